What follows belongs to an exercise in optimizing a design on an open flow for small area; a production flow would make more cautious choices.
At most, simulation tests tie the RTL to the original design; equivalence was not proved.
The runs stand in the order in which they began. Some may have run side by side, so a run need not build on the results above it, and the first need not be the original design.
Not every run is shown, and edits may drop behaviour that the tests do not exercise.
Only the layout flow was run in runs 3 and 4; the RTL was not checked for function there.
The flow treats the clock pin as an ideal source, which a real chip does not have.
Power and IR drop assume default switching activity.

==> flow/design.v <==
package proto_pkg;
    localparam logic [7:0] HOST_MAGIC = 8'h77;   
    typedef enum logic [1:0] {
        RX_TLP  = 2'b00,   
        RX_CFG  = 2'b01,   
        RX_LOOP = 2'b10,
        RX_CMD  = 2'b11
    } rx_type_t;
    typedef enum logic [1:0] {
        TAG_LOOP = 2'b10,
        TAG_RESP = 2'b11
    } tx_tag_t;
    typedef struct packed {
        logic [31:0] payload;    
        logic [19:0] rsvd;       
        logic [1:0]  ctx;        
        rx_type_t    rtype;      
        logic [7:0]  magic;      
    } rx_loop_t;
    typedef struct packed {
        logic [15:0] value;      
        logic [15:0] mask;       
        logic [15:0] addr;       
        logic [1:0]  rsvd_hi;    
        logic        wr;         
        logic        rd;         
        logic [1:0]  rsvd_lo;    
        rx_type_t    rtype;      
        logic [7:0]  magic;      
    } rx_cmd_t;
    typedef union packed {
        rx_loop_t loop;
        rx_cmd_t  cmd;
    } rx_word_u;
    typedef struct packed {
        logic [1:0]  ctx;
        logic [31:0] data;
    } fifo_entry_t;
endpackage
package regmap_pkg;
    localparam int unsigned RO_BYTES = 16;
    localparam int unsigned RW_BYTES = 8;
    localparam int unsigned RO_AW    = $clog2(RO_BYTES);   
    localparam int unsigned RW_AW    = $clog2(RW_BYTES);   
    localparam logic [15:0] RO_MAGIC      = 16'hab89;
    localparam logic [15:0] RW_MAGIC      = 16'hefcd;
    localparam logic [7:0]  VERSION_MAJOR = 8'h01;
    localparam logic [7:0]  VERSION_MINOR = 8'h02;
    localparam logic [7:0]  DEVICE_ID     = 8'h05;
    localparam logic [31:0] CUSTOM_VALUE  = 32'hc0ffee01;
    localparam int unsigned RW_ADDR_CTRL    = 2;
    localparam int unsigned RW_ADDR_COUNT   = 4;
    localparam int unsigned RW_ADDR_SCRATCH = 6;
    localparam int unsigned CTRL_SEND_EN    = 0;   
    localparam logic [15:0] COUNT_TAG_ADDR = 16'hfffe;   
    localparam logic [RO_BYTES*8-1:0] RO_IMAGE = {
        CUSTOM_VALUE,                                    
        8'h00, DEVICE_ID,                                
        VERSION_MINOR, VERSION_MAJOR,                    
        32'(RO_BYTES),                                   
        16'h0000,                                        
        RO_MAGIC                                         
    };
    localparam logic [RW_BYTES*8-1:0] RW_RESET = {
        16'h0000,                                        
        16'h0000,                                        
        16'h0000,                                        
        RW_MAGIC                                         
    };
    localparam int unsigned FIFO_DEPTH = 16;
    localparam int unsigned FIFO_AFULL = 12;
    localparam int unsigned FIFO_PTR_W = $clog2(FIFO_DEPTH);
endpackage
`timescale 1ns/100ps
import proto_pkg::*;
import regmap_pkg::*;
module cmd_engine
(
    input  logic     clk,
    input  logic     rst,
    input  proto_pkg::rx_word_u i_rx_data,
    input  logic     i_rx_valid,
    output logic        loop_q_wr_en,
    output proto_pkg::fifo_entry_t loop_q_wr_data,
    input  logic        loop_q_almost_full,
    output logic        resp_q_wr_en,
    output proto_pkg::fifo_entry_t resp_q_wr_data,
    input  logic        resp_q_almost_full
);
    logic        magic_ok;
    logic        is_loop;
    logic        is_cmd;
    assign magic_ok = i_rx_valid && (i_rx_data.loop.magic == HOST_MAGIC);
    assign is_loop  = magic_ok && (i_rx_data.loop.rtype == RX_LOOP);
    assign is_cmd   = magic_ok && (i_rx_data.cmd.rtype == RX_CMD);   
    logic [RW_BYTES*8-1:0] rw_q;         
    logic [15:0]           cmd_addr;
    logic [14:0]           byte_off;
    logic                  bank_rw;
    logic [15:0]           cmd_value;
    logic [15:0]           cmd_mask;
    logic                  ro_hit;
    logic                  rw_hit;
    logic [RO_AW+2:0]      ro_bit;       
    logic [RW_AW+2:0]      rw_bit;       
    logic [15:0]           rd_word;
    logic [15:0]           rw_old;
    logic [15:0]           rw_new;
    logic                  do_read;
    logic                  do_write;
    assign cmd_addr  = i_rx_data.cmd.addr;
    assign bank_rw   = cmd_addr[15];
    assign byte_off  = cmd_addr[14:0];
    assign cmd_value = {i_rx_data.cmd.value[7:0], i_rx_data.cmd.value[15:8]};   
    assign cmd_mask  = {i_rx_data.cmd.mask[7:0], i_rx_data.cmd.mask[15:8]};
    assign ro_hit = !bank_rw && (byte_off <= 15'(RO_BYTES - 2));
    assign rw_hit =  bank_rw && (byte_off <= 15'(RW_BYTES - 2));
    assign ro_bit = {byte_off[RO_AW-1:0], 3'b000};
    assign rw_bit = {byte_off[RW_AW-1:0], 3'b000};
    assign rd_word = ro_hit ? regmap_pkg::RO_IMAGE[ro_bit +: 16] :
                     rw_hit ? rw_q[rw_bit +: 16]     : 16'h0000;   
    assign rw_old = rw_q[rw_bit +: 16];
    assign rw_new = (rw_old & ~cmd_mask) | (cmd_value & cmd_mask);
    assign do_read  = is_cmd && i_rx_data.cmd.rd;
    assign do_write = is_cmd && i_rx_data.cmd.wr && rw_hit;      
    logic [15:0] send_count;
    logic        send_en;
    logic        do_count;
    assign send_count = rw_q[RW_ADDR_COUNT*8 +: 16];
    assign send_en    = rw_q[RW_ADDR_CTRL*8 + CTRL_SEND_EN];
    assign do_count   = !do_read && !do_write && !resp_q_almost_full &&
                        send_en && (send_count != 16'h0000);    
    always_ff @(posedge clk)
    begin
        if (rst)
        begin
            loop_q_wr_en <= 1'b0;
            resp_q_wr_en <= 1'b0;
            rw_q         <= RW_RESET;                    
        end
        else
        begin
            loop_q_wr_en <= is_loop;
            resp_q_wr_en <= do_read || do_count;
            if (do_write)
                rw_q[rw_bit +: 16] <= rw_new;
            else if (do_count)
                rw_q[RW_ADDR_COUNT*8 +: 16] <= send_count - 16'd1;   
        end
    end
    always_ff @(posedge clk)
    begin
        loop_q_wr_data.ctx  <= i_rx_data.loop.ctx;
        loop_q_wr_data.data <= i_rx_data.loop.payload;
        resp_q_wr_data.ctx  <= 2'b00;
        if (do_read)
            resp_q_wr_data.data <= {cmd_addr, rd_word[7:0], rd_word[15:8]};   
        else
            resp_q_wr_data.data <= {COUNT_TAG_ADDR, send_count};
    end
endmodule
`timescale 1ns/100ps
import proto_pkg::*;
import regmap_pkg::*;
module sync_fifo
(
    input  logic        clk,
    input  logic        rst,
    input  logic        q_wr_en,         
    input  proto_pkg::fifo_entry_t q_wr_data,
    output logic        q_almost_full,   
    input  logic        q_rd_en,         
    output proto_pkg::fifo_entry_t q_rd_data,       
    output logic        q_rd_valid
);
    logic [33:0]           store [0:FIFO_DEPTH-1];   
    logic [FIFO_PTR_W-1:0] wr_ptr;           
    logic [FIFO_PTR_W-1:0] rd_ptr;
    logic [FIFO_PTR_W:0]   fill;             
    logic                  full;
    logic                  push;
    logic                  pop;
    assign full = (fill == (FIFO_PTR_W+1)'(FIFO_DEPTH));
    assign push = q_wr_en && !full;          
    assign pop  = q_rd_en && q_rd_valid;
    always_ff @(posedge clk)
    begin
        if (rst)
        begin
            wr_ptr <= '0;
            rd_ptr <= '0;
            fill   <= '0;
        end
        else
        begin
            if (push)
                wr_ptr <= wr_ptr + 1'b1;
            if (pop)
                rd_ptr <= rd_ptr + 1'b1;
            fill <= fill + (FIFO_PTR_W+1)'(push) - (FIFO_PTR_W+1)'(pop);
        end
    end
    always_ff @(posedge clk)
    begin
        if (push)
            store[wr_ptr] <= q_wr_data;
    end
    assign q_rd_data     = store[rd_ptr];
    assign q_rd_valid    = (fill != '0);
    assign q_almost_full = (fill >= (FIFO_PTR_W+1)'(FIFO_AFULL));   
endmodule
`timescale 1ns/100ps
import proto_pkg::*;
module tx_arbiter
(
    input  logic        clk,
    input  logic        rst,
    output logic        loop_q_rd_en,
    input  proto_pkg::fifo_entry_t loop_q_rd_data,
    input  logic        loop_q_rd_valid,
    output logic        resp_q_rd_en,
    input  proto_pkg::fifo_entry_t resp_q_rd_data,
    input  logic        resp_q_rd_valid,
    output logic [31:0] o_tx_data,
    output proto_pkg::tx_tag_t     o_tx_tag,
    output logic [1:0]  o_tx_ctx,
    output logic        o_tx_valid,
    input  logic        i_tx_ready
);
    logic        load_ok;                    
    logic        pop_any;
    proto_pkg::fifo_entry_t pick;
    assign load_ok = !o_tx_valid || i_tx_ready;
    assign pop_any = load_ok && (loop_q_rd_valid || resp_q_rd_valid);
    assign pick    = loop_q_rd_valid ? loop_q_rd_data : resp_q_rd_data;
    assign loop_q_rd_en = load_ok && loop_q_rd_valid;
    assign resp_q_rd_en = load_ok && !loop_q_rd_valid && resp_q_rd_valid;   
    always_ff @(posedge clk)
    begin
        if (rst)
        begin
            o_tx_valid <= 1'b0;
            o_tx_tag   <= TAG_LOOP;
        end
        else if (load_ok)
        begin
            o_tx_valid <= pop_any;
            if (pop_any)
                o_tx_tag <= loop_q_rd_valid ? TAG_LOOP : TAG_RESP;
        end
    end
    always_ff @(posedge clk)
    begin
        if (pop_any)
        begin
            o_tx_data <= pick.data;
            o_tx_ctx  <= pick.ctx;
        end
    end
endmodule
`timescale 1ns/100ps
import proto_pkg::*;
module fifo_ctl_top
(
    input  logic        clk,
    input  logic        rst,
    input  logic [63:0] i_rx_data,           
    input  logic        i_rx_valid,
    output logic [31:0] o_tx_data,
    output logic [1:0]  o_tx_tag,            
    output logic [1:0]  o_tx_ctx,
    output logic        o_tx_valid,
    input  logic        i_tx_ready
);
    logic        loop_q_wr_en,   resp_q_wr_en;
    proto_pkg::fifo_entry_t loop_q_wr_data, resp_q_wr_data;
    logic        loop_q_almost_full, resp_q_almost_full;
    logic        loop_q_rd_en,   resp_q_rd_en;
    proto_pkg::fifo_entry_t loop_q_rd_data, resp_q_rd_data;
    logic        loop_q_rd_valid, resp_q_rd_valid;
    cmd_engine u_cmd_engine (
        .clk        (clk),
        .rst        (rst),
        .i_rx_data  (i_rx_data),
        .i_rx_valid (i_rx_valid),
        .loop_q_wr_en       (loop_q_wr_en),
        .loop_q_wr_data     (loop_q_wr_data),
        .loop_q_almost_full (loop_q_almost_full),
        .resp_q_wr_en       (resp_q_wr_en),
        .resp_q_wr_data     (resp_q_wr_data),
        .resp_q_almost_full (resp_q_almost_full)
    );
    sync_fifo u_loop_fifo (
        .clk (clk),
        .rst (rst),
        .q_wr_en       (loop_q_wr_en),
        .q_wr_data     (loop_q_wr_data),
        .q_almost_full (loop_q_almost_full),
        .q_rd_en       (loop_q_rd_en),
        .q_rd_data     (loop_q_rd_data),
        .q_rd_valid    (loop_q_rd_valid)
    );
    sync_fifo u_resp_fifo (
        .clk (clk),
        .rst (rst),
        .q_wr_en       (resp_q_wr_en),
        .q_wr_data     (resp_q_wr_data),
        .q_almost_full (resp_q_almost_full),
        .q_rd_en       (resp_q_rd_en),
        .q_rd_data     (resp_q_rd_data),
        .q_rd_valid    (resp_q_rd_valid)
    );
    tx_arbiter u_tx_arbiter (
        .clk        (clk),
        .rst        (rst),
        .loop_q_rd_en    (loop_q_rd_en),
        .loop_q_rd_data  (loop_q_rd_data),
        .loop_q_rd_valid (loop_q_rd_valid),
        .resp_q_rd_en    (resp_q_rd_en),
        .resp_q_rd_data  (resp_q_rd_data),
        .resp_q_rd_valid (resp_q_rd_valid),
        .o_tx_data  (o_tx_data),
        .o_tx_tag   (o_tx_tag),
        .o_tx_ctx   (o_tx_ctx),
        .o_tx_valid (o_tx_valid),
        .i_tx_ready (i_tx_ready)
    );
endmodule
==> flow/run.sh <==
#!/bin/bash
# synth_recipe.tcl (not shown) runs the flow's synth.tcl, then flattens the netlist and writes it again
# the make line also repeats each setting of config.mk as NAME=value (left out here)
make -C /OpenROAD-flow-scripts/flow DESIGN_CONFIG=/design/flow/config.mk WORK_HOME=/design/flow/orfs CLKGATE_MAP_FILE= SYNTH_SCRIPT=/design/flow/synth_recipe.tcl finish
==> flow/config.mk <==
export PLATFORM = sky130hd
export DESIGN_NAME = fifo_ctl_top
export DESIGN_NICKNAME = fifo_ctl_top
export VERILOG_FILES = /design/flow/design.v
export SDC_FILE = /design/flow/constraint.sdc
export NUM_CORES = 4
export LEC_CHECK = 0
export CAP_MARGIN = 20
export CORE_MARGIN = 2
export CORE_UTILIZATION = 40
export SLEW_MARGIN = 20
==> flow/constraint.sdc <==
create_clock -name core_clock -period 4.0 [get_ports {clk}]
set_input_delay 0.8000 -clock core_clock [delete_from_list [all_inputs] [get_ports {clk}]]
set_output_delay 0.8000 -clock core_clock [all_outputs]
set_load 0.01 [all_outputs]
==> flow_summary.json, run 1 <==
{
  "placed_cells": 4279,
  "grt_max_degree": 65,
  "hold_ws_ns": 0.4661,
  "h-tree-depth": 4,
  "grt_remaining_overflow": 0,
  "synth-edff-count": 1090,
  "grt_pass1_wl_um": 187600,
  "fin_cells": 4528,
  "gp_congestion": 0.9262,
  "required_ns": 4.69,
  "final.period_utilization_pct": 77.80,
  "cap_violations": 0,
  "antenna_found_initial": 9,
  "wl_um": 131400,
  "wire_per_inst_um": 29.02,
  "die_width_um": 356.5,
  "netlist_instances": 2528,
  "drtIter0Drc": 2783,
  "power_density_nw_per_um2": 559.3,
  "syn_nets": 2632,
  "holdBufCountCts": 0,
  "io_buffers": 101,
  "peakVddDrop_uv": 460.2,
  "synth_area_um2": 49690,
  "hold_path_class": "flop to flop",
  "drive_gt1_share_pct": 27.83,
  "relSlewSlack_pct": 34.44,
  "status": "complete, no violations",
  "r2r-start": "u_loop_fifo.fill[3]$_SDFF_PP0_",
  "die_h_um": 356.5,
  "clkSinkCount": 1258,
  "startpoint_type": "primary input",
  "netlist.area_leader.share_pct": 65.87,
  "p_total_w": 0.03255,
  "io_pins": 105,
  "crit_type": "primary input to flop",
  "vias": 25725,
  "via_per_inst": 5.681,
  "reg2reg_slack_ns": 0.99,
  "ys_warn_count": 3,
  "fin_setup_tns_ns": 0,
  "dieArea_um2": 127100,
  "netlist_top_cells_count": "edfxtp_1 (1090), mux4_2 (334), dfxtp_1 (168)",
  "critPathArrivalTime_ns": 3.80,
  "p_leak_nw": 18.74,
  "worst_r2r_endpoint": "u_loop_fifo.fill[4]$_SDFF_PP0_",
  "ant_nets": 0,
  "fmax_mhz": 321.4,
  "reg2reg_depth": 14,
  "min-delay-start": "u_tx_arbiter.o_tx_tag[0]$_SDFFE_PP0P_",
  "start_util_pct": 40.24,
  "async_reset_ff_share_pct": 0,
  "fin_crit_ns": 3.112,
  "synth_ff_type": "edfxtp_1",
  "worst_pin_slew_ns": 0.9834,
  "ys_ff_latch": 1258,
  "slew_violations": 0,
  "crit_start": "i_rx_data[17]",
  "fin_skew_ns": 0.02625,
  "ys_types": 86,
  "end_kind": "flop",
  "insertion_delay_ns": 0.74,
  "grt_usage_pct": 20.82,
  "synthToLayoutAreaGrowth_pct": 17.14,
  "numCtsBuffers": 133,
  "dp_hpwl_um": 82660,
  "ctsResizeCount": 0,
  "rsz0062_at_grt": "false",
  "synthMostInstantiatedCell": "edfxtp_1",
  "clk_pin_slew_ns": 0.06,
  "coreArea_um2": 123500,
  "cts_tree": "done",
  "drc": 0,
  "firstDrtPassIters": 6,
  "crit_path_max_fanout": 14,
  "hold_viol": 0,
  "yosysTopAreaCell": "edfxtp_1",
  "post-cts-setup-buffers": 0,
  "grt_pass1_vias": 26411,
  "ys_seq_area_share_pct": 72.64,
  "synth_area_per_cell_um2": 19.66,
  "fin_nets": 2881,
  "synth.area.top_cells": "edfxtp_1 (66%), mux4_2 (15%), dfxtp_1 (6.8%)",
  "clk_path_buf_depth": 3,
  "endpoint": "u_cmd_engine.rw_q[22]$_SDFFE_PP0N_",
  "setup_viol": 0,
  "num_rows": 129,
  "clock-root-buffer": "clkbuf_16"
}
-- power breakdown --
group	leakage [nW]	switching (W)	internal (W)	total, W
combinational	4.94	0.00255	0.00268	0.00523
clock	2.13	0.00499	0.00729	0.0123
sequential	11.7	0.000476	0.0146	0.0151
-- per-layer routing --
| layer | routed length, um | GRT usage, % | vias up |
|---|---|---|---|
| li1 | - | - | 10907 |
| met1 | 56330 | 29.34 | 13624 |
| met2 | 60790 | 31.81 | 988 |
| met3 | 9869 | 4.752 | 206 |
| met4 | 4412 | 7.654 | 0 |
| met5 | 0 | 0 | - |
-- worst max-delay path, cell delays in order --
cell and delay [ns]:
clkdlybuf4s50_1 0.43, clkinv_1 0.08, ha_1 0.32, ha_1 0.35, inv_1 0.14, ha_1 0.49
buf_4 0.27, a21oi_1 0.18, o21ai_0 0.25, o22ai_1 0.31, a22o_1 0.16
-- cell type report --
class,count,area (um2)
fill,10173,65270
sequential,1258,36110
multi-input combinational,1086,13040
clock buffer,189,3760
timing repair buffer,248,2437
tap,1637,2048
clock inverter,58,613.1
inverter,50,187.7
antenna,2,5.005
-- sequential cells by signal, summed over array words and instances (netlist names), named ones only --
signal / count
u_cmd_engine.rw_q: 64
u_loop_fifo.wr_ptr: 4
u_resp_fifo.wr_ptr: 4
u_tx_arbiter.o_tx_valid: 1
u_cmd_engine.resp_q_wr_en: 1
u_cmd_engine.resp_q_wr_data: 32
u_resp_fifo.fill: 5
u_cmd_engine.loop_q_wr_data: 34
u_tx_arbiter.o_tx_tag: 1
u_cmd_engine.loop_q_wr_en: 1
u_loop_fifo.store: 544
u_tx_arbiter.o_tx_ctx: 2
u_tx_arbiter.o_tx_data: 32
u_loop_fifo.fill: 5
u_resp_fifo.rd_ptr: 4
u_resp_fifo.store: 512
u_loop_fifo.rd_ptr: 4
-- cell families after synthesis --
group	after synthesis	share of synthesized area, %
compound gates	236	3.384
flops	1258	72.64
xor+xnor	26	0.4583
other cells	1	0.007547
simple gates	356	3.719
buf+inv	184	1.639
mux	431	17.21
fa+ha+maj	36	0.9367
-- cells in the final DEF (no fill, tap or decap), types with 26 or more instances in the layout --
| cell | Yosys | final |
|---|---|---|
| mux2i_1 | 49 | 49 |
| mux4_2 | 334 | 334 |
| inv_1 | 47 | 47 |
| o21ai_0 | 39 | 39 |
| mux2_2 | 48 | 48 |
| nor2_1 | 94 | 70 |
| dfxtp_1 | 168 | 160 |
| clkbuf_1 | 78 | 40 |
| clkbuf_16 | 0 | 139 |
| buf_12 | 0 | 27 |
| edfxtp_1 | 1090 | 1090 |
| buf_4 | 8 | 120 |
| nand2_1 | 81 | 80 |
| a21oi_1 | 40 | 40 |
| nand3_1 | 26 | 26 |
| clkdlybuf4s50_1 | 0 | 98 |
| ha_1 | 34 | 34 |
-- how the worst min path moves through the flow --
stage | endpoint | slack [ns] | cells after the start
floorplan | u_cmd_engine.rw_q[5]$_SDFFE_PP0N_ | 0.43 | 2
global placement | u_tx_arbiter.o_tx_tag[0]$_SDFFE_PP0P_ | 0.45 | 2
detailed placement | u_tx_arbiter.o_tx_tag[0]$_SDFFE_PP0P_ | 0.45 | 2
CTS | u_tx_arbiter.o_tx_tag[0]$_SDFFE_PP0P_ | 0.47 | 2
global route | u_cmd_engine.loop_q_wr_data[33]$_DFF_P_ | 0.50 | 1
finish | u_tx_arbiter.o_tx_tag[0]$_SDFFE_PP0P_ | 0.47 | 2
-- metrics by stage --
step | utilization (%) | worst slack, ns | area, um2
final | 47.14 | 0.8882 | 58210
after global routing | 47.14 | 0.6791 | 58200
after CTS | 47.14 | 0.9606 | 58200
after detailed placement | 43.59 | 0.1623 | 53830
after global placement | 43.59 | 0.1890 | 53830
after floorplan | - | 0.09781 | 49710
==> run 2, diff against run 1 <==
==> flow/design.v (replaced) <==
`timescale 1ns/100ps
module fifo_ctl_top
(
    input  logic        clk,
    input  logic        rst,
    input  logic [63:0] i_rx_data,           
    input  logic        i_rx_valid,
    output logic [31:0] o_tx_data,
    output logic [1:0]  o_tx_tag,            
    output logic [1:0]  o_tx_ctx,
    output logic        o_tx_valid,
    input  logic        i_tx_ready
);
    logic        magic_ok;
    logic        is_loop;
    logic        is_cmd;
    logic [15:0] cmd_addr;
    logic [15:0] cmd_mask;
    logic [15:0] cmd_value;
    logic [2:0]  off;
    logic        rw_hit;
    logic        do_read;
    logic        do_write;
    assign magic_ok  = i_rx_valid && (i_rx_data[7:0] == 8'h77);
    assign is_loop   = magic_ok && (i_rx_data[9:8] == 2'b10);
    assign is_cmd    = magic_ok && (i_rx_data[9:8] == 2'b11);
    assign cmd_addr  = i_rx_data[31:16];
    assign cmd_mask  = {i_rx_data[39:32], i_rx_data[47:40]};
    assign cmd_value = {i_rx_data[55:48], i_rx_data[63:56]};
    assign off       = cmd_addr[2:0];
    assign rw_hit    = cmd_addr[15] && (cmd_addr[14:3] == 12'd0) && (off != 3'd7);
    assign do_read   = is_cmd && i_rx_data[12];
    assign do_write  = is_cmd && i_rx_data[13] && rw_hit;
    logic [7:0]  rw_b [0:7];
    logic [15:0] send_count;
    logic        send_en;
    logic        do_count;
    logic        resp_afull;
    assign send_count = {rw_b[5], rw_b[4]};
    assign send_en    = rw_b[2][0];
    assign do_count   = !do_read && !do_write && !resp_afull && send_en &&
                        (send_count != 16'h0000);
    logic [15:0] count_dec;
    assign count_dec = send_count - 16'd1;
    always_ff @(posedge clk)
    begin
        for (int b = 0; b < 8; b++)
            for (int j = 0; j < 8; j++)
            begin
                if (rst)
                    rw_b[b][j] <= (b == 0) ? 1'((8'hcd >> j) & 1) :
                                  (b == 1) ? 1'((8'hef >> j) & 1) : 1'b0;
                else if (do_write && b < 7 && off == 3'(b) && cmd_mask[j])
                    rw_b[b][j] <= cmd_value[j];
                else if (do_write && b > 0 && off == 3'(b - 1) && cmd_mask[8 + j])
                    rw_b[b][j] <= cmd_value[8 + j];
                else if (do_count && (b == 4 || b == 5))
                    rw_b[b][j] <= count_dec[(b - 4) * 8 + j];
            end
    end
    logic [15:0] rw_rd;          
    logic [19:0] resp_in;
    always_comb
    begin
        rw_rd = 16'h0000;
        for (int b = 0; b < 7; b++)
            if (off == 3'(b))
                rw_rd = {rw_b[b], rw_b[b + 1]};
    end
    always_comb
    begin
        if (do_read)
            resp_in = rw_hit ? {1'b1, off, rw_rd} : {4'b0000, cmd_addr};
        else
            resp_in = {4'b1111, send_count};
    end
    function automatic logic [15:0] ro_data(input logic [15:0] a);
        logic [127:0] img;
        logic [7:0]   lo;
        logic [7:0]   hi;
        img = 128'hc0ffee01_0005_0201_00000010_0000_ab89;
        lo  = img[{a[3:0], 3'b000} +: 8];
        hi  = img[{a[3:0] + 4'd1, 3'b000} +: 8];
        if (a[15:4] == 12'd0 && a[3:0] != 4'hf)
            ro_data = {lo, hi};
        else
            ro_data = 16'h0000;
    endfunction
    logic [33:0] loop_mem [0:15];
    logic [19:0] resp_mem [0:15];
    logic [3:0]  loop_wp, loop_rp, resp_wp, resp_rp;
    logic [4:0]  loop_cnt, resp_cnt;         
    logic        loop_pend, resp_pend;       
    logic [4:0]  loop_cnt_nx, resp_cnt_nx;
    logic        loop_wr, resp_wr;
    logic        loop_pop, resp_pop;
    logic        load_ok;
    assign resp_afull = (resp_cnt >= 5'd12);
    assign load_ok  = !o_tx_valid || i_tx_ready;
    assign loop_pop = load_ok && (loop_cnt != 5'd0);
    assign resp_pop = load_ok && (loop_cnt == 5'd0) && (resp_cnt != 5'd0);
    assign loop_cnt_nx = loop_cnt + 5'(loop_pend) - 5'(loop_pop);
    assign resp_cnt_nx = resp_cnt + 5'(resp_pend) - 5'(resp_pop);
    assign loop_wr = !rst && is_loop && (loop_cnt_nx != 5'd16);
    assign resp_wr = !rst && (do_read || do_count) && (resp_cnt_nx != 5'd16);
    always_ff @(posedge clk)
    begin
        if (rst)
        begin
            loop_wp   <= '0;
            loop_rp   <= '0;
            loop_cnt  <= '0;
            loop_pend <= 1'b0;
            resp_wp   <= '0;
            resp_rp   <= '0;
            resp_cnt  <= '0;
            resp_pend <= 1'b0;
        end
        else
        begin
            loop_cnt  <= loop_cnt_nx;
            loop_pend <= loop_wr;
            resp_cnt  <= resp_cnt_nx;
            resp_pend <= resp_wr;
            if (loop_wr)
                loop_wp <= loop_wp + 4'd1;
            if (resp_wr)
                resp_wp <= resp_wp + 4'd1;
            if (loop_pop)
                loop_rp <= loop_rp + 4'd1;
            if (resp_pop)
                resp_rp <= resp_rp + 4'd1;
        end
    end
    always_ff @(posedge clk)
    begin
        if (loop_wr)
            loop_mem[loop_wp] <= {i_rx_data[11:10], i_rx_data[63:32]};
        if (resp_wr)
            resp_mem[resp_wp] <= resp_in;
    end
    logic [33:0] loop_head;
    logic [19:0] resp_head;
    logic [31:0] resp_word;
    assign loop_head = loop_mem[loop_rp];
    assign resp_head = resp_mem[resp_rp];
    always_comb
    begin
        if (!resp_head[19])
            resp_word = {resp_head[15:0], ro_data(resp_head[15:0])};
        else if (resp_head[18:16] == 3'd7)
            resp_word = {16'hfffe, resp_head[15:0]};
        else
            resp_word = {13'h1000, resp_head[18:16], resp_head[15:0]};
    end
    logic tag_resp;
    always_ff @(posedge clk)
    begin
        if (rst)
            o_tx_valid <= 1'b0;
        else if (load_ok)
            o_tx_valid <= loop_pop || resp_pop;
    end
    always_ff @(posedge clk)
    begin
        if (loop_pop)
        begin
            o_tx_data <= loop_head[31:0];
            o_tx_ctx  <= loop_head[33:32];
            tag_resp  <= 1'b0;
        end
        else if (resp_pop)
        begin
            o_tx_data <= resp_word;
            o_tx_ctx  <= 2'b00;
            tag_resp  <= 1'b1;
        end
    end
    assign o_tx_tag = {1'b1, tag_resp};
endmodule
==> flow_summary.json, run 2 <==
{
  "fin_skew_ns": 0.03528,
  "netlist_instances": 2400,
  "ys_ff_latch": 1000,
  "grt_remaining_overflow": 0,
  "relSlewSlack_pct": 23.48,
  "synthXorXnorAreaFrac_pct": 0.7859,
  "final.period_utilization_pct": 94.63,
  "synth-compound-area-share_pct": 4.904,
  "slowest_stage": "or4b_4",
  "rsz0062_at_grt": "false",
  "startpoint_type": "flop",
  "setup_viol": 0,
  "fin_nets": 2750,
  "power_density_nw_per_um2": 562.2,
  "coreArea_um2": 102000,
  "final_common_cell": "edfxtp_1",
  "async_reset_ff_share_pct": 0,
  "synth_adder_area_share_pct": 1.038,
  "syn_nets": 2501,
  "ys_warn_count": 50,
  "grt_pass1_vias": 23697,
  "wire_per_inst_um": 26.69,
  "antenna_found_initial": 2,
  "required_ns": 4.36,
  "route.met2.wl_um": 51840,
  "numCtsBuffers": 99,
  "end_kind": "flop",
  "synth-edff-count": 898,
  "io_buffers": 101,
  "hold_path_class": "flop to flop",
  "hold_ws_ns": 0.4592,
  "cts_tree": "done",
  "netlist.area_leader.share_pct": 65.40,
  "worst_pin_slew_ns": 1.144,
  "dieArea_um2": 105700,
  "synth.area.top_cells": "edfxtp_1 (65%), mux4_2 (14%), dfxtp_1 (5.0%)",
  "final_cell_area_um2": 49170,
  "dpl_worst_slack_ns": -0.3343,
  "drtIter0Drc": 2655,
  "peakVddDrop_uv": 678.4,
  "p_leak_nw": 15.94,
  "ant_nets": 0,
  "crit_type": "flop to flop",
  "wl_met1_um": 47820,
  "crit_path_max_fanout": 10,
  "h-tree-depth": 3,
  "synth_ff_type": "edfxtp_1",
  "cp_cell_sequence": "inv_2 -> ha_2 -> or4b_4 -> nor3_4 -> xor2_1 -> ha_2 -> fa_2 -> a21oi_2 -> o21bai_1 -> xor2_1 -> a41oi_1 -> a21boi_4 -> nand2_1 -> buf_4 -> nor3_4 -> buf_12 -> buf_12",
  "yosysTopAreaCell": "edfxtp_1",
  "via_per_inst": 5.760,
  "synth_area_um2": 41230,
  "netlist_top_cells_count": "edfxtp_1 (898), mux4_2 (249), nand2_1 (191)",
  "clkSinkCount": 1000,
  "reg2reg_slack_ns": 0.21,
  "fmax_mhz": 264.2,
  "clk_path_buf_depth": 3,
  "die_h_um": 325.1,
  "vias": 23617,
  "clock-root-buffer": "clkbuf_16",
  "wl_um": 109400,
  "critPathArrivalTime_ns": 4.14,
  "finalWorstSetupSlack_ns": 0.2148,
  "slew_violations": 0,
  "dp_hpwl_um": 73040,
  "synth_comb_area_leader": "multiplexers",
  "firstDrtPassIters": 9,
  "synthToLayoutAreaGrowth_pct": 19.24,
  "start_util_pct": 40.41,
  "hold_viol": 0,
  "place_area_um2": 45910,
  "ys_types": 72,
  "fin_crit_ns": 3.785,
  "synth_area_per_cell_um2": 17.18,
  "slowest_delay_ns": 0.50,
  "synth.mux.area_fraction_pct": 15.40,
  "grt_usage_pct": 20.48,
  "status": "complete, no violations",
  "highest_layer": "met4",
  "ys_seq_area_share_pct": 70.35,
  "die_width_um": 325.1,
  "insertion_delay_ns": 0.67,
  "largest_register_ffs": 544,
  "io_pins": 105,
  "drc": 0,
  "synthMostInstantiatedCell": "edfxtp_1",
  "num_rows": 117,
  "fin_setup_tns_ns": 0,
  "gp_congestion": 0.8867,
  "clk_pin_slew_ns": 0.06,
  "holdBufCountCts": 0,
  "grt_max_degree": 75,
  "final_cell_mix": "edfxtp_1 (898), mux4_2 (249), nand2_1 (187)",
  "yosys.area_share.simple_pct": 5.708,
  "grt_pass1_wl_um": 160700,
  "cap_violations": 0,
  "wl_met3_um": 7607,
  "drive_gt1_share_pct": 25.05
}
[run 2: changes by cell type after synthesis, sizes merged, moves of 16 or more]
cell	before	now
inv	49	29
edfxtp	1090	898
nand2	81	191
mux4	334	249
clkbuf	78	97
or2	18	2
a211oi	7	27
mux2i	49	65
dfxtp	168	102
nand3	27	56
a21oi	41	99
mux2	48	8
nor2	94	163
[run 2: final timing paths]
check                                from                         to  cells after the start
hold reg to reg   rw_b[0][4]$_SDFFE_PP0P_    rw_b[0][4]$_SDFFE_PP0P_                      2
setup / recovery   loop_cnt[3]$_SDFF_PP0_  resp_mem[2][13]$_DFFE_PP_                     17
hold / removal    rw_b[0][4]$_SDFFE_PP0P_    rw_b[0][4]$_SDFFE_PP0P_                      2
setup reg to reg   loop_cnt[3]$_SDFF_PP0_  resp_mem[2][13]$_DFFE_PP_                     17
[run 2: timing repair]
item	CTS	global route
setup buffers	0	3
pin swaps	0	4
cloned	0	2
resized for setup	0	9
setup endpoints to repair	1	300
[run 2: logic make-up (layout without fill, tap and decap cells)]
kind of cell,Yosys count,after routing
mux,322,322
flops,1000,1000
compound gates,305,305
buf+inv,182,513
fa+ha+maj,33,33
other cells,1,2
simple gates,520,520
xor+xnor,37,37
[run 2: critical path, delay by kind of cell (launching register included)]
kind | cells | cell delay (ns)
AND/OR/NAND/NOR | 4 | 0.99
adder cells (fa/ha/maj) | 3 | 0.71
buffers and inverters | 4 | 0.52
AO/OA/AOI/OAI | 4 | 0.70
XOR/XNOR | 2 | 0.25
flip-flops | 1 | 0.33
[run 2: layer usage]
metal  vias up  track usage [%]
li1      10068                -
met1     12491            29.65
met4         0            4.962
met5         -                0
met2       923            32.64
met3       135            3.171
[run 2: area by class of cell]
cell class / count / area, um2
Multi-Input combinational cell: 1218 / 11930
Fill cell: 8462 / 52860
Sequential cell: 1000 / 29030
Tap cell: 1368 / 1712
Inverter: 30 / 115.1
Clock buffer: 121 / 2634
Antenna cell: 1 / 2.502
Clock inverter: 62 / 535.5
Timing Repair Buffer: 300 / 3216
[run 2: per-stage QoR]
step,total power (W),util (%),std cells
after global placement,0.01876,44.99,3912
final,0.02764,48.19,4100
after floorplan,0.01629,-,2400
after global routing,0.02867,48.19,4100
after detailed placement,0.01884,44.99,3912
after CTS,0.02781,48.10,4095
[run 2: report_power, final]
group,switching (W),internal [W]
combinational,0.00353,0.00314
sequential,0.000225,0.0117
clock,0.00392,0.00509
==> run 3, diff against run 2 <==
--- a/flow/design.v
+++ b/flow/design.v
@@ -91,18 +91,21 @@
     logic [3:0]  loop_wp, loop_rp, resp_wp, resp_rp;
     logic [4:0]  loop_cnt, resp_cnt;         
     logic        loop_pend, resp_pend;       
+    logic        loop_ne, resp_ne;           
+    logic        loop_full, resp_full;       
+    logic        resp_af;                    
     logic [4:0]  loop_cnt_nx, resp_cnt_nx;
     logic        loop_wr, resp_wr;
     logic        loop_pop, resp_pop;
     logic        load_ok;
-    assign resp_afull = (resp_cnt >= 5'd12);
+    assign resp_afull = resp_af;
     assign load_ok  = !o_tx_valid || i_tx_ready;
-    assign loop_pop = load_ok && (loop_cnt != 5'd0);
-    assign resp_pop = load_ok && (loop_cnt == 5'd0) && (resp_cnt != 5'd0);
+    assign loop_pop = load_ok && loop_ne;
+    assign resp_pop = load_ok && !loop_ne && resp_ne;
     assign loop_cnt_nx = loop_cnt + 5'(loop_pend) - 5'(loop_pop);
     assign resp_cnt_nx = resp_cnt + 5'(resp_pend) - 5'(resp_pop);
-    assign loop_wr = !rst && is_loop && (loop_cnt_nx != 5'd16);
-    assign resp_wr = !rst && (do_read || do_count) && (resp_cnt_nx != 5'd16);
+    assign loop_wr = !rst && is_loop && (!loop_full || loop_pop);
+    assign resp_wr = !rst && (do_read || do_count) && (!resp_full || resp_pop);
     always_ff @(posedge clk)
     begin
         if (rst)
@@ -111,17 +114,27 @@
             loop_rp   <= '0;
             loop_cnt  <= '0;
             loop_pend <= 1'b0;
+            loop_ne   <= 1'b0;
+            loop_full <= 1'b0;
             resp_wp   <= '0;
             resp_rp   <= '0;
             resp_cnt  <= '0;
             resp_pend <= 1'b0;
+            resp_ne   <= 1'b0;
+            resp_full <= 1'b0;
+            resp_af   <= 1'b0;
         end
         else
         begin
             loop_cnt  <= loop_cnt_nx;
             loop_pend <= loop_wr;
+            loop_ne   <= (loop_cnt_nx != 5'd0);
+            loop_full <= (loop_cnt_nx + 5'(loop_wr) == 5'd16);
             resp_cnt  <= resp_cnt_nx;
             resp_pend <= resp_wr;
+            resp_ne   <= (resp_cnt_nx != 5'd0);
+            resp_full <= (resp_cnt_nx + 5'(resp_wr) == 5'd16);
+            resp_af   <= (resp_cnt_nx >= 5'd12);
             if (loop_wr)
                 loop_wp <= loop_wp + 4'd1;
             if (resp_wr)
@@ -142,8 +155,16 @@
     logic [33:0] loop_head;
     logic [19:0] resp_head;
     logic [31:0] resp_word;
-    assign loop_head = loop_mem[loop_rp];
-    assign resp_head = resp_mem[resp_rp];
+    always_comb
+    begin
+        loop_head = '0;
+        resp_head = '0;
+        for (int i = 0; i < 16; i++)
+        begin
+            loop_head = loop_head | ({34{loop_rp == 4'(i)}} & loop_mem[i]);
+            resp_head = resp_head | ({20{resp_rp == 4'(i)}} & resp_mem[i]);
+        end
+    end
     always_comb
     begin
         if (!resp_head[19])
==> flow_summary.json, run 3 <==
{
  "required_ns": 4.48,
  "crit_start": "resp_rp[1]$_SDFFE_PP0P_",
  "crit_path_max_fanout": 27,
  "ys_seq_area_share_pct": 71.66,
  "finalWorstSetupSlack_ns": 0.1154,
  "status": "complete, no violations",
  "worst_r2r_endpoint": "o_tx_data[0]$_DFFE_PP_",
  "hold_ws_ns": 0.4597,
  "final_common_cell": "edfxtp_1",
  "ys_types": 88,
  "peakVddDrop_uv": 354.2,
  "fin_nets": 3106,
  "yosysTopAreaCell": "edfxtp_1",
  "p_total_w": 0.02579,
  "dieArea_um2": 103500,
  "drive_gt1_share_pct": 15.46,
  "wl_um": 127100,
  "end_kind": "flop",
  "netlist_top_cells_count": "edfxtp_1 (898), nand2_1 (197), a22oi_1 (147)",
  "fmax_mhz": 257.4,
  "dpl_worst_slack_ns": -0.05121,
  "wire_per_inst_um": 28.99,
  "vias": 27007,
  "holdBufCountCts": 0,
  "final_cell_mix": "edfxtp_1 (898), nand2_1 (195), buf_4 (195)",
  "critPathArrivalTime_ns": 4.36,
  "rsz0062_at_grt": "false",
  "num_rows": 116,
  "ant_nets": 0,
  "worst_pin_slew_ns": 1.167,
  "reg2reg_slack_ns": 0.12,
  "r2r-start": "resp_rp[1]$_SDFFE_PP0P_",
  "p_leak_nw": 15.64,
  "h-tree-depth": 3,
  "slew_violations": 0,
  "ctsResizeCount": 0,
  "setup_viol": 0,
  "start_util_pct": 40.34,
  "relSlewSlack_pct": 22.13,
  "num-fill-cells": 8561,
  "async_reset_ff_share_pct": 0,
  "netlist.area_leader.share_pct": 66.76,
  "final.period_utilization_pct": 97.12,
  "clk_path_buf_depth": 3,
  "antenna_found_initial": 8,
  "ys_ff_latch": 997,
  "io_pins": 105,
  "cts_tree": "done",
  "fin_skew_ns": 0.02887,
  "cap_violations": 0,
  "drc": 0,
  "netlist_instances": 2773,
  "synth_adder_area_share_pct": 1.276,
  "startpoint_type": "flop",
  "synthToLayoutAreaGrowth_pct": 18.63,
  "gp_congestion": 0.8613,
  "ys_warn_count": 50,
  "coreArea_um2": 100100,
  "synth_area_um2": 40390,
  "hold_path_class": "flop to flop",
  "insertion_delay_ns": 0.69,
  "syn_nets": 2881,
  "synth_ff_type": "edfxtp_1",
  "firstDrtPassIters": 6,
  "synth_area_per_cell_um2": 14.57,
  "grt_usage_pct": 24.25,
  "via_per_inst": 6.159,
  "power_density_nw_per_um2": 538.2,
  "grt_max_degree": 59,
  "clk_pin_slew_ns": 0.06,
  "crit_type": "flop to flop",
  "synthXorXnorAreaFrac_pct": 0.7589,
  "final_core_utilization_pct": 47.85,
  "numCtsBuffers": 101,
  "die_width_um": 321.8,
  "die_h_um": 321.8,
  "drtIter0Drc": 3962,
  "clock-root-buffer": "clkbuf_16",
  "synthMostInstantiatedCell": "edfxtp_1",
  "hold_viol": 0,
  "clkSinkCount": 997,
  "post-cts-setup-buffers": 0,
  "grt_pass1_wl_um": 183100,
  "dp_hpwl_um": 76950,
  "largest_register_ffs": 544,
  "reg2reg_depth": 11,
  "yosys.area_share.simple_pct": 7.081,
  "synth-edff-count": 898,
  "fin_crit_ns": 3.885,
  "io_buffers": 101,
  "endpoint": "o_tx_data[0]$_DFFE_PP_",
  "synth.mux.area_fraction_pct": 2.472,
  "synth.area.top_cells": "edfxtp_1 (67%), dfxtp_1 (4.9%), a22oi_1 (2.7%)",
  "synth_comb_area_leader": "compound AO/OA/AOI/OAI gates",
  "grt_pass1_vias": 26350,
  "grt_remaining_overflow": 0,
  "synth-compound-area-share_pct": 14.27
}
run 3: cell count changes after synthesis, moves of 29 or more:
| cell | change |
|---|---|
| mux4_2 | -243 |
| a22oi_1 | +125 |
| a22o_1 | +68 |
| a221oi_1 | +65 |
| a21oi_1 | +47 |
| a222oi_1 | +40 |
| clkbuf_1 | +38 |
| nand4_1 | +29 |
run 3: worst min-delay path by stage:
stage | start | end | slack, ns | depth (start not counted)
5_1_grt | rw_b[7][2]$_SDFFE_PP0P_ | rw_b[7][2]$_SDFFE_PP0P_ | 0.47 | 2
2_1_floorplan | rw_b[0][1]$_SDFFE_PP0P_ | rw_b[0][1]$_SDFFE_PP0P_ | 0.43 | 2
3_5_place_dp | rw_b[7][6]$_SDFFE_PP0P_ | rw_b[7][6]$_SDFFE_PP0P_ | 0.45 | 2
6_report | rw_b[7][6]$_SDFFE_PP0P_ | rw_b[7][6]$_SDFFE_PP0P_ | 0.46 | 2
4_1_cts | rw_b[7][6]$_SDFFE_PP0P_ | rw_b[7][6]$_SDFFE_PP0P_ | 0.46 | 2
3_3_place_gp | rw_b[0][5]$_SDFFE_PP0P_ | rw_b[0][5]$_SDFFE_PP0P_ | 0.44 | 2
run 3: per-stage QoR:
step	area, um2	std cells	setup TNS [ns]
after floorplan	40440	2773	-87.55
after global placement	44450	4193	-0.4353
after detailed placement	44450	4193	-0.3092
after CTS	47880	4383	0
after global routing	47920	4384	0
final	47920	4385	0
run 3: area by class of cell:
type,instances,area (um2),share of cell area [%]
Antenna cell,2,5.005,0.01044
Clock buffer,120,2620,5.467
Clock inverter,70,809.5,1.689
Inverter,44,165.2,0.3446
Multi-Input combinational cell,1531,10750,22.44
Sequential cell,997,28950,60.42
Tap cell,1298,1624,3.389
Timing Repair Buffer,323,2992,6.243
run 3: cell families after synthesis:
kind of cell | Yosys count
AO/OA/AOI/OAI | 772
buffers and inverters | 245
AND/OR/NAND/NOR | 593
other | 1
multiplexers | 90
adder cells (fa/ha/maj) | 40
flip-flops | 997
XOR/XNOR | 35
run 3: where the power goes:
part           internal [W]  switching [W]  total, W
Sequential           0.0116       0.000110    0.0117
Combinational       0.00165        0.00267   0.00432
Clock               0.00573        0.00402   0.00975
run 3: worst max-delay path, cell delays in order (launching register included):
cell,delay [ns]
dfxtp_1,0.36
inv_1,0.13
ha_2,0.44
buf_6,0.32
a22o_1,0.20
a221oi_1,0.05
o2111ai_1,0.66
buf_4,0.32
nand3_1,0.20
xnor2_1,0.24
or4_1,0.43
a31oi_1,0.30
run 3: per-layer routing:
metal | up-vias | part of all wire, % | GRT usage [%]
li1 | 11549 | - | -
met1 | 13769 | 40 | 33.77
met2 | 1491 | 47 | 39.04
met3 | 188 | 9.7 | 3.854
met4 | 10 | 2.8 | 7.580
met5 | - | 0.056 | 0
==> run 4, diff against run 3 <==
--- a/flow/config.mk
+++ b/flow/config.mk
@@ -8,4 +8,7 @@
 export CAP_MARGIN = 20
 export CORE_MARGIN = 2
 export CORE_UTILIZATION = 40
+export CTS_BUF_LIST = sky130_fd_sc_hd__clkbuf_16
+export CTS_CLUSTER_DIAMETER = 120
+export CTS_CLUSTER_SIZE = 30
 export SLEW_MARGIN = 20
==> flow_summary.json, run 4 <==
{
  "min-delay-start": "rw_b[7][6]$_SDFFE_PP0P_",
  "grt_pass1_vias": 25714,
  "startpoint_type": "flop",
  "worst_pin_slew_ns": 1.116,
  "netlist.area_leader.share_pct": 66.76,
  "gp_congestion": 0.8613,
  "netlist_instances": 2773,
  "holdBufCountCts": 0,
  "finalWorstSetupSlack_ns": 0.1555,
  "num_rows": 116,
  "crit_path_max_fanout": 12,
  "netlist_top_cells_count": "edfxtp_1 (898), nand2_1 (197), a22oi_1 (147)",
  "numCtsBuffers": 39,
  "io_pins": 105,
  "required_ns": 4.43,
  "insertion_delay_ns": 0.62,
  "wl_um": 125400,
  "clk_path_buf_depth": 3,
  "fin_crit_ns": 3.845,
  "cap_violations": 0,
  "wire_per_inst_um": 29.45,
  "cts_tree": "done",
  "slowest_delay_ns": 0.55,
  "grt_remaining_overflow": 0,
  "ys_types": 88,
  "r2r-start": "resp_rp[0]$_SDFFE_PP0P_",
  "yosysTopAreaCell": "edfxtp_1",
  "syn_nets": 2881,
  "drtIter0Drc": 3818,
  "synth-edff-count": 898,
  "synthToLayoutAreaGrowth_pct": 12.87,
  "grt_max_degree": 59,
  "fin_setup_tns_ns": 0,
  "dieArea_um2": 103500,
  "place_area_um2": 44450,
  "crit_start": "resp_rp[0]$_SDFFE_PP0P_",
  "synth.area.top_cells": "edfxtp_1 (67%), dfxtp_1 (4.9%), a22oi_1 (2.7%)",
  "critPathArrivalTime_ns": 4.27,
  "synthMostInstantiatedCell": "edfxtp_1",
  "relSlewSlack_pct": 25.55,
  "cp_cell_sequence": "inv_1 -> ha_2 -> buf_12 -> a222oi_1 -> mux4_2 -> nand3_1 -> or4b_4 -> nor4b_4 -> nand2_1 -> or4_1 -> a31oi_1",
  "slowest_stage": "or4b_4",
  "die_width_um": 321.8,
  "fin_skew_ns": 0.02110,
  "die_h_um": 321.8,
  "crit_type": "flop to flop",
  "hold_path_class": "flop to flop",
  "dp_hpwl_um": 76950,
  "async_reset_ff_share_pct": 0,
  "power_density_nw_per_um2": 459.0,
  "fmax_mhz": 260.1,
  "slew_violations": 0,
  "largest_register_ffs": 544,
  "drc": 0,
  "clk_pin_slew_ns": 0.12,
  "drive_gt1_share_pct": 12.51,
  "final_cell_area_um2": 45600,
  "hold_viol": 0,
  "synth_area_per_cell_um2": 14.57,
  "coreArea_um2": 100100,
  "final.period_utilization_pct": 96.11,
  "rsz0062_at_grt": "false",
  "ys_warn_count": 50,
  "clock-root-buffer": "clkbuf_16",
  "grt_usage_pct": 23.85,
  "dpl_worst_slack_ns": -0.05121,
  "firstDrtPassIters": 7,
  "peakVddDrop_uv": 300.3,
  "vias": 26397,
  "synth_area_um2": 40390,
  "h-tree-depth": 2,
  "ys_seq_area_share_pct": 71.66,
  "ys_ff_latch": 997,
  "ant_nets": 0,
  "via_per_inst": 6.201,
  "final_common_cell": "edfxtp_1",
  "setup_viol": 0,
  "grt_pass1_wl_um": 180500,
  "status": "complete, no violations",
  "clkSinkCount": 997,
  "end_kind": "flop",
  "fin_nets": 3044,
  "start_util_pct": 40.34,
  "io_buffers": 101,
  "synth_ff_type": "edfxtp_1",
  "antenna_found_initial": 7,
  "final_cell_mix": "edfxtp_1 (898), nand2_1 (195), buf_4 (195)",
  "p_leak_nw": 14.58
}
==> run 4: layout make-up <==
| class | count | area [um2] |
|---|---|---|
| clock inverter | 23 | 111.4 |
| clock buffer | 39 | 975.9 |
| sequential | 997 | 28950 |
| inverter | 44 | 165.2 |
| fill | 8743 | 54550 |
| multi-input combinational | 1531 | 10770 |
| antenna | 2 | 5.005 |
| timing repair buffer | 323 | 2992 |
| tap | 1298 | 1624 |
==> run 4: what timing repair did <==
| action | CTS | global route |
|---|---|---|
| endpoints found under the setup margin | 0 | 6 |
| endpoints found under the hold margin | 0 | 0 |
| gates resized for setup | 0 | 9 |
| setup buffers | 0 | 0 |
==> run 4: stage by stage <==
stage | hold slack [ns] | std cells | total power (W) | utilization, %
3_5_place_dp | 0.4511 | 4193 | 0.01619 | 44.39
4_1_cts | 0.4664 | 4255 | 0.02094 | 45.47
3_3_place_gp | 0.4427 | 4193 | 0.01613 | 44.39
5_1_grt | 0.4810 | 4256 | 0.02167 | 45.53
2_1_floorplan | 0.4312 | 2773 | 0.01423 | -
6_report | 0.4657 | 4257 | 0.02093 | 45.53
==> run 4: power by group <==
part	switching (W)	leakage (nW)	internal, W
clock	0.00308	0.605	0.00182
sequential	0.000113	8.86	0.0116
combinational	0.00266	5.12	0.00166
total	0.00586	14.6	0.0151
==> run 4: metal layers <==
layer,up-vias,part of all wire [%],routed length (um),track usage [%]
met2,1400,47,59160,38.82
met4,8,2.4,2975,5.639
met1,13519,41,51650,33.91
met5,-,0.037,46,0
met3,139,9.2,11550,3.288
li1,11331,-,-,-
==> run 4: cell families after synthesis <==
family	synth area share (%)
buf+inv	2.469
other cells	0.009283
fa+ha+maj	1.276
flops	71.66
compound gates	14.27
mux	2.472
simple gates	7.081
xor+xnor	0.7589
==> run 4: path summary, 6_finish.rpt <==
check	to	slack [ns]	cells after the start
setup / recovery	o_tx_data[0]$_DFFE_PP_	0.16	11
hold / removal	rw_b[7][6]$_SDFFE_PP0P_	0.47	2
setup reg to reg	o_tx_data[0]$_DFFE_PP_	0.16	11
hold reg to reg	rw_b[7][6]$_SDFFE_PP0P_	0.47	2
==> run 4: worst max-delay path, delay by kind of cell (launching register included) <==
kind	cells	cell delay [ns]
AO/OA/AOI/OAI	2	0.63
AND/OR/NAND/NOR	5	1.68
flip-flops	1	0.42
buffers and inverters	2	0.29
multiplexers	1	0.35
adder cells (fa/ha/maj)	1	0.29
==> run 5, diff against run 4 <==
--- a/flow/design.v
+++ b/flow/design.v
@@ -19,6 +19,7 @@
     logic [15:0] cmd_value;
     logic [2:0]  off;
     logic        rw_hit;
+    logic        ro_hit;
     logic        do_read;
     logic        do_write;
     assign magic_ok  = i_rx_valid && (i_rx_data[7:0] == 8'h77);
@@ -29,6 +30,7 @@
     assign cmd_value = {i_rx_data[55:48], i_rx_data[63:56]};
     assign off       = cmd_addr[2:0];
     assign rw_hit    = cmd_addr[15] && (cmd_addr[14:3] == 12'd0) && (off != 3'd7);
+    assign ro_hit    = !cmd_addr[15] && (cmd_addr[14:4] == 11'd0) && (cmd_addr[3:0] != 4'hf);
     assign do_read   = is_cmd && i_rx_data[12];
     assign do_write  = is_cmd && i_rx_data[13] && rw_hit;
     logic [7:0]  rw_b [0:7];
@@ -42,6 +44,16 @@
                         (send_count != 16'h0000);
     logic [15:0] count_dec;
     assign count_dec = send_count - 16'd1;
+    logic [7:0] v_par [0:1];
+    logic [7:0] m_par [0:1];
+    logic [7:0] touch;
+    assign v_par[0] = off[0] ? cmd_value[15:8] : cmd_value[7:0];
+    assign v_par[1] = off[0] ? cmd_value[7:0]  : cmd_value[15:8];
+    assign m_par[0] = off[0] ? cmd_mask[15:8]  : cmd_mask[7:0];
+    assign m_par[1] = off[0] ? cmd_mask[7:0]   : cmd_mask[15:8];
+    always_comb
+        for (int b = 0; b < 8; b++)
+            touch[b] = do_write && ((b < 7 && off == 3'(b)) || (b > 0 && off == 3'(b - 1)));
     always_ff @(posedge clk)
     begin
         for (int b = 0; b < 8; b++)
@@ -50,10 +62,8 @@
                 if (rst)
                     rw_b[b][j] <= (b == 0) ? 1'((8'hcd >> j) & 1) :
                                   (b == 1) ? 1'((8'hef >> j) & 1) : 1'b0;
-                else if (do_write && b < 7 && off == 3'(b) && cmd_mask[j])
-                    rw_b[b][j] <= cmd_value[j];
-                else if (do_write && b > 0 && off == 3'(b - 1) && cmd_mask[8 + j])
-                    rw_b[b][j] <= cmd_value[8 + j];
+                else if (touch[b] && m_par[b % 2][j])
+                    rw_b[b][j] <= v_par[b % 2][j];
                 else if (do_count && (b == 4 || b == 5))
                     rw_b[b][j] <= count_dec[(b - 4) * 8 + j];
             end
@@ -62,26 +72,27 @@
     logic [19:0] resp_in;
     always_comb
     begin
-        rw_rd = 16'h0000;
-        for (int b = 0; b < 7; b++)
-            if (off == 3'(b))
-                rw_rd = {rw_b[b], rw_b[b + 1]};
+        logic [7:0] ev;
+        logic [7:0] od;
+        ev = rw_b[{off[2:1] + 2'(off[0]), 1'b0}];
+        od = rw_b[{off[2:1], 1'b1}];
+        rw_rd = off[0] ? {od, ev} : {ev, od};
     end
     always_comb
     begin
         if (do_read)
-            resp_in = rw_hit ? {1'b1, off, rw_rd} : {4'b0000, cmd_addr};
+            resp_in = rw_hit ? {1'b1, off, rw_rd} : {3'b000, ro_hit, cmd_addr};
         else
             resp_in = {4'b1111, send_count};
     end
-    function automatic logic [15:0] ro_data(input logic [15:0] a);
+    function automatic logic [15:0] ro_data(input logic hit, input logic [3:0] a);
         logic [127:0] img;
         logic [7:0]   lo;
         logic [7:0]   hi;
         img = 128'hc0ffee01_0005_0201_00000010_0000_ab89;
-        lo  = img[{a[3:0], 3'b000} +: 8];
-        hi  = img[{a[3:0] + 4'd1, 3'b000} +: 8];
-        if (a[15:4] == 12'd0 && a[3:0] != 4'hf)
+        lo  = img[{a, 3'b000} +: 8];
+        hi  = img[{a + 4'd1, 3'b000} +: 8];
+        if (hit)
             ro_data = {lo, hi};
         else
             ro_data = 16'h0000;
@@ -168,7 +179,7 @@
     always_comb
     begin
         if (!resp_head[19])
-            resp_word = {resp_head[15:0], ro_data(resp_head[15:0])};
+            resp_word = {resp_head[15:0], ro_data(resp_head[16], resp_head[3:0])};
         else if (resp_head[18:16] == 3'd7)
             resp_word = {16'hfffe, resp_head[15:0]};
         else
--- a/flow/config.mk
+++ b/flow/config.mk
@@ -9,6 +9,6 @@
 export CORE_MARGIN = 2
 export CORE_UTILIZATION = 40
 export CTS_BUF_LIST = sky130_fd_sc_hd__clkbuf_16
-export CTS_CLUSTER_DIAMETER = 120
+export CTS_CLUSTER_DIAMETER = 100
 export CTS_CLUSTER_SIZE = 30
 export SLEW_MARGIN = 20
==> flow_summary.json, run 5 <==
{
  "drc": 0,
  "syn_nets": 2691,
  "io_pins": 105,
  "grt_usage_pct": 23.01,
  "firstDrtPassIters": 6,
  "startpoint_type": "flop",
  "worst_pin_slew_ns": 1.148,
  "clock-root-buffer": "clkbuf_16",
  "relSlewSlack_pct": 23.14,
  "coreArea_um2": 98130,
  "antenna_found_initial": 13,
  "synth-edff-count": 898,
  "hold_viol": 0,
  "synth_ff_type": "edfxtp_1",
  "cpMostUsedCell": "buf_4",
  "cp_cell_sequence": "ha_1 -> buf_4 -> nor3b_1 -> a32o_1 -> a221oi_1 -> nand3_1 -> nand2_1 -> o21ai_1 -> buf_4 -> a2bb2oi_1",
  "start_util_pct": 40.24,
  "fin_crit_ns": 3.756,
  "cap_violations": 0,
  "synth_area_per_cell_um2": 15.32,
  "synth_area_um2": 39490,
  "dpl_worst_slack_ns": 0.1112,
  "critPathArrivalTime_ns": 4.17,
  "clk_pin_slew_ns": 0.11,
  "ant_nets": 0,
  "h-tree-depth": 2,
  "largest_register_ffs": 544,
  "ys_types": 80,
  "clkSinkCount": 997,
  "ys_ff_latch": 997,
  "synth_comb_area_leader": "compound AO/OA/AOI/OAI gates",
  "synth.area.top_cells": "edfxtp_1 (68%), dfxtp_1 (5.0%), a22oi_1 (3.4%)",
  "peakVddDrop_uv": 329.1,
  "final_cell_mix": "edfxtp_1 (898), a22oi_1 (179), buf_4 (151)",
  "r2r-start": "resp_rp[0]$_SDFFE_PP0P_",
  "netlist_instances": 2578,
  "reg2reg_slack_ns": 0.24,
  "worst_r2r_endpoint": "o_tx_data[24]$_DFFE_PP_",
  "slowest_stage": "nor3b_1",
  "slew_violations": 0,
  "netlist.area_leader.share_pct": 68.28,
  "required_ns": 4.41,
  "vias": 24764,
  "yosysTopAreaCell": "edfxtp_1",
  "cts_tree": "done",
  "wire_per_inst_um": 29.48,
  "yosys.area_share.simple_pct": 7.005,
  "netlist_top_cells_count": "edfxtp_1 (898), a22oi_1 (179), nand2_1 (152)",
  "io_buffers": 101,
  "post-cts-setup-buffers": 0,
  "synthToLayoutAreaGrowth_pct": 13.22,
  "grt_pass1_vias": 24112,
  "synth_adder_area_share_pct": 1.464,
  "final_common_cell": "edfxtp_1",
  "clk_path_buf_depth": 3,
  "fin_nets": 2854,
  "reg2reg_depth": 10,
  "drive_gt1_share_pct": 12.86,
  "p_leak_nw": 14.09,
  "num-fill-cells": 8525,
  "die_width_um": 318.2,
  "synth.mux.area_fraction_pct": 2.972,
  "finalWorstSetupSlack_ns": 0.2435,
  "via_per_inst": 6.110,
  "grt_max_degree": 81,
  "holdBufCountCts": 0,
  "numCtsBuffers": 41,
  "wl_um": 119500,
  "status": "complete, no violations",
  "async_reset_ff_share_pct": 0,
  "fmax_mhz": 266.2,
  "ctsResizeCount": 0,
  "endpoint": "o_tx_data[24]$_DFFE_PP_",
  "rsz0062_at_grt": "false",
  "ys_warn_count": 52,
  "crit_path_max_fanout": 19,
  "gp_congestion": 0.8577,
  "synth-compound-area-share_pct": 12.41,
  "slowest_delay_ns": 0.93,
  "dp_hpwl_um": 74750,
  "setup_viol": 0,
  "final.period_utilization_pct": 93.91,
  "power_density_nw_per_um2": 469.1,
  "dieArea_um2": 101300,
  "crit_type": "flop to flop",
  "hold_path_class": "flop to flop",
  "die_h_um": 318.2,
  "synthXorXnorAreaFrac_pct": 0.8174,
  "synthMostInstantiatedCell": "edfxtp_1",
  "grt_remaining_overflow": 0,
  "insertion_delay_ns": 0.64,
  "hold_ws_ns": 0.4683,
  "drtIter0Drc": 3684,
  "end_kind": "flop",
  "crit_start": "resp_rp[0]$_SDFFE_PP0P_",
  "ys_seq_area_share_pct": 73.30,
  "num_rows": 115,
  "grt_pass1_wl_um": 169300,
  "fin_skew_ns": 0.04024
}
## run 5: through the flow
step                      instance area [um2]  util [%]  instances  setup TNS (ns)  total power [W]
final                                   44710     45.56       4053               0          0.02097
after floorplan                         39540         -       2578          -97.24          0.01405
after detailed placement                43440     44.26       3985               0          0.01590
after global routing                    44700     45.55       4049               0          0.02165
after CTS                               44690     45.54       4047               0          0.02101
after global placement                  43410     44.24       3983               0          0.01584
## run 5: cell type report
cell class,count,area (um2),share of cell area [%]
sequential,997,28950,64.75
multi-input combinational,1380,9997,22.36
timing repair buffer,282,2745,6.139
tap,1287,1610,3.601
clock buffer,41,1026,2.295
clock inverter,21,222.7,0.4981
inverter,39,146.4,0.3274
antenna,6,15.01,0.03358
## run 5: worst min path at each step
stage,start,depth (start not counted),to
2_1_floorplan,rw_b[1][7]$_SDFFE_PP1P_,2,rw_b[1][7]$_SDFFE_PP1P_
4_1_cts,rw_b[3][7]$_SDFFE_PP0P_,2,rw_b[3][7]$_SDFFE_PP0P_
3_3_place_gp,rw_b[3][7]$_SDFFE_PP0P_,2,rw_b[3][7]$_SDFFE_PP0P_
6_report,rw_b[3][7]$_SDFFE_PP0P_,2,rw_b[3][7]$_SDFFE_PP0P_
5_1_grt,rst,2,resp_rp[2]$_SDFFE_PP0P_
3_5_place_dp,rw_b[3][7]$_SDFFE_PP0P_,2,rw_b[3][7]$_SDFFE_PP0P_
## run 5: kinds of logic (layout without fill, tap and decap cells)
logic type | Yosys count | in the layout
buffers and inverters | 201 | 383
AO/OA/AOI/OAI | 656 | 656
other | 1 | 7
AND/OR/NAND/NOR | 554 | 554
multiplexers | 88 | 88
flip-flops | 997 | 997
XOR/XNOR | 36 | 36
adder cells (fa/ha/maj) | 45 | 45
## run 5: routing by layer
metal | global-route usage (%) | wire length [um] | up-vias
met2 | 36.07 | 54460 | 1300
met4 | 7.246 | 3946 | 6
li1 | - | - | 10603
met5 | 0 | 39 | -
met3 | 3.771 | 11570 | 152
met1 | 32.88 | 49480 | 12703
## run 5: report_power, final
part	switching, W	leakage [nW]	internal, W
Clock	0.00323	0.648	0.00204
Sequential	0.000216	8.84	0.0116
Combinational	0.00238	4.60	0.00150
Total	0.00583	14.1	0.0151
## run 5: worst max-delay path: cells and delay by family, from the launching register on
kind / cells / cell delay [ns]
compound gates: 4 / 0.83
fa+ha+maj: 1 / 0.35
flops: 1 / 0.43
buf+inv: 2 / 0.61
simple gates: 3 / 1.29
==> run 6, diff against run 5 <==
==> flow/config.mk (replaced) <==
export PLATFORM = sky130hd
export DESIGN_NAME = fifo_ctl_top
export DESIGN_NICKNAME = fifo_ctl_top
export VERILOG_FILES = /design/flow/design.v
export SDC_FILE = /design/flow/constraint.sdc
export NUM_CORES = 4
export LEC_CHECK = 0
export CAP_MARGIN = 0
export CORE_MARGIN = 2
export CORE_UTILIZATION = 55
export CTS_BUF_LIST = sky130_fd_sc_hd__clkbuf_16
export CTS_CLUSTER_DIAMETER = 100
export CTS_CLUSTER_SIZE = 30
export SLEW_MARGIN = 0
==> flow_summary.json, run 6 <==
{
  "status": "complete, no violations",
  "synth_ff_type": "edfxtp_1",
  "grt_busiest_layer": "met2",
  "coreArea_um2": 71240,
  "gp_congestion": 0.8914,
  "peakVddDrop_uv": 410.8,
  "grt_pass1_vias": 23996,
  "ys_warn_count": 52,
  "use_met1_pct": 44.23,
  "end_kind": "flop",
  "wire_per_inst_um": 31.53,
  "netlist_top_cells_count": "edfxtp_1 (898), a22oi_1 (179), nand2_1 (152)",
  "synth_area_um2": 39490,
  "startpoint_type": "flop",
  "numCtsBuffers": 40,
  "io_buffers": 101,
  "grt_remaining_overflow": 0,
  "ant_nets": 0,
  "critPathArrivalTime_ns": 4.11,
  "synth-edff-count": 898,
  "drc": 0,
  "antenna_found_initial": 6,
  "p_total_w": 0.02069,
  "grt_usage_pct": 31.42,
  "drive_gt1_share_pct": 12.70,
  "rsz0062_at_grt": "false",
  "syn_nets": 2691,
  "clkSinkCount": 997,
  "final_common_cell": "edfxtp_1",
  "start_util_pct": 55.43,
  "grt_pass1_wl_um": 167100,
  "slew_violations": 0,
  "holdBufCountCts": 0,
  "hold_viol": 0,
  "yosysTopAreaCell": "edfxtp_1",
  "ctsResizeCount": 0,
  "synth_area_per_cell_um2": 15.32,
  "required_ns": 4.41,
  "async_reset_ff_share_pct": 0,
  "multi_input_area_um2": 9992,
  "fin_cells": 3714,
  "final_cell_area_um2": 44190,
  "synth.area.top_cells": "edfxtp_1 (68%), dfxtp_1 (5.0%), a22oi_1 (3.4%)",
  "die_width_um": 272.0,
  "gr-usage-met3_pct": 4.011,
  "synthToLayoutAreaGrowth_pct": 11.89,
  "final_cell_mix": "edfxtp_1 (898), a22oi_1 (179), buf_4 (151)",
  "fmax_mhz": 270.0,
  "die_h_um": 272.0,
  "ys_types": 80,
  "fin_skew_ns": 0.03608,
  "use_met2_pct": 52.58,
  "power_density_nw_per_um2": 468.3,
  "place_area_um2": 43030,
  "post-cts-setup-buffers": 0,
  "clk_path_buf_depth": 3,
  "cts_tree": "done",
  "relSlewSlack_pct": 15.81,
  "dp_hpwl_um": 71740,
  "ys_seq_area_share_pct": 73.30,
  "vias": 24937,
  "clk_pin_slew_ns": 0.11,
  "hold_path_class": "flop to flop",
  "setup_viol": 0,
  "placed_cells": 3648,
  "hold_ws_ns": 0.4728,
  "netlist_instances": 2578,
  "via_per_inst": 6.714,
  "final.period_utilization_pct": 92.59,
  "synthMostInstantiatedCell": "edfxtp_1",
  "fin_nets": 2853,
  "antenna_cells": 0,
  "firstDrtPassIters": 6,
  "num-fill-cells": 5330,
  "worst_pin_slew_ns": 1.254,
  "h-tree-depth": 2,
  "crit_type": "flop to flop",
  "ys_ff_latch": 997,
  "num_rows": 98,
  "insertion_delay_ns": 0.63,
  "drtIter0Drc": 3614,
  "io_pins": 105,
  "netlist.area_leader.share_pct": 68.28,
  "dieArea_um2": 73960,
  "register_area_um2": 28950,
  "p_leak_nw": 14.08,
  "fin_crit_ns": 3.704,
  "largest_register_ffs": 544,
  "wl_um": 117100,
  "clock-root-buffer": "clkbuf_16",
  "cap_violations": 0,
  "crit_path_max_fanout": 10,
  "grt_max_degree": 79
}
-- run 6: cell counts after synthesis --
Identical to the previous run, type by type.
-- run 6: final timing paths --
check | start | endpoint | slack (ns) | cells after the start
worst min register to register | rw_b[3][7]$_SDFFE_PP0P_ | rw_b[3][7]$_SDFFE_PP0P_ | 0.47 | 2
worst max register to register | resp_rp[0]$_SDFFE_PP0P_ | o_tx_data[2]$_DFFE_PP_ | 0.30 | 13
worst min-delay path | rw_b[3][7]$_SDFFE_PP0P_ | rw_b[3][7]$_SDFFE_PP0P_ | 0.47 | 2
worst max-delay path | resp_rp[0]$_SDFFE_PP0P_ | o_tx_data[2]$_DFFE_PP_ | 0.30 | 13
-- run 6: per-stage QoR --
step | util, % | setup WS (ns) | TNS (ns)
detailed placement | 60.40 | 0.02084 | 0
finish | 62.02 | 0.2964 | 0
global route | 62.02 | 0.03614 | 0
floorplan | - | -0.2782 | -97.24
global placement | 60.40 | 0.003613 | 0
CTS | 62.02 | 0.3557 | 0
-- run 6: logic make-up (layout without fill, tap and decap cells) --
logic type               Yosys count  count (layout)  share of synthesized area (%)
flip-flops                       997             997                          73.30
AO/OA/AOI/OAI                    656             656                          12.41
AND/OR/NAND/NOR                  554             554                          7.005
buffers and inverters            201             387                          2.021
multiplexers                      88              88                          2.972
adder cells (fa/ha/maj)           45              45                          1.464
XOR/XNOR                          36              36                         0.8174
other                              1               1                       0.009496
-- run 6: where the power goes --
group / switching [W] / internal, W
Clock: 0.00312 / 0.00189
Combinational: 0.00242 / 0.00154
Sequential: 0.000130 / 0.0116
Total: 0.00567 / 0.0150
-- run 6: per-layer routing --
metal  vias up  part of all wire, %
met5         -                0.035
met4         6                  2.6
met3       159                  8.7
met2      1346                   49
met1     12826                   40
li1      10600                    -
-- run 6: final cells by class --
| type | instances | share of cell area, % |
|---|---|---|
| sequential | 997 | 65.52 |
| multi-input combinational | 1380 | 22.61 |
| clock inverter | 26 | 0.3568 |
| clock buffer | 40 | 2.265 |
| timing repair buffer | 282 | 6.224 |
| inverter | 39 | 0.3313 |
| tap | 950 | 2.690 |
-- run 6: worst max-delay path, stage by stage (launching register included) --
cell and delay [ns]:
dfxtp_1 0.39, inv_1 0.11, ha_1 0.44, buf_4 0.28, nand2_1 0.06, mux4_2 0.44, o211a_1 0.24, inv_1 0.21
ha_1 0.17, inv_1 0.04, ha_1 0.39, mux2i_1 0.15, or3_1 0.30, a21oi_1 0.29
==> run 7, diff against run 6 <==
--- a/flow/config.mk
+++ b/flow/config.mk
@@ -7,8 +7,10 @@
 export LEC_CHECK = 0
 export CAP_MARGIN = 0
 export CORE_MARGIN = 2
-export CORE_UTILIZATION = 55
+export CORE_UTILIZATION = 65
 export CTS_BUF_LIST = sky130_fd_sc_hd__clkbuf_16
 export CTS_CLUSTER_DIAMETER = 100
 export CTS_CLUSTER_SIZE = 30
+export GPL_TIMING_DRIVEN = 0
+export PLACE_DENSITY = 0.75
 export SLEW_MARGIN = 0
==> flow_summary.json, run 7 <==
{
  "status": "finished with violations",
  "so_faults": "max-capacitance violations, max-slew violations, negative setup slack",
  "ys_seq_area_share_pct": 73.30,
  "cts_tree": "done",
  "slew_violations": 17,
  "startpoint_type": "primary input",
  "async_reset_ff_share_pct": 0,
  "synth_area_per_cell_um2": 15.32,
  "insertion_delay_ns": 0.64,
  "clkSinkCount": 997,
  "antenna_found_initial": 4,
  "end_kind": "flop",
  "firstDrtPassIters": 8,
  "hold_viol": 0,
  "grt_pass1_vias": 24981,
  "coreArea_um2": 60250,
  "h-tree-depth": 2,
  "synth-compound-area-share_pct": 12.41,
  "ys_types": 80,
  "critPathArrivalTime_ns": 4.39,
  "p_leak_nw": 13.93,
  "syn_nets": 2691,
  "io_buffers": 100,
  "min-delay-start": "rw_b[3][7]$_SDFFE_PP0P_",
  "hold_ws_ns": 0.4729,
  "gp_congestion": 0.9595,
  "synthToLayoutAreaGrowth_pct": 12.02,
  "fin_nets": 2900,
  "synth_area_um2": 39490,
  "cpMostUsedCell": "ha_1",
  "cp_cell_sequence": "clkdlybuf4s50_1 -> ha_1 -> ha_1 -> nor3b_1 -> and4_1 -> buf_2 -> nand3_2 -> a21boi_4 -> nor2_2 -> nand2_1 -> nor3_4 -> buf_4",
  "clk_pin_slew_ns": 0.12,
  "io_pins": 105,
  "drtIter0Drc": 4996,
  "die_h_um": 250.5,
  "final_cell_area_um2": 44240,
  "numCtsBuffers": 39,
  "crit_start": "i_rx_data[17]",
  "rsz0062_at_grt": "true",
  "worst_pin_slew_ns": 1.502,
  "start_util_pct": 65.55,
  "dieArea_um2": 62750,
  "required_ns": 4.32,
  "synth_comb_area_leader": "compound AO/OA/AOI/OAI gates",
  "grt_remaining_overflow": 0,
  "drc": 0,
  "synth-edff-count": 898,
  "ys_warn_count": 52,
  "vias": 26356,
  "wl_um": 124000,
  "num_rows": 90,
  "yosys.area_share.simple_pct": 7.005,
  "final_core_utilization_pct": 73.43,
  "peakVddDrop_uv": 464.3,
  "dp_hpwl_um": 80350,
  "clock-root-buffer": "clkbuf_16",
  "synth_ff_type": "edfxtp_1",
  "slowest_delay_ns": 0.72,
  "synth.mux.area_fraction_pct": 2.972,
  "finalWorstSetupSlack_ns": -0.07316,
  "hold_path_class": "flop to flop",
  "fin_setup_tns_ns": -1.006,
  "die_width_um": 250.5,
  "fmax_mhz": 245.5,
  "synthXorXnorAreaFrac_pct": 0.8174,
  "drive_gt1_share_pct": 10.81,
  "final_common_cell": "edfxtp_1",
  "grt_pass1_wl_um": 172800,
  "fin_crit_ns": 4.073,
  "final_cell_mix": "edfxtp_1 (898), a22oi_1 (179), nand2_1 (150)",
  "crit_type": "primary input to flop",
  "crit_path_max_fanout": 9,
  "largest_register_ffs": 544,
  "wire_per_inst_um": 34.61,
  "synth.area.top_cells": "edfxtp_1 (68%), dfxtp_1 (5.0%), a22oi_1 (3.4%)",
  "place_area_um2": 42340,
  "num-fill-cells": 3668,
  "fin_skew_ns": 0.03612,
  "setup_viol": 33,
  "netlist_instances": 2578,
  "final.period_utilization_pct": 101.8,
  "antenna_cells": 0,
  "relSlewSlack_pct": -0.5455,
  "synthMostInstantiatedCell": "edfxtp_1",
  "placed_cells": 3487,
  "netlist.area_leader.share_pct": 68.28,
  "synth_adder_area_share_pct": 1.464,
  "fin_cells": 3584,
  "grt_max_degree": 35,
  "yosysTopAreaCell": "edfxtp_1",
  "cap_violations": 1,
  "via_per_inst": 7.354,
  "r2r-start": "resp_rp[0]$_SDFFE_PP0P_",
  "clk_path_buf_depth": 3,
  "slowest_stage": "clkdlybuf4s50_1",
  "ant_nets": 0,
  "grt_usage_pct": 39.02,
  "power_density_nw_per_um2": 466.6,
  "ys_ff_latch": 997,
  "netlist_top_cells_count": "edfxtp_1 (898), a22oi_1 (179), nand2_1 (152)"
}
run 7: cell counts after synthesis:
Identical to the previous run, type by type.
run 7: critical path, delay by kind of cell:
family,cells,cell delay (ns)
and+or+nand+nor,6,1.75
buffers and inverters,3,1.15
adders and majority gates,2,0.55
AOI/OAI and AO/OA,1,0.11
run 7: repair_timing:
action                     4_1_cts  5_1_grt
gates cloned                     2        6
setup endpoints to repair      682      589
resized for setup               41       59
setup buffers                   24       13
hold buffers                     0        0
pin swaps                       15       10
run 7: routing by layer:
metal	vias to the layer above	share of wire, %	GRT usage, %
met3	296	16	9.353
met1	13028	35	56.53
met5	-	0.022	0
met2	2317	44	58.29
li1	10711	-	-
met4	4	4.4	14.85
run 7: area by class of cell:
class	count	area [um2]	area share, %
inverter	39	153.9	0.3479
sequential	997	28950	65.44
timing repair buffer	164	2100	4.746
clock buffer	40	1001	2.263
multi-input combinational	1388	10280	23.24
buffer	158	685.7	1.550
tap	782	978.4	2.212
clock inverter	16	91.34	0.2065
run 7: through the flow:
stage          setup slack, ns  total power (W)
2_1_floorplan          -0.2782          0.01405
3_3_place_gp            -2.913          0.01567
3_5_place_dp            -2.326          0.01577
4_1_cts                -0.1675          0.02044
5_1_grt                -0.1073          0.02114
6_report              -0.07316          0.02064
run 7: cell families after synthesis:
family,Yosys count
mux,88
other cells,1
simple gates,554
fa+ha+maj,45
buf+inv,201
flops,997
compound gates,656
xor+xnor,36
run 7: report_power, final:
part	leakage, nW	internal, W	switching, W
clock	0.577	0.00185	0.00307
sequential	8.84	0.0116	0.000186
combinational	4.51	0.00142	0.00251
total	13.9	0.0149	0.00576
run 7: final timing paths:
check                                                end  slack (ns)  cells past startpoint
worst max-delay path            resp_mem[2][0]$_DFFE_PP_       -0.07                     12
worst min-delay path             rw_b[3][7]$_SDFFE_PP0P_        0.47                      2
worst max register to register   o_tx_data[14]$_DFFE_PP_        0.02                     12
worst min register to register   rw_b[3][7]$_SDFFE_PP0P_        0.47                      2
==> run 8, diff against run 7 <==
--- a/flow/design.v
+++ b/flow/design.v
@@ -172,8 +172,8 @@
         resp_head = '0;
         for (int i = 0; i < 16; i++)
         begin
-            loop_head = loop_head | ({34{loop_rp == 4'(i)}} & loop_mem[i]);
-            resp_head = resp_head | ({20{resp_rp == 4'(i)}} & resp_mem[i]);
+            loop_head = loop_head | ({34{loop_ne && loop_rp == 4'(i)}} & loop_mem[i]);
+            resp_head = resp_head | ({20{!loop_ne && resp_rp == 4'(i)}} & resp_mem[i]);
         end
     end
     always_comb
@@ -195,17 +195,11 @@
     end
     always_ff @(posedge clk)
     begin
-        if (loop_pop)
-        begin
-            o_tx_data <= loop_head[31:0];
+        if (loop_pop || resp_pop)
+        begin
+            o_tx_data <= loop_head[31:0] | resp_word;
             o_tx_ctx  <= loop_head[33:32];
-            tag_resp  <= 1'b0;
-        end
-        else if (resp_pop)
-        begin
-            o_tx_data <= resp_word;
-            o_tx_ctx  <= 2'b00;
-            tag_resp  <= 1'b1;
+            tag_resp  <= !loop_ne;
         end
     end
     assign o_tx_tag = {1'b1, tag_resp};
--- a/flow/config.mk
+++ b/flow/config.mk
@@ -7,10 +7,8 @@
 export LEC_CHECK = 0
 export CAP_MARGIN = 0
 export CORE_MARGIN = 2
-export CORE_UTILIZATION = 65
+export CORE_UTILIZATION = 55
 export CTS_BUF_LIST = sky130_fd_sc_hd__clkbuf_16
 export CTS_CLUSTER_DIAMETER = 100
 export CTS_CLUSTER_SIZE = 30
-export GPL_TIMING_DRIVEN = 0
-export PLACE_DENSITY = 0.75
 export SLEW_MARGIN = 0
==> flow_summary.json, run 8 <==
{
  "synth_area_um2": 39170,
  "worst_pin_slew_ns": 1.392,
  "hold_viol": 0,
  "power_density_nw_per_um2": 458.2,
  "final_core_utilization_pct": 62.94,
  "slowest_stage": "a2111o_1",
  "fin_nets": 2796,
  "clk_path_buf_depth": 3,
  "ys_warn_count": 52,
  "io_pins": 105,
  "synth-edff-count": 899,
  "required_ns": 4.34,
  "status": "complete, no violations",
  "ys_types": 82,
  "synthMostInstantiatedCell": "edfxtp_1",
  "insertion_delay_ns": 0.62,
  "vias": 24274,
  "final_cell_mix": "edfxtp_1 (899), a22oi_1 (196), buf_4 (148)",
  "dp_hpwl_um": 73950,
  "crit_type": "flop to flop",
  "end_kind": "flop",
  "final_common_cell": "edfxtp_1",
  "register_area_um2": 28960,
  "critPathArrivalTime_ns": 4.08,
  "grt_pass1_vias": 23279,
  "cts_tree": "done",
  "crit_path_max_fanout": 15,
  "fin_crit_ns": 3.737,
  "wire_per_inst_um": 32.18,
  "netlist_top_cells_count": "edfxtp_1 (899), a22oi_1 (196), nor2_1 (131)",
  "largest_register_ffs": 544,
  "cp_top_family": "simple AND/OR/NAND/NOR gates",
  "slew_violations": 0,
  "clkSinkCount": 997,
  "drtIter0Drc": 3596,
  "rsz0062_at_grt": "false",
  "grt_usage_pct": 31.89,
  "fmax_mhz": 267.6,
  "netlist_instances": 2488,
  "start_util_pct": 55.74,
  "final_cell_area_um2": 44230,
  "cap_violations": 0,
  "place_area_um2": 43020,
  "antenna_found_initial": 6,
  "synthToLayoutAreaGrowth_pct": 12.91,
  "yosysTopAreaCell": "edfxtp_1",
  "die_h_um": 270.9,
  "io_buffers": 101,
  "synth_ff_type": "edfxtp_1",
  "reg2reg_depth": 12,
  "min-delay-start": "resp_ne$_SDFF_PP0_",
  "netlist.area_leader.share_pct": 68.92,
  "num-fill-cells": 5102,
  "firstDrtPassIters": 8,
  "startpoint_type": "flop",
  "ant_nets": 0,
  "ys_seq_area_share_pct": 73.92,
  "die_width_um": 270.9,
  "reg2reg_slack_ns": 0.26,
  "synth_area_per_cell_um2": 15.74,
  "synth.area.top_cells": "edfxtp_1 (69%), dfxtp_1 (5.0%), a22oi_1 (3.8%)",
  "clock-root-buffer": "clkbuf_16",
  "hold_end": "o_tx_valid$_SDFFE_PP0N_",
  "via_per_inst": 6.667,
  "num_rows": 97,
  "holdPathStages": 2,
  "grt_max_degree": 81,
  "drc": 0,
  "p_leak_nw": 14.07,
  "dieArea_um2": 73370,
  "r2r-start": "resp_rp[0]$_SDFFE_PP0P_",
  "grt_remaining_overflow": 0,
  "cp_cell_sequence": "buf_4 -> inv_1 -> ha_1 -> nor4bb_4 -> buf_4 -> a22oi_1 -> nand2_1 -> nor3_2 -> buf_4 -> nand2b_1 -> o21ai_0 -> a2111o_1",
  "fin_setup_tns_ns": 0,
  "multi_input_area_um2": 9859,
  "ys_ff_latch": 997,
  "hold_path_class": "flop to flop",
  "clk_pin_slew_ns": 0.11,
  "finalWorstSetupSlack_ns": 0.2632,
  "setup_viol": 0,
  "coreArea_um2": 70270,
  "async_reset_ff_share_pct": 0,
  "worst_r2r_endpoint": "o_tx_data[13]$_DFFE_PP_",
  "syn_nets": 2602,
  "peakVddDrop_uv": 405.7,
  "dpl_worst_slack_ns": -0.1309,
  "drive_gt1_share_pct": 13.68,
  "numCtsBuffers": 40,
  "relSlewSlack_pct": 7.167,
  "fin_skew_ns": 0.03686,
  "grt_pass1_wl_um": 167500,
  "slowest_delay_ns": 0.55,
  "final.period_utilization_pct": 93.42,
  "cpMostUsedCell": "buf_4",
  "h-tree-depth": 2,
  "wl_um": 117200,
  "critical_path_buf_inv_count": 4,
  "gp_congestion": 0.8768
}
-- run 8: timing repair --
action	4_1_cts	5_1_grt
endpoints found under the hold margin	0	0
gates resized for setup	0	1
hold buffers	0	0
setup buffers	0	2
setup endpoints to repair	0	1
-- run 8: worst max-delay path by stage --
| stage | from | to | slack (ns) | cells past startpoint |
|---|---|---|---|---|
| 4_1_cts | resp_rp[1]$_SDFFE_PP0P_ | o_tx_data[8]$_DFFE_PP_ | 0.18 | 11 |
| 3_3_place_gp | i_rx_data[17] | resp_mem[8][11]$_DFFE_PP_ | -0.02 | 8 |
| 2_1_floorplan | i_rx_data[7] | loop_mem[7][0]$_DFFE_PP_ | -0.30 | 5 |
| 5_1_grt | resp_rp[1]$_SDFFE_PP0P_ | o_tx_data[8]$_DFFE_PP_ | 0.20 | 12 |
| 6_report | resp_rp[0]$_SDFFE_PP0P_ | o_tx_data[13]$_DFFE_PP_ | 0.26 | 12 |
| 3_5_place_dp | i_rx_data[17] | resp_mem[8][11]$_DFFE_PP_ | -0.13 | 8 |
-- run 8: metrics by stage --
stage | cells | power [W] | hold slack, ns
final | 3641 | 0.02026 | 0.4953
after global placement | 3578 | 0.01531 | 0.4613
after global routing | 3637 | 0.02093 | 0.5281
after detailed placement | 3578 | 0.01535 | 0.4749
after CTS | 3635 | 0.02028 | 0.4955
after floorplan | 2488 | 0.01369 | 0.4451
-- run 8: report_power, final --
group          switching [W]  total (W)  internal [W]
combinational        0.00205    0.00337       0.00133
clock                0.00308    0.00507       0.00199
sequential          0.000198     0.0118        0.0116
-- run 8: worst min-delay path: stages (launching register included) --
cell	delay [ns]
dfxtp_1	0.34
nor3_1	0.06
nor2_1	0.07
-- run 8: final cells by class --
cell class                 count  area share [%]
clock inverter                14          0.2404
antenna                        4         0.02263
clock buffer                  43           2.433
tap                          940           2.659
timing repair buffer         288           6.540
inverter                      40          0.3395
multi-input combinational   1315           22.29
sequential                   997           65.47
-- run 8: kinds of logic after synthesis --
group                    after synthesis  synth area share, %
AO/OA/AOI/OAI                        622                12.17
flip-flops                           997                73.92
XOR/XNOR                              34               0.7602
multiplexers                          85                2.862
AND/OR/NAND/NOR                      527                6.880
other                                  1             0.009573
buffers and inverters                176                1.891
adder cells (fa/ha/maj)               46                1.508
-- run 8: layer usage --
metal	GRT usage (%)	vias up	routed length, um
met1	49.30	12426	49780
li1	-	10395	-
met2	48.24	1333	53050
met5	0	-	30
met3	5.822	116	12370
met4	5.379	4	1929
==> run 9, diff against run 8 <==
==> flow/flow/run.sh (new file) <==
#!/bin/bash
# Standard layout, with the port buffers made from buf_2 cells instead of the
# default delay buffer. Every tool's output goes to its own log in this folder.
set -o pipefail
cp standard.sh standard_sh_copy.txt
export BUFFER_PORTS_ARGS="-buffer_cell sky130_fd_sc_hd__buf_2"
bash standard.sh > standard.log 2>&1
==> flow/standard.sh (new file) <==
#!/bin/bash
# synth_recipe.tcl (not shown) runs the flow's synth.tcl, then flattens the netlist and writes it again
# the make line also repeats each setting of config.mk as NAME=value (left out here)
make -C /OpenROAD-flow-scripts/flow DESIGN_CONFIG=/design/flow/config.mk WORK_HOME=/design/flow/orfs CLKGATE_MAP_FILE= SYNTH_SCRIPT=/design/flow/synth_recipe.tcl "${@:-finish}"
removed: flow/run.sh
==> flow_summary.json, run 9 <==
{
  "critical_path_buf_inv_count": 3,
  "final_common_cell": "edfxtp_1",
  "wl_um": 115700,
  "h-tree-depth": 2,
  "fin_skew_ns": 0.03114,
  "netlist_instances": 2488,
  "hold_path_class": "primary input to flop",
  "slowest_stage": "o311ai_1",
  "slowest_delay_ns": 0.68,
  "clkSinkCount": 997,
  "post-cts-setup-buffers": 0,
  "netlist.area_leader.share_pct": 68.92,
  "io_pins": 105,
  "async_reset_ff_share_pct": 0,
  "ys_seq_area_share_pct": 73.92,
  "synth_ff_type": "edfxtp_1",
  "io_buffers": 101,
  "vias": 24183,
  "fin_cells": 3591,
  "crit_path_max_fanout": 8,
  "hold_ws_ns": 0.4128,
  "final.period_utilization_pct": 93.88,
  "clk_path_buf_depth": 3,
  "synth_area_um2": 39170,
  "gp_congestion": 0.8969,
  "use_met1_pct": 47.01,
  "ys_warn_count": 52,
  "firstDrtPassIters": 5,
  "gr-usage-met3_pct": 7.198,
  "dp_hpwl_um": 70790,
  "ys_types": 82,
  "grt_usage_pct": 31.34,
  "grt_remaining_overflow": 0,
  "cap_violations": 0,
  "startpoint_type": "flop",
  "yosysTopAreaCell": "edfxtp_1",
  "fin_crit_ns": 3.755,
  "slew_violations": 0,
  "netlist_top_cells_count": "edfxtp_1 (899), a22oi_1 (196), nor2_1 (131)",
  "dieArea_um2": 73370,
  "hold_viol": 0,
  "final_cell_mix": "edfxtp_1 (899), a22oi_1 (196), buf_4 (122)",
  "cp_cell_sequence": "ha_1 -> nor3b_1 -> a22oi_1 -> nand4_1 -> a211oi_2 -> buf_4 -> clkinv_1 -> ha_1 -> inv_1 -> ha_1 -> nand2_1 -> o311ai_1",
  "num-fill-cells": 5258,
  "drc": 0,
  "register_area_um2": 28960,
  "drive_gt1_share_pct": 15.92,
  "via_per_inst": 6.734,
  "use_met2_pct": 46.76,
  "setup_viol": 0,
  "synth-edff-count": 899,
  "num_rows": 97,
  "crit_type": "flop to flop",
  "relSlewSlack_pct": 8.514,
  "grt_pass1_wl_um": 163900,
  "fin_nets": 2752,
  "grt_max_degree": 81,
  "die_h_um": 270.9,
  "cts_tree": "done",
  "place_area_um2": 42010,
  "power_density_nw_per_um2": 459.8,
  "peakVddDrop_uv": 337.0,
  "antenna_found_initial": 4,
  "start_util_pct": 55.74,
  "grt_pass1_vias": 23063,
  "insertion_delay_ns": 0.62,
  "clock-root-buffer": "clkbuf_16",
  "synthMostInstantiatedCell": "edfxtp_1",
  "largest_register_ffs": 544,
  "drtIter0Drc": 3298,
  "grt_busiest_layer": "met1",
  "rsz0062_at_grt": "false",
  "synth_area_per_cell_um2": 15.74,
  "ctsResizeCount": 0,
  "clk_pin_slew_ns": 0.11,
  "numCtsBuffers": 39,
  "critPathArrivalTime_ns": 4.07,
  "syn_nets": 2602,
  "ys_ff_latch": 997,
  "worst_pin_slew_ns": 1.363,
  "ant_nets": 0,
  "antenna_cells": 0,
  "coreArea_um2": 70270,
  "cpMostUsedCell": "ha_1",
  "multi_input_area_um2": 9863,
  "holdBufCountCts": 0,
  "final_cell_area_um2": 43070,
  "end_kind": "flop",
  "placed_cells": 3537,
  "fmax_mhz": 266.3,
  "cp_top_family": "adder cells",
  "die_width_um": 270.9,
  "wire_per_inst_um": 32.23,
  "required_ns": 4.31,
  "p_leak_nw": 13.76,
  "synthToLayoutAreaGrowth_pct": 9.940,
  "status": "complete, no violations",
  "synth.area.top_cells": "edfxtp_1 (69%), dfxtp_1 (5.0%), a22oi_1 (3.8%)"
}
[run 9: cell families (layout without fill, tap and decap cells)]
kind of cell / after synthesis / count (layout) / synth area share (%)
buffers and inverters: 176 / 339 / 1.891
AND/OR/NAND/NOR: 527 / 527 / 6.880
XOR/XNOR: 34 / 34 / 0.7602
flip-flops: 997 / 997 / 73.92
adder cells (fa/ha/maj): 46 / 46 / 1.508
AO/OA/AOI/OAI: 622 / 622 / 12.17
multiplexers: 85 / 85 / 2.862
other: 1 / 1 / 0.009573
[run 9: report_power, final]
| part | switching, W | total [W] | internal, W |
|---|---|---|---|
| logic | 0.00207 | 0.00315 | 0.00108 |
| clock network | 0.00303 | 0.00484 | 0.00181 |
| registers | 0.000195 | 0.0118 | 0.0116 |
| total | 0.00530 | 0.0198 | 0.0145 |
[run 9: layer usage]
layer / wire length, um / up-vias
li1: - / 10296
met1: 48170 / 12383
met2: 51700 / 1340
met3: 12920 / 158
met4: 2887 / 6
met5: 49 / -
[run 9: layout make-up]
type	instances	share of cell area (%)
multi-input combinational	1315	22.90
tap	940	2.731
clock buffer	39	2.266
timing repair buffer	245	4.323
inverter	40	0.3486
clock inverter	15	0.1801
sequential	997	67.25
[run 9: stage by stage]
step | setup slack, ns | utilization (%) | total power (W) | setup TNS [ns]
floorplan | -0.2985 | - | 0.01369 | -86.01
global placement | 0.06437 | 59.78 | 0.01506 | 0
detailed placement | 0.01277 | 59.78 | 0.01511 | 0
CTS | 0.4445 | 61.28 | 0.01978 | 0
global route | 0.09917 | 61.29 | 0.02045 | 0
finish | 0.2447 | 61.29 | 0.01980 | 0
[run 9: worst paths after layout]
check	from	end	slack [ns]	cells past startpoint
worst max-delay path	resp_rp[0]$_SDFFE_PP0P_	o_tx_data[5]$_DFFE_PP_	0.24	12
worst min-delay path	i_rx_data[8]	loop_pend$_SDFF_PP0_	0.41	2
worst max register to register	resp_rp[0]$_SDFFE_PP0P_	o_tx_data[5]$_DFFE_PP_	0.24	12
worst min register to register	loop_full$_SDFF_PP0_	loop_pend$_SDFF_PP0_	0.50	1
==> run 10, diff against run 9 <==
==> flow/flow/run.sh (replaced) <==
#!/bin/bash
# Standard layout with three changes: the port buffers are buf_2 cells instead of
# the default delay buffer; power recovery downsizes gates off the critical paths
# after global routing; and a hook after global routing repairs any slew,
# capacitance or setup violations that left. Every tool's output goes to its own
# log in this folder.
set -o pipefail
export BUFFER_PORTS_ARGS="-buffer_cell sky130_fd_sc_hd__buf_2"
export RECOVER_POWER=100
export POST_GLOBAL_ROUTE_TCL="$(pwd)/flow/post_grt.tcl"
bash standard.sh > standard.log 2>&1
==> flow/flow/post_grt.tcl (new file) <==
# Runs at the end of global routing, after power recovery has downsized gates off the
# critical paths: fix any slew, capacitance or setup violations the downsizing left,
# then route the changed nets again and rewrite the route guides.
puts "post_grt: repair after power recovery"
log_cmd estimate_parasitics -global_routing
log_cmd global_route -start_incremental
log_cmd repair_design -slew_margin 10 -cap_margin 10 -match_cell_footprint -verbose
log_cmd detailed_placement
log_cmd global_route -end_incremental -congestion_report_file $::env(REPORTS_DIR)/congestion_post_grt_hook1.rpt
log_cmd estimate_parasitics -global_routing
log_cmd global_route -start_incremental
log_cmd repair_timing -setup -setup_margin 0.1 -repair_tns 100 -match_cell_footprint -verbose
log_cmd detailed_placement
log_cmd global_route -end_incremental -congestion_report_file $::env(REPORTS_DIR)/congestion_post_grt_hook2.rpt
log_cmd estimate_parasitics -global_routing
report_tns
report_wns
log_cmd write_guides $::env(RESULTS_DIR)/route.guide
==> flow_summary.json, run 10 <==
{
  "synth-edff-count": 899,
  "peakVddDrop_uv": 317.4,
  "hold_path_class": "primary input to flop",
  "insertion_delay_ns": 0.62,
  "crit_path_max_fanout": 19,
  "hold_viol": 0,
  "wl_um": 115700,
  "worst_pin_slew_ns": 1.286,
  "p_int_w": 0.01444,
  "largest_register_ffs": 544,
  "slew_violations": 0,
  "io_pins": 105,
  "ys_warn_count": 52,
  "h-tree-depth": 2,
  "antenna_found_initial": 3,
  "synth_area_per_cell_um2": 15.74,
  "relSlewSlack_pct": 14.29,
  "synthToLayoutAreaGrowth_pct": 8.707,
  "grt_pass1_wl_um": 163900,
  "async_reset_ff_share_pct": 0,
  "p_clk_share_pct": 24.5,
  "power_frac_seq_pct": 59.9,
  "vias": 24132,
  "dp_hpwl_um": 70790,
  "required_ns": 4.20,
  "final_common_cell": "edfxtp_1",
  "power_density_nw_per_um2": 463.3,
  "setup_viol": 0,
  "ys_seq_area_share_pct": 73.92,
  "coreArea_um2": 70270,
  "clk_pin_slew_ns": 0.11,
  "ys_ff_latch": 997,
  "syn_nets": 2602,
  "gp_congestion": 0.8969,
  "grt_pass1_vias": 23063,
  "fin_cells": 3592,
  "wire_per_inst_um": 32.20,
  "critPathArrivalTime_ns": 3.94,
  "multi_input_area_um2": 9748,
  "ant_nets": 0,
  "firstDrtPassIters": 5,
  "fin_skew_ns": 0.02803,
  "p_leak_nw": 13.42,
  "clkSinkCount": 997,
  "holdBufCountCts": 0,
  "combPwrFrac_pct": 15.6,
  "io_buffers": 101,
  "fmax_mhz": 267.3,
  "die_width_um": 270.9,
  "synth_ff_type": "edfxtp_1",
  "netlist_instances": 2488,
  "swShare_pct": 26.80,
  "num_rows": 97,
  "cap_violations": 0,
  "netlist_top_cells_count": "edfxtp_1 (899), a22oi_1 (196), nor2_1 (131)",
  "startpoint_type": "flop",
  "start_util_pct": 55.74,
  "fin_nets": 2752,
  "drtIter0Drc": 3248,
  "drive_gt1_share_pct": 11.96,
  "grt_max_degree": 81,
  "cts_tree": "done",
  "p_switching_w": 0.005287,
  "final_core_utilization_pct": 60.60,
  "post-cts-setup-buffers": 0,
  "fin_setup_tns_ns": 0,
  "clock-root-buffer": "clkbuf_16",
  "status": "complete, no violations",
  "placed_cells": 3537,
  "drc": 0,
  "fin_crit_ns": 3.741,
  "synth_area_um2": 39170,
  "via_per_inst": 6.718,
  "final.period_utilization_pct": 93.53,
  "reg2reg_slack_ns": 0.26,
  "synthMostInstantiatedCell": "edfxtp_1",
  "register_area_um2": 28960,
  "end_kind": "flop",
  "final_cell_mix": "edfxtp_1 (899), a22oi_1 (196), nand2_1 (116)",
  "yosysTopAreaCell": "edfxtp_1",
  "numCtsBuffers": 39,
  "ys_types": 82,
  "grt_usage_pct": 31.34,
  "grt_remaining_overflow": 0,
  "crit_type": "flop to flop",
  "synth.area.top_cells": "edfxtp_1 (69%), dfxtp_1 (5.0%), a22oi_1 (3.8%)",
  "num-fill-cells": 5376,
  "die_h_um": 270.9,
  "clk_path_buf_depth": 3,
  "netlist.area_leader.share_pct": 68.92,
  "dieArea_um2": 73370,
  "ctsResizeCount": 0
}
==> run 10: changes by cell type in the layout (fill, tap and decap cells not counted), moves of 9 or more <==
cell,change
buf_2,-70
clkbuf_2,+35
nor2_4,-9
clkbuf_1,+93
buf_4,-57
nor2_1,+9
buf_12,-9
o21ai_1,-10
==> run 10: logic make-up (layout without fill, tap and decap cells) <==
group	count (synthesis)	after routing	synth area share, %
AO/OA/AOI/OAI	622	622	12.17
multiplexers	85	85	2.862
flip-flops	997	997	73.92
other	1	2	0.009573
XOR/XNOR	34	34	0.7602
buffers and inverters	176	339	1.891
AND/OR/NAND/NOR	527	527	6.880
adder cells (fa/ha/maj)	46	46	1.508
==> run 10: area by class of cell <==
type                       instances  area share [%]
antenna                            1        0.005876
clock inverter                    15          0.1822
tap                              940           2.762
multi-input combinational       1315           22.89
sequential                       997           68.01
timing repair buffer             245           3.502
inverter                          40          0.3526
clock buffer                      39           2.292
==> run 10: worst max-delay path, stage by stage (launching register included) <==
cell	delay, ns
dfxtp_1	0.39
or4_1	0.61
or4_1	0.55
nor4_1	0.40
buf_4	0.19
o32ai_2	0.13
nand2_1	0.13
clkbuf_1	0.24
nor2_1	0.15
clkbuf_2	0.51
==> run 10: power by group through the flow <==
stage / Combinational, W / Sequential (W) / Clock (W)
final: 0.00308 / 0.0118 / 0.00483
after CTS: 0.00310 / 0.0118 / 0.00488
after detailed placement: 0.00308 / 0.0120 / 0
after global placement: 0.00302 / 0.0120 / 0
after floorplan: 0.00165 / 0.0120 / 0
==> run 10: metrics by stage <==
step / power (W) / cell area [um2] / setup slack, ns / hold slack, ns
floorplan: 0.01369 / 39250 / -0.2985 / 0.4451
global placement: 0.01506 / 42010 / 0.06437 / 0.4595
detailed placement: 0.01511 / 42010 / 0.01277 / 0.4781
CTS: 0.01978 / 43060 / 0.4445 / 0.3923
finish: 0.01973 / 42580 / 0.2588 / 0.4017
==> run 10: path summary, 6_finish.rpt <==
kind,from,to,depth (start not counted)
max,rw_b[5][2]$_SDFFE_PP0P_,resp_mem[12][9]$_DFFE_PP_,9
min,i_rx_data[8],loop_pend$_SDFF_PP0_,2
max reg2reg,rw_b[5][2]$_SDFFE_PP0P_,resp_mem[12][9]$_DFFE_PP_,9
min reg2reg,loop_full$_SDFF_PP0_,loop_pend$_SDFF_PP0_,1
==> run 10: per-layer routing <==
metal / GRT usage (%) / routed length [um] / part of all wire, % / vias to the layer above
li1: - / - / - / 10302
met1: 47.01 / 48350 / 42 / 12400
met2: 46.76 / 51840 / 45 / 1276
met3: 7.198 / 12640 / 11 / 152
met4: 7.589 / 2804 / 2.4 / 2
met5: 0.3289 / 34 / 0.029 / -
==> run 11, diff against run 10 <==
--- a/flow/config.mk
+++ b/flow/config.mk
@@ -8,7 +8,7 @@
 export CAP_MARGIN = 0
 export CORE_MARGIN = 2
 export CORE_UTILIZATION = 55
-export CTS_BUF_LIST = sky130_fd_sc_hd__clkbuf_16
-export CTS_CLUSTER_DIAMETER = 100
-export CTS_CLUSTER_SIZE = 30
+export CTS_BUF_LIST = sky130_fd_sc_hd__clkbuf_8
+export CTS_CLUSTER_DIAMETER = 60
+export CTS_CLUSTER_SIZE = 20
 export SLEW_MARGIN = 0
==> flow_summary.json, run 11 <==
{
  "status": "complete, no violations",
  "gp_congestion": 0.8969,
  "netlist_instances": 2488,
  "final_cell_mix": "edfxtp_1 (899), a22oi_1 (196), nand2_1 (116)",
  "synth_area_per_cell_um2": 15.74,
  "post-cts-setup-buffers": 0,
  "ant_nets": 0,
  "netlist_top_cells_count": "edfxtp_1 (899), a22oi_1 (196), nor2_1 (131)",
  "via_per_inst": 6.697,
  "fin_nets": 2780,
  "cts_tree": "done",
  "relSlewSlack_pct": 11.75,
  "insertion_delay_ns": 0.70,
  "async_reset_ff_share_pct": 0,
  "final_common_cell": "edfxtp_1",
  "synth.area.top_cells": "edfxtp_1 (69%), dfxtp_1 (5.0%), a22oi_1 (3.8%)",
  "slowest_stage": "or4_1",
  "dp_hpwl_um": 70790,
  "syn_nets": 2602,
  "grt_pass1_vias": 23371,
  "final.period_utilization_pct": 93.47,
  "grt_usage_pct": 31.61,
  "crit_start": "rw_b[5][2]$_SDFFE_PP0P_",
  "crit_path_max_fanout": 19,
  "hold_path_class": "primary input to flop",
  "hold_viol": 0,
  "final_core_utilization_pct": 60.95,
  "grt_remaining_overflow": 0,
  "antenna_found_initial": 3,
  "grt_pass1_wl_um": 165600,
  "die_h_um": 270.9,
  "synth_area_um2": 39170,
  "num_rows": 97,
  "cp_cell_sequence": "or4_1 -> or4_1 -> nor4_1 -> buf_4 -> o32ai_2 -> nand2_1 -> clkbuf_1 -> nor2_1 -> clkbuf_2",
  "io_buffers": 101,
  "clk_path_buf_depth": 3,
  "place_area_um2": 42010,
  "yosysTopAreaCell": "edfxtp_1",
  "synth_ff_type": "edfxtp_1",
  "fin_skew_ns": 0.03722,
  "synthToLayoutAreaGrowth_pct": 9.330,
  "drive_gt1_share_pct": 13.63,
  "critPathArrivalTime_ns": 4.00,
  "numCtsBuffers": 67,
  "clkSinkCount": 997,
  "clk_pin_slew_ns": 0.12,
  "r2r-start": "rw_b[5][2]$_SDFFE_PP0P_",
  "drc": 0,
  "slowest_delay_ns": 0.61,
  "h-tree-depth": 3,
  "final_cell_area_um2": 42830,
  "synthMostInstantiatedCell": "edfxtp_1",
  "ys_seq_area_share_pct": 73.92,
  "wl_um": 116300,
  "largest_register_ffs": 544,
  "critical_path_buf_inv_count": 3,
  "io_pins": 105,
  "cpMostUsedCell": "or4_1",
  "ys_types": 82,
  "worst_pin_slew_ns": 1.324,
  "slew_violations": 0,
  "cp_top_family": "simple AND/OR/NAND/NOR gates",
  "wire_per_inst_um": 31.90,
  "cap_violations": 0,
  "ys_warn_count": 52,
  "coreArea_um2": 70270,
  "required_ns": 4.26,
  "fin_crit_ns": 3.739,
  "clock-root-buffer": "clkbuf_8",
  "ys_ff_latch": 997,
  "drtIter0Drc": 3182,
  "die_width_um": 270.9,
  "netlist.area_leader.share_pct": 68.92,
  "ctsResizeCount": 0,
  "synth-edff-count": 899,
  "fmax_mhz": 267.5,
  "vias": 24404,
  "startpoint_type": "flop",
  "grt_max_degree": 81,
  "start_util_pct": 55.74,
  "end_kind": "flop",
  "crit_type": "flop to flop",
  "firstDrtPassIters": 6,
  "min-delay-start": "i_rx_data[8]",
  "holdBufCountCts": 0,
  "peakVddDrop_uv": 329.9,
  "power_density_nw_per_um2": 468.3,
  "dieArea_um2": 73370,
  "p_leak_nw": 13.55,
  "setup_viol": 0
}
## run 11: final cells by class
cell class	count	area, um2
tap	940	1176
fill	5342	27440
timing repair buffer	245	1495
multi-input combinational	1315	9757
antenna	4	10.01
clock inverter	34	325.3
sequential	997	28960
clock buffer	69	949.7
inverter	40	150.1
## run 11: final timing paths
check,end,slack (ns),cells past startpoint
worst min-delay path,loop_pend$_SDFF_PP0_,0.33,2
worst max-delay path,resp_mem[12][5]$_DFFE_PP_,0.26,9
worst min register to register,loop_pend$_SDFF_PP0_,0.49,1
worst max register to register,resp_mem[12][5]$_DFFE_PP_,0.26,9
## run 11: worst reg2reg max path: stages (launching register included)
cell and delay, ns:
dfxtp_1 0.40, or4_1 0.61, or4_1 0.54, nor4_1 0.38, buf_4 0.19, o32ai_2 0.13, nand2_1 0.13, clkbuf_1 0.24
nor2_1 0.15, clkbuf_2 0.52
## run 11: metrics by stage
stage	TNS, ns	total power [W]	setup slack (ns)	hold slack (ns)	instances
6_report	0	0.02006	0.2610	0.3349	3644
4_1_cts	0	0.02014	0.4324	0.2964	3640
3_5_place_dp	0	0.01511	0.01277	0.4781	3537
3_3_place_gp	0	0.01506	0.06437	0.4595	3537
2_1_floorplan	-86.01	0.01369	-0.2985	0.4451	2488
## run 11: power breakdown
group	switching (W)	internal (W)
Combinational	0.00205	0.00101
Sequential	0.000199	0.0116
Clock	0.00328	0.00189
Total	0.00554	0.0145
## run 11: cell families after synthesis
kind of cell	count (synthesis)	share of synthesized area, %
flops	997	73.92
mux	85	2.862
compound gates	622	12.17
other cells	1	0.009573
buf+inv	176	1.891
xor+xnor	34	0.7602
simple gates	527	6.880
fa+ha+maj	46	1.508
## run 11: per-layer routing
layer | vias up | track usage [%] | share of wire [%]
met3 | 158 | 6.293 | 11
met2 | 1335 | 47.86 | 45
li1 | 10371 | - | -
met1 | 12540 | 47.92 | 42
met4 | 0 | 6.615 | 2.1
met5 | - | 0 | 0
==> run 12, diff against run 11 <==
==> flow/flow/run.sh (replaced) <==
#!/bin/bash
# Standard layout with these changes: the port buffers are buf_2 cells instead of
# the default delay buffer; the resizer may use every buffer size; power recovery
# downsizes gates off the critical paths after global routing; and a hook after
# global routing repairs any slew, capacitance or setup violations that left.
# Every tool's output goes to its own log in this folder.
set -o pipefail
F="$(pwd)/flow"
export BUFFER_PORTS_ARGS="-buffer_cell sky130_fd_sc_hd__buf_2"
export RECOVER_POWER=100
export PRE_FLOORPLAN_TCL="$F/opt_config.tcl"
export PRE_GLOBAL_PLACE_TCL="$F/opt_config.tcl"
export PRE_RESIZE_TCL="$F/opt_config.tcl"
export PRE_CTS_TCL="$F/opt_config.tcl"
export PRE_GLOBAL_ROUTE_TCL="$F/opt_config.tcl"
export POST_GLOBAL_ROUTE_TCL="$F/post_grt.tcl"
bash standard.sh > standard.log 2>&1
==> flow/flow/opt_config.tcl (new file) <==
# Let the resizer choose among all buffer sizes, not only a pruned few
set_opt_config -disable_buffer_pruning
--- a/flow/config.mk
+++ b/flow/config.mk
@@ -8,7 +8,7 @@
 export CAP_MARGIN = 0
 export CORE_MARGIN = 2
 export CORE_UTILIZATION = 55
-export CTS_BUF_LIST = sky130_fd_sc_hd__clkbuf_8
-export CTS_CLUSTER_DIAMETER = 60
-export CTS_CLUSTER_SIZE = 20
+export CTS_BUF_LIST = sky130_fd_sc_hd__clkbuf_16
+export CTS_CLUSTER_DIAMETER = 100
+export CTS_CLUSTER_SIZE = 30
 export SLEW_MARGIN = 0
==> flow_summary.json, run 12 <==
{
  "stop_stage": "2_1_floorplan",
  "ys_warn_count": 52,
  "firstError": "[ERROR STA-0560] set_opt_config -disable_buffer_pruning missing value.",
  "status": "did not finish"
}
==> run 13, diff against run 12 <==
--- a/flow/design.v
+++ b/flow/design.v
@@ -99,13 +99,12 @@
     endfunction
     logic [33:0] loop_mem [0:15];
     logic [19:0] resp_mem [0:15];
-    logic [3:0]  loop_wp, loop_rp, resp_wp, resp_rp;
-    logic [4:0]  loop_cnt, resp_cnt;         
-    logic        loop_pend, resp_pend;       
+    logic [4:0]  loop_wp, loop_rp, resp_wp, resp_rp;
+    logic [4:0]  loop_wp_nx, loop_rp_nx, resp_wp_nx, resp_rp_nx;
+    logic [4:0]  resp_cnt_nx;                
     logic        loop_ne, resp_ne;           
     logic        loop_full, resp_full;       
     logic        resp_af;                    
-    logic [4:0]  loop_cnt_nx, resp_cnt_nx;
     logic        loop_wr, resp_wr;
     logic        loop_pop, resp_pop;
     logic        load_ok;
@@ -113,55 +112,46 @@
     assign load_ok  = !o_tx_valid || i_tx_ready;
     assign loop_pop = load_ok && loop_ne;
     assign resp_pop = load_ok && !loop_ne && resp_ne;
-    assign loop_cnt_nx = loop_cnt + 5'(loop_pend) - 5'(loop_pop);
-    assign resp_cnt_nx = resp_cnt + 5'(resp_pend) - 5'(resp_pop);
     assign loop_wr = !rst && is_loop && (!loop_full || loop_pop);
     assign resp_wr = !rst && (do_read || do_count) && (!resp_full || resp_pop);
+    assign loop_wp_nx  = loop_wp + 5'(loop_wr);
+    assign loop_rp_nx  = loop_rp + 5'(loop_pop);
+    assign resp_wp_nx  = resp_wp + 5'(resp_wr);
+    assign resp_rp_nx  = resp_rp + 5'(resp_pop);
+    assign resp_cnt_nx = resp_wp - resp_rp_nx;
     always_ff @(posedge clk)
     begin
         if (rst)
         begin
             loop_wp   <= '0;
             loop_rp   <= '0;
-            loop_cnt  <= '0;
-            loop_pend <= 1'b0;
             loop_ne   <= 1'b0;
             loop_full <= 1'b0;
             resp_wp   <= '0;
             resp_rp   <= '0;
-            resp_cnt  <= '0;
-            resp_pend <= 1'b0;
             resp_ne   <= 1'b0;
             resp_full <= 1'b0;
             resp_af   <= 1'b0;
         end
         else
         begin
-            loop_cnt  <= loop_cnt_nx;
-            loop_pend <= loop_wr;
-            loop_ne   <= (loop_cnt_nx != 5'd0);
-            loop_full <= (loop_cnt_nx + 5'(loop_wr) == 5'd16);
-            resp_cnt  <= resp_cnt_nx;
-            resp_pend <= resp_wr;
-            resp_ne   <= (resp_cnt_nx != 5'd0);
-            resp_full <= (resp_cnt_nx + 5'(resp_wr) == 5'd16);
+            loop_wp   <= loop_wp_nx;
+            loop_rp   <= loop_rp_nx;
+            loop_ne   <= (loop_wp != loop_rp_nx);
+            loop_full <= ((loop_wp_nx ^ loop_rp_nx) == 5'b10000);
+            resp_wp   <= resp_wp_nx;
+            resp_rp   <= resp_rp_nx;
+            resp_ne   <= (resp_wp != resp_rp_nx);
+            resp_full <= ((resp_wp_nx ^ resp_rp_nx) == 5'b10000);
             resp_af   <= (resp_cnt_nx >= 5'd12);
-            if (loop_wr)
-                loop_wp <= loop_wp + 4'd1;
-            if (resp_wr)
-                resp_wp <= resp_wp + 4'd1;
-            if (loop_pop)
-                loop_rp <= loop_rp + 4'd1;
-            if (resp_pop)
-                resp_rp <= resp_rp + 4'd1;
         end
     end
     always_ff @(posedge clk)
     begin
         if (loop_wr)
-            loop_mem[loop_wp] <= {i_rx_data[11:10], i_rx_data[63:32]};
+            loop_mem[loop_wp[3:0]] <= {i_rx_data[11:10], i_rx_data[63:32]};
         if (resp_wr)
-            resp_mem[resp_wp] <= resp_in;
+            resp_mem[resp_wp[3:0]] <= resp_in;
     end
     logic [33:0] loop_head;
     logic [19:0] resp_head;
@@ -172,8 +162,8 @@
         resp_head = '0;
         for (int i = 0; i < 16; i++)
         begin
-            loop_head = loop_head | ({34{loop_ne && loop_rp == 4'(i)}} & loop_mem[i]);
-            resp_head = resp_head | ({20{!loop_ne && resp_rp == 4'(i)}} & resp_mem[i]);
+            loop_head = loop_head | ({34{loop_ne && loop_rp[3:0] == 4'(i)}} & loop_mem[i]);
+            resp_head = resp_head | ({20{!loop_ne && resp_rp[3:0] == 4'(i)}} & resp_mem[i]);
         end
     end
     always_comb
==> flow/flow/run.sh (replaced) <==
#!/bin/bash
# Standard layout with three changes: the port buffers are buf_2 cells instead of
# the default delay buffer; power recovery downsizes gates off the critical paths
# after global routing; and a hook after global routing repairs any slew,
# capacitance or setup violations that left. Every tool's output goes to its own
# log in this folder.
set -o pipefail
export BUFFER_PORTS_ARGS="-buffer_cell sky130_fd_sc_hd__buf_2"
export RECOVER_POWER=100
export POST_GLOBAL_ROUTE_TCL="$(pwd)/flow/post_grt.tcl"
bash standard.sh > standard.log 2>&1
removed: flow/flow/opt_config.tcl
==> flow_summary.json, run 13 <==
{
  "synth.area.top_cells": "edfxtp_1 (69%), dfxtp_1 (4.6%), a22oi_1 (3.6%)",
  "hold_viol": 0,
  "drtIter0Drc": 3406,
  "relSlewSlack_pct": 11.53,
  "final_common_cell": "edfxtp_1",
  "multi_input_area_um2": 9625,
  "required_ns": 4.18,
  "async_reset_ff_share_pct": 0,
  "fin_crit_ns": 3.753,
  "dpl_worst_slack_ns": 0.1149,
  "grt_usage_pct": 31.81,
  "startpoint_type": "flop",
  "final_cell_area_um2": 42400,
  "finalWorstSetupSlack_ns": 0.2471,
  "firstDrtPassIters": 6,
  "vias": 24512,
  "synth-edff-count": 899,
  "ctsResizeCount": 0,
  "wire_per_inst_um": 32.13,
  "ys_seq_area_share_pct": 74.13,
  "place_area_um2": 41760,
  "wl_um": 117100,
  "slew_violations": 0,
  "p_int_w": 0.01368,
  "clk_path_buf_depth": 3,
  "ant_nets": 0,
  "antenna_cells": 0,
  "power_density_nw_per_um2": 419.1,
  "clock-root-buffer": "clkbuf_16",
  "clkSinkCount": 989,
  "dp_hpwl_um": 71550,
  "final.period_utilization_pct": 93.82,
  "drive_gt1_share_pct": 12.06,
  "p_leak_nw": 13.92,
  "setup_viol": 0,
  "ys_types": 74,
  "h-tree-depth": 2,
  "drc": 0,
  "largest_register_ffs": 544,
  "holdBufCountCts": 0,
  "synth_area_um2": 38850,
  "swShare_pct": 23.04,
  "synthMostInstantiatedCell": "edfxtp_1",
  "io_pins": 105,
  "num_rows": 97,
  "synthToLayoutAreaGrowth_pct": 9.150,
  "ys_warn_count": 52,
  "grt_pass1_wl_um": 166000,
  "combPwrFrac_pct": 8.0,
  "io_buffers": 101,
  "cts_tree": "done",
  "p_clk_share_pct": 28.1,
  "grt_max_degree": 63,
  "netlist_instances": 2530,
  "clk_pin_slew_ns": 0.12,
  "status": "complete, no violations",
  "final_cell_mix": "edfxtp_1 (899), nand2_1 (199), a22oi_1 (184)",
  "register_area_um2": 28800,
  "start_util_pct": 55.47,
  "num-fill-cells": 5403,
  "synth_area_per_cell_um2": 15.35,
  "netlist.area_leader.share_pct": 69.49,
  "insertion_delay_ns": 0.64,
  "die_width_um": 269.8,
  "p_total_w": 0.01777,
  "grt_remaining_overflow": 0,
  "p_switching_w": 0.004094,
  "worst_pin_slew_ns": 1.324,
  "hold_path_class": "flop to flop",
  "synth_ff_type": "edfxtp_1",
  "dieArea_um2": 72770,
  "critPathArrivalTime_ns": 3.93,
  "syn_nets": 2624,
  "coreArea_um2": 70030,
  "fin_nets": 2782,
  "via_per_inst": 6.727,
  "fmax_mhz": 266.5,
  "antenna_found_initial": 2,
  "power_frac_seq_pct": 63.9,
  "cap_violations": 0,
  "crit_type": "flop to flop",
  "grt_pass1_vias": 23765,
  "crit_path_max_fanout": 20,
  "end_kind": "flop",
  "post-cts-setup-buffers": 0,
  "peakVddDrop_uv": 305.3,
  "gp_congestion": 0.8672,
  "numCtsBuffers": 39,
  "die_h_um": 269.8,
  "ys_ff_latch": 989,
  "fin_skew_ns": 0.03842,
  "yosysTopAreaCell": "edfxtp_1",
  "netlist_top_cells_count": "edfxtp_1 (899), nand2_1 (200), a22oi_1 (184)"
}
-- run 13: final cells by class --
cell class,count,share of cell area (%)
Timing Repair Buffer,260,3.736
Clock buffer,40,2.361
Sequential cell,989,67.92
Tap cell,940,2.774
Clock inverter,17,0.3098
Multi-Input combinational cell,1376,22.70
Inverter,22,0.1948
-- run 13: stage by stage --
step / std cells / hold slack (ns) / util, % / TNS, ns
floorplan: 2530 / 0.4332 / - / -43.15
finish: 3644 / 0.4734 / 60.55 / 0
detailed placement: 3584 / 0.4554 / 59.63 / 0
global placement: 3584 / 0.4407 / 59.63 / 0
CTS: 3641 / 0.4724 / 61.25 / 0
-- run 13: worst max-delay path, cell delays in order, from the launching register on --
cell and delay, ns:
dfxtp_1 0.39, or4_1 0.62, or4_1 0.49, o41a_1 0.49, nand2_1 0.11, a221o_1 0.21, clkbuf_1 0.35, nor4_2 0.09
clkbuf_2 0.55
-- run 13: logic make-up after synthesis --
kind of cell	after synthesis	synth area share (%)
and+or+nand+nor	687	8.993
buffers and inverters	165	1.807
AOI/OAI and AO/OA	527	10.25
xor gates and xnor gates	43	0.9888
muxes	92	2.970
other	1	0.009653
adders and majority gates	26	0.8567
DFF	989	74.13
-- run 13: worst paths after layout --
path	from	to	slack, ns	cells past startpoint
worst max-delay path	rw_b[5][2]$_SDFFE_PP0P_	resp_mem[2][8]$_DFFE_PP_	0.25	8
worst max register to register	rw_b[5][2]$_SDFFE_PP0P_	resp_mem[2][8]$_DFFE_PP_	0.25	8
worst min register to register	rw_b[3][2]$_SDFFE_PP0P_	rw_b[3][2]$_SDFFE_PP0P_	0.47	2
worst min-delay path	rw_b[3][2]$_SDFFE_PP0P_	rw_b[3][2]$_SDFFE_PP0P_	0.47	2
-- run 13: routing by layer --
metal / up-vias / global-route usage (%) / wire length [um]
li1: 10413 / - / -
met1: 12604 / 46.28 / 47590
met2: 1329 / 49.06 / 53270
met3: 164 / 6.359 / 12450
met4: 2 / 9.371 / 3676
met5: - / 0.06579 / 88
-- run 13: power by group through the flow --
stage,clock network (W),logic (W),registers (W)
2_1_floorplan,0,0.000710,0.0116
3_3_place_gp,0,0.00141,0.0116
3_5_place_dp,0,0.00142,0.0116
4_1_cts,0.00505,0.00143,0.0113
6_report,0.00499,0.00143,0.0113
==> run 14, diff against run 13 <==
--- a/flow/flow/post_grt.tcl
+++ b/flow/flow/post_grt.tcl
@@ -1,9 +1,10 @@
 # Runs at the end of global routing, after power recovery has downsized gates off the
-# critical paths: fix any slew, capacitance or setup violations the downsizing left,
+# critical paths: downsize once more, then fix any slew, capacitance or setup violations the downsizing left,
 # then route the changed nets again and rewrite the route guides.
-puts "post_grt: repair after power recovery"
+puts "post_grt: a second power recovery pass, then repair"
 log_cmd estimate_parasitics -global_routing
 log_cmd global_route -start_incremental
+log_cmd repair_timing -recover_power 100 -match_cell_footprint -verbose
 log_cmd repair_design -slew_margin 10 -cap_margin 10 -match_cell_footprint -verbose
 log_cmd detailed_placement
 log_cmd global_route -end_incremental -congestion_report_file $::env(REPORTS_DIR)/congestion_post_grt_hook1.rpt
==> flow_summary.json, run 14 <==
{
  "netlist_top_cells_count": "edfxtp_1 (899), nand2_1 (200), a22oi_1 (184)",
  "clkSinkCount": 989,
  "clk_pin_slew_ns": 0.12,
  "io_buffers": 101,
  "yosys.area_share.simple_pct": 8.993,
  "synth_area_per_cell_um2": 15.35,
  "post-cts-setup-buffers": 0,
  "final_common_cell": "edfxtp_1",
  "netlist.area_leader.share_pct": 69.49,
  "die_width_um": 269.8,
  "fin_nets": 2782,
  "critPathArrivalTime_ns": 3.93,
  "netlist_instances": 2530,
  "via_per_inst": 6.722,
  "ys_seq_area_share_pct": 74.13,
  "wire_per_inst_um": 32.06,
  "syn_nets": 2624,
  "clock-root-buffer": "clkbuf_16",
  "fmax_mhz": 267.0,
  "final.period_utilization_pct": 93.65,
  "io_pins": 105,
  "hold_ws_ns": 0.4717,
  "yosysTopAreaCell": "edfxtp_1",
  "worst_pin_slew_ns": 1.286,
  "synth_adder_area_share_pct": 0.8567,
  "async_reset_ff_share_pct": 0,
  "slew_violations": 0,
  "synth_ff_type": "edfxtp_1",
  "num-fill-cells": 5404,
  "firstDrtPassIters": 8,
  "largest_register_ffs": 544,
  "fin_crit_ns": 3.746,
  "synth.area.top_cells": "edfxtp_1 (69%), dfxtp_1 (4.6%), a22oi_1 (3.6%)",
  "p_leak_nw": 13.92,
  "cap_violations": 0,
  "cts_tree": "done",
  "coreArea_um2": 70030,
  "num_rows": 97,
  "synthMostInstantiatedCell": "edfxtp_1",
  "grt_pass1_wl_um": 166000,
  "gp_congestion": 0.8672,
  "fin_setup_tns_ns": 0,
  "grt_max_degree": 63,
  "drive_gt1_share_pct": 12.02,
  "crit_type": "flop to flop",
  "hold_viol": 0,
  "die_h_um": 269.8,
  "synth_comb_area_leader": "compound AO/OA/AOI/OAI gates",
  "startpoint_type": "flop",
  "holdBufCountCts": 0,
  "antenna_found_initial": 2,
  "final_cell_mix": "edfxtp_1 (899), nand2_1 (199), a22oi_1 (184)",
  "start_util_pct": 55.47,
  "grt_remaining_overflow": 0,
  "numCtsBuffers": 39,
  "grt_pass1_vias": 23765,
  "fin_cells": 3645,
  "synth-compound-area-share_pct": 10.25,
  "peakVddDrop_uv": 305.5,
  "dp_hpwl_um": 71550,
  "synth_area_um2": 38850,
  "ys_warn_count": 52,
  "grt_usage_pct": 31.81,
  "insertion_delay_ns": 0.64,
  "vias": 24500,
  "placed_cells": 3584,
  "wl_um": 116800,
  "synth.mux.area_fraction_pct": 2.970,
  "clk_path_buf_depth": 3,
  "ys_ff_latch": 989,
  "power_density_nw_per_um2": 419.4,
  "end_kind": "flop",
  "dieArea_um2": 72770,
  "crit_path_max_fanout": 20,
  "hold_path_class": "flop to flop",
  "relSlewSlack_pct": 14.27,
  "required_ns": 4.18,
  "drtIter0Drc": 3477,
  "drc": 0,
  "synth-edff-count": 899,
  "ctsResizeCount": 0,
  "synthToLayoutAreaGrowth_pct": 9.105,
  "synthXorXnorAreaFrac_pct": 0.9888,
  "ant_nets": 0,
  "fin_skew_ns": 0.03256,
  "status": "complete, no violations",
  "ys_types": 74,
  "h-tree-depth": 2,
  "setup_viol": 0
}
## run 14: changes by cell type in the layout (fill, tap and decap cells not counted)
cell     delta
buf_12      -1
nor3_2      -1
diode_2     +1
buf_2       +1
nor3_1      +1
## run 14: cells by family after synthesis
family / count (synthesis)
other: 1
buffers and inverters: 165
multiplexers: 92
flip-flops: 989
AO/OA/AOI/OAI: 527
AND/OR/NAND/NOR: 687
adder cells (fa/ha/maj): 26
XOR/XNOR: 43
## run 14: where the power goes
| group | internal (W) | total (W) | switching [W] |
|---|---|---|---|
| Clock | 0.00193 | 0.00499 | 0.00307 |
| Sequential | 0.0113 | 0.0113 | 0.0000508 |
| Combinational | 0.000452 | 0.00143 | 0.000983 |
## run 14: final timing paths
check | startpoint | endpoint | slack (ns) | depth (start not counted)
min | rw_b[3][2]$_SDFFE_PP0P_ | rw_b[3][2]$_SDFFE_PP0P_ | 0.47 | 2
max reg2reg | rw_b[5][2]$_SDFFE_PP0P_ | resp_mem[2][8]$_DFFE_PP_ | 0.25 | 8
max | rw_b[5][2]$_SDFFE_PP0P_ | resp_mem[2][8]$_DFFE_PP_ | 0.25 | 8
min reg2reg | rw_b[3][2]$_SDFFE_PP0P_ | rw_b[3][2]$_SDFFE_PP0P_ | 0.47 | 2
## run 14: layer usage
metal / wire [um] / vias up / GRT usage (%)
met5: 88 / - / 0.06579
met4: 3522 / 2 / 9.371
met3: 13160 / 158 / 6.359
met2: 53390 / 1385 / 49.06
met1: 46680 / 12529 / 46.28
li1: - / 10426 / -
## run 14: critical path, stage by stage (launching register included)
cell	delay [ns]
dfxtp_1	0.39
or4_1	0.62
or4_1	0.49
o41a_1	0.49
nand2_1	0.11
a221o_1	0.21
clkbuf_1	0.35
nor4_2	0.09
clkbuf_2	0.54
## run 14: area by class of cell
cell class	count	area [um2]	share of cell area (%)
inverters	22	82.58	0.1948
diodes	1	2.502	0.005904
clock buffers	40	1001	2.362
flip-flops and latches	989	28800	67.95
repair buffers	260	1569	3.702
multi-input cells	1376	9620	22.70
clock inverters	17	131.4	0.3100
well taps	940	1176	2.775
## run 14: through the flow
step	util, %	setup WS [ns]	power (W)	area, um2
after CTS	61.25	0.09507	0.01781	42890
after detailed placement	59.63	0.1149	0.01299	41760
after global placement	59.63	0.2157	0.01298	41760
final	60.52	0.2541	0.01778	42380
after floorplan	-	-0.5394	0.01229	38880
==> run 15, diff against run 14 <==
--- a/flow/flow/post_grt.tcl
+++ b/flow/flow/post_grt.tcl
@@ -1,10 +1,9 @@
 # Runs at the end of global routing, after power recovery has downsized gates off the
-# critical paths: downsize once more, then fix any slew, capacitance or setup violations the downsizing left,
+# critical paths: fix any slew, capacitance or setup violations the downsizing left,
 # then route the changed nets again and rewrite the route guides.
-puts "post_grt: a second power recovery pass, then repair"
+puts "post_grt: repair after power recovery"
 log_cmd estimate_parasitics -global_routing
 log_cmd global_route -start_incremental
-log_cmd repair_timing -recover_power 100 -match_cell_footprint -verbose
 log_cmd repair_design -slew_margin 10 -cap_margin 10 -match_cell_footprint -verbose
 log_cmd detailed_placement
 log_cmd global_route -end_incremental -congestion_report_file $::env(REPORTS_DIR)/congestion_post_grt_hook1.rpt
--- a/flow/config.mk
+++ b/flow/config.mk
@@ -7,7 +7,7 @@
 export LEC_CHECK = 0
 export CAP_MARGIN = 0
 export CORE_MARGIN = 2
-export CORE_UTILIZATION = 55
+export CORE_UTILIZATION = 45
 export CTS_BUF_LIST = sky130_fd_sc_hd__clkbuf_16
 export CTS_CLUSTER_DIAMETER = 100
 export CTS_CLUSTER_SIZE = 30
==> flow_summary.json, run 15 <==
{
  "netlist.area_leader.share_pct": 69.49,
  "final.period_utilization_pct": 94.29,
  "relSlewSlack_pct": 6.441,
  "swShare_pct": 23.15,
  "wl_um": 118100,
  "startpoint_type": "flop",
  "grt_remaining_overflow": 0,
  "ant_nets": 0,
  "synthToLayoutAreaGrowth_pct": 9.363,
  "largest_register_ffs": 544,
  "dieArea_um2": 88690,
  "async_reset_ff_share_pct": 0,
  "die_h_um": 297.8,
  "finalWorstSetupSlack_ns": 0.2284,
  "placed_cells": 3782,
  "cp_cell_sequence": "buf_4 -> nand2b_1 -> nor2_1 -> a2111oi_0 -> buf_4 -> and4_1 -> buf_4 -> nor2_1 -> and3_1 -> or3_1",
  "status": "complete, no violations",
  "final_cell_mix": "edfxtp_1 (899), nand2_1 (199), a22oi_1 (184)",
  "drtIter0Drc": 3393,
  "final_common_cell": "edfxtp_1",
  "fmax_mhz": 265.1,
  "synth.area.top_cells": "edfxtp_1 (69%), dfxtp_1 (4.6%), a22oi_1 (3.6%)",
  "drive_gt1_share_pct": 11.61,
  "synth_area_per_cell_um2": 15.35,
  "p_leak_nw": 13.83,
  "setup_viol": 0,
  "clk_path_buf_depth": 3,
  "holdBufCountCts": 0,
  "num_rows": 107,
  "synth_ff_type": "edfxtp_1",
  "fin_cells": 3846,
  "yosys.area_share.simple_pct": 8.993,
  "slowest_stage": "a2111oi_0",
  "yosysTopAreaCell": "edfxtp_1",
  "coreArea_um2": 85410,
  "grt_max_degree": 62,
  "cts_tree": "done",
  "wire_per_inst_um": 30.70,
  "critPathArrivalTime_ns": 4.13,
  "synth-edff-count": 899,
  "die_width_um": 297.8,
  "grt_pass1_vias": 23802,
  "synth.mux.area_fraction_pct": 2.970,
  "clock-root-buffer": "clkbuf_16",
  "synth-compound-area-share_pct": 10.25,
  "antenna_found_initial": 9,
  "insertion_delay_ns": 0.63,
  "fin_nets": 2775,
  "combPwrFrac_pct": 7.9,
  "vias": 24462,
  "synth_comb_area_leader": "compound AO/OA/AOI/OAI gates",
  "fin_skew_ns": 0.03238,
  "io_buffers": 101,
  "syn_nets": 2624,
  "peakVddDrop_uv": 288.9,
  "ctsResizeCount": 0,
  "io_pins": 105,
  "p_clk_share_pct": 27.8,
  "num-fill-cells": 7305,
  "slowest_delay_ns": 0.88,
  "hold_path_class": "flop to flop",
  "synthMostInstantiatedCell": "edfxtp_1",
  "gp_congestion": 0.8738,
  "dpl_worst_slack_ns": 0.3034,
  "drc": 0,
  "ys_warn_count": 52,
  "dp_hpwl_um": 71350,
  "ys_seq_area_share_pct": 74.13,
  "power_frac_seq_pct": 64.3,
  "required_ns": 4.36,
  "via_per_inst": 6.360,
  "slew_violations": 0,
  "end_kind": "flop",
  "netlist_top_cells_count": "edfxtp_1 (899), nand2_1 (200), a22oi_1 (184)",
  "cap_violations": 0,
  "grt_usage_pct": 26.15,
  "crit_path_max_fanout": 12,
  "h-tree-depth": 2,
  "netlist_instances": 2530,
  "p_int_w": 0.01357,
  "firstDrtPassIters": 8,
  "p_total_w": 0.01766,
  "clk_pin_slew_ns": 0.12,
  "grt_pass1_wl_um": 168400,
  "clkSinkCount": 989,
  "ys_ff_latch": 989,
  "synth_area_um2": 38850,
  "hold_viol": 0,
  "start_util_pct": 45.48,
  "power_density_nw_per_um2": 415.6,
  "post-cts-setup-buffers": 0,
  "crit_type": "flop to flop",
  "ys_types": 74,
  "worst_pin_slew_ns": 1.394,
  "p_switching_w": 0.004088,
  "synthXorXnorAreaFrac_pct": 0.9888,
  "cpMostUsedCell": "buf_4",
  "fin_crit_ns": 3.772,
  "synth_adder_area_share_pct": 0.8567,
  "numCtsBuffers": 39
}
run 15: cell counts after synthesis:
No cell type changed its count.
run 15: per-layer routing:
| layer | vias up | GRT usage [%] | wire length (um) |
|---|---|---|---|
| li1 | 10400 | - | - |
| met1 | 12520 | 37.62 | 48410 |
| met2 | 1392 | 42.14 | 55290 |
| met3 | 150 | 3.245 | 11210 |
| met4 | 0 | 7.239 | 3179 |
| met5 | - | 0 | 0 |
run 15: final cells by class:
cell class                      count  area [um2]  share of cell area (%)
Sequential cell                   989       28800                   67.79
Timing Repair Buffer              253        1494                   3.516
Inverter                           22       82.58                  0.1944
Tap cell                         1144        1431                   3.369
Clock inverter                     17       102.6                  0.2415
Antenna cell                        6       15.01                 0.03534
Multi-Input combinational cell   1376        9584                   22.56
Clock buffer                       39       975.9                   2.297
run 15: kinds of logic (layout without fill, tap and decap cells):
kind of cell / after synthesis / count (layout)
flops: 989 / 989
simple gates: 687 / 687
compound gates: 527 / 527
buf+inv: 165 / 331
mux: 92 / 92
xor+xnor: 43 / 43
fa+ha+maj: 26 / 26
other cells: 1 / 7
run 15: stage by stage:
| step | utilization, % | instance area (um2) | hold slack [ns] | TNS, ns |
|---|---|---|---|---|
| final | 49.74 | 42480 | 0.4815 | 0 |
| after CTS | 50.33 | 42990 | 0.4803 | 0 |
| after detailed placement | 49.07 | 41910 | 0.4634 | 0 |
| after global placement | 49.07 | 41910 | 0.4428 | 0 |
| after floorplan | - | 38880 | 0.4332 | -43.15 |
run 15: worst max-delay path: cells and delay by family, from the launching register on:
family                 cells  cell delay, ns
buffers and inverters      3            0.69
AOI/OAI and AO/OA          1            0.88
and+or+nand+nor            6            1.48
DFF                        1            0.47
run 15: power by group through the flow:
| stage | sequential (W) | combinational, W | clock, W |
|---|---|---|---|
| after floorplan | 0.0116 | 0.000710 | 0 |
| after global placement | 0.0116 | 0.00136 | 0 |
| after detailed placement | 0.0116 | 0.00138 | 0 |
| after CTS | 0.0114 | 0.00139 | 0.00495 |
| final | 0.0114 | 0.00139 | 0.00491 |
run 15: worst paths after layout:
kind | from | endpoint | slack (ns) | depth (start not counted)
max reg2reg | resp_rp[3]$_SDFF_PP0_ | o_tx_data[1]$_DFFE_PP_ | 0.23 | 10
min | rw_b[7][2]$_SDFFE_PP0P_ | rw_b[7][2]$_SDFFE_PP0P_ | 0.48 | 2
min reg2reg | rw_b[7][2]$_SDFFE_PP0P_ | rw_b[7][2]$_SDFFE_PP0P_ | 0.48 | 2
max | resp_rp[3]$_SDFF_PP0_ | o_tx_data[1]$_DFFE_PP_ | 0.23 | 10
==> run 16, diff against run 15 <==
--- a/flow/flow/post_grt.tcl
+++ b/flow/flow/post_grt.tcl
@@ -1,9 +1,10 @@
 # Runs at the end of global routing, after power recovery has downsized gates off the
-# critical paths: fix any slew, capacitance or setup violations the downsizing left,
+# critical paths: downsize once more, then fix any slew, capacitance or setup violations the downsizing left,
 # then route the changed nets again and rewrite the route guides.
-puts "post_grt: repair after power recovery"
+puts "post_grt: a second power recovery pass, then repair"
 log_cmd estimate_parasitics -global_routing
 log_cmd global_route -start_incremental
+log_cmd repair_timing -recover_power 100 -match_cell_footprint -verbose
 log_cmd repair_design -slew_margin 10 -cap_margin 10 -match_cell_footprint -verbose
 log_cmd detailed_placement
 log_cmd global_route -end_incremental -congestion_report_file $::env(REPORTS_DIR)/congestion_post_grt_hook1.rpt
--- a/flow/config.mk
+++ b/flow/config.mk
@@ -7,7 +7,7 @@
 export LEC_CHECK = 0
 export CAP_MARGIN = 0
 export CORE_MARGIN = 2
-export CORE_UTILIZATION = 45
+export CORE_UTILIZATION = 40
 export CTS_BUF_LIST = sky130_fd_sc_hd__clkbuf_16
 export CTS_CLUSTER_DIAMETER = 100
 export CTS_CLUSTER_SIZE = 30
==> flow_summary.json, run 16 <==
{
  "end_kind": "flop",
  "die_h_um": 315.6,
  "p_switching_w": 0.004196,
  "drc": 0,
  "synth.area.top_cells": "edfxtp_1 (69%), dfxtp_1 (4.6%), a22oi_1 (3.6%)",
  "synth-edff-count": 899,
  "grt_pass1_vias": 23683,
  "critPathArrivalTime_ns": 4.05,
  "netlist_top_cells_count": "edfxtp_1 (899), nand2_1 (200), a22oi_1 (184)",
  "netlist_instances": 2530,
  "synth_ff_type": "edfxtp_1",
  "relSlewSlack_pct": 16.61,
  "worst_pin_slew_ns": 1.243,
  "p_clk_share_pct": 28.7,
  "ys_warn_count": 52,
  "ys_ff_latch": 989,
  "peakVddDrop_uv": 274.5,
  "synth_area_um2": 38850,
  "coreArea_um2": 96420,
  "multi_input_area_um2": 9500,
  "fin_crit_ns": 3.781,
  "cap_violations": 0,
  "antenna_found_initial": 10,
  "async_reset_ff_share_pct": 0,
  "crit_path_max_fanout": 20,
  "vias": 24568,
  "ant_nets": 0,
  "crit_start": "rw_b[4][0]$_SDFFE_PP0P_",
  "post-cts-setup-buffers": 0,
  "swShare_pct": 23.45,
  "netlist.area_leader.share_pct": 69.49,
  "ys_seq_area_share_pct": 74.13,
  "crit_type": "flop to flop",
  "grt_max_degree": 62,
  "r2r-start": "rw_b[4][0]$_SDFFE_PP0P_",
  "insertion_delay_ns": 0.65,
  "wl_um": 117300,
  "h-tree-depth": 2,
  "syn_nets": 2624,
  "fmax_mhz": 264.5,
  "clk_pin_slew_ns": 0.11,
  "fin_skew_ns": 0.07250,
  "yosysTopAreaCell": "edfxtp_1",
  "hold_ws_ns": 0.4775,
  "numCtsBuffers": 41,
  "required_ns": 4.27,
  "ys_types": 74,
  "firstDrtPassIters": 6,
  "final.period_utilization_pct": 94.52,
  "clk_path_buf_depth": 3,
  "setup_viol": 0,
  "status": "complete, no violations",
  "drtIter0Drc": 3214,
  "drive_gt1_share_pct": 11.36,
  "grt_usage_pct": 23.22,
  "combPwrFrac_pct": 7.8,
  "wire_per_inst_um": 29.45,
  "min-delay-start": "rw_b[7][2]$_SDFFE_PP0P_",
  "die_width_um": 315.6,
  "via_per_inst": 6.167,
  "dieArea_um2": 99630,
  "gp_congestion": 0.8951,
  "io_pins": 105,
  "startpoint_type": "flop",
  "grt_pass1_wl_um": 166900,
  "ctsResizeCount": 0,
  "hold_path_class": "flop to flop",
  "start_util_pct": 40.29,
  "clock-root-buffer": "clkbuf_16",
  "final_common_cell": "edfxtp_1",
  "hold_viol": 0,
  "grt_remaining_overflow": 0,
  "synthMostInstantiatedCell": "edfxtp_1",
  "num_rows": 114,
  "power_frac_seq_pct": 63.5,
  "largest_register_ffs": 544,
  "p_leak_nw": 13.91,
  "dp_hpwl_um": 72210,
  "p_total_w": 0.01790,
  "io_buffers": 101,
  "holdBufCountCts": 0,
  "fin_nets": 2782,
  "final_cell_mix": "edfxtp_1 (899), nand2_1 (199), a22oi_1 (184)",
  "synthToLayoutAreaGrowth_pct": 10.32,
  "slew_violations": 0,
  "p_int_w": 0.01370,
  "register_area_um2": 28800,
  "power_density_nw_per_um2": 417.6,
  "cts_tree": "done",
  "clkSinkCount": 989,
  "synth_area_per_cell_um2": 15.35,
  "num-fill-cells": 8558
}
run 16: cell counts after synthesis:
No cell type changed its count.
run 16: power groups by stage:
stage                     Clock [W]  Combinational (W)  Sequential (W)
after global placement            0            0.00136          0.0116
final                       0.00513            0.00140          0.0114
after detailed placement          0            0.00139          0.0116
after CTS                   0.00520            0.00140          0.0114
after floorplan                   0           0.000710          0.0116
run 16: path summary, 6_finish.rpt:
kind	to	slack [ns]	depth (start not counted)
worst max-delay path	resp_mem[8][15]$_DFFE_PP_	0.22	10
worst min-delay path	rw_b[7][2]$_SDFFE_PP0P_	0.48	2
worst max register to register	resp_mem[8][15]$_DFFE_PP_	0.22	10
worst min register to register	rw_b[7][2]$_SDFFE_PP0P_	0.48	2
run 16: metrics by stage:
stage	util, %	area [um2]	instances	setup WS (ns)	TNS (ns)
floorplan	-	38880	2530	-0.5394	-43.15
global placement	43.75	42180	3918	0.1005	0
detailed placement	43.75	42180	3918	0.07897	0
CTS	45.02	43410	3976	0.06414	0
finish	44.45	42860	3984	0.2192	0
run 16: layout make-up:
class | instances | area share [%]
timing repair buffer | 258 | 3.819
antenna | 5 | 0.02919
clock inverter | 17 | 0.4671
clock buffer | 41 | 2.394
tap | 1276 | 3.725
multi-input combinational | 1376 | 22.17
inverter | 22 | 0.1927
sequential | 989 | 67.21
run 16: critical path, cell delays in order, from the launching register on:
cell and delay, ns:
dfxtp_1 0.50, inv_1 0.14, ha_1 0.28, nand3b_1 0.25, o41a_1 0.31, nand2_1 0.10
a221o_1 0.37, clkbuf_1 0.22, or3b_2 0.54, nor3_1 0.21, clkbuf_4 0.49
run 16: cell families (layout without fill, tap and decap cells):
group	count (synthesis)	count (layout)	share of synthesized area (%)
other	1	6	0.009653
AOI/OAI and AO/OA	527	527	10.25
adders and majority gates	26	26	0.8567
buffers and inverters	165	338	1.807
and+or+nand+nor	687	687	8.993
xor gates and xnor gates	43	43	0.9888
muxes	92	92	2.970
DFF	989	989	74.13
run 16: per-layer routing:
| layer | vias to the layer above | GRT usage [%] | wire [um] |
|---|---|---|---|
| met5 | - | 0 | 11 |
| met4 | 2 | 5.687 | 2924 |
| met3 | 144 | 2.971 | 11550 |
| met2 | 1370 | 37.49 | 54910 |
| met1 | 12639 | 33.52 | 47930 |
| li1 | 10413 | - | - |

[re-timing with driven ports]
In the flow no input, the clock included, has a driving cell. The finished layouts below were timed again as built, in two steps.
Step 1 sets driving cells, clkbuf_16 on the clock port and buf_2 on the other inputs (assumed; they add their load-dependent delay and slew).
Step 2, shift: input delay + t, output delay - t, t = (earliest + latest rising clock arrival at the registers) / 2. This alone moves slack from input paths to output paths.
Slacks: no drivers / after step 1 / after step 2; pairs: no drivers / after step 1.
run	t, ns	slack for setup (ns)	worst hold slack (ns)	clock arrival spread, ns
run 1	0.801	0.888 / 0.937 / 0.136	0.466 / 0.465 / 0.466	0.032 / 0.032
run 2	0.718	0.215 / 0.215 / -0.269	0.459 / 0.459 / 0.459	0.037 / 0.037
run 3	0.746	0.115 / 0.115 / -0.112	0.460 / 0.460 / 0.460	0.039 / 0.038
run 4	0.682	0.155 / 0.155 / -0.090	0.466 / 0.466 / 0.466	0.028 / 0.029
run 5	0.697	0.244 / 0.244 / 0.150	0.468 / 0.468 / 0.468	0.047 / 0.047
run 6	0.683	0.296 / 0.296 / 0.040	0.473 / 0.473 / 0.473	0.037 / 0.038
run 7	0.684	-0.073 / -0.034 / -0.719	0.473 / 0.473 / 0.473	0.037 / 0.037
run 8	0.673	0.263 / 0.263 / -0.158	0.495 / 0.495 / 0.495	0.038 / 0.038
run 9	0.675	0.245 / 0.245 / 0.068	0.413 / 0.370 / 0.497	0.032 / 0.031
run 10	0.675	0.259 / 0.259 / -0.306	0.402 / 0.358 / 0.471	0.028 / 0.028
run 11	0.748	0.261 / 0.261 / -0.398	0.335 / 0.295 / 0.489	0.038 / 0.039
run 13	0.691	0.247 / 0.247 / -0.288	0.473 / 0.473 / 0.473	0.040 / 0.040
run 14	0.689	0.254 / 0.254 / -0.276	0.472 / 0.472 / 0.472	0.036 / 0.035
run 15	0.685	0.228 / 0.228 / -0.213	0.481 / 0.481 / 0.481	0.035 / 0.035
run 16	0.681	0.219 / 0.219 / -0.201	0.478 / 0.462 / 0.478	0.073 / 0.073
Met with ideal ports but missed after step 2: setup timing in 10 of these runs. The setup slack of run 1, which loses most, moves by +0.049 ns with the drivers and by -0.752 ns with both steps.
